Background: an optimization exercise with open tools, aiming at small area. Do not read the settings as production practice. RTL that was checked went through simulation tests only; none was proved equivalent to the original. The runs stand in the order in which they began. Some may have run side by side, so a run need not build on the results above it, and the first need not be the original design. The series may have gaps, and a smaller design here may also do less where the tests do not look. Only the layout flow was run in runs 8, 12 and 13; the RTL was not checked for function there. Power is estimated from default activity; no workload was simulated. The clock port is modelled as an ideal driver; clocking choices that lean on that would not hold on a real chip.

[flow/config.mk]
export PLATFORM = sky130hd
export DESIGN_NAME = mem_xlate_top
export DESIGN_NICKNAME = mem_xlate_top
export VERILOG_FILES = /design/flow/design.v
export SDC_FILE = /design/flow/constraint.sdc
export NUM_CORES = 4
export LEC_CHECK = 0
export CAP_MARGIN = 20
export CORE_MARGIN = 2
export CORE_UTILIZATION = 40
export SLEW_MARGIN = 20
[flow/constraint.sdc]
create_clock -name core_clock -period 5.5 [get_ports {clk}]
set_input_delay 1.1000 -clock core_clock [delete_from_list [all_inputs] [get_ports {clk}]]
set_output_delay 1.1000 -clock core_clock [all_outputs]
set_load 0.01 [all_outputs]
[flow/design.v]
`timescale 1ns/1ps
module tlb_lookup_stage #(
    parameter int TLB_ENTRIES = 8,
    localparam int IDX_W = $clog2(TLB_ENTRIES)
) (
    input  logic             clk,
    input  logic             rst,
    input  logic             flush,
    input  logic             req_valid,
    input  logic [3:0]       req_op,
    input  logic [31:0]      req_vaddr,
    input  logic [31:0]      req_rt_data,
    input  logic             tlb_we,
    input  logic [IDX_W-1:0] tlb_idx,
    input  logic [41:0]      tlb_wentry,    
    output logic             res_valid,
    output logic [3:0]       res_op,
    output logic [31:0]      res_vaddr,
    output logic [31:0]      res_rt_data,
    output logic             res_found,
    output logic             res_v,
    output logic             res_d,
    output logic [19:0]      res_pfn
);
    logic [TLB_ENTRIES-1:0][41:0] tlb_q;
    logic        hit;
    logic [41:0] hit_entry;
    always_ff @(posedge clk) begin
        if (rst) begin
            tlb_q <= '0;
        end else if (tlb_we) begin
            tlb_q[tlb_idx] <= tlb_wentry;
        end
    end
    always_comb begin
        hit       = 1'b0;
        hit_entry = '0;
        for (int i = TLB_ENTRIES - 1; i >= 0; i--) begin
            if (tlb_q[i][41:22] == req_vaddr[31:12]) begin
                hit       = 1'b1;
                hit_entry = tlb_q[i];
            end
        end
    end
    always_ff @(posedge clk) begin
        if (rst) begin
            res_valid <= 1'b0;
        end else begin
            res_valid <= req_valid & ~flush;
        end
    end
    always_ff @(posedge clk) begin
        res_op      <= req_op;
        res_vaddr   <= req_vaddr;
        res_rt_data <= req_rt_data;
        res_found   <= hit;
        res_v       <= hit_entry[1];
        res_d       <= hit_entry[0];
        res_pfn     <= hit_entry[21:2];
    end
endmodule
`timescale 1ns/1ps
module access_check_stage (
    input  logic        clk,
    input  logic        rst,
    input  logic        flush,
    input  logic        res_valid,
    input  logic [3:0]  res_op,
    input  logic [31:0] res_vaddr,
    input  logic [31:0] res_rt_data,
    input  logic        res_found,
    input  logic        res_v,
    input  logic        res_d,
    input  logic [19:0] res_pfn,
    output logic        acc_valid,
    output logic [3:0]  acc_op,
    output logic [31:0] acc_paddr,
    output logic        acc_uncached,
    output logic [31:0] acc_rt_data,
    output logic        acc_exc,
    output logic [4:0]  acc_exc_code,
    output logic        acc_refill,
    output logic [31:0] acc_badvaddr
);
    localparam logic [3:0] OP_LB  = 4'd0;
    localparam logic [3:0] OP_LBU = 4'd1;
    localparam logic [3:0] OP_LH  = 4'd2;
    localparam logic [3:0] OP_LHU = 4'd3;
    localparam logic [3:0] OP_LW  = 4'd4;
    localparam logic [3:0] OP_SB  = 4'd5;
    localparam logic [3:0] OP_SH  = 4'd6;
    localparam logic [3:0] OP_SW  = 4'd7;
    localparam logic [3:0] OP_SWL = 4'd8;
    localparam logic [3:0] OP_SWR = 4'd9;
    localparam logic [4:0] EXC_NONE = 5'd0;
    localparam logic [4:0] EXC_MOD  = 5'd1;
    localparam logic [4:0] EXC_TLBL = 5'd2;
    localparam logic [4:0] EXC_TLBS = 5'd3;
    localparam logic [4:0] EXC_ADEL = 5'd4;
    localparam logic [4:0] EXC_ADES = 5'd5;
    logic        unmapped;
    logic        store;
    logic        misaligned;
    logic [31:0] paddr_map;
    logic        exc_n;
    logic [4:0]  exc_code_n;
    logic        refill_n;
    assign unmapped  = (res_vaddr[31:30] == 2'b10);
    assign store     = (res_op == OP_SB) || (res_op == OP_SH) || (res_op == OP_SW) ||
                       (res_op == OP_SWL) || (res_op == OP_SWR);
    assign paddr_map = unmapped ? {3'b000, res_vaddr[28:0]}
                                : {res_pfn, res_vaddr[11:0]};
    always_comb begin
        misaligned = 1'b0;
        case (res_op)
            OP_LW, OP_SW:         misaligned = (res_vaddr[1:0] != 2'b00);
            OP_LH, OP_LHU, OP_SH: misaligned = res_vaddr[0];
            default:              misaligned = 1'b0;    
        endcase
    end
    always_comb begin
        exc_n      = 1'b1;
        exc_code_n = EXC_NONE;
        refill_n   = 1'b0;
        if (misaligned) begin
            exc_code_n = store ? EXC_ADES : EXC_ADEL;
        end else if (!unmapped && (!res_found || !res_v)) begin
            exc_code_n = store ? EXC_TLBS : EXC_TLBL;
            refill_n   = ~res_found;
        end else if (!unmapped && store && !res_d) begin
            exc_code_n = EXC_MOD;
        end else begin
            exc_n = 1'b0;
        end
    end
    always_ff @(posedge clk) begin
        if (rst) begin
            acc_valid <= 1'b0;
        end else begin
            acc_valid <= res_valid & ~flush;
        end
    end
    always_ff @(posedge clk) begin
        acc_op       <= res_op;
        acc_rt_data  <= res_rt_data;
        acc_uncached <= unmapped & res_vaddr[29];    
        acc_exc      <= exc_n;
        acc_exc_code <= exc_code_n;
        acc_refill   <= refill_n;
        acc_paddr    <= exc_n ? 32'h0 : paddr_map;
        acc_badvaddr <= exc_n ? res_vaddr : 32'h0;
    end
endmodule
`timescale 1ns/1ps
module store_lane_stage (
    input  logic        clk,
    input  logic        rst,
    input  logic        flush,
    input  logic        acc_valid,
    input  logic [3:0]  acc_op,
    input  logic [31:0] acc_paddr,
    input  logic        acc_uncached,
    input  logic [31:0] acc_rt_data,
    input  logic        acc_exc,
    input  logic [4:0]  acc_exc_code,
    input  logic        acc_refill,
    input  logic [31:0] acc_badvaddr,
    output logic        out_valid,
    output logic [31:0] out_paddr,
    output logic        out_uncached,
    output logic [3:0]  out_wstrb,
    output logic [31:0] out_wdata,
    output logic        out_exc,
    output logic [4:0]  out_exc_code,
    output logic        out_refill,
    output logic [31:0] out_badvaddr
);
    localparam logic [3:0] OP_SB  = 4'd5;
    localparam logic [3:0] OP_SH  = 4'd6;
    localparam logic [3:0] OP_SW  = 4'd7;
    localparam logic [3:0] OP_SWL = 4'd8;
    localparam logic [3:0] OP_SWR = 4'd9;
    logic [1:0]  off;
    logic [31:0] rt;
    logic        store;
    logic [3:0]  wstrb_n;
    logic [31:0] wdata_n;
    assign off   = acc_paddr[1:0];
    assign rt    = acc_rt_data;
    assign store = (acc_op == OP_SB) || (acc_op == OP_SH) || (acc_op == OP_SW) ||
                   (acc_op == OP_SWL) || (acc_op == OP_SWR);
    always_comb begin
        wstrb_n = 4'b0000;
        wdata_n = rt;    
        if (store && !acc_exc) begin
            case (acc_op)
                OP_SB: begin
                    wstrb_n = 4'b0001 << off;
                    wdata_n = {4{rt[7:0]}};
                end
                OP_SH: begin
                    wstrb_n = off[1] ? 4'b1100 : 4'b0011;
                    wdata_n = {2{rt[15:0]}};
                end
                OP_SWL: begin
                    case (off)
                        2'd0:    begin wstrb_n = 4'b0001; wdata_n = {4{rt[31:24]}}; end
                        2'd1:    begin wstrb_n = 4'b0011; wdata_n = {2{rt[31:16]}}; end
                        2'd2:    begin wstrb_n = 4'b0111; wdata_n = {8'h00, rt[31:8]}; end
                        default: wstrb_n = 4'b1111;
                    endcase
                end
                OP_SWR: begin
                    case (off)
                        2'd1:    begin wstrb_n = 4'b1110; wdata_n = {rt[23:0], 8'h00}; end
                        2'd2:    begin wstrb_n = 4'b1100; wdata_n = {2{rt[15:0]}}; end
                        2'd3:    begin wstrb_n = 4'b1000; wdata_n = {4{rt[7:0]}}; end
                        default: wstrb_n = 4'b1111;
                    endcase
                end
                default: wstrb_n = 4'b1111;    
            endcase
        end
    end
    always_ff @(posedge clk) begin
        if (rst) begin
            out_valid <= 1'b0;
        end else begin
            out_valid <= acc_valid & ~flush;
        end
    end
    always_ff @(posedge clk) begin
        out_paddr    <= acc_paddr;
        out_uncached <= acc_uncached;
        out_wstrb    <= wstrb_n;
        out_wdata    <= wdata_n;
        out_exc      <= acc_exc;
        out_exc_code <= acc_exc_code;
        out_refill   <= acc_refill;
        out_badvaddr <= acc_badvaddr;
    end
endmodule
`timescale 1ns/1ps
module mem_xlate_top
#(
    parameter int TLB_ENTRIES = 8,
    localparam int IDX_W = $clog2(TLB_ENTRIES)
) (
    input  logic             clk,
    input  logic             rst,
    input  logic             flush,
    input  logic             req_valid,
    input  logic [3:0]       req_op,         
    input  logic [31:0]      req_vaddr,
    input  logic [31:0]      req_rt_data,
    input  logic             tlb_we,
    input  logic [IDX_W-1:0] tlb_idx,
    input  logic [41:0]      tlb_wentry,     
    output logic             out_valid,
    output logic [31:0]      out_paddr,
    output logic             out_uncached,
    output logic [3:0]       out_wstrb,
    output logic [31:0]      out_wdata,
    output logic             out_exc,
    output logic [4:0]       out_exc_code,
    output logic             out_refill,
    output logic [31:0]      out_badvaddr
);
    logic        res_valid;
    logic [3:0]  res_op;
    logic [31:0] res_vaddr;
    logic [31:0] res_rt_data;
    logic        res_found;
    logic        res_v;
    logic        res_d;
    logic [19:0] res_pfn;
    logic        acc_valid;
    logic [3:0]  acc_op;
    logic [31:0] acc_paddr;
    logic        acc_uncached;
    logic [31:0] acc_rt_data;
    logic        acc_exc;
    logic [4:0]  acc_exc_code;
    logic        acc_refill;
    logic [31:0] acc_badvaddr;
    tlb_lookup_stage #(
        .TLB_ENTRIES(TLB_ENTRIES)
    ) u_lookup (
        .clk         (clk),
        .rst         (rst),
        .flush       (flush),
        .req_valid   (req_valid),
        .req_op      (req_op),
        .req_vaddr   (req_vaddr),
        .req_rt_data (req_rt_data),
        .tlb_we      (tlb_we),
        .tlb_idx     (tlb_idx),
        .tlb_wentry  (tlb_wentry),
        .res_valid   (res_valid),
        .res_op      (res_op),
        .res_vaddr   (res_vaddr),
        .res_rt_data (res_rt_data),
        .res_found   (res_found),
        .res_v       (res_v),
        .res_d       (res_d),
        .res_pfn     (res_pfn)
    );
    access_check_stage u_check (
        .clk          (clk),
        .rst          (rst),
        .flush        (flush),
        .res_valid    (res_valid),
        .res_op       (res_op),
        .res_vaddr    (res_vaddr),
        .res_rt_data  (res_rt_data),
        .res_found    (res_found),
        .res_v        (res_v),
        .res_d        (res_d),
        .res_pfn      (res_pfn),
        .acc_valid    (acc_valid),
        .acc_op       (acc_op),
        .acc_paddr    (acc_paddr),
        .acc_uncached (acc_uncached),
        .acc_rt_data  (acc_rt_data),
        .acc_exc      (acc_exc),
        .acc_exc_code (acc_exc_code),
        .acc_refill   (acc_refill),
        .acc_badvaddr (acc_badvaddr)
    );
    store_lane_stage u_lane (
        .clk          (clk),
        .rst          (rst),
        .flush        (flush),
        .acc_valid    (acc_valid),
        .acc_op       (acc_op),
        .acc_paddr    (acc_paddr),
        .acc_uncached (acc_uncached),
        .acc_rt_data  (acc_rt_data),
        .acc_exc      (acc_exc),
        .acc_exc_code (acc_exc_code),
        .acc_refill   (acc_refill),
        .acc_badvaddr (acc_badvaddr),
        .out_valid    (out_valid),
        .out_paddr    (out_paddr),
        .out_uncached (out_uncached),
        .out_wstrb    (out_wstrb),
        .out_wdata    (out_wdata),
        .out_exc      (out_exc),
        .out_exc_code (out_exc_code),
        .out_refill   (out_refill),
        .out_badvaddr (out_badvaddr)
    );
endmodule
[flow/run.sh]
#!/bin/bash
# synth_recipe.tcl (not shown) runs the flow's synth.tcl, then flattens the netlist and writes it again
# the make line also repeats each setting of config.mk as NAME=value (left out here)
make -C /OpenROAD-flow-scripts/flow DESIGN_CONFIG=/design/flow/config.mk WORK_HOME=/design/flow/orfs CLKGATE_MAP_FILE= SYNTH_SCRIPT=/design/flow/synth_recipe.tcl finish
==> results of run 1 <==
where the power goes:
part / internal (uW) / switching (uW) / leakage [uW]
Clock: 3050 / 2070 / 0.00122
Combinational: 1190 / 2400 / 0.00756
Sequential: 4880 / 161 / 0.00527
final cells by class:
type / instances / area, um2 / area share
Sequential cell: 642 / 12900 / 0.339
Clock buffer: 91 / 1950 / 0.0515
Timing Repair Buffer: 577 / 5070 / 0.134
Inverter: 186 / 698 / 0.0184
Multi-Input combinational cell: 2320 / 15500 / 0.410
Tap cell: 969 / 1210 / 0.0320
Antenna cell: 7 / 17.5 / 0.000462
Clock inverter: 35 / 557 / 0.0147
routing by layer:
layer  up-vias  part of all wire  GRT usage
met1     14630              0.39      0.511
met3       539              0.11      0.101
li1      13234                 -          -
met5         -           0.00072    0.00563
met4        10             0.078      0.263
met2      2065              0.41      0.580
metrics by stage:
stage                      util  worst slack (ns)  instance area, um2  std cells  power, uW
after CTS                 0.507             0.605               37900       4820      13600
after global placement    0.474           -0.0252               35400       4694       8550
after global routing      0.507             0.320               37900       4820      14000
after detailed placement  0.474           -0.0348               35400       4694       8520
final                     0.507             0.353               37900       4827      13800
after floorplan               -             0.785               30300       3422       6640
cell usage in the layout, fill, tap and decap left out, drive strengths merged, types with 66 or more instances in the layout:
cell type | synthesis | layout
nor3 | 71 | 71
xnor2 | 81 | 81
xor2 | 81 | 81
o32ai | 169 | 169
nor2 | 294 | 294
a22oi | 139 | 139
inv | 184 | 185
dfxtp | 642 | 642
nand3 | 97 | 97
and2 | 66 | 66
a21oi | 189 | 189
buf | 95 | 355
clkbuf | 179 | 91
nand2 | 307 | 307
clkdlybuf4s50 | 0 | 222
o21ai | 155 | 155
cell families after synthesis:
family / after synthesis / synth area share
compound gates: 993 / 0.233
xor+xnor: 162 / 0.0471
fa+ha+maj: 10 / 0.00413
buf+inv: 460 / 0.0640
flops: 642 / 0.425
mux: 145 / 0.0692
other cells: 1 / 0.000124
simple gates: 1008 / 0.158
registers in the layout (all words and copies together) (netlist names), 3 cells and up:
register              count
u_lane.out_badvaddr      32
u_lookup.res_op           4
u_check.acc_exc_code      3
u_check.acc_rt_data      32
u_lookup.res_pfn         20
u_lane.out_wdata         32
u_lookup.res_vaddr       32
u_check.acc_paddr        32
u_lane.out_exc_code       3
u_lookup.res_rt_data     32
u_lane.out_paddr         32
u_check.acc_badvaddr     32
u_lookup.tlb_q          336
u_lane.out_wstrb          4
u_check.acc_op            4
worst min-delay path by stage:
stage               cells past startpoint                       to  slack, ns
finish                                  0     u_lane.out_paddr[22]       0.32
global route                            0     u_lane.out_paddr[22]       0.32
floorplan                               0   u_check.acc_rt_data[0]       0.31
CTS                                     0     u_lane.out_paddr[22]       0.31
global placement                        0      u_lane.out_paddr[3]       0.31
detailed placement                      0  u_lane.out_badvaddr[10]       0.31
==> results.yml, run 1 <==
critical_path:
  critical_path.endpoint_type: "flop"
  timing.critical_path.cells: "clkdlybuf4s50_1, ha_1, ha_1, ha_1, or4_1, nor2_1, ha_1, buf_4, a21oi_1, buf_4, nand4_1, nor2_1, buf_4, a32oi_1, a22oi_1, a21oi_1"
  max_fo_critical_path: 8
  timing.critical_path.depth: 16
  timing.critical_path.max_delay_family: "simple AND/OR/NAND/NOR gates"
  critical_path_start_type: "input pin"
  crit-reg2reg-launch: "u_lookup.tlb_q[152]"
  worstSetupPathType: "input pin to flop"
  setup.worst_path.start: "tlb_idx[2]"
  worstPathArrival_ns: 5.63
  cp_data_required_time_ns: 5.98
  worstSetupEndpoint: "u_lookup.tlb_q[268]"
  worst_r2r_path_depth: 9
  reg2reg_to: "u_lookup.res_pfn[2]"
  worst-r2r-setup-slack_ns: 2.01
  critPathSlowestCell: "nor2_1"
  critical_path.n_buffers_inverters: 4
  crit_top_cell: "ha_1"
  cpPeakStageDelay_ns: 0.66
sta:
  timing.setup.tns_ns: 0
  timing_max_transition_violations_final: 0
  fmax_mhz: 194
  final_min_period_over_clock_period: 0.936
  layout_min_cycle_time_ns: 5.15
  unrepaired_setup_endpoints_after_global_routing: "false"
  clock_skews_ns: 0.0442
  tightest_slew_ns: 1.14
  finalSetupViolCount: 0
  slew_headroom: 0.237
  final.hold.worst_slack_ns: 0.316
  timing_hold_violations_final: 0
drt:
  route.detailed.wl_per_inst_um: 32.7
  drt-vias-per-instance: 6.31
  drt-pass1-iter-count: 6
  route.vias.total: 30478
  detailedRoute.firstIterationViolations: 4626
  wl_um: 158000
  drt_drc_violations_left: 0
  drtAntennaViolNets: 0
power:
  worst_ir_drop_vdd_uv: 208
  leakagePower_uw: 0.0140
  power_density_nw_per_um2: 363
global_routing:
  grt_start_max_net_pins: 84
  vias_in_the_first_global_route: 28517
  grt_first_pass_wirelength_um: 219000
  antenna_violations_before_repair: 7
  grt_use_total: 0.395
  overall_overflow_remaining_after_global_route: 0
yosys:
  ys_dominant_reg_cell: "dfxtp_1"
  avgSynthCellArea_um2: 8.85
  synthTopCellsByCount: "dfxtp_1 (642), nand2_1 (305), nor2_1 (287)"
  yosysSeqAreaShare: 0.425
  synth_top_area_share: 0.425
  yosysWarningCount: 3
  netlist.top_cell.by_area: "dfxtp_1"
  yosys-top-cells-area: "dfxtp_1 (42%), o32ai_1 (4.9%), nand2_1 (3.8%), mux4_2 (3.6%), nor2_1 (3.6%)"
  synth_cell_types: 99
  mappedNetlistArea_um2: 30300
  synth-async-reset-ratio: 0
  synth_enable_flop_cells: 0
  synth_cells: 3421
  yosys_register_bits: 642
  post-synth-top-count-cell: "dfxtp_1"
finish:
  area_added_between_synthesis_and_finish_pct: 25.3
  final_layout_size_suffix_gt1_frac: 0.164
  post_layout_net_count: 3924
  filler_cell_count: 7046
clocking:
  worstSkewPairLatency_ns: 0.64
  ctsHoldBuffers: 0
  tritoncts_num_sinks: 642
  ctsHtreeMaxLevel: 3
  cts_repair_resize_count: 0
  tritoncts: "built"
  post-cts-setup-buffers: 0
  clk_pin_slew_worst_paths_ns: 0.06
  clock_tree.root_cell: "clkbuf_16"
  clock_buffer_count_from_cts: 69
  cts-root-to-sink-buffers: 3
placed_design:
  finalWeightedCongestion: 1.12
  dpl.hpwl_um: 121000
  numPortBuffers: 224
floorplanning:
  floorplan.rows: 100
  io_pins: 227
  die_x_um: 279
  floorplan.initialDensity: 0.405
  fp.dieArea_um2: 77900
  die_h_um: 279
  core_region_area_um2: 74700
job:
  cap_violations: 0
min_path:
  timing.hold.worst.class: "flop to flop"
  holdCritStartpoint: "u_check.acc_paddr[22]"
status:
  outcome: "timing/DRC/antenna clean"
==> inputs of run 2 (changes only) <==
==> flow/design.v (replaced) <==
`timescale 1ns/1ps
module tlb_lookup_stage #(
    parameter int TLB_ENTRIES = 8,
    localparam int IDX_W = $clog2(TLB_ENTRIES)
) (
    input  logic             clk,
    input  logic             rst,
    input  logic             tlb_we,
    input  logic [IDX_W-1:0] tlb_idx,
    input  logic [41:0]      tlb_wentry,    
    input  logic [19:0]      lk_vpn,
    output logic             lk_found,
    output logic             lk_v,
    output logic             lk_d,
    output logic [19:0]      lk_pfn
);
    logic [TLB_ENTRIES-1:0][19:0] vpn_q;
    logic [TLB_ENTRIES-1:0]       v_q;
    logic [TLB_ENTRIES-1:0][19:0] pfn_q;
    logic [TLB_ENTRIES-1:0]       d_q;
    always_ff @(posedge clk) begin
        for (int i = 0; i < TLB_ENTRIES; i++) begin
            if (rst) begin
                vpn_q[i] <= '0;
                v_q[i]   <= 1'b0;
            end else if (tlb_we && tlb_idx == IDX_W'(i)) begin
                vpn_q[i] <= tlb_wentry[41:22];
                v_q[i]   <= tlb_wentry[1];
            end
            if (tlb_we && tlb_idx == IDX_W'(i)) begin
                pfn_q[i] <= tlb_wentry[21:2];
                d_q[i]   <= tlb_wentry[0];
            end
        end
    end
    logic [TLB_ENTRIES-1:0] match;
    logic [TLB_ENTRIES-1:0] sel;
    always_comb begin
        for (int i = 0; i < TLB_ENTRIES; i++) match[i] = (vpn_q[i] == lk_vpn);
    end
    always_comb begin
        for (int i = 0; i < TLB_ENTRIES; i++) begin
            sel[i] = match[i];
            for (int j = 0; j < i; j++) sel[i] = sel[i] & ~match[j];
        end
    end
    always_comb begin
        lk_found = |match;
        lk_v     = 1'b0;
        lk_d     = 1'b0;
        lk_pfn   = '0;
        for (int i = 0; i < TLB_ENTRIES; i++) begin
            lk_v   = lk_v   | (sel[i] & v_q[i]);
            lk_d   = lk_d   | (sel[i] & d_q[i]);
            lk_pfn = lk_pfn | ({20{sel[i]}} & pfn_q[i]);
        end
    end
endmodule
`timescale 1ns/1ps
module access_check_stage (
    input  logic [3:0]  op,
    input  logic [31:0] va,
    input  logic        found,
    input  logic        v,
    input  logic        d,
    input  logic [19:0] pfn,
    input  logic [3:0]  wstrb,
    output logic        exc,
    output logic [4:0]  tag,
    output logic [31:0] addr
);
    logic unmapped, store, misaligned, miss_inv, mod;
    logic [2:0] code;
    assign unmapped = (va[31:30] == 2'b10);
    assign store    = (op >= 4'd5) && (op <= 4'd9);
    always_comb begin
        case (op)
            4'd4, 4'd7:       misaligned = (va[1:0] != 2'b00);
            4'd2, 4'd3, 4'd6: misaligned = va[0];
            default:          misaligned = 1'b0;
        endcase
    end
    assign miss_inv = !unmapped && (!found || !v);
    assign mod      = !unmapped && store && !d;
    assign exc      = misaligned | miss_inv | mod;
    always_comb begin
        if (misaligned)    code = store ? 3'd5 : 3'd4;
        else if (miss_inv) code = store ? 3'd3 : 3'd2;
        else               code = 3'd1;
    end
    assign tag[4]   = unmapped & va[29];
    assign tag[3:0] = exc ? {!misaligned && !unmapped && !found, code} : wstrb;
    assign addr[11:0]  = va[11:0];
    assign addr[28:12] = (exc || unmapped) ? va[28:12] : pfn[16:0];
    assign addr[31:29] = exc ? va[31:29] : (unmapped ? 3'b000 : pfn[19:17]);
endmodule
`timescale 1ns/1ps
module store_lane_stage (
    input  logic [3:0]  op,
    input  logic [1:0]  off,
    input  logic [31:0] rt,
    output logic [3:0]  wstrb,
    output logic [31:0] wdata
);
    always_comb begin
        wstrb = 4'b0000;
        wdata = rt;
        case (op)
            4'd5: begin
                wstrb = 4'b0001 << off;
                wdata = {4{rt[7:0]}};
            end
            4'd6: begin
                wstrb = off[1] ? 4'b1100 : 4'b0011;
                wdata = {2{rt[15:0]}};
            end
            4'd7: wstrb = 4'b1111;
            4'd8: begin
                case (off)
                    2'd0:    begin wstrb = 4'b0001; wdata = {4{rt[31:24]}}; end
                    2'd1:    begin wstrb = 4'b0011; wdata = {2{rt[31:16]}}; end
                    2'd2:    begin wstrb = 4'b0111; wdata = {8'h00, rt[31:8]}; end
                    default: wstrb = 4'b1111;
                endcase
            end
            4'd9: begin
                case (off)
                    2'd1:    begin wstrb = 4'b1110; wdata = {rt[23:0], 8'h00}; end
                    2'd2:    begin wstrb = 4'b1100; wdata = {2{rt[15:0]}}; end
                    2'd3:    begin wstrb = 4'b1000; wdata = {4{rt[7:0]}}; end
                    default: wstrb = 4'b1111;
                endcase
            end
            default: ;
        endcase
    end
endmodule
`timescale 1ns/1ps
module mem_xlate_top
#(
    parameter int TLB_ENTRIES = 8,
    localparam int IDX_W = $clog2(TLB_ENTRIES)
) (
    input  logic             clk,
    input  logic             rst,
    input  logic             flush,
    input  logic             req_valid,
    input  logic [3:0]       req_op,         
    input  logic [31:0]      req_vaddr,
    input  logic [31:0]      req_rt_data,
    input  logic             tlb_we,
    input  logic [IDX_W-1:0] tlb_idx,
    input  logic [41:0]      tlb_wentry,     
    output logic             out_valid,
    output logic [31:0]      out_paddr,
    output logic             out_uncached,
    output logic [3:0]       out_wstrb,
    output logic [31:0]      out_wdata,
    output logic             out_exc,
    output logic [4:0]       out_exc_code,
    output logic             out_refill,
    output logic [31:0]      out_badvaddr
);
    logic        lk_found, lk_v, lk_d;
    logic [19:0] lk_pfn;
    logic [3:0]  ln_wstrb;
    logic [31:0] ln_wdata;
    logic        n_exc;
    logic [4:0]  n_tag;
    logic [31:0] n_addr;
    logic [31:0] n_wdata;
    tlb_lookup_stage #(
        .TLB_ENTRIES(TLB_ENTRIES)
    ) u_lookup (
        .clk        (clk),
        .rst        (rst),
        .tlb_we     (tlb_we),
        .tlb_idx    (tlb_idx),
        .tlb_wentry (tlb_wentry),
        .lk_vpn     (req_vaddr[31:12]),
        .lk_found   (lk_found),
        .lk_v       (lk_v),
        .lk_d       (lk_d),
        .lk_pfn     (lk_pfn)
    );
    store_lane_stage u_lane (
        .op    (req_op),
        .off   (req_vaddr[1:0]),
        .rt    (req_rt_data),
        .wstrb (ln_wstrb),
        .wdata (ln_wdata)
    );
    access_check_stage u_check (
        .op    (req_op),
        .va    (req_vaddr),
        .found (lk_found),
        .v     (lk_v),
        .d     (lk_d),
        .pfn   (lk_pfn),
        .wstrb (ln_wstrb),
        .exc   (n_exc),
        .tag   (n_tag),
        .addr  (n_addr)
    );
    assign n_wdata = n_exc ? req_rt_data : ln_wdata;
    logic [2:0]       p_valid;
    logic [2:0]       p_exc;
    logic [2:0][4:0]  p_tag;
    logic [2:0][31:0] p_addr;
    logic [2:0][31:0] p_wdata;
    always_ff @(posedge clk) begin
        if (rst) p_valid <= '0;
        else     p_valid <= {p_valid[1:0], req_valid} & {3{~flush}};
    end
    always_ff @(posedge clk) begin
        p_exc   <= {p_exc[1:0], n_exc};
        p_tag   <= {p_tag[1:0], n_tag};
        p_addr  <= {p_addr[1:0], n_addr};
        p_wdata <= {p_wdata[1:0], n_wdata};
    end
    logic e;
    assign e = p_exc[2];
    assign out_valid    = p_valid[2];
    assign out_exc      = e;
    assign out_paddr    = e ? 32'h0 : p_addr[2];
    assign out_badvaddr = e ? p_addr[2] : 32'h0;
    assign out_wdata    = p_wdata[2];
    assign out_uncached = p_tag[2][4];
    assign out_wstrb    = e ? 4'b0000 : p_tag[2][3:0];
    assign out_exc_code = e ? {2'b00, p_tag[2][2:0]} : 5'd0;
    assign out_refill   = e & p_tag[2][3];
endmodule
==> results.yml, run 2 <==
global_routing:
  grt_use_total: 0.229
  grt_start_max_net_pins: 74
  antenna_violations_before_repair: 2
  grt_first_pass_wirelength_um: 92100
  overall_overflow_remaining_after_global_route: 0
  vias_in_the_first_global_route: 14440
drt:
  route.vias.total: 15092
  detailedRoute.firstIterationViolations: 1498
  drt-vias-per-instance: 5.36
  top_layer: "met5"
  met3WireLength_um: 4530
  wl_um: 63000
  drtAntennaViolNets: 0
  drt-pass1-iter-count: 9
  m1WireLength_um: 26800
  drt_drc_violations_left: 0
  met2_length_um: 30100
  route.detailed.wl_per_inst_um: 22.4
finish:
  final_common_cell: "nand2_1"
  area_added_between_synthesis_and_finish_pct: 22.3
  final_layout_size_suffix_gt1_frac: 0.100
  reg_top3: "u_lookup.pfn_q: 160 flops, u_lookup.vpn_q: 160 flops"
  fin_area_um2: 25600
  post_layout_net_count: 2206
  layout_common_cells: "nand2_1 (406), dfxtp_1 (380), clkdlybuf4s50_1 (223)"
  n_antenna_cell: 0
critical_path:
  timing.critical_path.max_delay_family: "simple AND/OR/NAND/NOR gates"
  worstPathArrival_ns: 5.16
  timing.critical_path.cells: "clkdlybuf4s50_1, xor2_1, nor4_1, nand2_2, nor2_1, a221oi_1, o221a_2, o22a_1, buf_4, nor3_4, buf_12, mux2_2"
  max_fo_critical_path: 17
  critical_path_start_type: "input pin"
  cpPeakStageDelay_ns: 0.80
  critical_path.endpoint_type: "flop"
  cp_data_required_time_ns: 5.98
  worstSetupPathType: "input pin to flop"
  critical_path.n_buffers_inverters: 3
  critPathSlowestCell: "clkdlybuf4s50_1"
clocking:
  post-cts-setup-buffers: 0
  ctsHoldBuffers: 0
  cts-root-to-sink-buffers: 3
  worstSkewPairLatency_ns: 0.61
  ctsHtreeMaxLevel: 2
  tritoncts_num_sinks: 549
  cts_repair_resize_count: 0
  clock_tree.root_cell: "clkbuf_16"
  clock_buffer_count_from_cts: 56
  clk_pin_slew_worst_paths_ns: 0.06
  tritoncts: "built"
placed_design:
  numPortBuffers: 224
  finalWeightedCongestion: 0.977
  dpl.hpwl_um: 41900
  placedInstanceArea_um2: 23600
  dp_worst_setup_slack_ns: 0.271
yosys:
  mappedNetlistArea_um2: 20900
  synth_cell_types: 66
  ys_dominant_reg_cell: "dfxtp_1"
  synth_cells: 1919
  synth_enable_flop_cells: 168
  avgSynthCellArea_um2: 10.9
  synthTopCellsByCount: "nand2_1 (406), dfxtp_1 (381), a21oi_1 (182)"
  synth-async-reset-ratio: 0
  yosysWarningCount: 4
  yosysSeqAreaShare: 0.606
  yosys_register_bits: 549
  netlist.top_cell.by_area: "dfxtp_1"
  synth_top_area_share: 0.365
  post-synth-top-count-cell: "nand2_1"
  yosys-top-cells-area: "dfxtp_1 (36%), edfxtp_1 (24%), nand2_1 (7.3%), a21oi_1 (4.4%), xor2_1 (3.6%)"
sta:
  tightest_slew_ns: 1.14
  clock_skews_ns: 0.0188
  slew_headroom: 0.240
  timing_hold_violations_final: 0
  layout_min_cycle_time_ns: 4.68
  timing.final.ws_setup_ns: 0.815
  timing_max_transition_violations_final: 0
  final_min_period_over_clock_period: 0.852
  fmax_mhz: 213
  timing.setup.tns_ns: 0
  finalSetupViolCount: 0
  unrepaired_setup_endpoints_after_global_routing: "false"
floorplanning:
  fp.dieArea_um2: 54100
  floorplan.initialDensity: 0.406
  die_x_um: 233
  io_pins: 227
  floorplan.rows: 83
  die_h_um: 233
  core_region_area_um2: 51500
min_path:
  timing.hold.worst.class: "flop to flop"
power:
  leakagePower_uw: 0.00916
  worst_ir_drop_vdd_uv: 249
  power_density_nw_per_um2: 354
job:
  cap_violations: 0
status:
  outcome: "timing/DRC/antenna clean"
-- run 2: cell count changes in the layout (fill, tap and decap cells not counted), moves of 111 or more --
cell	before	now
o21ai_0	140	21
edfxtp_1	0	168
dfxtp_1	642	380
o32ai_1	168	0
inv_1	183	17
nor2_1	285	23
buf_4	340	55
a22oi_1	139	28
-- run 2: kinds of logic (layout without fill, tap and decap cells) --
family,count (synthesis),in the layout,synth area share
muxes,44,44,0.0278
other,1,2,0.000179
AOI/OAI and AO/OA,355,355,0.115
buffers and inverters,190,405,0.0476
and+or+nand+nor,619,619,0.134
xor gates and xnor gates,161,161,0.0700
DFF,549,549,0.606
-- run 2: area by class of cell --
class / count / area, um2
fillers: 4695 / 25900
flip-flops and latches: 549 / 12700
multi-input cells: 1181 / 7300
repair buffers: 283 / 2740
clock buffers: 83 / 1710
well taps: 680 / 851
clock inverters: 22 / 243
inverters: 17 / 63.8
-- run 2: report_power, final --
group / internal [uW] / switching (uW) / total, uW
logic: 314 / 388 / 702
clock network: 2340 / 1590 / 3930
registers: 4340 / 68.5 / 4410
total: 7000 / 2050 / 9050
-- run 2: final timing paths --
path                       start    endpoint  slack, ns  depth (start not counted)
min reg2reg           p_addr[27]  p_addr[59]       0.32                          0
max reg2reg  u_lookup.vpn_q[133]  p_wdata[3]       1.91                          8
min                   p_addr[27]  p_addr[59]       0.32                          0
max                req_vaddr[26]  p_addr[20]       0.82                         12
-- run 2: metal layers --
layer  up-vias  global-route usage
met4         4              0.0637
met5         -                   0
met2       662               0.383
li1       6937                   -
met3        99              0.0381
met1      7390               0.305
-- run 2: through the flow --
step / hold WS, ns / power, uW / instances / util
floorplan: 0.310 / 4850 / 1920 / -
global route: 0.329 / 9330 / 2815 / 0.497
global placement: 0.310 / 5190 / 2709 / 0.458
CTS: 0.323 / 9120 / 2814 / 0.496
detailed placement: 0.312 / 5200 / 2709 / 0.458
finish: 0.320 / 9050 / 2815 / 0.497
==> inputs of run 3 (changes only) <==
--- a/flow/design.v
+++ b/flow/design.v
@@ -18,16 +18,19 @@
     logic [TLB_ENTRIES-1:0]       v_q;
     logic [TLB_ENTRIES-1:0][19:0] pfn_q;
     logic [TLB_ENTRIES-1:0]       d_q;
+    logic [TLB_ENTRIES-1:0] wsel;
+    logic [20:0]            wkey;
+    assign wkey = {tlb_wentry[41:22], tlb_wentry[1]} & {21{~rst}};
+    always_comb begin
+        for (int i = 0; i < TLB_ENTRIES; i++) wsel[i] = tlb_we && (tlb_idx == IDX_W'(i));
+    end
     always_ff @(posedge clk) begin
         for (int i = 0; i < TLB_ENTRIES; i++) begin
-            if (rst) begin
-                vpn_q[i] <= '0;
-                v_q[i]   <= 1'b0;
-            end else if (tlb_we && tlb_idx == IDX_W'(i)) begin
-                vpn_q[i] <= tlb_wentry[41:22];
-                v_q[i]   <= tlb_wentry[1];
-            end
-            if (tlb_we && tlb_idx == IDX_W'(i)) begin
+            if (wsel[i] || rst) begin
+                vpn_q[i] <= wkey[20:1];
+                v_q[i]   <= wkey[0];
+            end
+            if (wsel[i]) begin
                 pfn_q[i] <= tlb_wentry[21:2];
                 d_q[i]   <= tlb_wentry[0];
             end
==> results.yml, run 3 <==
status:
  outcome: "timing/DRC/antenna clean"
drt:
  wl_um: 50600
  drt-vias-per-instance: 5.16
  drt-pass1-iter-count: 6
  route.vias.total: 11925
  drtAntennaViolNets: 0
  drt_drc_violations_left: 0
  route.detailed.wl_per_inst_um: 21.9
  detailedRoute.firstIterationViolations: 1147
global_routing:
  antenna_violations_before_repair: 2
  grt_use_total: 0.189
  vias_in_the_first_global_route: 11768
  grt_start_max_net_pins: 74
  overall_overflow_remaining_after_global_route: 0
  grt_first_pass_wirelength_um: 74500
yosys:
  netlist.top_cell.by_area: "edfxtp_1"
  synth_cell_types: 67
  synth.area.mux_share: 0.0294
  synthTopCellsByCount: "edfxtp_1 (336), dfxtp_1 (213), xnor2_1 (88)"
  yosys_register_bits: 549
  yosys-top-cells-area: "edfxtp_1 (50%), dfxtp_1 (21%), xnor2_1 (3.8%), xor2_1 (3.1%), nor2b_1 (1.9%)"
  yosys.area_share.simple: 0.0879
  synth-async-reset-ratio: 0
  synth_enable_flop_cells: 336
  synthAdderAreaFrac: 0
  synth_compound_gate_area_share: 0.0729
  synth_top_area_share: 0.498
  yosysSeqAreaShare: 0.709
  avgSynthCellArea_um2: 14.7
  yosysWarningCount: 4
  ys_dominant_reg_cell: "edfxtp_1"
  synth_cells: 1373
  synth_xor_xnor_area_share: 0.0692
  post-synth-top-count-cell: "edfxtp_1"
  synth_comb_area_leader: "simple AND/OR/NAND/NOR gates"
  mappedNetlistArea_um2: 20200
power:
  intPower_uw: 7100
  share_clk_of_total_power: 0.401
  worst_ir_drop_vdd_uv: 224
  power.sequential.fraction: 0.519
  power_switching_share: 0.221
  combinationalPowerShare: 0.079
  p_sw_uw: 2020
  leakagePower_uw: 0.00868
  power_density_nw_per_um2: 366
finish:
  post_layout_net_count: 1713
  n_antenna_cell: 0
  area_added_between_synthesis_and_finish_pct: 23.0
  final_layout_size_suffix_gt1_frac: 0.115
  final_common_cell: "edfxtp_1"
  reg_top3: "u_lookup.pfn_q: 160 flops, u_lookup.vpn_q: 160 flops"
  layout_common_cells: "edfxtp_1 (336), clkdlybuf4s50_1 (224), dfxtp_1 (212)"
clocking:
  tritoncts: "built"
  cts-root-to-sink-buffers: 3
  tritoncts_num_sinks: 549
  clk_pin_slew_worst_paths_ns: 0.06
  worstSkewPairLatency_ns: 0.59
  clock_buffer_count_from_cts: 55
  clock_tree.root_cell: "clkbuf_16"
  cts_repair_resize_count: 0
  ctsHoldBuffers: 0
  post-cts-setup-buffers: 0
  ctsHtreeMaxLevel: 2
critical_path:
  critical_path_start_type: "input pin"
  worstSetupPathType: "input pin to flop"
  max_fo_critical_path: 17
  critical_path.endpoint_type: "flop"
  cp_data_required_time_ns: 5.97
  worstPathArrival_ns: 4.93
floorplanning:
  die_x_um: 229
  die_h_um: 229
  floorplan.rows: 82
  io_pins: 227
  floorplan.initialDensity: 0.404
  core_region_area_um2: 50100
  fp.dieArea_um2: 52400
placed_design:
  dpl.hpwl_um: 33100
  dp_worst_setup_slack_ns: 0.398
  numPortBuffers: 224
  finalWeightedCongestion: 0.833
sta:
  tightest_slew_ns: 1.08
  timing_max_transition_violations_final: 0
  slew_headroom: 0.276
  finalSetupViolCount: 0
  clock_skews_ns: 0.0166
  final.hold.worst_slack_ns: 0.317
  timing.setup.tns_ns: 0
  final_min_period_over_clock_period: 0.812
  fmax_mhz: 224
  layout_min_cycle_time_ns: 4.47
  timing_hold_violations_final: 0
  timing.final.ws_setup_ns: 1.03
  unrepaired_setup_endpoints_after_global_routing: "false"
min_path:
  timing.hold.worst.class: "flop to flop"
job:
  cap_violations: 0
run 3: worst paths after layout:
| check | start | endpoint | slack, ns | cells after the start |
|---|---|---|---|---|
| hold / removal | p_wdata[34] | p_wdata[66] | 0.32 | 0 |
| setup / recovery | req_vaddr[22] | p_addr[14] | 1.03 | 11 |
| hold reg to reg | p_wdata[34] | p_wdata[66] | 0.32 | 0 |
| setup reg to reg | u_lookup.vpn_q[7] | p_addr[14] | 2.11 | 10 |
run 3: per-layer routing:
layer,track usage,up-vias,share of wire
li1,-,5461,-
met1,0.259,5905,0.44
met2,0.308,479,0.47
met3,0.0339,76,0.068
met4,0.0522,4,0.019
met5,0,-,0.00045
run 3: worst max-delay path: stages:
cell and delay [ns]:
clkdlybuf4s50_1 0.87, xor2_1 0.35, nor4_1 0.44, nand2_1 0.32, o2bb2a_4 0.30, a221o_1 0.36
a221oi_4 0.29, nand2_4 0.19, nand3_4 0.13, buf_12 0.20, mux2_2 0.36
run 3: logic make-up (layout without fill, tap and decap cells):
family | Yosys count | after routing
buffers and inverters | 116 | 383
muxes | 43 | 43
xor gates and xnor gates | 160 | 160
DFF | 549 | 549
AOI/OAI and AO/OA | 186 | 186
other | 1 | 2
and+or+nand+nor | 318 | 318
run 3: final cells by class:
| type | instances | area, um2 |
|---|---|---|
| repair buffers | 265 | 2560 |
| clock inverters | 30 | 279 |
| flip-flops and latches | 549 | 14400 |
| multi-input cells | 709 | 5310 |
| inverters | 15 | 56.3 |
| fillers | 4360 | 25200 |
| well taps | 672 | 841 |
| clock buffers | 73 | 1510 |
run 3: power by group through the flow:
stage	Sequential, uW	Clock (uW)	Combinational, uW
floorplan	4790	0	400
global placement	4820	0	717
detailed placement	4830	0	722
CTS	4740	3740	726
global route	4760	3900	771
finish	4740	3660	721
run 3: stage by stage:
stage          cell area (um2)  total power, uW  utilization  cells
6_report                 24900             9120        0.498   2313
3_3_place_gp             23100             5540        0.462   2210
5_1_grt                  24900             9440        0.498   2313
4_1_cts                  24900             9210        0.498   2313
2_1_floorplan            20300             5190            -   1374
3_5_place_dp             23100             5550        0.462   2210
==> inputs of run 4 (changes only) <==
==> flow/flow/run.sh (new file) <==
#!/bin/bash
# Standard ORFS layout, with the port buffers made of the smallest buffer
# (sky130_fd_sc_hd__buf_1) instead of the one buffer_ports picks by default.
set -euo pipefail
bash standard.sh "BUFFER_PORTS_ARGS=-buffer_cell sky130_fd_sc_hd__buf_1" finish > flow_make.log 2>&1
==> flow/standard.sh (new file) <==
#!/bin/bash
# synth_recipe.tcl (not shown) runs the flow's synth.tcl, then flattens the netlist and writes it again
# the make line also repeats each setting of config.mk as NAME=value (left out here)
make -C /OpenROAD-flow-scripts/flow DESIGN_CONFIG=/design/flow/config.mk WORK_HOME=/design/flow/orfs CLKGATE_MAP_FILE= SYNTH_SCRIPT=/design/flow/synth_recipe.tcl "${@:-finish}"
removed: flow/run.sh
==> results.yml, run 4 <==
status:
  outcome: "timing/DRC/antenna clean"
drt:
  drt_drc_violations_left: 0
  drt-vias-per-instance: 5.11
  route.vias.total: 11874
  drt-pass1-iter-count: 9
  detailedRoute.firstIterationViolations: 1127
  wl_um: 50100
  drtAntennaViolNets: 0
  route.detailed.wl_per_inst_um: 21.6
sta:
  final.hold.worst_slack_ns: 0.313
  timing_hold_violations_final: 0
  finalSetupViolCount: 0
  timing_max_transition_violations_final: 0
  unrepaired_setup_endpoints_after_global_routing: "false"
  fmax_mhz: 233
  clock_skews_ns: 0.0261
  layout_min_cycle_time_ns: 4.30
  timing.setup.tns_ns: 0
  tightest_slew_ns: 1.02
  final_min_period_over_clock_period: 0.781
  slew_headroom: 0.323
yosys:
  synth_enable_flop_cells: 336
  yosys-top-cells-area: "edfxtp_1 (50%), dfxtp_1 (21%), xnor2_1 (3.8%), xor2_1 (3.1%), nor2b_1 (1.9%)"
  synth_cell_types: 67
  synthTopCellsByCount: "edfxtp_1 (336), dfxtp_1 (213), xnor2_1 (88)"
  yosysWarningCount: 4
  mappedNetlistArea_um2: 20200
  netlist.top_cell.by_area: "edfxtp_1"
  ys_dominant_reg_cell: "edfxtp_1"
  yosysSeqAreaShare: 0.709
  synth_cells: 1373
  synth-async-reset-ratio: 0
  yosys_register_bits: 549
  synth_top_area_share: 0.498
  post-synth-top-count-cell: "edfxtp_1"
  avgSynthCellArea_um2: 14.7
finish:
  post_layout_net_count: 1716
  final_common_cell: "edfxtp_1"
  utilization: 0.470
  filler_cell_count: 4466
  area_added_between_synthesis_and_finish_pct: 16.2
  final_layout_size_suffix_gt1_frac: 0.120
  layout_common_cells: "edfxtp_1 (336), buf_1 (223), dfxtp_1 (212)"
  reg_top3: "u_lookup.pfn_q: 160 flops, u_lookup.vpn_q: 160 flops"
placed_design:
  finalWeightedCongestion: 0.818
  numPortBuffers: 224
  dpl.hpwl_um: 33100
critical_path:
  worst-r2r-setup-slack_ns: 1.91
  max_fo_critical_path: 17
  worstSetupEndpoint: "p_addr[12]"
  cp_data_required_time_ns: 5.98
  worst_r2r_path_depth: 11
  critical_path_start_type: "input pin"
  worstPathArrival_ns: 4.77
  critical_path.endpoint_type: "flop"
  reg2reg_to: "p_wdata[10]"
  worstSetupPathType: "input pin to flop"
  crit-reg2reg-launch: "u_lookup.vpn_q[64]"
  setup.worst_path.start: "req_vaddr[31]"
clocking:
  worstSkewPairLatency_ns: 0.61
  ctsHoldBuffers: 0
  clock_buffer_count_from_cts: 55
  clk_pin_slew_worst_paths_ns: 0.06
  cts_repair_resize_count: 0
  cts-root-to-sink-buffers: 3
  post-cts-setup-buffers: 0
  clock_tree.root_cell: "clkbuf_16"
  tritoncts_num_sinks: 549
  tritoncts: "built"
  ctsHtreeMaxLevel: 2
floorplanning:
  fp.dieArea_um2: 52400
  die_h_um: 229
  floorplan.initialDensity: 0.404
  floorplan.rows: 82
  die_x_um: 229
  core_region_area_um2: 50100
  io_pins: 227
global_routing:
  antenna_violations_before_repair: 8
  grt_use_total: 0.190
  overall_overflow_remaining_after_global_route: 0
  grt_first_pass_wirelength_um: 74500
  vias_in_the_first_global_route: 11754
  grt_start_max_net_pins: 74
power:
  worst_ir_drop_vdd_uv: 295
  leakagePower_uw: 0.00811
  power_density_nw_per_um2: 382
job:
  cap_violations: 0
min_path:
  timing.hold.worst.class: "flop to flop"
## run 4: how the worst min path moves through the flow
stage | cells past startpoint | startpoint | to
final | 0 | p_tag[1] | p_tag[6]
after detailed placement | 0 | p_addr[22] | p_addr[54]
after global placement | 0 | p_wdata[44] | p_wdata[76]
after floorplan | 0 | p_addr[0] | p_addr[32]
after CTS | 0 | p_wdata[16] | p_wdata[48]
after global routing | 0 | p_addr[61] | p_addr[93]
## run 4: where the power goes
part | switching [uW] | total, uW | internal (uW)
logic | 376 | 605 | 230
clock network | 1550 | 3650 | 2100
registers | 98.7 | 4740 | 4640
total | 2030 | 9000 | 6970
## run 4: critical path: stages
cell	delay [ns]
buf_1	0.73
xor2_1	0.15
nor4_1	0.61
nand3_1	0.17
or2_0	0.36
a31o_2	0.29
a221oi_4	0.35
nand2_4	0.20
nand3_4	0.40
mux2_2	0.40
## run 4: kinds of logic after synthesis
group / Yosys count / share of synthesized area
AO/OA/AOI/OAI: 186 / 0.0729
XOR/XNOR: 160 / 0.0692
buffers and inverters: 116 / 0.0315
flip-flops: 549 / 0.709
multiplexers: 43 / 0.0294
other: 1 / 0.000185
AND/OR/NAND/NOR: 318 / 0.0879
## run 4: layout make-up
type	count	area, um2	area share
Multi-Input combinational cell	709	5320	0.226
Sequential cell	549	14400	0.610
Clock inverter	35	293	0.0124
Timing Repair Buffer	268	1180	0.0500
Tap cell	672	841	0.0357
Antenna cell	6	15.0	0.000638
Inverter	15	56.3	0.00239
Clock buffer	69	1480	0.0628
## run 4: per-stage QoR
| stage | total power [uW] | setup slack (ns) | std cells | instance area (um2) |
|---|---|---|---|---|
| after detailed placement | 5440 | 0.650 | 2212 | 21700 |
| after floorplan | 5190 | 1.80 | 1374 | 20300 |
| final | 9000 | 1.20 | 2323 | 23500 |
| after CTS | 9080 | 1.28 | 2316 | 23500 |
| after global routing | 9340 | 1.08 | 2320 | 23500 |
| after global placement | 5430 | 0.680 | 2212 | 21700 |
## run 4: layer usage
metal	wire length [um]	track usage	part of all wire	vias up
met3	3810	0.0377	0.076	92
met4	1540	0.0720	0.031	4
met1	21900	0.266	0.44	5809
li1	-	-	-	5478
met5	17	0	0.00034	-
met2	22800	0.293	0.46	491
==> inputs of run 5 (changes only) <==
--- a/flow/config.mk
+++ b/flow/config.mk
@@ -7,5 +7,6 @@
 export LEC_CHECK = 0
 export CAP_MARGIN = 20
 export CORE_MARGIN = 2
-export CORE_UTILIZATION = 40
+export CORE_UTILIZATION = 60
+export CTS_BUF_LIST = sky130_fd_sc_hd__clkbuf_4
 export SLEW_MARGIN = 20
==> results.yml, run 5 <==
finish:
  layout_common_cells: "edfxtp_1 (336), buf_1 (223), dfxtp_1 (212)"
  multi_input_comb_area_um2: 5320
  post_layout_net_count: 1789
  final_layout_size_suffix_gt1_frac: 0.182
  fin_area_um2: 23200
  final-seq-area_um2: 14400
  filler_cell_count: 2441
  reg_top3: "u_lookup.pfn_q: 160 flops, u_lookup.vpn_q: 160 flops"
  area_added_between_synthesis_and_finish_pct: 14.6
  final_common_cell: "edfxtp_1"
  layout.cells.non_filler: 2225
sta:
  tightest_slew_ns: 0.994
  timing.setup.tns_ns: 0
  timing_hold_violations_final: 0
  clock_skews_ns: 0.0416
  layout_min_cycle_time_ns: 3.88
  timing_max_transition_violations_final: 0
  slew_headroom: 0.337
  unrepaired_setup_endpoints_after_global_routing: "false"
  finalSetupViolCount: 0
  final_min_period_over_clock_period: 0.706
  fmax_mhz: 257
power:
  intPower_uw: 6770
  share_clk_of_total_power: 0.389
  power_switching_share: 0.226
  power.sequential.fraction: 0.543
  leakagePower_uw: 0.00829
  combinationalPowerShare: 0.068
  p_sw_uw: 1970
  worst_ir_drop_vdd_uv: 273
  power_density_nw_per_um2: 377
yosys:
  yosysSeqAreaShare: 0.709
  synth_cells: 1373
  ys_dominant_reg_cell: "edfxtp_1"
  post-synth-top-count-cell: "edfxtp_1"
  synth-async-reset-ratio: 0
  yosys-top-cells-area: "edfxtp_1 (50%), dfxtp_1 (21%), xnor2_1 (3.8%), xor2_1 (3.1%), nor2b_1 (1.9%)"
  yosys_register_bits: 549
  mappedNetlistArea_um2: 20200
  netlist.top_cell.by_area: "edfxtp_1"
  synthTopCellsByCount: "edfxtp_1 (336), dfxtp_1 (213), xnor2_1 (88)"
  synth_top_area_share: 0.498
  yosysWarningCount: 4
  synth_cell_types: 67
  avgSynthCellArea_um2: 14.7
  synth_enable_flop_cells: 336
global_routing:
  grt_use_total: 0.272
  overall_overflow_remaining_after_global_route: 0
  grt_start_max_net_pins: 74
  grt_first_pass_wirelength_um: 71100
  vias_in_the_first_global_route: 12102
  antenna_violations_before_repair: 5
clocking:
  ctsHoldBuffers: 0
  worstSkewPairLatency_ns: 0.81
  cts-root-to-sink-buffers: 3
  tritoncts_num_sinks: 549
  clk_pin_slew_worst_paths_ns: 0.07
  post-cts-setup-buffers: 0
  clock_buffer_count_from_cts: 134
  cts_repair_resize_count: 0
  tritoncts: "built"
  clock_tree.root_cell: "clkbuf_4"
  ctsHtreeMaxLevel: 4
placed_design:
  finalWeightedCongestion: 0.869
  numPortBuffers: 224
  placedInstanceArea_um2: 21400
  dpl.hpwl_um: 31500
  post-place-cells: 1983
critical_path:
  critical_path.endpoint_type: "flop"
  max_fo_critical_path: 21
  worst_r2r_path_depth: 10
  worstPathArrival_ns: 4.55
  crit-reg2reg-launch: "u_lookup.vpn_q[53]"
  reg2reg_to: "p_addr[16]"
  worst-r2r-setup-slack_ns: 2.01
  critical_path_start_type: "input pin"
  cp_data_required_time_ns: 6.17
  worstSetupPathType: "input pin to flop"
min_path:
  holdCritStartpoint: "p_wdata[9]"
  min_to: "p_wdata[41]"
  timing.hold.worst.class: "flop to flop"
  holdPathStages: 0
drt:
  route.detailed.wl_per_inst_um: 21.2
  wl_um: 47200
  route.vias.total: 12372
  drt-vias-per-instance: 5.56
  drt-pass1-iter-count: 8
  drtAntennaViolNets: 0
  detailedRoute.firstIterationViolations: 1390
  drt_drc_violations_left: 0
floorplanning:
  fp.dieArea_um2: 35200
  floorplan.rows: 67
  core_region_area_um2: 33400
  floorplan.initialDensity: 0.607
  die_x_um: 188
  die_h_um: 188
  io_pins: 227
job:
  cap_violations: 0
status:
  outcome: "timing/DRC/antenna clean"
## run 5: cell types whose count changed in the layout (fill, tap and decap cells not counted), sizes merged
| cell | change |
|---|---|
| clkinvlp | -5 |
| inv | +1 |
| clkinv | +1 |
| diode | -3 |
| buf | -6 |
| clkbuf | +138 |
## run 5: layout make-up
| cell class | count | area share |
|---|---|---|
| inverter | 15 | 0.00243 |
| tap | 448 | 0.0242 |
| clock buffer | 207 | 0.0670 |
| timing repair buffer | 262 | 0.0486 |
| clock inverter | 32 | 0.00981 |
| sequential | 549 | 0.619 |
| antenna | 3 | 0.000324 |
| multi-input combinational | 709 | 0.229 |
## run 5: metrics by stage
step | setup slack (ns) | hold slack, ns | power (uW) | utilization
after floorplan | 1.80 | 0.310 | 5190 | -
after global placement | 0.816 | 0.310 | 5410 | 0.642
after detailed placement | 0.791 | 0.312 | 5420 | 0.642
after CTS | 1.64 | 0.302 | 8820 | 0.695
after global routing | 1.48 | 0.326 | 9110 | 0.695
final | 1.62 | 0.317 | 8740 | 0.695
## run 5: how the worst max path moves through the flow
stage / startpoint / cells after the start / endpoint
2_1_floorplan: tlb_idx[2] / 3 / u_lookup.v_q[0]
3_3_place_gp: req_vaddr[23] / 9 / p_addr[23]
3_5_place_dp: req_vaddr[23] / 9 / p_addr[23]
4_1_cts: req_vaddr[23] / 9 / p_addr[18]
5_1_grt: req_vaddr[26] / 11 / p_addr[16]
6_report: req_vaddr[26] / 11 / p_addr[16]
## run 5: metal layers
metal | part of all wire | track usage | vias up
li1 | - | - | 5717
met1 | 0.43 | 0.374 | 6005
met2 | 0.47 | 0.435 | 585
met4 | 0.017 | 0.0909 | 2
met3 | 0.078 | 0.0567 | 63
met5 | 0.00038 | 0 | -
## run 5: power groups by stage
stage | Sequential [uW] | Clock (uW) | Combinational, uW
global placement | 4820 | 0 | 584
floorplan | 4790 | 0 | 400
finish | 4740 | 3400 | 590
detailed placement | 4830 | 0 | 587
global route | 4770 | 3700 | 638
CTS | 4740 | 3490 | 591
## run 5: logic make-up (layout without fill, tap and decap cells)
kind of cell	Yosys count	after routing	synth area share
compound gates	186	186	0.0729
simple gates	318	318	0.0879
flops	549	549	0.709
other cells	1	5	0.000185
xor+xnor	160	160	0.0692
mux	43	43	0.0294
buf+inv	116	516	0.0315
## run 5: worst max-delay path: stages
cell and delay [ns]:
buf_1 0.53, xnor2_1 0.19, nand4_1 0.14, nor3_1 0.55
nand2_1 0.21, and3_1 0.24, buf_4 0.23, a221oi_4 0.40
nand2_4 0.20, nand3_4 0.35, mux2_2 0.39
==> inputs of run 6 (changes only) <==
==> flow/flow/run.sh (replaced) <==
#!/bin/bash
# Standard ORFS layout with three changes: the synthesis buffers are removed
# at floorplan, every cell is then set to its smallest drive (the repair
# steps size up what timing needs), and the port buffers use buf_1.
set -euo pipefail
here=$(pwd)
bash standard.sh \
  "BUFFER_PORTS_ARGS=-buffer_cell sky130_fd_sc_hd__buf_1" \
  "REMOVE_ABC_BUFFERS=1" \
  "POST_FLOORPLAN_TCL=$here/flow/downsize.tcl" \
  finish > flow_make.log 2>&1
==> flow/flow/downsize.tcl (new file) <==
# Swap every cell for the smallest-area cell of the same family (same name
# apart from the drive-strength suffix); the later repair steps size up
# whatever timing, slew or capacitance then needs.
set n 0
set saved 0.0
foreach inst [get_cells *] {
  set m [get_property $inst ref_name]
  if {![regexp {^(sky130_fd_sc_hd__[a-z0-9]+)_([0-9]+)$} $m -> base drv]} { continue }
  if {[regexp {tapvpwrvgnd|fill|decap|conb|diode} $base]} { continue }
  set cur [get_lib_cells */$m]
  set best $m
  set best_area [get_property $cur area]
  foreach lc [get_lib_cells */${base}_*] {
    set ln [get_property $lc name]
    if {![regexp "^${base}_\[0-9\]+\$" $ln]} { continue }
    if {[get_property $lc is_dont_use]} { continue }
    set a [get_property $lc area]
    if {$a < $best_area - 1e-6} { set best $ln; set best_area $a }
  }
  if {$best ne $m} {
    set saved [expr {$saved + [get_property $cur area] - $best_area}]
    replace_cell $inst $best
    incr n
  }
}
puts "downsize: replaced $n cells, saved [format %.1f $saved] um2"
--- a/flow/config.mk
+++ b/flow/config.mk
@@ -7,6 +7,5 @@
 export LEC_CHECK = 0
 export CAP_MARGIN = 20
 export CORE_MARGIN = 2
-export CORE_UTILIZATION = 60
-export CTS_BUF_LIST = sky130_fd_sc_hd__clkbuf_4
+export CORE_UTILIZATION = 40
 export SLEW_MARGIN = 20
==> results.yml, run 6 <==
yosys:
  synth_top_area_share: 0.498
  synth_cell_types: 67
  synth.area.mux_share: 0.0294
  synth_xor_xnor_area_share: 0.0692
  netlist.top_cell.by_area: "edfxtp_1"
  synthTopCellsByCount: "edfxtp_1 (336), dfxtp_1 (213), xnor2_1 (88)"
  mappedNetlistArea_um2: 20200
  yosys_register_bits: 549
  yosys-top-cells-area: "edfxtp_1 (50%), dfxtp_1 (21%), xnor2_1 (3.8%), xor2_1 (3.1%), nor2b_1 (1.9%)"
  synth_compound_gate_area_share: 0.0729
  avgSynthCellArea_um2: 14.7
  yosysWarningCount: 4
  yosys.area_share.simple: 0.0879
  post-synth-top-count-cell: "edfxtp_1"
  synth-async-reset-ratio: 0
  synthAdderAreaFrac: 0
  synth_enable_flop_cells: 336
  yosysSeqAreaShare: 0.709
  ys_dominant_reg_cell: "edfxtp_1"
  synth_cells: 1373
  synth_comb_area_leader: "simple AND/OR/NAND/NOR gates"
floorplanning:
  floorplan.initialDensity: 0.404
  die_x_um: 229
  floorplan.rows: 82
  die_h_um: 229
status:
  run.stop_error: "Error: floorplan.tcl, 161 liberty_cell objects do not have a is_dont_use property."
  outcome: "did not finish"
  stop_stage: "floorplan (2_1_floorplan)"
run 6: cell counts after synthesis:
Identical to the previous run, type by type.
run 6: logic make-up after synthesis:
| group | after synthesis |
|---|---|
| DFF | 549 |
| and+or+nand+nor | 318 |
| AOI/OAI and AO/OA | 186 |
| xor gates and xnor gates | 160 |
| buffers and inverters | 116 |
| muxes | 43 |
| other | 1 |
==> inputs of run 7 (changes only) <==
--- a/flow/flow/downsize.tcl
+++ b/flow/flow/downsize.tcl
@@ -13,7 +13,6 @@
   foreach lc [get_lib_cells */${base}_*] {
     set ln [get_property $lc name]
     if {![regexp "^${base}_\[0-9\]+\$" $ln]} { continue }
-    if {[get_property $lc is_dont_use]} { continue }
     set a [get_property $lc area]
     if {$a < $best_area - 1e-6} { set best $ln; set best_area $a }
   }
==> results.yml, run 7 <==
global_routing:
  grt_start_max_net_pins: 74
  vias_in_the_first_global_route: 11420
  grt_use_total: 0.188
  grt_first_pass_wirelength_um: 73900
  overall_overflow_remaining_after_global_route: 0
  antenna_violations_before_repair: 0
status:
  outcome: "timing/DRC/antenna clean"
yosys:
  yosys-top-cells-area: "edfxtp_1 (50%), dfxtp_1 (21%), xnor2_1 (3.8%), xor2_1 (3.1%), nor2b_1 (1.9%)"
  synth_cell_types: 67
  synth_comb_area_leader: "simple AND/OR/NAND/NOR gates"
  synth_top_area_share: 0.498
  synth_enable_flop_cells: 336
  mappedNetlistArea_um2: 20200
  synth_xor_xnor_area_share: 0.0692
  synth.area.mux_share: 0.0294
  yosysWarningCount: 4
  synthTopCellsByCount: "edfxtp_1 (336), dfxtp_1 (213), xnor2_1 (88)"
  ys_dominant_reg_cell: "edfxtp_1"
  synthAdderAreaFrac: 0
  netlist.top_cell.by_area: "edfxtp_1"
  yosys.area_share.simple: 0.0879
  post-synth-top-count-cell: "edfxtp_1"
  synth-async-reset-ratio: 0
  synth_compound_gate_area_share: 0.0729
  yosys_register_bits: 549
  synth_cells: 1373
  avgSynthCellArea_um2: 14.7
  yosysSeqAreaShare: 0.709
sta:
  fmax_mhz: 220
  timing_hold_violations_final: 0
  final_min_period_over_clock_period: 0.828
  slew_headroom: 0.304
  timing_max_transition_violations_final: 0
  timing.final.ws_setup_ns: 0.947
  layout_min_cycle_time_ns: 4.55
  unrepaired_setup_endpoints_after_global_routing: "false"
  timing.setup.tns_ns: 0
  final.hold.worst_slack_ns: 0.323
  tightest_slew_ns: 1.04
  finalSetupViolCount: 0
  clock_skews_ns: 0.0343
floorplanning:
  floorplan.initialDensity: 0.404
  core_region_area_um2: 50100
  io_pins: 227
  die_h_um: 229
  floorplan.rows: 82
  fp.dieArea_um2: 52400
  die_x_um: 229
critical_path:
  max_fo_critical_path: 13
  cp_data_required_time_ns: 5.98
  worstPathArrival_ns: 5.03
  worstSetupPathType: "input pin to flop"
  critical_path_start_type: "input pin"
  critical_path.endpoint_type: "flop"
finish:
  reg_top3: "u_lookup.pfn_q: 160 flops, u_lookup.vpn_q: 160 flops"
  fin_area_um2: 23400
  final_layout_size_suffix_gt1_frac: 0.103
  post_layout_net_count: 1711
  final_common_cell: "edfxtp_1"
  layout_common_cells: "edfxtp_1 (336), buf_1 (222), dfxtp_1 (212)"
  area_added_between_synthesis_and_finish_pct: 15.4
clocking:
  cts_repair_resize_count: 0
  ctsHoldBuffers: 0
  clk_pin_slew_worst_paths_ns: 0.06
  cts-root-to-sink-buffers: 3
  ctsHtreeMaxLevel: 2
  post-cts-setup-buffers: 0
  worstSkewPairLatency_ns: 0.63
  tritoncts: "built"
  clock_tree.root_cell: "clkbuf_16"
  tritoncts_num_sinks: 549
  clock_buffer_count_from_cts: 55
drt:
  met3WireLength_um: 2980
  top_layer: "met4"
  drt-vias-per-instance: 5.12
  m1WireLength_um: 22000
  met2_length_um: 24100
  drtAntennaViolNets: 0
  wl_um: 50100
  route.detailed.wl_per_inst_um: 21.7
  drt-pass1-iter-count: 7
  route.vias.total: 11829
  detailedRoute.firstIterationViolations: 1125
  drt_drc_violations_left: 0
placed_design:
  dpl.hpwl_um: 32200
  dp_worst_setup_slack_ns: 0.379
  numPortBuffers: 224
  placedInstanceArea_um2: 21500
  finalWeightedCongestion: 0.843
power:
  power_density_nw_per_um2: 388
  total_power_uw: 9060
  worst_ir_drop_vdd_uv: 259
  leakagePower_uw: 0.00804
job:
  cap_violations: 0
min_path:
  timing.hold.worst.class: "flop to flop"
run 7: cell counts after synthesis:
Identical to the previous run, type by type.
run 7: per-layer routing:
metal,track usage,up-vias
met1,0.258,5859
met2,0.308,442
li1,-,5461
met5,0,-
met4,0.0556,0
met3,0.0298,67
run 7: path summary, 6_finish.rpt:
check,from,end,slack [ns],cells past startpoint
max,req_vaddr[22],p_tag[3],0.95,14
min,p_exc[1],p_exc[2],0.32,0
max reg2reg,u_lookup.vpn_q[9],p_tag[3],1.73,12
min reg2reg,p_exc[1],p_exc[2],0.32,0
run 7: critical path, stage by stage:
cell	delay, ns
buf_1	0.75
buf_4	0.29
xnor2_1	0.12
nand4_1	0.18
nor2_1	0.31
o2bb2a_1	0.30
a221o_1	0.33
a221oi_1	0.51
nand2_1	0.16
buf_4	0.21
and2_0	0.24
buf_4	0.21
inv_2	0.17
o21ai_0	0.12
run 7: per-stage QoR:
| stage | instances | util |
|---|---|---|
| final | 2312 | 0.467 |
| after floorplan | 1273 | - |
| after global placement | 2208 | 0.430 |
| after detailed placement | 2208 | 0.430 |
| after global routing | 2311 | 0.467 |
| after CTS | 2311 | 0.466 |
run 7: layout make-up:
type / instances / area, um2
clock inverter: 34 / 335
tap: 672 / 841
inverter: 15 / 56.3
fill: 4516 / 26700
timing repair buffer: 263 / 1140
sequential: 549 / 14400
clock buffer: 69 / 1480
multi-input combinational: 709 / 5150
antenna: 1 / 2.50
run 7: kinds of logic (layout without fill, tap and decap cells):
family          Yosys count  in the layout
compound gates          186            186
simple gates            318            318
flops                   549            549
mux                      43             43
xor+xnor                160            160
buf+inv                 116            381
other cells               1              3
run 7: report_power, final:
group          internal, uW  switching (uW)  total [uW]
sequential             4640            99.9        4740
clock                  2120            1620        3740
combinational           219             363         582
total                  6980            2080        9060
==> inputs of run 8 (changes only) <==
--- a/flow/design.v
+++ b/flow/design.v
@@ -102,41 +102,62 @@
     input  logic [3:0]  op,
     input  logic [1:0]  off,
     input  logic [31:0] rt,
+    input  logic        exc,
     output logic [3:0]  wstrb,
     output logic [31:0] wdata
 );
-    always_comb begin
-        wstrb = 4'b0000;
-        wdata = rt;
-        case (op)
-            4'd5: begin
-                wstrb = 4'b0001 << off;
-                wdata = {4{rt[7:0]}};
-            end
-            4'd6: begin
-                wstrb = off[1] ? 4'b1100 : 4'b0011;
-                wdata = {2{rt[15:0]}};
-            end
-            4'd7: wstrb = 4'b1111;
-            4'd8: begin
-                case (off)
-                    2'd0:    begin wstrb = 4'b0001; wdata = {4{rt[31:24]}}; end
-                    2'd1:    begin wstrb = 4'b0011; wdata = {2{rt[31:16]}}; end
-                    2'd2:    begin wstrb = 4'b0111; wdata = {8'h00, rt[31:8]}; end
-                    default: wstrb = 4'b1111;
-                endcase
-            end
-            4'd9: begin
-                case (off)
-                    2'd1:    begin wstrb = 4'b1110; wdata = {rt[23:0], 8'h00}; end
-                    2'd2:    begin wstrb = 4'b1100; wdata = {2{rt[15:0]}}; end
-                    2'd3:    begin wstrb = 4'b1000; wdata = {4{rt[7:0]}}; end
-                    default: wstrb = 4'b1111;
-                endcase
-            end
-            default: ;
-        endcase
-    end
+    logic sb, sh, sw, swl, swr;
+    logic o0, o1, o2, o3;
+    logic swl0, swl1, swl2, swl3, swr0, swr1, swr2, swr3;
+    logic ok;
+    logic [7:0] b0, b1, b2, b3;
+    assign sb  = (op == 4'd5);
+    assign sh  = (op == 4'd6);
+    assign sw  = (op == 4'd7);
+    assign swl = (op == 4'd8);
+    assign swr = (op == 4'd9);
+    assign o0  = (off == 2'd0);
+    assign o1  = (off == 2'd1);
+    assign o2  = (off == 2'd2);
+    assign o3  = (off == 2'd3);
+    assign swl0 = swl & o0;
+    assign swl1 = swl & o1;
+    assign swl2 = swl & o2;
+    assign swl3 = swl & o3;
+    assign swr0 = swr & o0;
+    assign swr1 = swr & o1;
+    assign swr2 = swr & o2;
+    assign swr3 = swr & o3;
+    assign ok   = ~exc;
+    assign {b3, b2, b1, b0} = rt;
+    logic s00, s03, s02, s01;
+    logic s11, s10, s13, s12;
+    logic s22, s20, s23, s21;
+    logic s33, s30, s31, s32;
+    assign s03 = ok & swl0;
+    assign s02 = ok & swl1;
+    assign s01 = ok & swl2;
+    assign s00 = ~(ok & (swl0 | swl1 | swl2 | swr1));
+    assign s10 = ok & (sb | swr1 | swr3);
+    assign s13 = ok & (swl0 | swl1);
+    assign s12 = ok & swl2;
+    assign s11 = ~(ok & (sb | swr1 | swr3 | swl0 | swl1 | swl2));
+    assign s20 = ok & (sb | sh | swr2 | swr3);
+    assign s23 = ok & (swl0 | swl2);
+    assign s21 = ok & swr1;
+    assign s22 = ~(ok & (sb | sh | swr2 | swr3 | swl0 | swl2 | swr1));
+    assign s30 = ok & (sb | swr3);
+    assign s31 = ok & (sh | swr2);
+    assign s32 = ok & swr1;
+    assign s33 = ~(ok & (sb | swr3 | sh | swr2 | swr1 | swl2));
+    assign wdata[7:0]   = ({8{s00}} & b0) | ({8{s01}} & b1) | ({8{s02}} & b2) | ({8{s03}} & b3);
+    assign wdata[15:8]  = ({8{s10}} & b0) | ({8{s11}} & b1) | ({8{s12}} & b2) | ({8{s13}} & b3);
+    assign wdata[23:16] = ({8{s20}} & b0) | ({8{s21}} & b1) | ({8{s22}} & b2) | ({8{s23}} & b3);
+    assign wdata[31:24] = ({8{s30}} & b0) | ({8{s31}} & b1) | ({8{s32}} & b2) | ({8{s33}} & b3);
+    assign wstrb[0] = (sb & o0) | (sh & ~off[1]) | sw | swl | swr0;
+    assign wstrb[1] = (sb & o1) | (sh & ~off[1]) | sw | (swl & ~o0) | (swr & ~off[1]);
+    assign wstrb[2] = (sb & o2) | (sh & off[1]) | sw | swl2 | swl3 | (swr & ~o3);
+    assign wstrb[3] = (sb & o3) | (sh & off[1]) | sw | swl3 | swr;
 endmodule
 `timescale 1ns/1ps
 module mem_xlate_top
@@ -190,6 +211,7 @@
         .op    (req_op),
         .off   (req_vaddr[1:0]),
         .rt    (req_rt_data),
+        .exc   (n_exc),
         .wstrb (ln_wstrb),
         .wdata (ln_wdata)
     );
@@ -205,7 +227,7 @@
         .tag   (n_tag),
         .addr  (n_addr)
     );
-    assign n_wdata = n_exc ? req_rt_data : ln_wdata;
+    assign n_wdata = ln_wdata;
     logic [2:0]       p_valid;
     logic [2:0]       p_exc;
     logic [2:0][4:0]  p_tag;
@@ -218,15 +240,15 @@
     always_ff @(posedge clk) begin
         p_exc   <= {p_exc[1:0], n_exc};
         p_tag   <= {p_tag[1:0], n_tag};
-        p_addr  <= {p_addr[1:0], n_addr};
+        p_addr  <= {p_addr[1:0], ~n_addr};    
         p_wdata <= {p_wdata[1:0], n_wdata};
     end
     logic e;
     assign e = p_exc[2];
     assign out_valid    = p_valid[2];
     assign out_exc      = e;
-    assign out_paddr    = e ? 32'h0 : p_addr[2];
-    assign out_badvaddr = e ? p_addr[2] : 32'h0;
+    assign out_paddr    = ~(p_addr[2] | {32{e}});
+    assign out_badvaddr = ~(p_addr[2] | {32{~e}});
     assign out_wdata    = p_wdata[2];
     assign out_uncached = p_tag[2][4];
     assign out_wstrb    = e ? 4'b0000 : p_tag[2][3:0];
==> flow/flow/run.sh (replaced) <==
#!/bin/bash
set -euo pipefail
here=$(pwd)
bash standard.sh \
  "BUFFER_PORTS_ARGS=-buffer_cell sky130_fd_sc_hd__buf_1" \
  "REMOVE_ABC_BUFFERS=1" \
  "POST_FLOORPLAN_TCL=$here/flow/downsize.tcl" \
  "CTS_ARGS=-sink_clustering_enable -repair_clock_nets -dont_use_dummy_load -sink_clustering_size 30 -sink_clustering_max_diameter 100" \
  finish > flow_make.log 2>&1
--- a/flow/config.mk
+++ b/flow/config.mk
@@ -7,5 +7,5 @@
 export LEC_CHECK = 0
 export CAP_MARGIN = 20
 export CORE_MARGIN = 2
-export CORE_UTILIZATION = 40
+export CORE_UTILIZATION = 65
 export SLEW_MARGIN = 20
==> results.yml, run 8 <==
status:
  outcome: "timing/DRC/antenna clean"
yosys:
  synth_cells: 1374
  synth_top_area_share: 0.507
  synthTopCellsByCount: "edfxtp_1 (336), dfxtp_1 (213), xnor2_1 (84)"
  synth-async-reset-ratio: 0
  synth_enable_flop_cells: 336
  post-synth-top-count-cell: "edfxtp_1"
  mappedNetlistArea_um2: 19900
  yosys-top-cells-area: "edfxtp_1 (51%), dfxtp_1 (21%), xnor2_1 (3.7%), xor2_1 (3.3%), nor2b_1 (1.8%)"
  netlist.top_cell.by_area: "edfxtp_1"
  avgSynthCellArea_um2: 14.5
  yosysSeqAreaShare: 0.722
  synth_cell_types: 56
  ys_dominant_reg_cell: "edfxtp_1"
  yosys_register_bits: 549
  yosysWarningCount: 3
clocking:
  post-cts-setup-buffers: 0
  tritoncts_num_sinks: 549
  ctsHoldBuffers: 0
  tritoncts: "built"
  ctsHtreeMaxLevel: 1
  clk_pin_slew_worst_paths_ns: 0.11
  worstSkewPairLatency_ns: 0.55
  cts-root-to-sink-buffers: 3
  clock_buffer_count_from_cts: 22
  clock_tree.root_cell: "clkbuf_16"
  cts_repair_resize_count: 0
floorplanning:
  floorplan.initialDensity: 0.655
  core_region_area_um2: 30300
  die_h_um: 179
  die_x_um: 179
  io_pins: 227
  floorplan.rows: 64
  fp.dieArea_um2: 32000
drt:
  drt_drc_violations_left: 0
  drt-vias-per-instance: 5.96
  route.detailed.wl_per_inst_um: 22.9
  drtAntennaViolNets: 0
  detailedRoute.firstIterationViolations: 1372
  wl_um: 44700
  route.vias.total: 11662
  drt-pass1-iter-count: 6
sta:
  clock_skews_ns: 0.0499
  fmax_mhz: 226
  tightest_slew_ns: 1.09
  timing_max_transition_violations_final: 0
  timing.setup.tns_ns: 0
  slew_headroom: 0.272
  final.hold.worst_slack_ns: 0.329
  final_min_period_over_clock_period: 0.805
  finalSetupViolCount: 0
  timing.final.ws_setup_ns: 1.07
  unrepaired_setup_endpoints_after_global_routing: "false"
  timing_hold_violations_final: 0
  layout_min_cycle_time_ns: 4.43
power:
  power.sequential.fraction: 0.663
  leakagePower_uw: 0.00753
  worst_ir_drop_vdd_uv: 254
  p_sw_uw: 1570
  combinationalPowerShare: 0.078
  intPower_uw: 5560
  share_clk_of_total_power: 0.259
  power_density_nw_per_um2: 331
  power_switching_share: 0.220
critical_path:
  max_fo_critical_path: 21
  critical_path.endpoint_type: "flop"
  critical_path_start_type: "input pin"
  cp_data_required_time_ns: 5.91
  worstSetupPathType: "input pin to flop"
  worst_r2r_path_depth: 10
  worst-r2r-setup-slack_ns: 1.72
  worstPathArrival_ns: 4.84
global_routing:
  overall_overflow_remaining_after_global_route: 0
  grt_start_max_net_pins: 74
  grt_use_total: 0.277
  vias_in_the_first_global_route: 10743
  grt_first_pass_wirelength_um: 65000
  antenna_violations_before_repair: 0
finish:
  filler_cell_count: 2099
  layout_common_cells: "edfxtp_1 (336), buf_1 (224), dfxtp_1 (212)"
  post_layout_net_count: 1681
  final_layout_size_suffix_gt1_frac: 0.0621
  area_added_between_synthesis_and_finish_pct: 8.33
  final_common_cell: "edfxtp_1"
  reg_top3: "u_lookup.pfn_q: 160 flops, u_lookup.vpn_q: 160 flops"
min_path:
  timing.hold.worst.class: "flop to flop"
  holdPathStages: 0
placed_design:
  finalWeightedCongestion: 0.913
  dpl.hpwl_um: 29000
  numPortBuffers: 224
  dp_worst_setup_slack_ns: 0.478
job:
  cap_violations: 0
run 8: cells by family (layout without fill, tap and decap cells):
| group | count (synthesis) | count (layout) | share of synthesized area |
|---|---|---|---|
| AND/OR/NAND/NOR | 306 | 306 | 0.0802 |
| multiplexers | 20 | 20 | 0.0101 |
| XOR/XNOR | 160 | 160 | 0.0705 |
| AO/OA/AOI/OAI | 205 | 205 | 0.0791 |
| other | 1 | 3 | 0.000189 |
| flip-flops | 549 | 549 | 0.722 |
| buffers and inverters | 133 | 319 | 0.0379 |
run 8: metal layers:
metal | GRT usage | part of all wire | up-vias
met5 | 0 | 0 | -
met4 | 0.0637 | 0.019 | 0
met3 | 0.0350 | 0.080 | 55
met2 | 0.457 | 0.48 | 590
met1 | 0.397 | 0.42 | 5686
li1 | - | - | 5331
run 8: metrics by stage:
stage           util  cells  instance area (um2)  total power, uW
3_5_place_dp   0.691   1935                21000             5380
2_1_floorplan      -   1268                19200             5100
5_1_grt        0.710   1957                21500             7370
3_3_place_gp   0.691   1935                21000             5360
4_1_cts        0.710   1957                21500             7160
6_report       0.710   1958                21500             7130
run 8: path summary, 6_finish.rpt:
path	startpoint	to
setup / recovery	req_vaddr[30]	p_addr[22]
hold / removal	p_wdata[19]	p_wdata[51]
setup reg to reg	u_lookup.vpn_q[68]	p_addr[22]
hold reg to reg	p_wdata[19]	p_wdata[51]
run 8: worst max-delay path, cell delays in order:
cell	delay, ns
buf_1	0.55
xnor2_1	0.19
nand4_1	0.12
nor3_1	0.35
nand2_1	0.24
nor3b_4	0.92
a221oi_1	0.23
and3_1	0.24
or3_1	0.53
buf_12	0.24
mux2i_1	0.12
run 8: cell type report:
type	count	area, um2	area share
Timing Repair Buffer	271	1210	0.0560
Antenna cell	1	2.50	0.000116
Tap cell	396	495	0.0230
Multi-Input combinational cell	693	4830	0.224
Clock buffer	22	551	0.0256
Inverter	26	97.6	0.00453
Sequential cell	549	14400	0.667
run 8: power by group through the flow:
stage | combinational (uW) | clock (uW) | sequential, uW
5_1_grt | 605 | 2000 | 4760
3_3_place_gp | 543 | 0 | 4820
3_5_place_dp | 550 | 0 | 4830
6_report | 554 | 1850 | 4730
4_1_cts | 554 | 1870 | 4730
2_1_floorplan | 289 | 0 | 4810
==> inputs of run 9 (changes only) <==
--- a/flow/design.v
+++ b/flow/design.v
@@ -243,12 +243,14 @@
         p_addr  <= {p_addr[1:0], ~n_addr};    
         p_wdata <= {p_wdata[1:0], n_wdata};
     end
+    logic p_nexc;
+    always_ff @(posedge clk) p_nexc <= ~p_exc[1];
     logic e;
     assign e = p_exc[2];
     assign out_valid    = p_valid[2];
     assign out_exc      = e;
     assign out_paddr    = ~(p_addr[2] | {32{e}});
-    assign out_badvaddr = ~(p_addr[2] | {32{~e}});
+    assign out_badvaddr = ~(p_addr[2] | {32{p_nexc}});
     assign out_wdata    = p_wdata[2];
     assign out_uncached = p_tag[2][4];
     assign out_wstrb    = e ? 4'b0000 : p_tag[2][3:0];
==> flow/flow/run.sh (replaced) <==
#!/bin/bash
# Own layout flow: the standard ORFS flow (standard.sh) with these changes
#  - synthesis: synth_recipe.tcl unchanged, but ABC maps the logic with an
#    area-recovering script (flow/synth_area.tcl, flow/abc_area.script);
#  - floorplan: the synthesis buffers are removed and every cell is set to
#    its smallest drive (flow/downsize.tcl); repair steps size up as needed;
#  - port buffers are sky130_fd_sc_hd__buf_1;
#  - clock tree: larger sink clusters, no dummy loads (flow/knobs.sh).
# Each ORFS step keeps its own log under orfs/logs/; make's output goes to
# flow_make.log here.
set -euo pipefail
here=$(pwd)
source "$here/flow/knobs.sh"
bash standard.sh \
  "SYNTH_SCRIPT=$here/flow/synth_area.tcl" \
  "FLOW_SYNTH_TCL=$here/synth_recipe.tcl" \
  "BUFFER_PORTS_ARGS=-buffer_cell sky130_fd_sc_hd__buf_1" \
  "REMOVE_ABC_BUFFERS=1" \
  "POST_FLOORPLAN_TCL=$here/flow/downsize.tcl" \
  "CTS_ARGS=$CTS_ARGS" \
  "${EXTRA[@]}" \
  finish > flow_make.log 2>&1
==> flow/flow/abc_area.script (new file) <==
&get -n
&st
&dch
&nf -R 1000
&put
==> flow/flow/knobs.sh (new file) <==
CTS_ARGS="-sink_clustering_enable -repair_clock_nets -dont_use_dummy_load -sink_clustering_size 30 -sink_clustering_max_diameter 100"
EXTRA=()
==> flow/flow/synth_area.tcl (new file) <==
# The standard synthesis (synth_recipe.tcl, sourced unchanged), except
# that the combinational mapping runs ABC with abc_area.script (beside this
# file) instead of ORFS's speed script. Registers are mapped before ABC and
# are not touched by it.
set my_abc_script [file join [file dirname [file normalize [info script]]] abc_area.script]
proc abc {args} {
  set i [lsearch -exact $args -script]
  if {$i >= 0} {
    lset args [expr {$i + 1}] $::my_abc_script
  }
  puts "abc with script $::my_abc_script"
  yosys abc {*}$args
}
source $::env(FLOW_SYNTH_TCL)
--- a/flow/config.mk
+++ b/flow/config.mk
@@ -8,4 +8,5 @@
 export CAP_MARGIN = 20
 export CORE_MARGIN = 2
 export CORE_UTILIZATION = 65
+export GPL_TIMING_DRIVEN = 0
 export SLEW_MARGIN = 20
==> results.yml, run 9 <==
status:
  outcome: "timing/DRC/antenna clean"
yosys:
  mappedNetlistArea_um2: 18800
  synthAdderAreaFrac: 0
  yosysWarningCount: 3
  post-synth-top-count-cell: "edfxtp_1"
  avgSynthCellArea_um2: 15.3
  synthTopCellsByCount: "edfxtp_1 (336), dfxtp_1 (214), nand2_1 (105)"
  synth_comb_area_leader: "simple AND/OR/NAND/NOR gates"
  synth_top_area_share: 0.535
  synth_enable_flop_cells: 336
  yosys_register_bits: 550
  synth.area.mux_share: 0
  ys_dominant_reg_cell: "edfxtp_1"
  yosys-top-cells-area: "edfxtp_1 (54%), dfxtp_1 (23%), xor2_1 (4.3%), xnor2_1 (3.2%), a222oi_1 (2.9%)"
  synth_compound_gate_area_share: 0.0602
  yosys.area_share.simple: 0.0862
  netlist.top_cell.by_area: "edfxtp_1"
  yosysSeqAreaShare: 0.763
  synth_cells: 1234
  synth_xor_xnor_area_share: 0.0744
  synth-async-reset-ratio: 0
  synth_cell_types: 34
critical_path:
  cp_data_required_time_ns: 5.98
  worstPathArrival_ns: 5.78
  worstSetupPathType: "input pin to flop"
  max_fo_critical_path: 19
  critical_path.endpoint_type: "flop"
  critical_path_start_type: "input pin"
clocking:
  ctsHtreeMaxLevel: 1
  worstSkewPairLatency_ns: 0.55
  clk_pin_slew_worst_paths_ns: 0.11
  clock_tree.root_cell: "clkbuf_16"
  tritoncts_num_sinks: 550
  clock_buffer_count_from_cts: 22
  cts-root-to-sink-buffers: 3
  tritoncts: "built"
drt:
  drtAntennaViolNets: 0
  route.detailed.wl_per_inst_um: 20.9
  detailedRoute.firstIterationViolations: 1400
  wl_um: 39300
  drt_drc_violations_left: 0
  route.vias.total: 10947
  drt-pass1-iter-count: 11
  drt-vias-per-instance: 5.83
global_routing:
  grt_first_pass_wirelength_um: 59100
  overall_overflow_remaining_after_global_route: 0
  grt_start_max_net_pins: 42
  grt_use_total: 0.255
  antenna_violations_before_repair: 0
  vias_in_the_first_global_route: 10415
floorplanning:
  die_x_um: 174
  floorplan.initialDensity: 0.658
  io_pins: 227
  die_h_um: 174
  floorplan.rows: 62
  fp.dieArea_um2: 30400
  core_region_area_um2: 28600
sta:
  timing.setup.tns_ns: 0
  tightest_slew_ns: 0.923
  clock_skews_ns: 0.0446
  layout_min_cycle_time_ns: 5.30
  fmax_mhz: 189
  timing_hold_violations_final: 0
  slew_headroom: 0.385
  finalSetupViolCount: 0
  timing_max_transition_violations_final: 0
  final_min_period_over_clock_period: 0.964
finish:
  final_layout_size_suffix_gt1_frac: 0.0717
  n_antenna_cell: 0
  final_common_cell: "edfxtp_1"
  post_layout_net_count: 1613
  layout.cells.non_filler: 1877
  layout_common_cells: "edfxtp_1 (336), buf_1 (218), dfxtp_1 (212)"
  reg_top3: "u_lookup.pfn_q: 160 flops, u_lookup.vpn_q: 160 flops"
  area_added_between_synthesis_and_finish_pct: 12.5
power:
  worst_ir_drop_vdd_uv: 287
  power_density_nw_per_um2: 334
  total_power_uw: 7080
  leakagePower_uw: 0.00725
min_path:
  timing.hold.worst.class: "flop to flop"
placed_design:
  dpl.hpwl_um: 26400
  numPortBuffers: 224
  post-place-cells: 1846
  finalWeightedCongestion: 0.830
job:
  cap_violations: 0
[run 9: cell count changes after synthesis, sizes merged, moves of 19 or more]
| cell | previous run | this run |
|---|---|---|
| nand2 | 58 | 105 |
| clkbuf | 44 | 0 |
| a21oi | 39 | 3 |
| nor2 | 62 | 92 |
| buf | 63 | 34 |
| nor2b | 58 | 30 |
| inv | 26 | 0 |
| a221o | 21 | 0 |
| a222oi | 33 | 54 |
| o211ai | 20 | 0 |
| mux2i | 19 | 0 |
| nand4 | 24 | 43 |
[run 9: final timing paths]
check / start / end / slack [ns] / cells after the start
setup / recovery: req_vaddr[25] / p_wdata[18] / 0.20 / 16
hold / removal: p_addr[16] / p_addr[48] / 0.33 / 0
hold reg to reg: p_addr[16] / p_addr[48] / 0.33 / 0
setup reg to reg: u_lookup.vpn_q[51] / p_wdata[30] / 0.87 / 13
[run 9: metal layers]
layer,up-vias,share of wire,global-route usage
met5,-,0,0
met4,0,0.023,0.0634
met3,58,0.071,0.0293
met2,518,0.49,0.437
met1,5296,0.42,0.354
li1,5075,-,-
[run 9: timing repair]
item | 4_1_cts | 5_1_grt
pin swaps | 2 | 3
gates resized for setup | 21 | 7
hold buffers | 0 | 0
setup endpoints to repair | 32 | 32
setup buffers | 4 | 4
gates cloned | 0 | 1
[run 9: critical path, cell delays in order]
cell	delay, ns
clkdlybuf4s15_1	0.51
xor2_1	0.31
nor4_1	0.47
nand4_1	0.41
o21ai_1	0.43
or3b_4	0.29
nor4_2	0.07
buf_2	0.20
a222oi_1	0.31
nand3_1	0.12
a21oi_1	0.13
or3_4	0.35
nor3_4	0.11
nor2_1	0.62
a222oi_1	0.21
nand2_1	0.12
[run 9: final cells by class]
| class | instances | area (um2) |
|---|---|---|
| repair buffers | 269 | 1330 |
| inverters | 14 | 52.6 |
| clock buffers | 22 | 551 |
| fillers | 1851 | 7420 |
| multi-input cells | 638 | 4410 |
| well taps | 384 | 480 |
| flip-flops and latches | 550 | 14400 |
[run 9: power by group]
| part | internal (uW) | switching (uW) |
|---|---|---|
| Clock | 723 | 1100 |
| Combinational | 184 | 314 |
| Sequential | 4650 | 98.1 |
[run 9: through the flow]
step | util | worst slack, ns | hold WS, ns | area [um2]
6_report | 0.741 | 0.197 | 0.333 | 21200
5_1_grt | 0.741 | -0.00923 | 0.340 | 21200
4_1_cts | 0.738 | 0.0561 | 0.335 | 21100
3_5_place_dp | 0.715 | -1.59 | 0.312 | 20500
3_3_place_gp | 0.696 | -6.23 | 0.309 | 19900
2_1_floorplan | - | -1.38 | 0.310 | 18600
[run 9: cell families after synthesis]
kind of cell,count (synthesis)
AO/OA/AOI/OAI,135
XOR/XNOR,160
buffers and inverters,48
flip-flops,550
other,1
AND/OR/NAND/NOR,340
==> inputs of run 10 (changes only) <==
==> flow/flow/knobs.sh (replaced) <==
CTS_ARGS="-sink_clustering_enable -repair_clock_nets -dont_use_dummy_load -sink_clustering_size 30 -sink_clustering_max_diameter 100"
EXTRA=("POST_GLOBAL_PLACE_TCL=$here/flow/downsize.tcl")
--- a/flow/config.mk
+++ b/flow/config.mk
@@ -8,5 +8,4 @@
 export CAP_MARGIN = 20
 export CORE_MARGIN = 2
 export CORE_UTILIZATION = 65
-export GPL_TIMING_DRIVEN = 0
 export SLEW_MARGIN = 20
==> results.yml, run 10 <==
floorplanning:
  floorplan.initialDensity: 0.658
  core_region_area_um2: 28600
  die_x_um: 174
  io_pins: 227
  die_h_um: 174
  fp.dieArea_um2: 30400
  floorplan.rows: 62
drt:
  drt-vias-per-instance: 5.81
  route.detailed.wl_per_inst_um: 21.0
  top_layer: "met4"
  drt-pass1-iter-count: 9
  met3WireLength_um: 3210
  wl_um: 40000
  drtAntennaViolNets: 0
  drt_drc_violations_left: 0
  route.vias.total: 11059
  met2_length_um: 19300
  detailedRoute.firstIterationViolations: 1401
  m1WireLength_um: 16700
power:
  combinationalPowerShare: 0.070
  intPower_uw: 5550
  worst_ir_drop_vdd_uv: 334
  share_clk_of_total_power: 0.257
  power_switching_share: 0.213
  power_density_nw_per_um2: 339
  leakagePower_uw: 0.00710
  p_sw_uw: 1510
  power.sequential.fraction: 0.672
status:
  outcome: "timing/DRC/antenna clean"
sta:
  layout_min_cycle_time_ns: 5.21
  unrepaired_setup_endpoints_after_global_routing: "false"
  timing.setup.tns_ns: 0
  slew_headroom: 0.267
  finalSetupViolCount: 0
  timing_max_transition_violations_final: 0
  final_min_period_over_clock_period: 0.947
  clock_skews_ns: 0.0512
  fmax_mhz: 192
  tightest_slew_ns: 1.10
  final.hold.worst_slack_ns: 0.295
  timing_hold_violations_final: 0
clocking:
  cts-root-to-sink-buffers: 3
  post-cts-setup-buffers: 0
  tritoncts_num_sinks: 550
  clk_pin_slew_worst_paths_ns: 0.10
  clock_buffer_count_from_cts: 22
  worstSkewPairLatency_ns: 0.57
  clock_tree.root_cell: "clkbuf_16"
  tritoncts: "built"
  ctsHoldBuffers: 0
  ctsHtreeMaxLevel: 1
yosys:
  netlist.top_cell.by_area: "edfxtp_1"
  synth_top_area_share: 0.535
  synth_enable_flop_cells: 336
  synth_cell_types: 34
  yosysSeqAreaShare: 0.763
  post-synth-top-count-cell: "edfxtp_1"
  yosysWarningCount: 3
  synth_cells: 1234
  ys_dominant_reg_cell: "edfxtp_1"
  avgSynthCellArea_um2: 15.3
  yosys_register_bits: 550
  synth-async-reset-ratio: 0
  synthTopCellsByCount: "edfxtp_1 (336), dfxtp_1 (214), nand2_1 (105)"
  yosys-top-cells-area: "edfxtp_1 (54%), dfxtp_1 (23%), xor2_1 (4.3%), xnor2_1 (3.2%), a222oi_1 (2.9%)"
  mappedNetlistArea_um2: 18800
finish:
  layout_common_cells: "edfxtp_1 (336), buf_1 (262), dfxtp_1 (214)"
  area_added_between_synthesis_and_finish_pct: 10.5
  reg_top3: "u_lookup.pfn_q: 160 flops, u_lookup.vpn_q: 160 flops"
  final_layout_size_suffix_gt1_frac: 0.0395
  n_antenna_cell: 0
  final_common_cell: "edfxtp_1"
  post_layout_net_count: 1638
critical_path:
  crit_top_cell: "buf_1"
  max_fo_critical_path: 10
  worstPathArrival_ns: 5.68
  critical_path.endpoint_type: "flop"
  timing.critical_path.cells: "buf_1, buf_1, xor2_1, nor4_1, buf_1, nand4_1, nor4_1, a22oi_1, nand4_1, nor2_1, or3_1, buf_1, nor2b_1, or2_0, a222oi_1, nand2_1"
  critPathSlowestCell: "nor2b_1"
  cp_data_required_time_ns: 5.97
  worstSetupPathType: "input pin to flop"
  cpPeakStageDelay_ns: 0.58
  critical_path.n_buffers_inverters: 4
  critical_path_start_type: "input pin"
  timing.critical_path.max_delay_family: "simple AND/OR/NAND/NOR gates"
global_routing:
  antenna_violations_before_repair: 0
  grt_use_total: 0.260
  vias_in_the_first_global_route: 10115
  grt_first_pass_wirelength_um: 59400
  overall_overflow_remaining_after_global_route: 0
  grt_start_max_net_pins: 39
min_path:
  timing.hold.worst.class: "flop to flop"
job:
  cap_violations: 0
placed_design:
  numPortBuffers: 224
  dpl.hpwl_um: 26500
run 10: cell types whose count changed in the layout (fill, tap and decap cells not counted), sizes merged:
cell	delta
buf	+16
nor2	-1
clkdlybuf4s15	-1
clkbuf	+11
run 10: repair_timing:
item	CTS	global route
resized for setup	2	11
endpoints found under the setup margin	8	35
hold endpoints to repair	0	0
run 10: stage by stage:
stage	utilization	setup slack, ns	power, uW	cell area, um2	cells
floorplan	-	-1.38	5080	18600	1201
global placement	0.716	0.0203	5330	20500	1879
global route	0.727	0.0221	7310	20800	1902
CTS	0.726	0.0251	7100	20800	1902
finish	0.727	0.289	7060	20800	1902
detailed placement	0.707	-0.665	5340	20200	1880
run 10: power by group through the flow:
stage / combinational [uW] / sequential [uW] / clock (uW)
6_report: 496 / 4750 / 1820
5_1_grt: 544 / 4770 / 2000
4_1_cts: 496 / 4750 / 1860
3_5_place_dp: 493 / 4840 / 0
3_3_place_gp: 500 / 4830 / 0
2_1_floorplan: 255 / 4830 / 0
run 10: logic make-up after synthesis:
| logic type | Yosys count | synth area share |
|---|---|---|
| flops | 550 | 0.763 |
| simple gates | 340 | 0.0862 |
| xor+xnor | 160 | 0.0744 |
| compound gates | 135 | 0.0602 |
| buf+inv | 48 | 0.0163 |
| other cells | 1 | 0.000199 |
run 10: cell type report:
class                      count  area (um2)
clock buffer                  22         551
sequential                   550       14400
inverter                      14        52.6
fill                        1935        7810
multi-input combinational    637        4190
timing repair buffer         295        1170
tap                          384         480
run 10: routing by layer:
layer	track usage	up-vias
met4	0.0630	0
li1	-	5121
met2	0.429	541
met5	0	-
met1	0.373	5338
met3	0.0330	59
run 10: worst paths after layout:
path,depth (start not counted),slack [ns],startpoint,end
worst min register to register,0,0.30,p_addr[0],p_addr[32]
worst min-delay path,0,0.30,p_addr[0],p_addr[32]
worst max-delay path,16,0.29,req_vaddr[21],p_wdata[20]
worst max register to register,16,0.89,u_lookup.vpn_q[22],p_wdata[20]
==> inputs of run 11 (changes only) <==
--- a/flow/config.mk
+++ b/flow/config.mk
@@ -7,5 +7,5 @@
 export LEC_CHECK = 0
 export CAP_MARGIN = 20
 export CORE_MARGIN = 2
-export CORE_UTILIZATION = 65
+export CORE_UTILIZATION = 75
 export SLEW_MARGIN = 20
==> results.yml, run 11 <==
status:
  outcome: "timing/DRC/antenna clean"
yosys:
  yosys-top-cells-area: "edfxtp_1 (54%), dfxtp_1 (23%), xor2_1 (4.3%), xnor2_1 (3.2%), a222oi_1 (2.9%)"
  yosysWarningCount: 3
  netlist.top_cell.by_area: "edfxtp_1"
  yosysSeqAreaShare: 0.763
  synth_cell_types: 34
  synth_enable_flop_cells: 336
  avgSynthCellArea_um2: 15.3
  post-synth-top-count-cell: "edfxtp_1"
  mappedNetlistArea_um2: 18800
  synthTopCellsByCount: "edfxtp_1 (336), dfxtp_1 (214), nand2_1 (105)"
  synth_top_area_share: 0.535
  ys_dominant_reg_cell: "edfxtp_1"
  yosys_register_bits: 550
  synth_cells: 1234
  synth-async-reset-ratio: 0
clocking:
  ctsHoldBuffers: 0
  worstSkewPairLatency_ns: 0.54
  tritoncts_num_sinks: 550
  clk_pin_slew_worst_paths_ns: 0.10
  tritoncts: "built"
  cts_repair_resize_count: 12
  cts-root-to-sink-buffers: 3
  clock_tree.root_cell: "clkbuf_16"
  ctsHtreeMaxLevel: 1
  post-cts-setup-buffers: 0
  clock_buffer_count_from_cts: 22
finish:
  final_layout_size_suffix_gt1_frac: 0.0412
  n_antenna_cell: 0
  layout_common_cells: "edfxtp_1 (336), buf_1 (246), dfxtp_1 (214)"
  utilization: 0.831
  area_added_between_synthesis_and_finish_pct: 9.77
  final_common_cell: "edfxtp_1"
  fin_area_um2: 20700
  multi_input_comb_area_um2: 4190
  filler_cell_count: 1302
  reg_top3: "u_lookup.pfn_q: 160 flops, u_lookup.vpn_q: 160 flops"
  final-seq-area_um2: 14400
  post_layout_net_count: 1626
  layout.cells.non_filler: 1836
drt:
  route.detailed.wl_per_inst_um: 22.2
  wl_um: 40700
  drt_drc_violations_left: 0
  drt-pass1-iter-count: 7
  route.vias.total: 11248
  detailedRoute.firstIterationViolations: 1459
  drt-vias-per-instance: 6.13
  drtAntennaViolNets: 0
critical_path:
  cp_data_required_time_ns: 5.93
  critical_path.endpoint_type: "flop"
  critical_path_start_type: "input pin"
  worst_r2r_path_depth: 16
  max_fo_critical_path: 24
  worstPathArrival_ns: 5.66
  worstSetupPathType: "input pin to flop"
power:
  worst_ir_drop_vdd_uv: 328
  share_clk_of_total_power: 0.258
  power_density_nw_per_um2: 342
  combinationalPowerShare: 0.070
  power_switching_share: 0.215
  leakagePower_uw: 0.00709
  intPower_uw: 5550
  power.sequential.fraction: 0.672
  p_sw_uw: 1520
floorplanning:
  floorplan.rows: 58
  fp.dieArea_um2: 26400
  floorplan.initialDensity: 0.757
  core_region_area_um2: 24900
  die_x_um: 163
  io_pins: 227
  die_h_um: 163
placed_design:
  numPortBuffers: 224
  post-place-cells: 1814
  placedInstanceArea_um2: 20100
  dpl.hpwl_um: 26300
sta:
  final_min_period_over_clock_period: 0.951
  clock_skews_ns: 0.0420
  timing_max_transition_violations_final: 0
  timing_hold_violations_final: 0
  fmax_mhz: 191
  unrepaired_setup_endpoints_after_global_routing: "false"
  layout_min_cycle_time_ns: 5.23
  slew_headroom: 0.293
  finalSetupViolCount: 0
  final.hold.worst_slack_ns: 0.335
  tightest_slew_ns: 1.05
global_routing:
  overall_overflow_remaining_after_global_route: 0
  antenna_violations_before_repair: 0
  vias_in_the_first_global_route: 10830
  grt_first_pass_wirelength_um: 60700
  grt_start_max_net_pins: 41
  grt_use_total: 0.308
job:
  cap_violations: 0
min_path:
  holdPathStages: 0
  timing.hold.worst.class: "flop to flop"
-- run 11: logic make-up (layout without fill, tap and decap cells) --
kind of cell	Yosys count	after routing	share of synthesized area
AOI/OAI and AO/OA	135	135	0.0602
other	1	2	0.000199
buffers and inverters	48	319	0.0163
DFF	550	550	0.763
and+or+nand+nor	340	340	0.0862
xor gates and xnor gates	160	160	0.0744
-- run 11: worst max-delay path, stage by stage --
cell      delay, ns
buf_1          0.20
buf_1          0.38
xor2_1         0.18
nor4_1         0.08
nand4_1        0.14
o21ai_0        0.14
or3b_1         0.49
nor4_1         0.52
a22oi_1        0.18
nand4_1        0.16
nor2_1         0.06
or3_1          0.52
buf_1          0.33
nor2_4         0.37
clkbuf_4       0.41
nand4_1        0.20
o21ai_0        0.19
-- run 11: layer usage --
| metal | GRT usage | vias up | part of all wire |
|---|---|---|---|
| met4 | 0.0877 | 0 | 0.023 |
| li1 | - | 5101 | - |
| met2 | 0.538 | 641 | 0.51 |
| met3 | 0.0466 | 72 | 0.088 |
| met1 | 0.407 | 5434 | 0.38 |
| met5 | 0 | - | 0 |
-- run 11: final timing paths --
check | to | slack [ns] | start
min | p_addr[39] | 0.33 | p_addr[7]
max | p_addr[27] | 0.27 | req_vaddr[27]
min reg2reg | p_addr[39] | 0.33 | p_addr[7]
max reg2reg | p_addr[27] | 0.93 | u_lookup.vpn_q[35]
-- run 11: cell type report --
| class | count | area share |
|---|---|---|
| Clock buffer | 22 | 0.0266 |
| Inverter | 14 | 0.00254 |
| Multi-Input combinational cell | 637 | 0.202 |
| Sequential cell | 550 | 0.695 |
| Tap cell | 330 | 0.0200 |
| Timing Repair Buffer | 283 | 0.0537 |
-- run 11: power groups by stage --
stage	Clock, uW	Combinational [uW]	Sequential [uW]
final	1820	497	4750
after global routing	1960	543	4780
after CTS	1840	496	4750
after detailed placement	0	489	4850
after global placement	0	489	4830
after floorplan	0	255	4830
-- run 11: stage by stage --
stage	setup slack [ns]	power, uW	setup TNS, ns
floorplan	-1.38	5080	-48.09
global route	0.0153	7280	0
finish	0.269	7070	0
CTS	0.0546	7090	0
detailed placement	-1.49	5330	-27.51
global placement	0.115	5320	0
==> inputs of run 12 (changes only) <==
--- a/flow/design.v
+++ b/flow/design.v
@@ -9,9 +9,10 @@
     input  logic [IDX_W-1:0] tlb_idx,
     input  logic [41:0]      tlb_wentry,    
     input  logic [19:0]      lk_vpn,
+    input  logic             lk_store,
     output logic             lk_found,
     output logic             lk_v,
-    output logic             lk_d,
+    output logic             lk_fault,      
     output logic [19:0]      lk_pfn
 );
     logic [TLB_ENTRIES-1:0][19:0] vpn_q;
@@ -50,11 +51,11 @@
     always_comb begin
         lk_found = |match;
         lk_v     = 1'b0;
-        lk_d     = 1'b0;
+        lk_fault = 1'b0;
         lk_pfn   = '0;
         for (int i = 0; i < TLB_ENTRIES; i++) begin
             lk_v   = lk_v   | (sel[i] & v_q[i]);
-            lk_d   = lk_d   | (sel[i] & d_q[i]);
+            lk_fault = lk_fault | (sel[i] & (~v_q[i] | (lk_store & ~d_q[i])));
             lk_pfn = lk_pfn | ({20{sel[i]}} & pfn_q[i]);
         end
     end
@@ -62,20 +63,20 @@
 `timescale 1ns/1ps
 module access_check_stage (
     input  logic [3:0]  op,
+    input  logic        store,
     input  logic [31:0] va,
     input  logic        found,
     input  logic        v,
-    input  logic        d,
+    input  logic        fault,
     input  logic [19:0] pfn,
     input  logic [3:0]  wstrb,
     output logic        exc,
     output logic [4:0]  tag,
     output logic [31:0] addr
 );
-    logic unmapped, store, misaligned, miss_inv, mod;
+    logic unmapped, misaligned, miss_inv;
     logic [2:0] code;
     assign unmapped = (va[31:30] == 2'b10);
-    assign store    = (op >= 4'd5) && (op <= 4'd9);
     always_comb begin
         case (op)
             4'd4, 4'd7:       misaligned = (va[1:0] != 2'b00);
@@ -84,8 +85,7 @@
         endcase
     end
     assign miss_inv = !unmapped && (!found || !v);
-    assign mod      = !unmapped && store && !d;
-    assign exc      = misaligned | miss_inv | mod;
+    assign exc      = misaligned || (!unmapped && (!found || fault));
     always_comb begin
         if (misaligned)    code = store ? 3'd5 : 3'd4;
         else if (miss_inv) code = store ? 3'd3 : 3'd2;
@@ -185,7 +185,8 @@
     output logic             out_refill,
     output logic [31:0]      out_badvaddr
 );
-    logic        lk_found, lk_v, lk_d;
+    logic        lk_found, lk_v, lk_fault;
+    logic        is_store;
     logic [19:0] lk_pfn;
     logic [3:0]  ln_wstrb;
     logic [31:0] ln_wdata;
@@ -193,6 +194,7 @@
     logic [4:0]  n_tag;
     logic [31:0] n_addr;
     logic [31:0] n_wdata;
+    assign is_store = (req_op >= 4'd5) && (req_op <= 4'd9);
     tlb_lookup_stage #(
         .TLB_ENTRIES(TLB_ENTRIES)
     ) u_lookup (
@@ -202,9 +204,10 @@
         .tlb_idx    (tlb_idx),
         .tlb_wentry (tlb_wentry),
         .lk_vpn     (req_vaddr[31:12]),
+        .lk_store   (is_store),
         .lk_found   (lk_found),
         .lk_v       (lk_v),
-        .lk_d       (lk_d),
+        .lk_fault   (lk_fault),
         .lk_pfn     (lk_pfn)
     );
     store_lane_stage u_lane (
@@ -217,10 +220,11 @@
     );
     access_check_stage u_check (
         .op    (req_op),
+        .store (is_store),
         .va    (req_vaddr),
         .found (lk_found),
         .v     (lk_v),
-        .d     (lk_d),
+        .fault (lk_fault),
         .pfn   (lk_pfn),
         .wstrb (ln_wstrb),
         .exc   (n_exc),
==> results.yml, run 12 <==
global_routing:
  overall_overflow_remaining_after_global_route: 0
  antenna_violations_before_repair: 1
  grt_first_pass_wirelength_um: 61800
  grt_start_max_net_pins: 39
  vias_in_the_first_global_route: 11069
  grt_use_total: 0.314
critical_path:
  critical_path.n_buffers_inverters: 4
  timing.critical_path.cells: "buf_1, buf_1, xor2_1, nor4_1, nand4_1, o21ai_0, nand3b_1, nor2_1, a22oi_1, and4_1, o21ai_1, buf_1, nor3_1, buf_1, a21oi_2, nand2_1, nand2_1"
  critPathSlowestCell: "buf_1"
  worst_r2r_path_depth: 15
  worstSetupPathType: "input pin to flop"
  timing.critical_path.max_delay_family: "simple AND/OR/NAND/NOR gates"
  reg2reg_to: "p_wdata[27]"
  crit-reg2reg-launch: "u_lookup.vpn_q[15]"
  max_fo_critical_path: 17
  crit_top_cell: "buf_1"
  worst-r2r-setup-slack_ns: 1.14
  cp_data_required_time_ns: 5.93
  worstPathArrival_ns: 5.46
  critical_path_start_type: "input pin"
  critical_path.endpoint_type: "flop"
  cpPeakStageDelay_ns: 0.60
sta:
  timing.setup.tns_ns: 0
  final_min_period_over_clock_period: 0.914
  layout_min_cycle_time_ns: 5.03
  tightest_slew_ns: 1.18
  timing_hold_violations_final: 0
  slew_headroom: 0.212
  finalSetupViolCount: 0
  clock_skews_ns: 0.0511
  unrepaired_setup_endpoints_after_global_routing: "false"
  fmax_mhz: 199
  timing_max_transition_violations_final: 0
finish:
  filler_cell_count: 1287
  final_layout_size_suffix_gt1_frac: 0.0329
  area_added_between_synthesis_and_finish_pct: 9.59
  post_layout_net_count: 1640
  final_common_cell: "edfxtp_1"
  layout_common_cells: "edfxtp_1 (336), buf_1 (259), dfxtp_1 (214)"
  multi_input_comb_area_um2: 4280
  final-seq-area_um2: 14400
  reg_top3: "u_lookup.pfn_q: 160 flops, u_lookup.vpn_q: 160 flops"
  fin_area_um2: 20800
placed_design:
  placedInstanceArea_um2: 20200
  numPortBuffers: 224
  dpl.hpwl_um: 27400
clocking:
  tritoncts_num_sinks: 550
  worstSkewPairLatency_ns: 0.55
  cts-root-to-sink-buffers: 3
  tritoncts: "built"
  ctsHoldBuffers: 0
  clock_buffer_count_from_cts: 22
  clock_tree.root_cell: "clkbuf_16"
  clk_pin_slew_worst_paths_ns: 0.11
  ctsHtreeMaxLevel: 1
power:
  p_sw_uw: 1510
  leakagePower_uw: 0.00699
  intPower_uw: 5540
  share_clk_of_total_power: 0.258
  power.sequential.fraction: 0.671
  power_density_nw_per_um2: 339
  worst_ir_drop_vdd_uv: 438
  power_switching_share: 0.214
  combinationalPowerShare: 0.071
status:
  outcome: "timing/DRC/antenna clean"
min_path:
  timing.hold.worst.class: "flop to flop"
  holdPathStages: 0
  holdCritStartpoint: "p_addr[22]"
  min_to: "p_addr[54]"
yosys:
  synth-async-reset-ratio: 0
  yosys-top-cells-area: "edfxtp_1 (53%), dfxtp_1 (23%), xnor2_1 (5.4%), a222oi_1 (2.8%), nand2_1 (2.1%)"
  yosys_register_bits: 550
  synth_cells: 1248
  netlist.top_cell.by_area: "edfxtp_1"
  mappedNetlistArea_um2: 19000
  synth_enable_flop_cells: 336
  synth_top_area_share: 0.532
  post-synth-top-count-cell: "edfxtp_1"
  yosysSeqAreaShare: 0.758
  avgSynthCellArea_um2: 15.2
  synthTopCellsByCount: "edfxtp_1 (336), dfxtp_1 (214), xnor2_1 (116)"
  synth_cell_types: 32
  ys_dominant_reg_cell: "edfxtp_1"
  yosysWarningCount: 3
drt:
  detailedRoute.firstIterationViolations: 1760
  drtAntennaViolNets: 0
  met3WireLength_um: 4090
  drt-pass1-iter-count: 10
  drt_drc_violations_left: 0
  m1WireLength_um: 15300
  met2_length_um: 20500
  wl_um: 41700
  route.detailed.wl_per_inst_um: 22.5
  top_layer: "met4"
  route.vias.total: 11453
  drt-vias-per-instance: 6.19
floorplanning:
  floorplan.initialDensity: 0.759
  die_h_um: 163
  floorplan.rows: 58
  io_pins: 227
  fp.dieArea_um2: 26600
  die_x_um: 163
  core_region_area_um2: 25000
job:
  cap_violations: 0
## run 12: worst max path at each step
stage / startpoint / cells after the start / slack, ns / endpoint
floorplan: req_vaddr[14] / 15 / -1.23 / p_wdata[10]
global placement: req_vaddr[12] / 15 / 0.54 / p_wdata[5]
detailed placement: req_vaddr[18] / 17 / -0.16 / p_wdata[25]
CTS: req_vaddr[18] / 16 / 0.38 / p_wdata[3]
global route: req_vaddr[19] / 17 / 0.09 / p_wdata[27]
finish: req_vaddr[18] / 17 / 0.47 / p_wdata[27]
## run 12: power groups by stage
stage | combinational [uW] | sequential [uW] | clock [uW]
final | 497 | 4730 | 1820
after global placement | 489 | 4810 | 0
after CTS | 495 | 4740 | 1830
after floorplan | 257 | 4810 | 0
after global routing | 540 | 4760 | 1960
after detailed placement | 490 | 4830 | 0
## run 12: metrics by stage
stage,total power [uW],setup slack (ns),hold slack (ns),std cells,util
floorplan,5070,-1.23,0.310,1215,-
global placement,5300,0.538,0.310,1828,0.819
detailed placement,5320,-0.164,0.312,1828,0.810
CTS,7060,0.381,0.277,1850,0.832
global route,7260,0.0912,0.279,1851,0.832
finish,7050,0.471,0.280,1851,0.832
## run 12: cell families after synthesis
| group | count (synthesis) | share of synthesized area |
|---|---|---|
| buffers and inverters | 49 | 0.0164 |
| AOI/OAI and AO/OA | 132 | 0.0561 |
| DFF | 550 | 0.758 |
| xor gates and xnor gates | 160 | 0.0739 |
| muxes | 17 | 0.00898 |
| other | 1 | 0.000198 |
| and+or+nand+nor | 339 | 0.0860 |
## run 12: final cells by class
cell class	instances	area share
well taps	330	0.0199
flip-flops and latches	550	0.692
inverters	15	0.00271
repair buffers	283	0.0526
diodes	1	0.000120
multi-input cells	650	0.206
clock buffers	22	0.0265
## run 12: metal layers
layer / vias to the layer above / track usage
li1: 5126 / -
met1: 5415 / 0.418
met2: 785 / 0.522
met3: 127 / 0.0463
met4: 0 / 0.140
met5: - / 0
## run 12: worst register-to-register path, stage by stage (launching register included)
cell and delay, ns:
edfxtp_1 0.42, xor2_1 0.19, nor4_1 0.54, nand4_1 0.22, o21ai_0 0.32, nand3b_1 0.25, nor2_1 0.10, a22oi_1 0.20
and4_1 0.25, o21ai_1 0.17, buf_1 0.31, nor3_1 0.23, buf_1 0.60, a21oi_2 0.23, nand2_1 0.15, nand2_1 0.06
## run 12: timing repair
| action | CTS | global route |
|---|---|---|
| setup endpoints to repair | 0 | 9 |
| resized for setup | 0 | 2 |
| setup buffers | 0 | 0 |
==> inputs of run 13 (changes only) <==
--- a/flow/design.v
+++ b/flow/design.v
@@ -9,11 +9,12 @@
     input  logic [IDX_W-1:0] tlb_idx,
     input  logic [41:0]      tlb_wentry,    
     input  logic [19:0]      lk_vpn,
-    input  logic             lk_store,
-    output logic             lk_found,
-    output logic             lk_v,
-    output logic             lk_fault,      
-    output logic [19:0]      lk_pfn
+    input  logic             lk_store,      
+    input  logic             lk_ok,         
+    output logic             lk_found,      
+    output logic             lk_v,          
+    output logic             lk_hit,        
+    output logic [19:0]      lk_pfn         
 );
     logic [TLB_ENTRIES-1:0][19:0] vpn_q;
     logic [TLB_ENTRIES-1:0]       v_q;
@@ -48,15 +49,22 @@
             for (int j = 0; j < i; j++) sel[i] = sel[i] & ~match[j];
         end
     end
+    logic [TLB_ENTRIES-1:0] use_ok;
+    logic [TLB_ENTRIES-1:0] sel_ok;
+    always_comb begin
+        for (int i = 0; i < TLB_ENTRIES; i++) begin
+            use_ok[i] = v_q[i] & (d_q[i] | ~lk_store);
+            sel_ok[i] = sel[i] & use_ok[i] & lk_ok;
+        end
+    end
     always_comb begin
         lk_found = |match;
+        lk_hit   = |sel_ok;
         lk_v     = 1'b0;
-        lk_fault = 1'b0;
         lk_pfn   = '0;
         for (int i = 0; i < TLB_ENTRIES; i++) begin
             lk_v   = lk_v   | (sel[i] & v_q[i]);
-            lk_fault = lk_fault | (sel[i] & (~v_q[i] | (lk_store & ~d_q[i])));
-            lk_pfn = lk_pfn | ({20{sel[i]}} & pfn_q[i]);
+            lk_pfn = lk_pfn | ({20{sel_ok[i]}} & pfn_q[i]);
         end
     end
 endmodule
@@ -67,9 +75,10 @@
     input  logic [31:0] va,
     input  logic        found,
     input  logic        v,
-    input  logic        fault,
-    input  logic [19:0] pfn,
+    input  logic        hit,         
+    input  logic [19:0] pfn,         
     input  logic [3:0]  wstrb,
+    output logic        ok,          
     output logic        exc,
     output logic [4:0]  tag,
     output logic [31:0] addr
@@ -84,8 +93,9 @@
             default:          misaligned = 1'b0;
         endcase
     end
+    assign ok = !unmapped && !misaligned;
+    assign exc      = !hit && (misaligned || !unmapped);
     assign miss_inv = !unmapped && (!found || !v);
-    assign exc      = misaligned || (!unmapped && (!found || fault));
     always_comb begin
         if (misaligned)    code = store ? 3'd5 : 3'd4;
         else if (miss_inv) code = store ? 3'd3 : 3'd2;
@@ -94,8 +104,8 @@
     assign tag[4]   = unmapped & va[29];
     assign tag[3:0] = exc ? {!misaligned && !unmapped && !found, code} : wstrb;
     assign addr[11:0]  = va[11:0];
-    assign addr[28:12] = (exc || unmapped) ? va[28:12] : pfn[16:0];
-    assign addr[31:29] = exc ? va[31:29] : (unmapped ? 3'b000 : pfn[19:17]);
+    assign addr[28:12] = pfn[16:0] | ({17{!hit}} & va[28:12]);
+    assign addr[31:29] = pfn[19:17] | ({3{exc}} & va[31:29]);
 endmodule
 `timescale 1ns/1ps
 module store_lane_stage (
@@ -185,7 +195,7 @@
     output logic             out_refill,
     output logic [31:0]      out_badvaddr
 );
-    logic        lk_found, lk_v, lk_fault;
+    logic        lk_found, lk_v, lk_hit, lk_ok;
     logic        is_store;
     logic [19:0] lk_pfn;
     logic [3:0]  ln_wstrb;
@@ -205,9 +215,10 @@
         .tlb_wentry (tlb_wentry),
         .lk_vpn     (req_vaddr[31:12]),
         .lk_store   (is_store),
+        .lk_ok      (lk_ok),
         .lk_found   (lk_found),
         .lk_v       (lk_v),
-        .lk_fault   (lk_fault),
+        .lk_hit     (lk_hit),
         .lk_pfn     (lk_pfn)
     );
     store_lane_stage u_lane (
@@ -224,9 +235,10 @@
         .va    (req_vaddr),
         .found (lk_found),
         .v     (lk_v),
-        .fault (lk_fault),
+        .hit   (lk_hit),
         .pfn   (lk_pfn),
         .wstrb (ln_wstrb),
+        .ok    (lk_ok),
         .exc   (n_exc),
         .tag   (n_tag),
         .addr  (n_addr)
==> results.yml, run 13 <==
drt:
  route.detailed.wl_per_inst_um: 22.5
  drt_drc_violations_left: 0
  route.vias.total: 11628
  drt-vias-per-instance: 6.23
  drtAntennaViolNets: 0
  detailedRoute.firstIterationViolations: 1717
  drt-pass1-iter-count: 9
  wl_um: 42000
critical_path:
  cp_data_required_time_ns: 6.00
  max_fo_critical_path: 17
  worst_r2r_path_depth: 18
  reg2reg_to: "p_wdata[28]"
  critical_path.endpoint_type: "flop"
  crit-reg2reg-launch: "u_lookup.vpn_q[34]"
  worst-r2r-setup-slack_ns: 1.17
  critical_path_start_type: "input pin"
  worstPathArrival_ns: 5.55
  worstSetupPathType: "input pin to flop"
sta:
  finalSetupViolCount: 0
  layout_min_cycle_time_ns: 5.06
  timing_hold_violations_final: 0
  tightest_slew_ns: 1.11
  timing_max_transition_violations_final: 0
  slew_headroom: 0.261
  unrepaired_setup_endpoints_after_global_routing: "false"
  clock_skews_ns: 0.0429
  final_min_period_over_clock_period: 0.919
  fmax_mhz: 198
  timing.final.ws_setup_ns: 0.444
clocking:
  cts_repair_resize_count: 0
  clock_buffer_count_from_cts: 22
  worstSkewPairLatency_ns: 0.53
  cts-root-to-sink-buffers: 3
  tritoncts_num_sinks: 550
  post-cts-setup-buffers: 0
  clock_tree.root_cell: "clkbuf_16"
  clk_pin_slew_worst_paths_ns: 0.11
  ctsHtreeMaxLevel: 1
  ctsHoldBuffers: 0
  tritoncts: "built"
yosys:
  post-synth-top-count-cell: "edfxtp_1"
  synth_compound_gate_area_share: 0.0591
  synth.area.mux_share: 0
  synth_cell_types: 33
  synth_xor_xnor_area_share: 0.0740
  yosysWarningCount: 3
  yosys_register_bits: 550
  yosys-top-cells-area: "edfxtp_1 (53%), dfxtp_1 (23%), xor2_1 (4.7%), xnor2_1 (2.7%), a222oi_1 (2.5%)"
  yosys.area_share.simple: 0.0912
  synthTopCellsByCount: "edfxtp_1 (336), dfxtp_1 (214), nor2_1 (107)"
  synth_comb_area_leader: "simple AND/OR/NAND/NOR gates"
  mappedNetlistArea_um2: 18900
  yosysSeqAreaShare: 0.759
  synth_top_area_share: 0.533
  synth-async-reset-ratio: 0
  synth_cells: 1262
  synth_enable_flop_cells: 336
  synthAdderAreaFrac: 0
  netlist.top_cell.by_area: "edfxtp_1"
  ys_dominant_reg_cell: "edfxtp_1"
  avgSynthCellArea_um2: 15.0
finish:
  final_layout_size_suffix_gt1_frac: 0.0345
  area_added_between_synthesis_and_finish_pct: 9.63
  post_layout_net_count: 1655
  utilization: 0.832
  layout_common_cells: "edfxtp_1 (336), buf_1 (253), dfxtp_1 (214)"
  reg_top3: "u_lookup.pfn_q: 160 flops, u_lookup.vpn_q: 160 flops"
  final_common_cell: "edfxtp_1"
  n_antenna_cell: 0
floorplanning:
  floorplan.initialDensity: 0.759
  fp.dieArea_um2: 26500
  die_x_um: 163
  die_h_um: 163
  floorplan.rows: 58
  io_pins: 227
  core_region_area_um2: 25000
global_routing:
  grt_start_max_net_pins: 42
  vias_in_the_first_global_route: 11230
  grt_first_pass_wirelength_um: 62800
  overall_overflow_remaining_after_global_route: 0
  grt_use_total: 0.316
  antenna_violations_before_repair: 1
placed_design:
  numPortBuffers: 224
  dp_worst_setup_slack_ns: -0.360
  dpl.hpwl_um: 27700
power:
  intPower_uw: 5530
  power_switching_share: 0.215
  share_clk_of_total_power: 0.259
  power_density_nw_per_um2: 339
  combinationalPowerShare: 0.070
  worst_ir_drop_vdd_uv: 358
  p_sw_uw: 1510
  leakagePower_uw: 0.00717
  power.sequential.fraction: 0.672
min_path:
  min_to: "p_addr[80]"
  timing.hold.worst.class: "flop to flop"
  holdPathStages: 0
  holdCritStartpoint: "p_addr[48]"
job:
  cap_violations: 0
status:
  outcome: "timing/DRC/antenna clean"
-- run 13: cell count changes in the layout (fill, tap and decap cells not counted), moves of 15 or more --
| cell | previous run | this run |
|---|---|---|
| xnor2_1 | 116 | 58 |
| nor2_1 | 84 | 107 |
| xor2_1 | 44 | 102 |
| mux2i_1 | 17 | 0 |
| nor4_1 | 21 | 36 |
| a21oi_1 | 7 | 27 |
-- run 13: cell type report --
type                            instances  area [um2]
Tap cell                              330         413
Sequential cell                       550       14400
Clock buffer                           22         551
Inverter                               15        56.3
Multi-Input combinational cell        664        4250
Fill cell                            1300        4210
Timing Repair Buffer                  284        1110
-- run 13: how the worst max path moves through the flow --
stage | slack, ns | end | startpoint | depth (start not counted)
finish | 0.44 | p_wdata[28] | req_vaddr[20] | 20
floorplan | -0.71 | p_wdata[0] | req_vaddr[16] | 15
CTS | 0.15 | p_wdata[28] | req_vaddr[27] | 20
global placement | 0.67 | p_wdata[31] | req_vaddr[18] | 20
detailed placement | -0.36 | p_wdata[25] | req_vaddr[27] | 20
global route | 0.08 | p_wdata[28] | req_vaddr[18] | 20
-- run 13: logic make-up (layout without fill, tap and decap cells) --
family,after synthesis,count (layout)
DFF,550,550
and+or+nand+nor,359,359
xor gates and xnor gates,160,160
AOI/OAI and AO/OA,143,143
buffers and inverters,49,321
other,1,2
-- run 13: stage by stage --
step | std cells | setup TNS, ns | power, uW | hold slack (ns) | instance area, um2
5_1_grt | 1865 | 0 | 7250 | 0.330 | 20800
3_5_place_dp | 1843 | -5.73 | 5310 | 0.312 | 20200
2_1_floorplan | 1229 | -12.99 | 5060 | 0.310 | 18700
6_report | 1865 | 0 | 7040 | 0.326 | 20800
3_3_place_gp | 1842 | 0 | 5290 | 0.310 | 20500
4_1_cts | 1865 | 0 | 7050 | 0.320 | 20700
-- run 13: power by group through the flow --
stage / sequential, uW / clock (uW) / combinational, uW
finish: 4730 / 1820 / 490
global route: 4750 / 1960 / 536
CTS: 4730 / 1830 / 487
detailed placement: 4830 / 0 / 482
global placement: 4810 / 0 / 484
floorplan: 4810 / 0 / 246
-- run 13: metal layers --
metal	part of all wire	GRT usage	vias to the layer above	wire length, um
li1	-	-	5188	-
met1	0.37	0.424	5515	15400
met2	0.49	0.533	800	20800
met3	0.097	0.0430	123	4070
met4	0.041	0.126	2	1710
met5	0.00031	0	-	13
-- run 13: critical path, stage by stage --
cell      delay [ns]
buf_1           0.06
buf_1           0.53
xor2_1          0.19
nor4_1          0.52
nand4_1         0.20
nor2_1          0.23
nor4_1          0.09
buf_1           0.18
nand3_1         0.14
nor3_1          0.08
nor4_1          0.38
nand2_1         0.15
a21oi_1         0.26
buf_1           0.31
nor4_1          0.09
clkbuf_2        0.30
nor3_1          0.25
clkbuf_2        0.29
nand2_1         0.12
nand2_1         0.09
==> inputs of run 14 (changes only) <==
==> flow/design.v: back to that of run 9 <==
--- a/flow/config.mk
+++ b/flow/config.mk
@@ -5,7 +5,7 @@
 export SDC_FILE = /design/flow/constraint.sdc
 export NUM_CORES = 4
 export LEC_CHECK = 0
-export CAP_MARGIN = 20
+export CAP_MARGIN = 5
 export CORE_MARGIN = 2
 export CORE_UTILIZATION = 75
-export SLEW_MARGIN = 20
+export SLEW_MARGIN = 5
==> results.yml, run 14 <==
clocking:
  clock_tree.root_cell: "clkbuf_16"
  clock_buffer_count_from_cts: 22
  tritoncts_num_sinks: 550
  worstSkewPairLatency_ns: 0.54
  ctsHtreeMaxLevel: 1
  clk_pin_slew_worst_paths_ns: 0.12
  tritoncts: "built"
  ctsHoldBuffers: 0
  cts-root-to-sink-buffers: 3
global_routing:
  overall_overflow_remaining_after_global_route: 0
  grt_first_pass_wirelength_um: 60700
  antenna_violations_before_repair: 0
  grt_use_total: 0.307
  grt_start_max_net_pins: 41
  vias_in_the_first_global_route: 10937
yosys:
  yosys.area_share.simple: 0.0862
  synth_cells: 1234
  netlist.top_cell.by_area: "edfxtp_1"
  yosys-top-cells-area: "edfxtp_1 (54%), dfxtp_1 (23%), xor2_1 (4.3%), xnor2_1 (3.2%), a222oi_1 (2.9%)"
  synth.area.mux_share: 0
  mappedNetlistArea_um2: 18800
  yosysWarningCount: 3
  synth_top_area_share: 0.535
  synth_comb_area_leader: "simple AND/OR/NAND/NOR gates"
  yosys_register_bits: 550
  synth_enable_flop_cells: 336
  synthAdderAreaFrac: 0
  synth_xor_xnor_area_share: 0.0744
  ys_dominant_reg_cell: "edfxtp_1"
  post-synth-top-count-cell: "edfxtp_1"
  yosysSeqAreaShare: 0.763
  synth-async-reset-ratio: 0
  synth_cell_types: 34
  synth_compound_gate_area_share: 0.0602
  avgSynthCellArea_um2: 15.3
  synthTopCellsByCount: "edfxtp_1 (336), dfxtp_1 (214), nand2_1 (105)"
power:
  power_density_nw_per_um2: 342
  worst_ir_drop_vdd_uv: 308
  leakagePower_uw: 0.00708
  total_power_uw: 7080
critical_path:
  cp_data_required_time_ns: 5.93
  worstSetupPathType: "input pin to flop"
  timing.critical_path.cells: "buf_1, buf_1, xor2_1, nor4_1, nand4_1, o21ai_0, or3b_1, nor4_1, a22oi_1, nand4_1, nor2_1, or3_1, buf_1, nor2_4, clkbuf_4, nand4_1, o21ai_0"
  crit-reg2reg-launch: "u_lookup.vpn_q[12]"
  critical_path.endpoint_type: "flop"
  worst_r2r_path_depth: 15
  max_fo_critical_path: 24
  critical_path_start_type: "input pin"
  critical_path.n_buffers_inverters: 4
  reg2reg_to: "p_addr[27]"
  critPathSlowestCell: "nor4_1"
  cpPeakStageDelay_ns: 0.53
  worstPathArrival_ns: 5.71
  worst-r2r-setup-slack_ns: 0.89
  timing.critical_path.max_delay_family: "simple AND/OR/NAND/NOR gates"
sta:
  timing.setup.tns_ns: 0
  layout_min_cycle_time_ns: 5.28
  finalSetupViolCount: 0
  timing_hold_violations_final: 0
  slew_headroom: 0.0426
  final_min_period_over_clock_period: 0.960
  tightest_slew_ns: 1.44
  clock_skews_ns: 0.0412
  timing_max_transition_violations_final: 0
  fmax_mhz: 189
  unrepaired_setup_endpoints_after_global_routing: "false"
floorplanning:
  die_x_um: 163
  floorplan.initialDensity: 0.757
  io_pins: 227
  die_h_um: 163
  fp.dieArea_um2: 26400
  core_region_area_um2: 24900
  floorplan.rows: 58
drt:
  drtAntennaViolNets: 0
  route.vias.total: 11345
  drt_drc_violations_left: 0
  detailedRoute.firstIterationViolations: 1534
  drt-vias-per-instance: 6.17
  wl_um: 41000
  drt-pass1-iter-count: 9
  route.detailed.wl_per_inst_um: 22.3
placed_design:
  dpl.hpwl_um: 26500
  numPortBuffers: 224
finish:
  reg_top3: "u_lookup.pfn_q: 160 flops, u_lookup.vpn_q: 160 flops"
  layout_common_cells: "edfxtp_1 (336), buf_1 (256), dfxtp_1 (214)"
  area_added_between_synthesis_and_finish_pct: 9.95
  final_common_cell: "edfxtp_1"
  post_layout_net_count: 1629
  final_layout_size_suffix_gt1_frac: 0.0364
  n_antenna_cell: 0
job:
  cap_violations: 0
min_path:
  min_to: "p_tag[7]"
  holdPathStages: 0
  timing.hold.worst.class: "flop to flop"
  holdCritStartpoint: "p_tag[2]"
status:
  outcome: "timing/DRC/antenna clean"
## run 14: cell count changes after synthesis, sizes merged, moves of 4 or more
cell    change
a211oi      -4
nor4        -4
a21oi      -24
a222oi      +7
o21ai      +20
a221oi     +18
xnor2      +10
a22oi      -39
nor3        -5
a22o       +17
nand3       -5
nand2      +13
xor2       -10
nor2       -15
## run 14: worst max path at each step
stage | startpoint | endpoint | slack, ns | cells after the start
floorplan | req_vaddr[14] | p_wdata[24] | -1.38 | 15
global placement | req_vaddr[27] | p_addr[27] | 0.12 | 17
detailed placement | req_vaddr[14] | p_addr[27] | -1.48 | 18
CTS | req_vaddr[27] | p_addr[27] | 0.11 | 17
global route | req_vaddr[27] | p_wdata[15] | 0.03 | 17
finish | req_vaddr[27] | p_addr[27] | 0.22 | 17
## run 14: cells by family (layout without fill, tap and decap cells)
kind of cell / after synthesis / in the layout
flops: 550 / 550
compound gates: 135 / 135
simple gates: 340 / 340
buf+inv: 48 / 322
other cells: 1 / 2
xor+xnor: 160 / 160
## run 14: what timing repair did
action | CTS | global route
endpoints found under the setup margin | 14 | 20
hold endpoints to repair | 0 | 0
setup buffers | 0 | 0
resized for setup | 14 | 4
## run 14: metrics by stage
step | utilization | instance area, um2 | cells | hold slack [ns] | worst slack, ns
floorplan | - | 18600 | 1201 | 0.310 | -1.38
global placement | 0.818 | 20400 | 1814 | 0.310 | 0.115
detailed placement | 0.807 | 20100 | 1815 | 0.312 | -1.48
CTS | 0.830 | 20700 | 1837 | 0.332 | 0.108
global route | 0.832 | 20700 | 1839 | 0.341 | 0.0283
finish | 0.832 | 20700 | 1839 | 0.332 | 0.217
## run 14: final cells by class
type                            instances  area, um2
Sequential cell                       550      14400
Fill cell                            1310       4170
Multi-Input combinational cell        637       4190
Timing Repair Buffer                  286       1140
Inverter                               14       52.6
Clock buffer                           22        551
Tap cell                              330        413
## run 14: power by group
part           internal [uW]  switching (uW)
sequential              4650            98.8
combinational            174             327
clock                    722            1110
total                   5550            1530
## run 14: per-layer routing
metal	GRT usage	wire length, um
met5	0	0
met4	0.101	1240
met3	0.0379	3470
met2	0.533	20400
met1	0.412	15900
==> inputs of run 15 (changes only) <==
==> flow/flow/knobs.sh (replaced) <==
CTS_ARGS="-sink_clustering_enable -repair_clock_nets -dont_use_dummy_load -sink_clustering_size 40 -sink_clustering_max_diameter 60"
EXTRA=("POST_GLOBAL_PLACE_TCL=$here/flow/downsize.tcl")
--- a/flow/config.mk
+++ b/flow/config.mk
@@ -5,7 +5,7 @@
 export SDC_FILE = /design/flow/constraint.sdc
 export NUM_CORES = 4
 export LEC_CHECK = 0
-export CAP_MARGIN = 5
+export CAP_MARGIN = 20
 export CORE_MARGIN = 2
 export CORE_UTILIZATION = 75
-export SLEW_MARGIN = 5
+export SLEW_MARGIN = 20
==> results.yml, run 15 <==
finish:
  n_antenna_cell: 0
  post_layout_net_count: 1634
  reg_top3: "u_lookup.pfn_q: 160 flops, u_lookup.vpn_q: 160 flops"
  final_layout_size_suffix_gt1_frac: 0.0469
  filler_cell_count: 1271
  final_common_cell: "edfxtp_1"
  layout_common_cells: "edfxtp_1 (336), buf_1 (245), dfxtp_1 (214)"
  utilization: 0.839
  layout.cells.non_filler: 1844
  area_added_between_synthesis_and_finish_pct: 10.8
yosys:
  synth-async-reset-ratio: 0
  synth_cell_types: 34
  yosysWarningCount: 3
  synth_enable_flop_cells: 336
  synth_cells: 1234
  ys_dominant_reg_cell: "edfxtp_1"
  post-synth-top-count-cell: "edfxtp_1"
  yosys-top-cells-area: "edfxtp_1 (54%), dfxtp_1 (23%), xor2_1 (4.3%), xnor2_1 (3.2%), a222oi_1 (2.9%)"
  mappedNetlistArea_um2: 18800
  yosys_register_bits: 550
  synth_top_area_share: 0.535
  synthTopCellsByCount: "edfxtp_1 (336), dfxtp_1 (214), nand2_1 (105)"
  avgSynthCellArea_um2: 15.3
  netlist.top_cell.by_area: "edfxtp_1"
  yosysSeqAreaShare: 0.763
clocking:
  clock_tree.root_cell: "clkbuf_16"
  cts-root-to-sink-buffers: 3
  ctsHoldBuffers: 0
  ctsHtreeMaxLevel: 1
  post-cts-setup-buffers: 0
  clk_pin_slew_worst_paths_ns: 0.12
  clock_buffer_count_from_cts: 30
  worstSkewPairLatency_ns: 0.61
  tritoncts_num_sinks: 550
  tritoncts: "built"
floorplanning:
  core_region_area_um2: 24900
  die_x_um: 163
  io_pins: 227
  die_h_um: 163
  floorplan.initialDensity: 0.757
  fp.dieArea_um2: 26400
  floorplan.rows: 58
power:
  power_switching_share: 0.215
  p_sw_uw: 1580
  leakagePower_uw: 0.00720
  intPower_uw: 5790
  share_clk_of_total_power: 0.288
  power_density_nw_per_um2: 353
  worst_ir_drop_vdd_uv: 331
  combinationalPowerShare: 0.068
  total_power_uw: 7370
  power.sequential.fraction: 0.645
sta:
  finalSetupViolCount: 0
  final.hold.worst_slack_ns: 0.262
  timing_hold_violations_final: 0
  timing.final.ws_setup_ns: 0.287
  final_min_period_over_clock_period: 0.948
  layout_min_cycle_time_ns: 5.21
  fmax_mhz: 192
  timing_max_transition_violations_final: 0
  slew_headroom: 0.310
  clock_skews_ns: 0.0871
  tightest_slew_ns: 1.03
  unrepaired_setup_endpoints_after_global_routing: "false"
global_routing:
  grt_start_max_net_pins: 41
  overall_overflow_remaining_after_global_route: 0
  grt_first_pass_wirelength_um: 61500
  antenna_violations_before_repair: 1
  grt_use_total: 0.311
  vias_in_the_first_global_route: 11038
critical_path:
  timing.critical_path.cells: "buf_1, buf_1, xor2_1, nor4_1, nand4_1, nor4_1, a22oi_1, nand4_1, nor2_1, or3_1, buf_1, nor2_4, buf_2, nand4_1, o21ai_0"
  worstPathArrival_ns: 5.68
  timing.critical_path.depth: 15
  worstSetupPathType: "input pin to flop"
  worst_r2r_path_depth: 16
  critical_path_start_type: "input pin"
  timing.critical_path.max_delay_family: "simple AND/OR/NAND/NOR gates"
  critical_path.n_buffers_inverters: 4
  critPathSlowestCell: "nor4_1"
  cp_data_required_time_ns: 5.96
  critical_path.endpoint_type: "flop"
  max_fo_critical_path: 24
  cpPeakStageDelay_ns: 0.51
drt:
  drt-vias-per-instance: 6.23
  drt-pass1-iter-count: 10
  drtAntennaViolNets: 0
  wl_um: 41200
  detailedRoute.firstIterationViolations: 1500
  route.detailed.wl_per_inst_um: 22.4
  route.vias.total: 11483
  drt_drc_violations_left: 0
placed_design:
  post-place-cells: 1814
  dp_worst_setup_slack_ns: -1.49
  dpl.hpwl_um: 26300
  numPortBuffers: 224
min_path:
  holdPathStages: 0
  timing.hold.worst.class: "flop to flop"
status:
  outcome: "timing/DRC/antenna clean"
job:
  cap_violations: 0
run 15: through the flow:
step           TNS (ns)  area [um2]
3_5_place_dp     -27.51       20100
4_1_cts               0       20900
2_1_floorplan    -48.09       18600
3_3_place_gp          0       20400
5_1_grt               0       20900
6_report              0       20900
run 15: worst paths after layout:
check / slack (ns) / endpoint / from
setup / recovery: 0.29 / p_addr[27] / req_vaddr[16]
hold reg to reg: 0.26 / p_wdata[85] / p_wdata[53]
hold / removal: 0.26 / p_wdata[85] / p_wdata[53]
setup reg to reg: 0.89 / p_addr[27] / u_lookup.vpn_q[34]
run 15: power groups by stage:
| stage | registers, uW | clock network, uW | logic (uW) |
|---|---|---|---|
| 3_3_place_gp | 4830 | 0 | 489 |
| 5_1_grt | 4780 | 2260 | 544 |
| 3_5_place_dp | 4850 | 0 | 489 |
| 4_1_cts | 4760 | 2130 | 498 |
| 6_report | 4760 | 2120 | 499 |
| 2_1_floorplan | 4830 | 0 | 255 |
run 15: worst register-to-register path, cell delays in order, from the launching register on:
cell and delay, ns:
edfxtp_1 0.39, xnor2_1 0.16, nand4_1 0.15, nor4_1 0.08
nand2_1 0.09, o21ai_0 0.13, or3b_1 0.50, nor4_1 0.52
a22oi_1 0.18, nand4_1 0.15, nor2_1 0.06, or3_1 0.51
buf_1 0.33, nor2_4 0.36, buf_2 0.47, nand4_1 0.24
o21ai_0 0.20
run 15: area by class of cell:
type	count	area, um2	area share
multi-input combinational	637	4190	0.200
sequential	550	14400	0.688
timing repair buffer	283	1110	0.0531
inverter	14	52.6	0.00252
tap	330	413	0.0198
clock buffer	30	751	0.0359
run 15: kinds of logic after synthesis:
kind of cell,count (synthesis),share of synthesized area
other cells,1,0.000199
flops,550,0.763
simple gates,340,0.0862
compound gates,135,0.0602
xor+xnor,160,0.0744
buf+inv,48,0.0163
run 15: repair_timing:
item,CTS,global route
endpoints found under the hold margin,0,0
setup endpoints to repair,12,30
cloned,0,0
resized for setup,12,5
run 15: metal layers:
layer / track usage / part of all wire
met2: 0.546 / 0.50
met3: 0.0461 / 0.10
met5: 0 / 0.00032
met4: 0.0933 / 0.026
met1: 0.408 / 0.37
==> inputs of run 16 (changes only) <==
==> flow/flow/knobs.sh (replaced) <==
CTS_ARGS="-sink_clustering_enable -repair_clock_nets -dont_use_dummy_load -sink_clustering_size 25 -sink_clustering_max_diameter 70 -buf_list {sky130_fd_sc_hd__clkbuf_8 sky130_fd_sc_hd__clkbuf_16}"
EXTRA=("POST_GLOBAL_PLACE_TCL=$here/flow/downsize.tcl")
==> results.yml, run 16 <==
critical_path:
  worst-r2r-setup-slack_ns: 0.83
  max_fo_critical_path: 24
  critical_path.endpoint_type: "flop"
  critical_path_start_type: "input pin"
  cp_data_required_time_ns: 5.92
  worstSetupPathType: "input pin to flop"
  worstPathArrival_ns: 5.67
global_routing:
  antenna_violations_before_repair: 0
  vias_in_the_first_global_route: 10808
  grt_start_max_net_pins: 41
  grt_use_total: 0.310
  grt_first_pass_wirelength_um: 61200
  overall_overflow_remaining_after_global_route: 0
sta:
  timing.final.ws_setup_ns: 0.255
  tightest_slew_ns: 1.04
  clock_skews_ns: 0.0327
  layout_min_cycle_time_ns: 5.25
  timing_max_transition_violations_final: 0
  finalSetupViolCount: 0
  fmax_mhz: 191
  final_min_period_over_clock_period: 0.954
  timing_hold_violations_final: 0
  slew_headroom: 0.299
floorplanning:
  floorplan.rows: 58
  die_h_um: 163
  io_pins: 227
  fp.dieArea_um2: 26400
  floorplan.initialDensity: 0.757
  core_region_area_um2: 24900
  die_x_um: 163
yosys:
  mappedNetlistArea_um2: 18800
  ys_dominant_reg_cell: "edfxtp_1"
  post-synth-top-count-cell: "edfxtp_1"
  synthTopCellsByCount: "edfxtp_1 (336), dfxtp_1 (214), nand2_1 (105)"
  yosysSeqAreaShare: 0.763
  synth_top_area_share: 0.535
  synth_enable_flop_cells: 336
  netlist.top_cell.by_area: "edfxtp_1"
  yosys_register_bits: 550
  yosysWarningCount: 3
  synth_cells: 1234
  synth_cell_types: 34
  synth-async-reset-ratio: 0
  avgSynthCellArea_um2: 15.3
  yosys-top-cells-area: "edfxtp_1 (54%), dfxtp_1 (23%), xor2_1 (4.3%), xnor2_1 (3.2%), a222oi_1 (2.9%)"
drt:
  wl_um: 41100
  drt-pass1-iter-count: 9
  drtAntennaViolNets: 0
  drt-vias-per-instance: 6.20
  route.vias.total: 11413
  detailedRoute.firstIterationViolations: 1334
  drt_drc_violations_left: 0
  route.detailed.wl_per_inst_um: 22.3
clocking:
  worstSkewPairLatency_ns: 0.55
  clk_pin_slew_worst_paths_ns: 0.09
  post-cts-setup-buffers: 0
  tritoncts_num_sinks: 550
  ctsHtreeMaxLevel: 1
  tritoncts: "built"
  clock_buffer_count_from_cts: 26
  cts-root-to-sink-buffers: 3
  ctsHoldBuffers: 0
  clock_tree.root_cell: "clkbuf_16"
finish:
  final_layout_size_suffix_gt1_frac: 0.0437
  final-seq-area_um2: 14400
  multi_input_comb_area_um2: 4190
  reg_top3: "u_lookup.pfn_q: 160 flops, u_lookup.vpn_q: 160 flops"
  fin_area_um2: 20800
  post_layout_net_count: 1630
  layout_common_cells: "edfxtp_1 (336), buf_1 (246), dfxtp_1 (214)"
  filler_cell_count: 1298
  final_common_cell: "edfxtp_1"
  area_added_between_synthesis_and_finish_pct: 10.3
power:
  power_density_nw_per_um2: 347
  worst_ir_drop_vdd_uv: 318
  leakagePower_uw: 0.00714
status:
  outcome: "timing/DRC/antenna clean"
placed_design:
  numPortBuffers: 224
  dp_worst_setup_slack_ns: -1.49
  placedInstanceArea_um2: 20100
  dpl.hpwl_um: 26300
job:
  cap_violations: 0
min_path:
  timing.hold.worst.class: "flop to flop"
run 16: cell counts after synthesis:
Identical to the previous run, type by type.
run 16: cell type report:
class                           count  area share
Antenna cell                        1    0.000120
Inverter                           14     0.00253
Tap cell                          330      0.0199
Multi-Input combinational cell    637       0.201
Timing Repair Buffer              283      0.0534
Sequential cell                   550       0.691
Clock buffer                       26      0.0313
run 16: per-stage QoR:
stage | std cells | total power (uW) | TNS (ns) | hold slack, ns | utilization
final | 1841 | 7220 | 0 | 0.317 | 0.835
after global routing | 1840 | 7430 | -0.0132 | 0.323 | 0.835
after CTS | 1840 | 7240 | 0 | 0.318 | 0.835
after detailed placement | 1814 | 5330 | -27.51 | 0.312 | 0.808
after global placement | 1814 | 5320 | 0 | 0.310 | 0.818
after floorplan | 1201 | 5080 | -48.09 | 0.310 | -
run 16: final timing paths:
| path | from | endpoint | depth (start not counted) |
|---|---|---|---|
| max reg2reg | u_lookup.vpn_q[80] | p_wdata[27] | 15 |
| min reg2reg | p_addr[57] | p_addr[89] | 0 |
| min | p_addr[57] | p_addr[89] | 0 |
| max | req_vaddr[27] | p_addr[27] | 17 |
run 16: power breakdown:
part           internal, uW  switching, uW  leakage [uW]
logic                   173            326       0.00185
registers              4650           99.0       0.00497
clock network           843           1130      0.000320
total                  5670           1550       0.00714
run 16: kinds of logic (layout without fill, tap and decap cells):
logic type	after synthesis	in the layout	synth area share
xor gates and xnor gates	160	160	0.0744
and+or+nand+nor	340	340	0.0862
other	1	3	0.000199
DFF	550	550	0.763
AOI/OAI and AO/OA	135	135	0.0602
buffers and inverters	48	323	0.0163
run 16: routing by layer:
| layer | global-route usage | vias to the layer above | share of wire |
|---|---|---|---|
| met2 | 0.546 | 721 | 0.51 |
| met5 | 0 | - | 0 |
| met4 | 0.0805 | 0 | 0.026 |
| met3 | 0.0456 | 81 | 0.098 |
| li1 | - | 5115 | - |
| met1 | 0.411 | 5496 | 0.37 |
run 16: timing repair:
| action | CTS | global route |
|---|---|---|
| resized for setup | 12 | 6 |
| cloned | 0 | 0 |
| endpoints found under the setup margin | 12 | 31 |
run 16: worst max-delay path: stages:
cell	delay (ns)
buf_1	0.20
buf_1	0.38
xor2_1	0.18
nor4_1	0.08
nand4_1	0.14
o21ai_0	0.14
or3b_1	0.48
nor4_1	0.50
a22oi_1	0.18
nand4_1	0.16
nor2_1	0.06
or3_1	0.52
buf_1	0.34
nor2_4	0.38
clkbuf_4	0.41
nand4_1	0.20
o21ai_0	0.19
==> inputs of run 17 (changes only) <==
==> flow/flow/knobs.sh (replaced) <==
CTS_ARGS="-sink_clustering_enable -repair_clock_nets -dont_use_dummy_load -sink_clustering_size 35 -sink_clustering_max_diameter 90"
EXTRA=("POST_GLOBAL_PLACE_TCL=$here/flow/downsize.tcl")
--- a/flow/config.mk
+++ b/flow/config.mk
@@ -7,5 +7,5 @@
 export LEC_CHECK = 0
 export CAP_MARGIN = 20
 export CORE_MARGIN = 2
-export CORE_UTILIZATION = 75
+export CORE_UTILIZATION = 65
 export SLEW_MARGIN = 20
==> results.yml, run 17 <==
status:
  outcome: "timing/DRC/antenna clean"
yosys:
  synth_comb_area_leader: "simple AND/OR/NAND/NOR gates"
  yosysWarningCount: 3
  synth-async-reset-ratio: 0
  post-synth-top-count-cell: "edfxtp_1"
  synth_enable_flop_cells: 336
  synthTopCellsByCount: "edfxtp_1 (336), dfxtp_1 (214), nand2_1 (105)"
  synth_top_area_share: 0.535
  synth_xor_xnor_area_share: 0.0744
  yosys-top-cells-area: "edfxtp_1 (54%), dfxtp_1 (23%), xor2_1 (4.3%), xnor2_1 (3.2%), a222oi_1 (2.9%)"
  synth.area.mux_share: 0
  synthAdderAreaFrac: 0
  yosys_register_bits: 550
  yosys.area_share.simple: 0.0862
  netlist.top_cell.by_area: "edfxtp_1"
  yosysSeqAreaShare: 0.763
  synth_cell_types: 34
  mappedNetlistArea_um2: 18800
  ys_dominant_reg_cell: "edfxtp_1"
  avgSynthCellArea_um2: 15.3
  synth_compound_gate_area_share: 0.0602
  synth_cells: 1234
drt:
  drt-vias-per-instance: 5.82
  drtAntennaViolNets: 0
  drt-pass1-iter-count: 9
  route.vias.total: 11048
  route.detailed.wl_per_inst_um: 21.1
  wl_um: 40000
  drt_drc_violations_left: 0
  detailedRoute.firstIterationViolations: 1342
floorplanning:
  fp.dieArea_um2: 30400
  io_pins: 227
  floorplan.initialDensity: 0.658
  die_x_um: 174
  die_h_um: 174
  floorplan.rows: 62
  core_region_area_um2: 28600
sta:
  unrepaired_setup_endpoints_after_global_routing: "false"
  timing_hold_violations_final: 0
  fmax_mhz: 191
  clock_skews_ns: 0.0336
  finalSetupViolCount: 0
  final_min_period_over_clock_period: 0.952
  timing_max_transition_violations_final: 0
  final.hold.worst_slack_ns: 0.318
  slew_headroom: 0.280
  timing.final.ws_setup_ns: 0.267
  tightest_slew_ns: 1.08
  layout_min_cycle_time_ns: 5.23
power:
  total_power_uw: 6960
  combinationalPowerShare: 0.071
  power.sequential.fraction: 0.683
  leakagePower_uw: 0.00707
  worst_ir_drop_vdd_uv: 356
  intPower_uw: 5460
  p_sw_uw: 1490
  share_clk_of_total_power: 0.246
  power_switching_share: 0.215
  power_density_nw_per_um2: 335
finish:
  fin_area_um2: 20700
  layout.cells.non_filler: 1899
  final_layout_size_suffix_gt1_frac: 0.0383
  multi_input_comb_area_um2: 4190
  area_added_between_synthesis_and_finish_pct: 10.1
  layout_common_cells: "edfxtp_1 (336), buf_1 (261), dfxtp_1 (214)"
  post_layout_net_count: 1635
  n_antenna_cell: 0
  final-seq-area_um2: 14400
  final_common_cell: "edfxtp_1"
  reg_top3: "u_lookup.pfn_q: 160 flops, u_lookup.vpn_q: 160 flops"
  filler_cell_count: 1937
global_routing:
  overall_overflow_remaining_after_global_route: 0
  grt_first_pass_wirelength_um: 59400
  antenna_violations_before_repair: 0
  vias_in_the_first_global_route: 10166
  grt_start_max_net_pins: 39
  grt_use_total: 0.259
clocking:
  clock_tree.root_cell: "clkbuf_16"
  clock_buffer_count_from_cts: 19
  tritoncts: "built"
  ctsHtreeMaxLevel: 1
  worstSkewPairLatency_ns: 0.54
  tritoncts_num_sinks: 550
  cts-root-to-sink-buffers: 3
  clk_pin_slew_worst_paths_ns: 0.12
critical_path:
  critical_path_start_type: "input pin"
  max_fo_critical_path: 10
  worstPathArrival_ns: 5.67
  worstSetupPathType: "input pin to flop"
  critical_path.endpoint_type: "flop"
  worst-r2r-setup-slack_ns: 0.78
  cp_data_required_time_ns: 5.93
placed_design:
  dp_worst_setup_slack_ns: -0.665
  numPortBuffers: 224
  post-place-cells: 1880
  dpl.hpwl_um: 26500
  placedInstanceArea_um2: 20200
job:
  cap_violations: 0
min_path:
  timing.hold.worst.class: "flop to flop"
==> run 17: changes by cell type in the layout (fill, tap and decap cells not counted), moves of 2 or more <==
cell	before	now
clkbuf_2	2	12
nor3_2	1	3
nor3_1	10	8
buf_2	34	20
clkbuf_16	26	19
buf_1	246	261
==> run 17: final cells by class <==
type	count	area share
Inverter	14	0.00253
Timing Repair Buffer	295	0.0565
Sequential cell	550	0.693
Multi-Input combinational cell	637	0.202
Tap cell	384	0.0232
Clock buffer	19	0.0229
==> run 17: worst paths after layout <==
check                     startpoint  depth (start not counted)          end
setup / recovery       req_vaddr[22]                         18  p_wdata[12]
hold / removal            p_addr[27]                          0   p_addr[59]
setup reg to reg  u_lookup.vpn_q[21]                         18  p_wdata[12]
hold reg to reg           p_addr[27]                          0   p_addr[59]
==> run 17: kinds of logic after synthesis <==
family	after synthesis
AOI/OAI and AO/OA	135
other	1
and+or+nand+nor	340
buffers and inverters	48
DFF	550
xor gates and xnor gates	160
==> run 17: layer usage <==
metal	up-vias	global-route usage	routed length (um)
met5	-	0	0
li1	5117	-	-
met1	5361	0.371	16700
met3	45	0.0273	3000
met4	0	0.0613	818
met2	525	0.435	19500
==> run 17: what timing repair did <==
item                       4_1_cts  5_1_grt
setup buffers                    0        0
gates resized for setup          3       11
hold buffers                     0        0
hold endpoints to repair         0        0
setup endpoints to repair        8       31
==> run 17: critical path: stages <==
cell	delay, ns
buf_1	0.26
buf_1	0.47
xor2_1	0.13
nor4_1	0.36
buf_1	0.16
nand4_1	0.19
nor4_1	0.48
a22oi_1	0.16
nand4_1	0.16
nor2_1	0.06
or3_1	0.44
buf_1	0.24
a21oi_1	0.17
buf_1	0.44
nor3_1	0.08
buf_1	0.26
a222oi_1	0.38
nand2_1	0.11
==> run 17: power by group through the flow <==
| stage | Clock [uW] | Sequential, uW | Combinational [uW] |
|---|---|---|---|
| global placement | 0 | 4830 | 500 |
| global route | 1870 | 4770 | 544 |
| detailed placement | 0 | 4840 | 493 |
| finish | 1710 | 4750 | 495 |
| floorplan | 0 | 4830 | 255 |
| CTS | 1740 | 4750 | 496 |
==> run 17: metrics by stage <==
stage           util  TNS (ns)
4_1_cts        0.724         0
3_3_place_gp   0.716         0
3_5_place_dp   0.707    -17.09
6_report       0.725         0
2_1_floorplan      -    -48.09
5_1_grt        0.725         0
==> inputs of run 18 (changes only) <==
--- a/flow/config.mk
+++ b/flow/config.mk
@@ -7,5 +7,5 @@
 export LEC_CHECK = 0
 export CAP_MARGIN = 20
 export CORE_MARGIN = 2
-export CORE_UTILIZATION = 65
+export CORE_UTILIZATION = 75
 export SLEW_MARGIN = 20
==> results.yml, run 18 <==
floorplanning:
  io_pins: 227
  fp.dieArea_um2: 26400
  die_h_um: 163
  core_region_area_um2: 24900
  floorplan.initialDensity: 0.757
  floorplan.rows: 58
  die_x_um: 163
finish:
  final_common_cell: "edfxtp_1"
  utilization: 0.828
  layout.cells.non_filler: 1834
  final_layout_size_suffix_gt1_frac: 0.0406
  layout_common_cells: "edfxtp_1 (336), buf_1 (245), dfxtp_1 (214)"
  filler_cell_count: 1308
  fin_area_um2: 20600
  post_layout_net_count: 1623
  area_added_between_synthesis_and_finish_pct: 9.41
  reg_top3: "u_lookup.pfn_q: 160 flops, u_lookup.vpn_q: 160 flops"
clocking:
  post-cts-setup-buffers: 0
  clk_pin_slew_worst_paths_ns: 0.12
  cts-root-to-sink-buffers: 3
  clock_buffer_count_from_cts: 19
  clock_tree.root_cell: "clkbuf_16"
  tritoncts_num_sinks: 550
  worstSkewPairLatency_ns: 0.55
  tritoncts: "built"
  ctsHtreeMaxLevel: 1
yosys:
  synthTopCellsByCount: "edfxtp_1 (336), dfxtp_1 (214), nand2_1 (105)"
  synth-async-reset-ratio: 0
  ys_dominant_reg_cell: "edfxtp_1"
  post-synth-top-count-cell: "edfxtp_1"
  yosysSeqAreaShare: 0.763
  netlist.top_cell.by_area: "edfxtp_1"
  synth_enable_flop_cells: 336
  synth_top_area_share: 0.535
  synth_cell_types: 34
  mappedNetlistArea_um2: 18800
  yosys-top-cells-area: "edfxtp_1 (54%), dfxtp_1 (23%), xor2_1 (4.3%), xnor2_1 (3.2%), a222oi_1 (2.9%)"
  avgSynthCellArea_um2: 15.3
  yosys_register_bits: 550
  yosysWarningCount: 3
  synth_cells: 1234
power:
  power_density_nw_per_um2: 338
  leakagePower_uw: 0.00706
  total_power_uw: 6960
  worst_ir_drop_vdd_uv: 372
sta:
  final_min_period_over_clock_period: 0.938
  finalSetupViolCount: 0
  tightest_slew_ns: 1.06
  layout_min_cycle_time_ns: 5.16
  unrepaired_setup_endpoints_after_global_routing: "false"
  timing_hold_violations_final: 0
  fmax_mhz: 194
  timing.final.ws_setup_ns: 0.339
  slew_headroom: 0.285
  clock_skews_ns: 0.0291
  timing_max_transition_violations_final: 0
critical_path:
  worst-r2r-setup-slack_ns: 0.91
  cp_data_required_time_ns: 5.91
  worstPathArrival_ns: 5.57
  timing.critical_path.cells: "buf_1, buf_1, xor2_1, nor4_1, nand4_1, nor4_1, a22oi_1, nand4_1, nor2_1, or3_1, buf_1, nor2_4, clkbuf_4, nand4_1, o21ai_0"
  reg2reg_to: "p_addr[27]"
  max_fo_critical_path: 24
  crit-reg2reg-launch: "u_lookup.vpn_q[22]"
  worst_r2r_path_depth: 16
  critPathSlowestCell: "or3_1"
  critical_path.endpoint_type: "flop"
  critical_path_start_type: "input pin"
  cpPeakStageDelay_ns: 0.53
  worstSetupPathType: "input pin to flop"
placed_design:
  numPortBuffers: 224
  post-place-cells: 1814
  dpl.hpwl_um: 26300
  dp_worst_setup_slack_ns: -1.49
  placedInstanceArea_um2: 20100
global_routing:
  grt_start_max_net_pins: 41
  grt_first_pass_wirelength_um: 60500
  grt_use_total: 0.307
  overall_overflow_remaining_after_global_route: 0
  vias_in_the_first_global_route: 10793
  antenna_violations_before_repair: 0
min_path:
  holdCritStartpoint: "p_addr[26]"
  holdPathStages: 0
  timing.hold.worst.class: "flop to flop"
  min_to: "p_addr[58]"
drt:
  route.vias.total: 11283
  detailedRoute.firstIterationViolations: 1458
  drtAntennaViolNets: 0
  drt_drc_violations_left: 0
  drt-vias-per-instance: 6.15
  wl_um: 40500
  drt-pass1-iter-count: 9
  route.detailed.wl_per_inst_um: 22.1
job:
  cap_violations: 0
status:
  outcome: "timing/DRC/antenna clean"
## run 18: metrics by stage
stage | TNS [ns] | hold WS [ns]
floorplan | -48.09 | 0.310
global placement | 0 | 0.310
detailed placement | -27.51 | 0.312
CTS | 0 | 0.309
global route | 0 | 0.318
finish | 0 | 0.307
## run 18: where the power goes
part / leakage, uW / total (uW) / internal [uW] / switching (uW)
combinational: 0.00186 / 498 / 173 / 324
sequential: 0.00497 / 4750 / 4650 / 97.5
clock: 0.000234 / 1710 / 631 / 1080
## run 18: worst max-delay path by stage
stage	from	to	slack, ns	cells past startpoint
6_report	req_vaddr[16]	p_addr[27]	0.34	15
5_1_grt	req_vaddr[27]	p_addr[27]	0.11	17
3_5_place_dp	req_vaddr[13]	p_addr[27]	-1.49	18
4_1_cts	req_vaddr[27]	p_addr[27]	0.02	17
3_3_place_gp	req_vaddr[27]	p_addr[27]	0.12	17
2_1_floorplan	req_vaddr[14]	p_wdata[24]	-1.38	15
## run 18: what timing repair did
| item | in CTS | in global routing |
|---|---|---|
| hold buffers | 0 | 0 |
| endpoints found under the setup margin | 12 | 31 |
| gates resized for setup | 12 | 7 |
## run 18: layer usage
metal  vias up  GRT usage  wire length, um
met5         -          0                0
li1       5093          -                -
met3        70     0.0423             3940
met1      5435      0.414            15300
met4         0     0.0893              926
met2       685      0.532            20400
## run 18: kinds of logic (layout without fill, tap and decap cells)
group	count (synthesis)	after routing	share of synthesized area
buf+inv	48	316	0.0163
simple gates	340	340	0.0862
other cells	1	3	0.000199
compound gates	135	135	0.0602
xor+xnor	160	160	0.0744
flops	550	550	0.763
## run 18: cell type report
type                            count  area, um2  share of cell area
Multi-Input combinational cell    637       4190               0.203
Clock buffer                       19        475              0.0231
Antenna cell                        1       2.50            0.000121
Timing Repair Buffer              283       1110              0.0539
Sequential cell                   550      14400               0.697
Tap cell                          330        413              0.0200
Inverter                           14       52.6             0.00255
## run 18: worst max-delay path: cells and delay by family
| kind | cells | cell delay, ns |
|---|---|---|
| simple gates | 8 | 2.56 |
| buf+inv | 4 | 1.39 |
| compound gates | 2 | 0.36 |
| xor+xnor | 1 | 0.14 |
==> inputs of run 19 (changes only) <==
==> flow/flow/abc_area.script (replaced) <==
&get -n
&st
&dch
&nf -R 1000 -p -C 32 -F 8
&put
==> results.yml, run 19 <==
drt:
  route.detailed.wl_per_inst_um: 23.7
  drt-pass1-iter-count: 9
  route.vias.total: 11591
  drtAntennaViolNets: 0
  drt-vias-per-instance: 6.35
  drt_drc_violations_left: 0
  wl_um: 43200
  detailedRoute.firstIterationViolations: 2070
critical_path:
  worst-r2r-setup-slack_ns: 0.79
  worst_r2r_path_depth: 17
  cp_data_required_time_ns: 5.93
  max_fo_critical_path: 21
  critical_path.endpoint_type: "flop"
  critical_path_start_type: "input pin"
  critical_path.n_buffers_inverters: 5
  critPathSlowestCell: "a222oi_1"
  cpPeakStageDelay_ns: 0.48
  worstSetupPathType: "input pin to flop"
  worstPathArrival_ns: 5.77
  crit_top_cell: "buf_1"
  timing.critical_path.max_delay_family: "simple AND/OR/NAND/NOR gates"
  crit-reg2reg-launch: "u_lookup.vpn_q[13]"
  timing.critical_path.cells: "buf_1, buf_1, xnor2_1, nand4_1, nor3_1, nand3_1, or3b_1, nor4b_1, clkbuf_4, nand2_1, nand3_1, nand3_1, a31oi_1, buf_1, nor3_1, buf_1, a222oi_1, nand2_1"
  reg2reg_to: "p_wdata[12]"
min_path:
  min_to: "p_addr[79]"
  holdPathStages: 0
  timing.hold.worst.class: "flop to flop"
  holdCritStartpoint: "p_addr[47]"
finish:
  post_layout_net_count: 1619
  reg_top3: "u_lookup.pfn_q: 160 flops, u_lookup.vpn_q: 160 flops"
  final_common_cell: "edfxtp_1"
  final_layout_size_suffix_gt1_frac: 0.0320
  layout_common_cells: "edfxtp_1 (336), buf_1 (259), dfxtp_1 (214)"
  area_added_between_synthesis_and_finish_pct: 9.50
  utilization: 0.842
global_routing:
  vias_in_the_first_global_route: 11021
  gr-max-usage-layer: "met2"
  grtUsageMet3: 0.0530
  grt_use_total: 0.332
  grt_start_max_net_pins: 36
  overall_overflow_remaining_after_global_route: 0
  grt_first_pass_wirelength_um: 65000
  antenna_violations_before_repair: 2
  use_met2: 0.542
  global_route.usage.met1: 0.475
sta:
  final_min_period_over_clock_period: 0.972
  timing_hold_violations_final: 0
  finalSetupViolCount: 0
  layout_min_cycle_time_ns: 5.34
  slew_headroom: 0.284
  timing_max_transition_violations_final: 0
  unrepaired_setup_endpoints_after_global_routing: "false"
  fmax_mhz: 187
  clock_skews_ns: 0.0193
  tightest_slew_ns: 1.07
yosys:
  yosysSeqAreaShare: 0.764
  synthAdderAreaFrac: 0
  yosys-top-cells-area: "edfxtp_1 (54%), dfxtp_1 (23%), a222oi_1 (3.9%), xor2_1 (3.9%), xnor2_1 (3.5%)"
  synth_compound_gate_area_share: 0.0632
  post-synth-top-count-cell: "edfxtp_1"
  synth_xor_xnor_area_share: 0.0745
  synth_cells: 1227
  yosys.area_share.simple: 0.0820
  synth_cell_types: 35
  synth_enable_flop_cells: 336
  netlist.top_cell.by_area: "edfxtp_1"
  ys_dominant_reg_cell: "edfxtp_1"
  avgSynthCellArea_um2: 15.3
  yosysWarningCount: 3
  yosys_register_bits: 550
  synth_top_area_share: 0.536
  synth-async-reset-ratio: 0
  synth.area.mux_share: 0
  synth_comb_area_leader: "simple AND/OR/NAND/NOR gates"
  mappedNetlistArea_um2: 18800
  synthTopCellsByCount: "edfxtp_1 (336), dfxtp_1 (214), nand2_1 (107)"
power:
  total_power_uw: 6980
  leakagePower_uw: 0.00693
  power_density_nw_per_um2: 339
  worst_ir_drop_vdd_uv: 369
clocking:
  post-cts-setup-buffers: 0
  tritoncts_num_sinks: 550
  worstSkewPairLatency_ns: 0.55
  tritoncts: "built"
  clock_buffer_count_from_cts: 19
  clk_pin_slew_worst_paths_ns: 0.11
  ctsHtreeMaxLevel: 1
  clock_tree.root_cell: "clkbuf_16"
  ctsHoldBuffers: 0
  cts-root-to-sink-buffers: 3
placed_design:
  dpl.hpwl_um: 28900
  numPortBuffers: 224
floorplanning:
  fp.dieArea_um2: 26400
  core_region_area_um2: 24500
  die_h_um: 162
  die_x_um: 162
  floorplan.rows: 57
  io_pins: 227
  floorplan.initialDensity: 0.769
job:
  cap_violations: 0
status:
  outcome: "timing/DRC/antenna clean"
==> run 19: changes by cell type in the layout (fill, tap and decap cells not counted), moves of 9 or more <==
cell      delta
buf_1       +14
a22o_1      -17
nand4_1     -22
o21ai_0     -14
nor2_1      -14
nand3_1     +12
buf_2       -18
nor4_1       -9
nor3_1       +9
a21oi_1     +24
a41oi_1     +14
a221oi_1    -15
a222oi_1    +20
==> run 19: cell type report <==
class | instances | area, um2
inverter | 14 | 52.6
sequential | 550 | 14400
tap | 324 | 405
antenna | 1 | 2.50
multi-input combinational | 630 | 4150
clock buffer | 19 | 475
timing repair buffer | 286 | 1150
fill | 1225 | 3850
==> run 19: logic make-up after synthesis <==
kind of cell,Yosys count
flip-flops,550
AND/OR/NAND/NOR,325
XOR/XNOR,160
AO/OA/AOI/OAI,143
buffers and inverters,48
other,1
==> run 19: worst max-delay path by stage <==
stage                  endpoint          start  depth (start not counted)  slack, ns
global placement    p_wdata[23]  req_vaddr[24]                         16       0.31
CTS                 p_wdata[12]  req_vaddr[27]                         19       0.11
detailed placement  p_wdata[27]  req_vaddr[27]                         20      -0.70
floorplan           p_wdata[24]  req_vaddr[29]                         14      -0.93
global route        p_wdata[11]  req_vaddr[21]                         19       0.07
finish              p_wdata[12]  req_vaddr[17]                         18       0.16
==> run 19: power breakdown <==
part / internal, uW / switching (uW)
Combinational: 173 / 341
Clock: 632 / 1080
Sequential: 4650 / 102
Total: 5450 / 1520
==> run 19: routing by layer <==
metal	vias to the layer above	share of wire
li1	5087	-
met1	5470	0.37
met2	920	0.48
met3	112	0.12
met4	2	0.030
met5	-	0.00025
==> run 19: stage by stage <==
step,TNS [ns],worst slack [ns],instance area [um2],cells,hold slack [ns]
3_3_place_gp,0,0.310,20300,1802,0.310
5_1_grt,0,0.0691,20600,1824,0.343
4_1_cts,0,0.107,20600,1824,0.335
3_5_place_dp,-15.04,-0.701,20100,1805,0.312
6_report,0,0.157,20600,1824,0.335
2_1_floorplan,-34.65,-0.926,18600,1194,0.310
==> run 19: repair_timing <==
action,CTS,global route
resized for setup,3,7
endpoints found under the hold margin,0,0
endpoints found under the setup margin,8,31
==> inputs of run 20 (changes only) <==
==> flow/flow/abc_area.script (replaced) <==
&get -n
&st
&dch
&nf -R 1000
&put
--- a/flow/config.mk
+++ b/flow/config.mk
@@ -7,5 +7,5 @@
 export LEC_CHECK = 0
 export CAP_MARGIN = 20
 export CORE_MARGIN = 2
-export CORE_UTILIZATION = 75
+export CORE_UTILIZATION = 70
 export SLEW_MARGIN = 20
==> results.yml, run 20 <==
status:
  outcome: "timing/DRC/antenna clean"
drt:
  met2_length_um: 19100
  drtAntennaViolNets: 0
  drt-pass1-iter-count: 9
  route.vias.total: 11026
  detailedRoute.firstIterationViolations: 1321
  drt-vias-per-instance: 5.97
  drt_drc_violations_left: 0
  top_layer: "met4"
  wl_um: 38600
  m1WireLength_um: 15900
  met3WireLength_um: 2910
  route.detailed.wl_per_inst_um: 20.9
global_routing:
  grt_start_max_net_pins: 39
  overall_overflow_remaining_after_global_route: 0
  antenna_violations_before_repair: 0
  vias_in_the_first_global_route: 10396
  grt_first_pass_wirelength_um: 58000
  grt_use_total: 0.269
power:
  leakagePower_uw: 0.00705
  power_density_nw_per_um2: 337
  worst_ir_drop_vdd_uv: 304
clocking:
  clk_pin_slew_worst_paths_ns: 0.11
  tritoncts: "built"
  tritoncts_num_sinks: 550
  clock_tree.root_cell: "clkbuf_16"
  ctsHtreeMaxLevel: 1
  cts-root-to-sink-buffers: 3
  ctsHoldBuffers: 0
  clock_buffer_count_from_cts: 19
  worstSkewPairLatency_ns: 0.55
critical_path:
  crit-reg2reg-launch: "u_lookup.vpn_q[1]"
  worst-r2r-setup-slack_ns: 0.89
  max_fo_critical_path: 12
  cp_data_required_time_ns: 5.99
  critical_path_start_type: "input pin"
  critPathSlowestCell: "nor3_1"
  critical_path.endpoint_type: "flop"
  crit_top_cell: "buf_1"
  worst_r2r_path_depth: 14
  worstPathArrival_ns: 5.81
  worstSetupPathType: "input pin to flop"
  cpPeakStageDelay_ns: 0.95
  timing.critical_path.cells: "buf_1, buf_1, xor2_1, nor4_1, buf_1, nand4_1, nor4_1, a22oi_1, nand4_1, nor2_1, or3_1, buf_1, nor3_1, a222oi_1, nand2_1"
  reg2reg_to: "p_wdata[5]"
sta:
  timing_hold_violations_final: 0
  finalSetupViolCount: 0
  clock_skews_ns: 0.0472
  timing.final.ws_setup_ns: 0.184
  final_min_period_over_clock_period: 0.967
  timing_max_transition_violations_final: 0
  tightest_slew_ns: 1.11
  fmax_mhz: 188
  layout_min_cycle_time_ns: 5.32
  slew_headroom: 0.253
  unrepaired_setup_endpoints_after_global_routing: "false"
floorplanning:
  die_h_um: 168
  floorplan.rows: 60
  die_x_um: 168
  core_region_area_um2: 26700
  io_pins: 227
  floorplan.initialDensity: 0.705
  fp.dieArea_um2: 28300
yosys:
  avgSynthCellArea_um2: 15.3
  synth_cells: 1234
  yosysWarningCount: 3
  synth_cell_types: 34
  ys_dominant_reg_cell: "edfxtp_1"
  synth-async-reset-ratio: 0
  yosysSeqAreaShare: 0.763
  post-synth-top-count-cell: "edfxtp_1"
  synth_enable_flop_cells: 336
  yosys-top-cells-area: "edfxtp_1 (54%), dfxtp_1 (23%), xor2_1 (4.3%), xnor2_1 (3.2%), a222oi_1 (2.9%)"
  yosys_register_bits: 550
  mappedNetlistArea_um2: 18800
  netlist.top_cell.by_area: "edfxtp_1"
  synth_top_area_share: 0.535
  synthTopCellsByCount: "edfxtp_1 (336), dfxtp_1 (214), nand2_1 (105)"
placed_design:
  dpl.hpwl_um: 25900
  dp_worst_setup_slack_ns: -0.563
  placedInstanceArea_um2: 20100
  numPortBuffers: 224
  post-place-cells: 1827
finish:
  final_common_cell: "edfxtp_1"
  final-seq-area_um2: 14400
  post_layout_net_count: 1625
  layout_common_cells: "edfxtp_1 (336), buf_1 (254), dfxtp_1 (214)"
  area_added_between_synthesis_and_finish_pct: 9.48
  multi_input_comb_area_um2: 4170
  fin_area_um2: 20600
  n_antenna_cell: 0
  layout.cells.non_filler: 1846
  filler_cell_count: 1636
  reg_top3: "u_lookup.pfn_q: 160 flops, u_lookup.vpn_q: 160 flops"
  final_layout_size_suffix_gt1_frac: 0.0332
job:
  cap_violations: 0
min_path:
  min_to: "p_addr[57]"
  holdCritStartpoint: "p_addr[25]"
  holdPathStages: 0
  timing.hold.worst.class: "flop to flop"
-- run 20: cell count changes after synthesis, moves of 12 or more --
| cell | delta |
|---|---|
| nor2_1 | +14 |
| o21ai_0 | +14 |
| a41oi_1 | -14 |
| a222oi_1 | -20 |
| a22o_1 | +17 |
| a21oi_1 | -23 |
| nand3_1 | -12 |
| nand4_1 | +22 |
| a221oi_1 | +15 |
-- run 20: power breakdown --
| group | internal (uW) | leakage (uW) | total (uW) | switching (uW) |
|---|---|---|---|---|
| sequential | 4650 | 0.00497 | 4750 | 91.9 |
| combinational | 174 | 0.00185 | 491 | 317 |
| clock | 632 | 0.000234 | 1720 | 1080 |
| total | 5460 | 0.00705 | 6950 | 1490 |
-- run 20: routing by layer --
layer / GRT usage / up-vias
li1: - / 5098
met1: 0.381 / 5347
met2: 0.464 / 525
met5: 0 / -
met3: 0.0301 / 56
met4: 0.0555 / 0
-- run 20: kinds of logic after synthesis --
logic type / count (synthesis) / share of synthesized area
flops: 550 / 0.763
simple gates: 340 / 0.0862
xor+xnor: 160 / 0.0744
compound gates: 135 / 0.0602
buf+inv: 48 / 0.0163
other cells: 1 / 0.000199
-- run 20: how the worst max path moves through the flow --
| stage | endpoint | from | slack (ns) | cells past startpoint |
|---|---|---|---|---|
| 2_1_floorplan | p_wdata[24] | req_vaddr[14] | -1.38 | 15 |
| 3_3_place_gp | p_wdata[7] | req_vaddr[17] | 0.35 | 15 |
| 3_5_place_dp | p_wdata[13] | req_vaddr[23] | -0.56 | 16 |
| 4_1_cts | p_wdata[13] | req_vaddr[23] | 0.006 | 16 |
| 5_1_grt | p_addr[24] | req_vaddr[26] | 0.007 | 14 |
| 6_report | p_wdata[5] | req_vaddr[12] | 0.18 | 15 |
-- run 20: cell type report --
class / instances / share of cell area
Multi-Input combinational cell: 637 / 0.202
Timing Repair Buffer: 285 / 0.0551
Inverter: 14 / 0.00255
Tap cell: 341 / 0.0207
Clock buffer: 19 / 0.0230
Sequential cell: 550 / 0.697
-- run 20: what timing repair did --
action,CTS,global route
resized for setup,0,4
setup buffers,0,0
endpoints found under the setup margin,0,43
-- run 20: per-stage QoR --
step           setup TNS [ns]  power [uW]  hold WS, ns   util
2_1_floorplan          -48.09        5080        0.310      -
3_3_place_gp                0        5320        0.310  0.763
3_5_place_dp           -16.44        5330        0.312  0.754
4_1_cts                     0        6960        0.311  0.772
5_1_grt                     0        7170        0.321  0.772
6_report                    0        6950        0.315  0.772
-- run 20: worst max-delay path, delay by kind of cell --
family / cells / cell delay [ns]
simple gates: 8 / 2.93
buf+inv: 4 / 1.21
compound gates: 2 / 0.44
xor+xnor: 1 / 0.13

[port drivers added, routing unchanged]
How much do the figures lean on ideal ports? The routed layouts below were timed once more, with nothing changed but the port constraints.
Step 1 assumes that a clkbuf_16 drives the clock port and a buf_2 every other input.
Step 2 times the ports against the registers' clock, not the clock port: input delays grow and output delays shrink by t, the midpoint of the rising clock arrivals with the driver on.
Slacks: ideal / step 1 / step 2; pairs: ideal / step 1.
run	t (ns)	slack for setup (ns)	worst hold slack (ns)	worst setup path at the end	worst data-port slew with drivers (ns)
run 1	0.690	0.353 / 0.403 / -0.286	0.316 / 0.316 / 0.316	input to register	0.06
run 2	0.662	0.815 / 0.851 / 0.189	0.320 / 0.320 / 0.320	input to register	0.09
run 3	0.639	1.035 / 1.061 / 0.422	0.317 / 0.317 / 0.317	input to register	0.11
run 4	0.654	1.205 / 1.217 / 0.563	0.313 / 0.313 / 0.313	input to register	0.11
run 5	0.836	1.615 / 1.641 / 0.805	0.317 / 0.317 / 0.317	input to register	0.09
run 7	0.671	0.947 / 0.975 / 0.303	0.323 / 0.323 / 0.323	input to register	0.10
run 8	0.586	1.071 / 1.098 / 0.512	0.329 / 0.329 / 0.329	input to register	0.08
run 9	0.584	0.197 / 0.225 / -0.358	0.333 / 0.333 / 0.333	input to register	0.06
run 10	0.595	0.289 / 0.317 / -0.278	0.295 / 0.295 / 0.295	input to register	0.08
run 11	0.581	0.269 / 0.293 / -0.287	0.335 / 0.335 / 0.335	input to register	0.08
run 12	0.580	0.471 / 0.497 / -0.082	0.280 / 0.280 / 0.280	input to register	0.08
run 13	0.573	0.444 / 0.465 / -0.108	0.326 / 0.326 / 0.326	input to register	0.07
run 14	0.581	0.217 / 0.243 / -0.338	0.332 / 0.332 / 0.332	input to register	0.07
run 15	0.621	0.287 / 0.315 / -0.305	0.262 / 0.262 / 0.262	input to register	0.07
run 16	0.593	0.255 / 0.281 / -0.311	0.317 / 0.317 / 0.317	input to register	0.08
run 17	0.580	0.267 / 0.299 / -0.280	0.318 / 0.318 / 0.318	input to register	0.08
run 18	0.589	0.339 / 0.368 / -0.222	0.307 / 0.307 / 0.307	input to register	0.07
run 19	0.582	0.157 / 0.177 / -0.405	0.335 / 0.335 / 0.335	input to register	0.10
run 20	0.577	0.184 / 0.205 / -0.372	0.315 / 0.315 / 0.315	input to register	0.06
Met with ideal ports but missed after step 2: setup timing in 13 of these runs. The setup slack of run 5, which loses most, moves by +0.026 ns with the drivers and by -0.810 ns with both steps.
